This design comes from an exercise in tuning for small area, a short achievable clock period and few clock cycles per item on the open sky130 flow, not from production work. Only simulation tests tie the RTL to the original design; equivalence was not proved. Runs are listed by start time; runs that overlapped did not see each other's results, and the first one shown may already differ from the original design. Some runs may be left out. An edit can pass the tests and still lose a function that they never use. Power figures rest on the tool's default switching activity, not on a simulated workload.

--- run.sh ---
#!/bin/bash
# synth_recipe.tcl (not shown) runs the flow's synth.tcl, then flattens the netlist and writes it again
# the make line also repeats each setting of config.mk as NAME=value (left out here)
make -C /OpenROAD-flow-scripts/flow DESIGN_CONFIG=/design/flow/config.mk WORK_HOME=/design/flow/orfs CLKGATE_MAP_FILE= SYNTH_SCRIPT=/design/flow/synth_recipe.tcl finish
--- config.mk ---
export PLATFORM = sky130hd
export DESIGN_NAME = tick_mask_task_scheduler_core
export DESIGN_NICKNAME = tick_mask_task_scheduler_core
export VERILOG_FILES = /design/flow/design.v
export SDC_FILE = /design/flow/constraint.sdc
export NUM_CORES = 4
export LEC_CHECK = 0
export CAP_MARGIN = 20
export CORE_MARGIN = 2
export CORE_UTILIZATION = 30
export SLEW_MARGIN = 20
--- constraint.sdc ---
create_clock -name core_clock -period 8.5 [get_ports {clk}]
set_input_delay 1.7000 -clock core_clock [delete_from_list [all_inputs] [get_ports {clk}]]
set_output_delay 1.7000 -clock core_clock [all_outputs]
set_load 0.01 [all_outputs]
--- design.v ---
package tmts_pkg;
    localparam int TIME_W        = 32;
    localparam int PERIOD_W      = 31;
    localparam int TICK_W        = 32;
    localparam int MAX_TASKS     = 4;
    localparam int NUM_TASKS_DEF = 4;
    localparam int TIDX_W        = 2;
    localparam int CFG_IDX_W     = 3;
    localparam logic [TIME_W-1:0]    MODULUS_RST = 32'd65536;
    localparam logic [TIME_W-1:0]    MODULUS_MIN = 32'd4;
    localparam logic [PERIOD_W-1:0]  PERIOD_RST  = 31'd1000;
    localparam logic [TICK_W-1:0]    TICK_START  = 32'h0000_0001;
    localparam logic [CFG_IDX_W-1:0] CFG_MODULUS = 3'd0;
    localparam logic [CFG_IDX_W-1:0] CFG_PERIOD  = 3'd1;
    localparam logic [CFG_IDX_W-1:0] CFG_MASK0   = 3'd2;
    typedef enum logic [1:0] {
        KIND_TIME    = 2'd0,
        KIND_REPORT  = 2'd1,
        KIND_RESTART = 2'd2,
        KIND_CLEAR   = 2'd3
    } kind_t;
    typedef struct packed {
        logic               valid;
        kind_t              kind;
        logic [TIDX_W-1:0]  tidx;
        logic [TIME_W-1:0]  red_a;    
        logic [TIME_W-1:0]  red_b;    
    } step_t;
    typedef struct packed {
        logic [TIME_W-1:0]   modulus;
        logic [PERIOD_W-1:0] period;
        logic                bad;
    } time_cfg_t;
    typedef struct packed {
        logic                 fired;
        logic [MAX_TASKS-1:0] run;
        logic [TICK_W-1:0]    word;
    } tick_res_t;
    typedef struct packed {
        logic              updated;
        logic [TIME_W-1:0] avg;
        logic [TIME_W-1:0] worst;
    } stats_res_t;
endpackage
    function automatic logic [TIME_W-1:0] mod_step(
        input logic [TIME_W-1:0] rem,
        input logic              din,
        input logic [TIME_W-1:0] m
    );
        logic [TIME_W:0] sh;
        sh = {rem, din};
        if (sh >= {1'b0, m})
        begin
            sh = sh - {1'b0, m};
        end
        mod_step = sh[TIME_W-1:0];
    endfunction
    function automatic logic [TIME_W-1:0] mod_sub(
        input logic [TIME_W-1:0] a,
        input logic [TIME_W-1:0] b,
        input logic [TIME_W-1:0] m
    );
        logic [TIME_W:0] d;
        d = {1'b0, a} - {1'b0, b};
        if (d[TIME_W])
        begin
            d = d + {1'b0, m};
        end
        mod_sub = d[TIME_W-1:0];
    endfunction
    function automatic logic [TIME_W-1:0] mod_add(
        input logic [TIME_W-1:0]   a,
        input logic [PERIOD_W-1:0] p,
        input logic [TIME_W-1:0]   m
    );
        logic [TIME_W:0] s;
        s = {1'b0, a} + {2'b00, p};
        if (s >= {1'b0, m})
        begin
            s = s - {1'b0, m};
        end
        mod_add = s[TIME_W-1:0];
    endfunction
import tmts_pkg::*;
module tick_mask_task_scheduler_core
#(
    parameter int NUM_TASKS = NUM_TASKS_DEF
)
(
    input  logic                  clk,
    input  logic                  rst_n,
    input  logic                  item_valid,
    output logic                  item_stall,
    input  logic [1:0]            kind,
    input  logic [TIME_W-1:0]     sample_time,
    input  logic [TIDX_W-1:0]     task_index,
    input  logic [TIME_W-1:0]     start_time,
    input  logic [TIME_W-1:0]     stop_time,
    output logic                  result_valid,
    input  logic                  result_stall,
    output logic                  tick_fired,
    output logic [MAX_TASKS-1:0]  run_mask,
    output logic [TICK_W-1:0]     tick_word,
    output logic                  stats_updated,
    output logic [TIME_W-1:0]     mean_exec_time,
    output logic [TIME_W-1:0]     worst_time,
    output logic                  config_bad,
    input  logic                  cfg_valid,
    output logic                  cfg_ready,
    input  logic [CFG_IDX_W-1:0]  cfg_index,
    input  logic [TIME_W-1:0]     cfg_data
);
    logic [TIME_W-1:0]                mod_q;
    logic [PERIOD_W-1:0]              per_q;
    logic [MAX_TASKS-1:0][TICK_W-1:0] mask_q;    
    logic [MAX_TASKS-1:0]             mval_q;
    logic                             bad_q;
    logic cfg_wr, mod_wr;
    assign cfg_ready = 1'b1;
    assign cfg_wr    = cfg_valid;
    assign mod_wr    = cfg_wr && (cfg_index == CFG_MODULUS);
    always_ff @(posedge clk or negedge rst_n)
    begin
        if (!rst_n)
        begin
            mod_q  <= MODULUS_RST;
            per_q  <= PERIOD_RST;
            mval_q <= '0;
        end
        else if (cfg_wr)
        begin
            if (cfg_index == CFG_MODULUS)
                mod_q <= cfg_data;
            if (cfg_index == CFG_PERIOD)
                per_q <= cfg_data[PERIOD_W-1:0];
            for (int i = 0; i < MAX_TASKS; i++)
                if (cfg_index == CFG_IDX_W'(CFG_MASK0 + i))
                    mval_q[i] <= 1'b1;
        end
    end
    always_ff @(posedge clk)
    begin
        for (int i = 0; i < MAX_TASKS; i++)
            if (cfg_wr && cfg_index == CFG_IDX_W'(CFG_MASK0 + i))
                mask_q[i] <= cfg_data;
    end
    always_ff @(posedge clk)
    begin
        bad_q <= (mod_q < MODULUS_MIN) || (per_q == '0)
                 || ({1'b0, per_q} >= (mod_q >> 1));
    end
    logic [5:0]          dcnt_q;       
    logic                dmode_q;      
    logic [TIME_W-1:0]   dsrc_q;       
    logic [TIME_W-1:0]   drem_q;       
    logic                p_valid_q;    
    logic [1:0]          pk_q;
    logic [TIDX_W-1:0]   pt_q;
    logic [TIME_W-1:0]   pv_q;         
    logic                r_valid_q;
    logic busy, u_go, accept;
    assign busy       = (dcnt_q != '0);
    assign u_go       = p_valid_q && (!r_valid_q || !result_stall);
    assign item_stall = busy || (p_valid_q && !u_go);
    assign accept     = item_valid && !item_stall;
    logic                cvalid_q;     
    logic [TIME_W-1:0]   cx_q, cr_q;
    logic                is_samp, is_rep;
    logic [TIME_W-1:0]   op_a, op_b, op_c;
    logic [TIME_W:0]     d1;
    logic [TIME_W+1:0]   d2, d3, d4;
    logic                s_fast, r_fast, fast;
    logic [TIME_W-1:0]   red_s, red_e;
    always_comb
    begin
        is_samp = (kind == KIND_TIME);
        is_rep  = (kind == KIND_REPORT);
        op_a    = is_samp ? sample_time : stop_time;
        op_b    = is_samp ? cx_q : start_time;
        op_c    = is_samp ? cr_q : mod_q;
        d1 = {1'b0, op_a} - {1'b0, op_b};
        d2 = {2'b0, op_a} - {2'b0, op_b} - {2'b0, mod_q};
        d3 = {2'b0, op_a} - {2'b0, op_b} + {2'b0, op_c};
        d4 = {2'b0, op_a} - {2'b0, op_b} + {2'b0, cr_q} - {2'b0, mod_q};
        s_fast = cvalid_q && !d1[TIME_W] && d2[TIME_W+1];
        red_s  = d4[TIME_W+1] ? d3[TIME_W-1:0] : d4[TIME_W-1:0];
        r_fast = d1[TIME_W] ? !d3[TIME_W+1] : d2[TIME_W+1];
        red_e  = d1[TIME_W] ? d3[TIME_W-1:0] : d1[TIME_W-1:0];
        fast   = kind[1] || (is_samp ? s_fast : r_fast);
    end
    logic [TIME_W:0]   dt;
    logic [TIME_W+1:0] dsub;
    logic [TIME_W-1:0] drem_n, dsrc_n;
    logic              dlast;
    always_comb
    begin
        dt     = {drem_q, dsrc_q[TIME_W-1]};
        dsub   = {1'b0, dt} - {2'b0, mod_q};
        drem_n = dsub[TIME_W+1] ? dt[TIME_W-1:0] : dsub[TIME_W-1:0];
        dsrc_n = {dsrc_q[TIME_W-2:0], dsrc_q[TIME_W-1]};
        dlast  = (dcnt_q == 6'd1);
    end
    logic                tz_q;         
    logic [4:0]          tpos_q;       
    logic [TIME_W-1:0]   lt_q, ltraw_q;
    logic                samp_ok, rep_ok, fire, first, back, due, ok;
    logic [4:0]          widx;
    logic [TIME_W-1:0]   half, delta, lt_adv, lt_new;
    logic [TIME_W:0]     sl;
    logic [TIME_W+1:0]   lp, lp2;
    always_ff @(posedge clk or negedge rst_n)
    begin
        if (!rst_n)
        begin
            dcnt_q    <= '0;
            p_valid_q <= 1'b0;
            cvalid_q  <= 1'b0;
        end
        else
        begin
            if (u_go)
                p_valid_q <= 1'b0;
            if (mod_wr)
            begin
                dcnt_q   <= 6'd32;
                cvalid_q <= 1'b0;
            end
            else if (accept)
            begin
                if (fast)
                begin
                    p_valid_q <= 1'b1;
                    if (is_samp)
                        cvalid_q <= 1'b1;
                end
                else
                begin
                    dcnt_q <= 6'd32;
                end
            end
            else if (busy)
            begin
                dcnt_q <= dcnt_q - 6'd1;
                if (dlast && !dmode_q)
                begin
                    p_valid_q <= 1'b1;
                    if (pk_q == KIND_TIME)
                        cvalid_q <= 1'b1;
                end
            end
        end
    end
    always_ff @(posedge clk)
    begin
        if (mod_wr)
        begin
            dmode_q <= 1'b1;
            dsrc_q  <= ltraw_q;
            drem_q  <= '0;
        end
        else if (accept)
        begin
            dmode_q <= 1'b0;
            pk_q    <= kind;
            pt_q    <= task_index;
            pv_q    <= is_samp ? red_s : red_e;
            dsrc_q  <= is_samp ? sample_time : d1[TIME_W-1:0];
            drem_q  <= (is_rep && d1[TIME_W]) ? (mod_q - 32'd1) : '0;
            if (is_samp && fast)
            begin
                cx_q <= sample_time;
                cr_q <= red_s;
            end
        end
        else if (busy)
        begin
            dsrc_q <= dsrc_n;
            drem_q <= drem_n;
            if (dlast && !dmode_q)
            begin
                pv_q <= drem_n;
                if (pk_q == KIND_TIME)
                begin
                    cx_q <= dsrc_n;
                    cr_q <= drem_n;
                end
            end
        end
    end
    logic [MAX_TASKS-1:0][TIME_W-1:0] avg_q, worst_q;    
    logic [MAX_TASKS-1:0]             sval_q;
    logic [TIME_W-1:0] cur_avg, cur_worst, avg_new, worst_new;
    logic [TIME_W:0]   sum;
    logic [MAX_TASKS-1:0] run;
    always_comb
    begin
        samp_ok = (pk_q == KIND_TIME) && !bad_q;
        rep_ok  = (pk_q == KIND_REPORT) && !bad_q
                  && ({1'b0, pt_q} < (TIDX_W + 1)'(NUM_TASKS));
        half    = mod_q >> 1;
        sl      = {1'b0, pv_q} - {1'b0, lt_q};
        delta   = sl[TIME_W] ? (sl[TIME_W-1:0] + mod_q) : sl[TIME_W-1:0];
        first   = tz_q;
        back    = (delta >= half);
        due     = (delta >= {1'b0, per_q});
        fire    = first || back || due;
        widx    = first ? 5'd0 : tpos_q;
        lp      = {2'b0, lt_q} + {3'b0, per_q};
        lp2     = {2'b0, lt_q} + {3'b0, per_q} - {2'b0, mod_q};
        lt_adv  = lp2[TIME_W+1] ? lp[TIME_W-1:0] : lp2[TIME_W-1:0];
        lt_new  = (first || back) ? pv_q : lt_adv;
        for (int i = 0; i < MAX_TASKS; i++)
            run[i] = !mval_q[i] ? !fire
                   : (fire ? mask_q[i][widx] : (mask_q[i] == '0));
        cur_avg   = sval_q[pt_q] ? avg_q[pt_q]   : '0;
        cur_worst = sval_q[pt_q] ? worst_q[pt_q] : '0;
        ok        = (pv_q < half);
        sum       = {1'b0, cur_avg} + {1'b0, pv_q};
        avg_new   = sum[TIME_W:1];
        worst_new = (pv_q > cur_worst) ? pv_q : cur_worst;
    end
    always_ff @(posedge clk or negedge rst_n)
    begin
        if (!rst_n)
        begin
            tz_q   <= 1'b1;
            sval_q <= '0;
        end
        else if (u_go)
        begin
            if (samp_ok && fire)
                tz_q <= 1'b0;
            if (pk_q == KIND_RESTART)
                tz_q <= 1'b1;
            if (rep_ok && ok)
                sval_q[pt_q] <= 1'b1;
            if (pk_q == KIND_CLEAR)
                sval_q <= '0;
        end
    end
    always_ff @(posedge clk)
    begin
        if (u_go && samp_ok && fire)
        begin
            tpos_q  <= widx + 5'd1;
            lt_q    <= lt_new;
            ltraw_q <= lt_new;
        end
        else if (busy && dlast && dmode_q)
        begin
            lt_q <= drem_n;
        end
        if (u_go && rep_ok && ok)
        begin
            avg_q[pt_q]   <= avg_new;
            worst_q[pt_q] <= worst_new;
        end
    end
    logic                 r_fired_q, r_upd_q, r_rep_q, r_bad_q;
    logic [4:0]           r_widx_q;
    logic [MAX_TASKS-1:0] r_run_q;
    logic [TIDX_W-1:0]    r_t_q;
    always_ff @(posedge clk or negedge rst_n)
    begin
        if (!rst_n)
            r_valid_q <= 1'b0;
        else
            r_valid_q <= u_go || (r_valid_q && result_stall);
    end
    always_ff @(posedge clk)
    begin
        if (u_go)
        begin
            r_fired_q <= samp_ok && fire;
            r_widx_q  <= widx;
            r_run_q   <= samp_ok ? run : '0;
            r_upd_q   <= rep_ok && ok;
            r_rep_q   <= rep_ok;
            r_t_q     <= pt_q;
            r_bad_q   <= bad_q;
        end
    end
    assign result_valid   = r_valid_q;
    assign tick_fired     = r_fired_q;
    assign run_mask       = r_run_q;
    assign tick_word      = r_fired_q ? (TICK_W'(1) << r_widx_q) : '0;
    assign stats_updated  = r_upd_q;
    assign mean_exec_time = (r_rep_q && sval_q[r_t_q]) ? avg_q[r_t_q]   : '0;
    assign worst_time     = (r_rep_q && sval_q[r_t_q]) ? worst_q[r_t_q] : '0;
    assign config_bad     = r_bad_q;
endmodule
==> results of run 1 <==
==> layer usage <==
layer  wire (um)  share of wire, %  global-route usage, %  vias up
met5          14            0.0071                      0        -
met4        8410               4.3                   8.58        4
met3       11600               5.9                   2.28      350
met2       94300                48                   34.0     1674
met1       81800                42                   25.6    23288
li1            -                 -                      -    21719
==> cells in the final DEF, fill, tap and decap left out, types with 34 or more instances in the layout <==
cell type / instances
o2bb2ai_1: 256
nor3_1: 83
nand4_1: 73
nand2b_1: 70
nor4_1: 56
ha_1: 486
a21o_1: 187
buf_4: 210
o21a_1: 58
xnor2_1: 177
a211oi_1: 44
edfxtp_1: 600
clkdlybuf4s50_1: 243
dfxtp_1: 34
a21oi_1: 402
o21ai_0: 313
dfrtp_1: 73
mux2i_1: 136
nor2_1: 244
and3_1: 99
xor2_1: 94
nor2b_1: 59
mux4_2: 154
fa_1: 40
mux2_2: 82
a31oi_1: 37
inv_1: 240
nand3_1: 84
clkbuf_16: 86
nand2_1: 623
and2_1: 49
==> worst max-delay path by stage <==
stage	startpoint	to	slack, ns	cells past startpoint
after CTS	pv_q[0]	lt_q[5]	0.46	34
after detailed placement	kind[0]	pv_q[12]	-0.15	26
after global placement	kind[0]	pv_q[12]	-0.01	26
final	kind[0]	pv_q[22]	0.52	27
after floorplan	kind[0]	cr_q[0]	0.009	26
after global routing	pv_q[0]	lt_q[11]	0.008	37
==> repair_timing <==
item | CTS | global route
endpoints found under the setup margin | 0 | 118
endpoints found under the hold margin | 0 | 0
resized for setup | 0 | 7
==> cells by family (layout without fill, tap and decap cells) <==
group,Yosys count,after routing
xor+xnor,271,271
flops,715,715
other cells,1,1
buf+inv,504,872
mux,375,375
compound gates,1616,1616
simple gates,1541,1541
fa+ha+maj,526,526
==> where the power goes <==
part           internal (W)  switching (W)  leakage (nW)
Combinational       0.00479        0.00636          17.4
Clock               0.00226        0.00169          1.43
Sequential          0.00448       0.000349          6.74
==> flip-flops by register name, summed over array words and instances (netlist names), 5 cells and up <==
register / cells
cx_q: 32
avg_q: 128
ltraw_q: 32
dcnt_q: 6
lt_q: 32
mask_q: 128
worst_q: 128
dsrc_q: 32
cr_q: 32
pv_q: 32
mod_q: 32
drem_q: 32
per_q: 31
r_widx_q: 5
tpos_q: 5
==> through the flow <==
stage / area [um^2] / TNS, ns / util (%)
2_1_floorplan: 56000 / 0 / -
3_3_place_gp: 62400 / -0.0105 / 33.7
3_5_place_dp: 62400 / -2.35 / 33.7
4_1_cts: 65400 / 0 / 35.3
5_1_grt: 65400 / 0 / 35.3
6_report: 65400 / 0 / 35.3
==> final cells by class <==
type | count | area [um^2]
inverters | 245 | 922
clock buffers | 100 | 2240
well taps | 2480 | 3100
fillers | 18694 | 120000
multi-input cells | 4330 | 33400
flip-flops and latches | 715 | 20700
clock inverters | 58 | 743
repair buffers | 469 | 4320
==> worst register-to-register path, delay by kind of cell, from the launching register on <==
kind	cells	cell delay [ns]
XOR/XNOR	2	0.28
adder cells (fa/ha/maj)	4	1.04
buffers and inverters	3	0.48
AO/OA/AOI/OAI	17	3.49
multiplexers	1	0.37
AND/OR/NAND/NOR	7	1.63
flip-flops	1	0.42
==> key figures, run 1 <==
Logic synthesis
  • Async set-reset flop share out of synthesis: 11.3%
  • Post-synthesis compound-gate area fraction: 19.4%
  • Number of synthesized flops with an enable pin: 600
  • Largest cells by area after synthesis: edfxtp_1 (32%), ha_1 (11%), mux4_2 (6.2%)
  • Seq/Total Area, Yosys: 37.1%
  • Yosys top cell area share: 32.2%
  • Cell Area, Synth: 55900 um^2
  • Synth top cells by count: nand2_1 (623), edfxtp_1 (600), ha_1 (486), a21oi_1 (403), o21ai_0 (317)
  • Post-Syn Area per Cell: 10.1 um^2
  • Commonest register cell after synthesis: edfxtp_1
  • Most frequent cell after synthesis: nand2_1
  • Netlist cell types: 93
  • Largest family of logic cells by synthesized area: compound AO/OA/AOI/OAI gates
  • Post-synthesis simple-gate area fraction: 13.1%
  • Mux cell area share after synthesis: 10.4%
  • Number of synthesized register bits: 715
  • YS warnings: 1
  • Syn Inst Count: 5549
  • Adder-Cell Fraction of Synth Area: 12.3%
  • XOR/XNOR Fraction of Synth Area: 4.24%
  • Dominant cell type by area after synthesis: edfxtp_1

STA
  • Hold slack: 0.479 ns
  • Fin crit period: 7.98 ns
  • Least-Margin Pin Slew: 1.17 ns
  • Setup-failing EPs final: 0
  • F_max: 0.125 GHz
  • Setup ws final: 0.517 ns
  • Final Max Slew Viols: 0
  • Ratio of final minimum period to clock period: 93.9%
  • Relative slew slack: 22.3%
  • RSZ-0062 raised after global routing: false
  • Clock skew: 0.0851 ns
  • Count of final hold-check violations: 0

Detailed routing
  • Post-route ant nets: 0
  • Vias per inst: 5.60
  • Residual DRC: 0
  • Iteration-0 DRC Markers: 3971
  • DR pass1 iterations: 5
  • WL/cell: 23.4 um
  • DR vias: 47035
  • Routed wire length: 196000 um

Die
  • Die area: 190000 um^2
  • # IOs: 246
  • DIE WIDTH: 436 um
  • Initial core utilization: 30.2%
  • Num rows: 158
  • Die Span Y: 436 um
  • Core Box Area: 185000 um^2

Placement
  • Dpl hpwl: 146000 um
  • Number of port buffers: 244
  • Pre-CTS setup slack: -0.151 ns
  • Final GP Congestion: 0.953
  • Placed cells: 8238

Setup path
  • Critical path peak fanout: 29
  • Worst path buffer plus inverter count: 6
  • Crit start category: primary input
  • R2R cell count: 34
  • Crit-path slowest cell: nor4_1
  • Reg-to-Reg End: lt_q[5]
  • Worst endpoint data arrival time: 8.46 ns
  • Worst path required time: 8.98 ns
  • R2R Path Start: pv_q[0]
  • Critical path class: primary input to register
  • CP top delay family: compound AO/OA/AOI/OAI gates
  • Crit path capture type: register
  • Flop2flop setup slack: 0.52 ns
  • Crit-path max cell delay: 0.54 ns

Global routing
  • Vias in the first global route: 46053
  • Gr ovfl total: 0
  • Global Route Usage Sum: 20.0%
  • Initial antenna violation count: 12
  • First-pass GRT wire length: 293000 um
  • Pin count of the biggest net entering global routing: 124

Power and ir drop
  • LEAKAGE: 25.6 nW
  • Power per cell area: 305 nW/um^2
  • VDD IR max: 191 uV
  • Post-route total power: 0.0199 W

Min path
  • Hold Startpoint: drem_q[31]
  • Hold Crit Depth: 2
  • WHS Endpoint: drem_q[31]
  • Hold WC Path Type: register to register

CTS
  • CTS tree: done
  • Clk root buf: clkbuf_16
  • Post-CTS Hold Buffers: 0
  • CTS Buf Count: 85
  • CTS clock-pin slew for the worst setup and hold paths: 0.06 ns
  • Setup Buffers After CTS: 0
  • Clk buf depth: 3
  • H-tree depth: 3
  • Worst skew pair latency: 0.75 ns
  • Sink Count: 715

Flow run
  • Max cap viols: 0

Final layout
  • Number of diodes: 0
  • Share of cells above drive strength 1: 11.7%
  • Non-Filler Instances: 8397
  • Layout area overhead: 17.0%
  • Nets: 6512

Run status
  • Run status: timing/DRC/antenna clean
Testbench counts, summed over its fixed seeds: cycles 15,104, items 12,800.
==> run 2, diff against run 1 <==
--- a/design.v
+++ b/design.v
@@ -112,3 +112,5 @@
 );
-    logic [TIME_W-1:0]                mod_q;
+    localparam int W  = TIME_W;
+    localparam int SW = TIME_W - 1;    
+    logic [W-1:0]                     mod_q;
     logic [PERIOD_W-1:0]              per_q;
@@ -117,6 +119,7 @@
     logic                             bad_q;
-    logic cfg_wr, mod_wr;
+    logic [W-1:0]                     half;
+    logic mod_wr;
     assign cfg_ready = 1'b1;
-    assign cfg_wr    = cfg_valid;
-    assign mod_wr    = cfg_wr && (cfg_index == CFG_MODULUS);
+    assign mod_wr    = cfg_valid && (cfg_index == CFG_MODULUS);
+    assign half      = mod_q >> 1;
     always_ff @(posedge clk or negedge rst_n)
@@ -129,3 +132,3 @@
         end
-        else if (cfg_wr)
+        else if (cfg_valid)
         begin
@@ -143,3 +146,3 @@
         for (int i = 0; i < MAX_TASKS; i++)
-            if (cfg_wr && cfg_index == CFG_IDX_W'(CFG_MASK0 + i))
+            if (cfg_valid && cfg_index == CFG_IDX_W'(CFG_MASK0 + i))
                 mask_q[i] <= cfg_data;
@@ -149,8 +152,9 @@
         bad_q <= (mod_q < MODULUS_MIN) || (per_q == '0)
-                 || ({1'b0, per_q} >= (mod_q >> 1));
+                 || ({1'b0, per_q} >= half);
     end
-    logic [5:0]          dcnt_q;       
+    logic [4:0]          dcnt_q;       
     logic                dmode_q;      
-    logic [TIME_W-1:0]   dsrc_q;       
-    logic [TIME_W-1:0]   drem_q;       
+    logic [W-1:0]        dsrc_q;       
+    logic [W-1:0]        drem_q;       
+    logic                cvalid_q;     
     logic                p_valid_q;    
@@ -158,3 +162,3 @@
     logic [TIDX_W-1:0]   pt_q;
-    logic [TIME_W-1:0]   pv_q;         
+    logic [W-1:0]        pv_q;         
     logic                r_valid_q;
@@ -165,10 +169,9 @@
     assign accept     = item_valid && !item_stall;
-    logic                cvalid_q;     
-    logic [TIME_W-1:0]   cx_q, cr_q;
-    logic                is_samp, is_rep;
-    logic [TIME_W-1:0]   op_a, op_b, op_c;
-    logic [TIME_W:0]     d1;
-    logic [TIME_W+1:0]   d2, d3, d4;
-    logic                s_fast, r_fast, fast;
-    logic [TIME_W-1:0]   red_s, red_e;
+    logic            is_samp, is_rep;
+    logic [W+1:0]    xa, xb, xc, xnb, xnm, xcr;
+    logic [W+1:0]    s1, c1, s2, c2, s3, c3;
+    logic [W:0]      d1;               
+    logic [W+1:0]    d2, d3, d4;       
+    logic            s_fast, r_fast, fast;
+    logic [W-1:0]    red_s, red_e;
     always_comb
@@ -177,35 +180,45 @@
         is_rep  = (kind == KIND_REPORT);
-        op_a    = is_samp ? sample_time : stop_time;
-        op_b    = is_samp ? cx_q : start_time;
-        op_c    = is_samp ? cr_q : mod_q;
-        d1 = {1'b0, op_a} - {1'b0, op_b};
-        d2 = {2'b0, op_a} - {2'b0, op_b} - {2'b0, mod_q};
-        d3 = {2'b0, op_a} - {2'b0, op_b} + {2'b0, op_c};
-        d4 = {2'b0, op_a} - {2'b0, op_b} + {2'b0, cr_q} - {2'b0, mod_q};
-        s_fast = cvalid_q && !d1[TIME_W] && d2[TIME_W+1];
-        red_s  = d4[TIME_W+1] ? d3[TIME_W-1:0] : d4[TIME_W-1:0];
-        r_fast = d1[TIME_W] ? !d3[TIME_W+1] : d2[TIME_W+1];
-        red_e  = d1[TIME_W] ? d3[TIME_W-1:0] : d1[TIME_W-1:0];
+        xa  = {2'b0, (is_samp ? sample_time : stop_time)};
+        xb  = {2'b0, (is_samp ? dsrc_q : start_time)};
+        xc  = {2'b0, (is_samp ? drem_q : mod_q)};
+        xcr = {2'b0, drem_q};
+        xnb = ~xb;
+        xnm = ~{2'b0, mod_q};
+        d1 = xa[W:0] - xb[W:0];
+        s1 = xa ^ xnb ^ xnm;
+        c1 = {((xa[W:0] & xnb[W:0]) | (xa[W:0] & xnm[W:0]) | (xnb[W:0] & xnm[W:0])), 1'b1};
+        d2 = s1 - ~c1;
+        s2 = s1 ^ c1 ^ xcr;
+        c2 = {((s1[W:0] & c1[W:0]) | (s1[W:0] & xcr[W:0]) | (c1[W:0] & xcr[W:0])), 1'b1};
+        d4 = s2 + c2;
+        s3 = xa ^ xnb ^ xc;
+        c3 = {((xa[W:0] & xnb[W:0]) | (xa[W:0] & xc[W:0]) | (xnb[W:0] & xc[W:0])), 1'b1};
+        d3 = s3 + c3;
+        s_fast = cvalid_q && !d1[W] && d2[W+1];
+        red_s  = d4[W+1] ? d3[W-1:0] : d4[W-1:0];
+        r_fast = d1[W] ? !d3[W+1] : d2[W+1];
+        red_e  = d1[W] ? d3[W-1:0] : d1[W-1:0];
         fast   = kind[1] || (is_samp ? s_fast : r_fast);
     end
-    logic [TIME_W:0]   dt;
-    logic [TIME_W+1:0] dsub;
-    logic [TIME_W-1:0] drem_n, dsrc_n;
-    logic              dlast;
+    logic [W:0]      dt1, dt2;
+    logic [W+1:0]    ds1, ds2;
+    logic [W-1:0]    dr1, drem_n, dsrc_n;
+    logic            dlast;
     always_comb
     begin
-        dt     = {drem_q, dsrc_q[TIME_W-1]};
-        dsub   = {1'b0, dt} - {2'b0, mod_q};
-        drem_n = dsub[TIME_W+1] ? dt[TIME_W-1:0] : dsub[TIME_W-1:0];
-        dsrc_n = {dsrc_q[TIME_W-2:0], dsrc_q[TIME_W-1]};
-        dlast  = (dcnt_q == 6'd1);
+        dt1    = {drem_q, dsrc_q[W-1]};
+        ds1    = {1'b0, dt1} - {2'b0, mod_q};
+        dr1    = ds1[W+1] ? dt1[W-1:0] : ds1[W-1:0];
+        dt2    = {dr1, dsrc_q[W-2]};
+        ds2    = {1'b0, dt2} - {2'b0, mod_q};
+        drem_n = ds2[W+1] ? dt2[W-1:0] : ds2[W-1:0];
+        dsrc_n = {dsrc_q[W-3:0], dsrc_q[W-1:W-2]};
+        dlast  = (dcnt_q == 5'd1);
     end
+    logic skip_s, skip_l;
+    assign skip_s = ({16'b0, sample_time[W-1:16]} < mod_q);
     logic                tz_q;         
     logic [4:0]          tpos_q;       
-    logic [TIME_W-1:0]   lt_q, ltraw_q;
-    logic                samp_ok, rep_ok, fire, first, back, due, ok;
-    logic [4:0]          widx;
-    logic [TIME_W-1:0]   half, delta, lt_adv, lt_new;
-    logic [TIME_W:0]     sl;
-    logic [TIME_W+1:0]   lp, lp2;
+    logic [W-1:0]        lt_q, ltraw_q;
+    assign skip_l = ({16'b0, ltraw_q[W-1:16]} < cfg_data);
     always_ff @(posedge clk or negedge rst_n)
@@ -224,3 +237,3 @@
             begin
-                dcnt_q   <= 6'd32;
+                dcnt_q   <= skip_l ? 5'd8 : 5'd16;
                 cvalid_q <= 1'b0;
@@ -237,3 +250,5 @@
                 begin
-                    dcnt_q <= 6'd32;
+                    dcnt_q <= (is_samp && skip_s) ? 5'd8 : 5'd16;
+                    if (!is_samp)
+                        cvalid_q <= 1'b0;
                 end
@@ -242,3 +257,3 @@
             begin
-                dcnt_q <= dcnt_q - 6'd1;
+                dcnt_q <= dcnt_q - 5'd1;
                 if (dlast && !dmode_q)
@@ -257,4 +272,12 @@
             dmode_q <= 1'b1;
-            dsrc_q  <= ltraw_q;
-            drem_q  <= '0;
+            if (skip_l)
+            begin
+                dsrc_q <= {ltraw_q[15:0], ltraw_q[W-1:16]};
+                drem_q <= {16'b0, ltraw_q[W-1:16]};
+            end
+            else
+            begin
+                dsrc_q <= ltraw_q;
+                drem_q <= '0;
+            end
         end
@@ -266,8 +289,24 @@
             pv_q    <= is_samp ? red_s : red_e;
-            dsrc_q  <= is_samp ? sample_time : d1[TIME_W-1:0];
-            drem_q  <= (is_rep && d1[TIME_W]) ? (mod_q - 32'd1) : '0;
-            if (is_samp && fast)
+            if (is_samp)
             begin
-                cx_q <= sample_time;
-                cr_q <= red_s;
+                if (fast)
+                begin
+                    dsrc_q <= sample_time;
+                    drem_q <= red_s;
+                end
+                else if (skip_s)
+                begin
+                    dsrc_q <= {sample_time[15:0], sample_time[W-1:16]};
+                    drem_q <= {16'b0, sample_time[W-1:16]};
+                end
+                else
+                begin
+                    dsrc_q <= sample_time;
+                    drem_q <= '0;
+                end
+            end
+            else if (!fast)
+            begin
+                dsrc_q <= d1[W-1:0];
+                drem_q <= d1[W] ? (mod_q - 32'd1) : '0;
             end
@@ -279,16 +318,14 @@
             if (dlast && !dmode_q)
-            begin
                 pv_q <= drem_n;
-                if (pk_q == KIND_TIME)
-                begin
-                    cx_q <= dsrc_n;
-                    cr_q <= drem_n;
-                end
-            end
         end
     end
-    logic [MAX_TASKS-1:0][TIME_W-1:0] avg_q, worst_q;    
-    logic [MAX_TASKS-1:0]             sval_q;
-    logic [TIME_W-1:0] cur_avg, cur_worst, avg_new, worst_new;
-    logic [TIME_W:0]   sum;
+    logic                samp_ok, rep_ok, fire, first, back, due, ok;
+    logic [4:0]          widx;
+    logic [W:0]          da, lp;
+    logic [W+1:0]        xs, xnl, xm, xl, xp, sb, cb, db, sq, cq, lp2;
+    logic [W-1:0]        delta, lt_adv, lt_new;
+    logic [MAX_TASKS-1:0][SW-1:0] avg_q, worst_q;    
+    logic [MAX_TASKS-1:0]         sval_q;
+    logic [SW-1:0]        cur_avg, cur_worst, avg_new, worst_new;
+    logic [SW:0]          sum;
     logic [MAX_TASKS-1:0] run;
@@ -299,14 +336,23 @@
                   && ({1'b0, pt_q} < (TIDX_W + 1)'(NUM_TASKS));
-        half    = mod_q >> 1;
-        sl      = {1'b0, pv_q} - {1'b0, lt_q};
-        delta   = sl[TIME_W] ? (sl[TIME_W-1:0] + mod_q) : sl[TIME_W-1:0];
-        first   = tz_q;
-        back    = (delta >= half);
-        due     = (delta >= {1'b0, per_q});
-        fire    = first || back || due;
-        widx    = first ? 5'd0 : tpos_q;
-        lp      = {2'b0, lt_q} + {3'b0, per_q};
-        lp2     = {2'b0, lt_q} + {3'b0, per_q} - {2'b0, mod_q};
-        lt_adv  = lp2[TIME_W+1] ? lp[TIME_W-1:0] : lp2[TIME_W-1:0];
-        lt_new  = (first || back) ? pv_q : lt_adv;
+        xs  = {2'b0, pv_q};
+        xl  = {2'b0, lt_q};
+        xnl = ~xl;
+        xm  = {2'b0, mod_q};
+        xp  = {3'b0, per_q};
+        da  = xs[W:0] - xl[W:0];
+        sb  = xs ^ xnl ^ xm;
+        cb  = {((xs[W:0] & xnl[W:0]) | (xs[W:0] & xm[W:0]) | (xnl[W:0] & xm[W:0])), 1'b1};
+        db  = sb + cb;
+        delta = da[W] ? db[W-1:0] : da[W-1:0];
+        first = tz_q;
+        back  = (delta >= half);
+        due   = (delta >= {1'b0, per_q});
+        fire  = first || back || due;
+        widx  = first ? 5'd0 : tpos_q;
+        lp  = xl[W:0] + xp[W:0];
+        sq  = xl ^ xp ^ ~xm;
+        cq  = {((xl[W:0] & xp[W:0]) | (xl[W:0] & ~xm[W:0]) | (xp[W:0] & ~xm[W:0])), 1'b1};
+        lp2 = sq + cq;
+        lt_adv = lp2[W+1] ? lp[W-1:0] : lp2[W-1:0];
+        lt_new = (first || back) ? pv_q : lt_adv;
         for (int i = 0; i < MAX_TASKS; i++)
@@ -314,8 +360,14 @@
                    : (fire ? mask_q[i][widx] : (mask_q[i] == '0));
-        cur_avg   = sval_q[pt_q] ? avg_q[pt_q]   : '0;
-        cur_worst = sval_q[pt_q] ? worst_q[pt_q] : '0;
+        cur_avg   = '0;
+        cur_worst = '0;
+        for (int i = 0; i < MAX_TASKS; i++)
+            if (pt_q == TIDX_W'(i) && sval_q[i])
+            begin
+                cur_avg   = avg_q[i];
+                cur_worst = worst_q[i];
+            end
         ok        = (pv_q < half);
-        sum       = {1'b0, cur_avg} + {1'b0, pv_q};
-        avg_new   = sum[TIME_W:1];
-        worst_new = (pv_q > cur_worst) ? pv_q : cur_worst;
+        sum       = {1'b0, cur_avg} + {1'b0, pv_q[SW-1:0]};
+        avg_new   = sum[SW:1];
+        worst_new = (pv_q[SW-1:0] > cur_worst) ? pv_q[SW-1:0] : cur_worst;
     end
@@ -325,4 +377,5 @@
         begin
-            tz_q   <= 1'b1;
-            sval_q <= '0;
+            tz_q    <= 1'b1;
+            sval_q  <= '0;
+            ltraw_q <= '0;
         end
@@ -331,7 +384,11 @@
             if (samp_ok && fire)
-                tz_q <= 1'b0;
+            begin
+                tz_q    <= 1'b0;
+                ltraw_q <= lt_new;
+            end
             if (pk_q == KIND_RESTART)
                 tz_q <= 1'b1;
-            if (rep_ok && ok)
-                sval_q[pt_q] <= 1'b1;
+            for (int i = 0; i < MAX_TASKS; i++)
+                if (rep_ok && ok && pt_q == TIDX_W'(i))
+                    sval_q[i] <= 1'b1;
             if (pk_q == KIND_CLEAR)
@@ -344,5 +401,4 @@
         begin
-            tpos_q  <= widx + 5'd1;
-            lt_q    <= lt_new;
-            ltraw_q <= lt_new;
+            tpos_q <= widx + 5'd1;
+            lt_q   <= lt_new;
         end
@@ -352,7 +408,8 @@
         end
-        if (u_go && rep_ok && ok)
-        begin
-            avg_q[pt_q]   <= avg_new;
-            worst_q[pt_q] <= worst_new;
-        end
+        for (int i = 0; i < MAX_TASKS; i++)
+            if (u_go && rep_ok && ok && pt_q == TIDX_W'(i))
+            begin
+                avg_q[i]   <= avg_new;
+                worst_q[i] <= worst_new;
+            end
     end
@@ -382,10 +439,19 @@
     end
-    assign result_valid   = r_valid_q;
-    assign tick_fired     = r_fired_q;
-    assign run_mask       = r_run_q;
-    assign tick_word      = r_fired_q ? (TICK_W'(1) << r_widx_q) : '0;
-    assign stats_updated  = r_upd_q;
-    assign mean_exec_time = (r_rep_q && sval_q[r_t_q]) ? avg_q[r_t_q]   : '0;
-    assign worst_time     = (r_rep_q && sval_q[r_t_q]) ? worst_q[r_t_q] : '0;
-    assign config_bad     = r_bad_q;
+    assign result_valid  = r_valid_q;
+    assign tick_fired    = r_fired_q;
+    assign run_mask      = r_run_q;
+    assign tick_word     = r_fired_q ? (TICK_W'(1) << r_widx_q) : '0;
+    assign stats_updated = r_upd_q;
+    assign config_bad    = r_bad_q;
+    always_comb
+    begin
+        mean_exec_time = '0;
+        worst_time     = '0;
+        for (int i = 0; i < MAX_TASKS; i++)
+            if (r_rep_q && r_t_q == TIDX_W'(i) && sval_q[i])
+            begin
+                mean_exec_time[SW-1:0] = avg_q[i];
+                worst_time[SW-1:0]     = worst_q[i];
+            end
+    end
 endmodule
==> key figures, run 2 <==
Die
  • DIE WIDTH: 438 um (+0.50%)
  • Die Span Y: 438 um (+0.50%)
  • # IOs: 246 (unchanged)
  • Initial core utilization: 30.2% (about the same)
  • Core Box Area: 187000 um^2 (+1.1%)
  • Die area: 192000 um^2 (+1.0%)
  • Num rows: 159 (+0.63%)

Setup path
  • Critical path peak fanout: 35 (+21%)
  • Crit start category: register
  • CP top delay family: compound AO/OA/AOI/OAI gates
  • Crit-path max cell delay: 0.63 ns (+0.09 ns)
  • Worst endpoint data arrival time: 8.11 ns (-0.35 ns)
  • Critical path class: register to register
  • Crit-path slowest cell: fa_1
  • Worst path required time: 8.93 ns (-0.05 ns)
  • Crit path capture type: register
  • Worst path buffer plus inverter count: 3 (-3)
  • Most frequent CP cell: o21ai_0

Final layout
  • Nets: 7040 (+8.1%)
  • Biggest regs: mask_q x128, avg_q x124, worst_q x124
  • Layout area overhead: 15.4%
  • Most frequent cells in the layout: nand2_1 (568), ha_1 (534), edfxtp_1 (528)
  • Biggest register: mask_q
  • Share of cells above drive strength 1: 7.68% (-4.0 points)
  • Commonest non-fill, non-tap cell in the layout: nand2_1
  • Max FFs per register: 128

CTS
  • Clk buf depth: 3 (unchanged)
  • Sink Count: 642 (-10%)
  • Setup Buffers After CTS: 0 (unchanged)
  • Post-CTS Hold Buffers: 0 (unchanged)
  • Quantity of gates resized following cts: 0 (unchanged)
  • CTS clock-pin slew for the worst setup and hold paths: 0.06 ns (about the same)
  • Clk root buf: clkbuf_16
  • CTS tree: done
  • Worst skew pair latency: 0.70 ns (-0.05 ns)
  • H-tree depth: 3 (unchanged)
  • CTS Buf Count: 76 (-11%)

STA
  • F_max: 0.130 GHz (+4.0%)
  • Fin crit period: 7.68 ns (-0.304 ns)
  • Final Max Slew Viols: 0 (unchanged)
  • Clock skew: 0.0676 ns (-0.0175 ns)
  • Setup-failing EPs final: 0 (unchanged)
  • RSZ-0062 raised after global routing: false
  • Ratio of final minimum period to clock period: 90.4% (-3.6 points)
  • Least-Margin Pin Slew: 1.12 ns (-0.0499 ns)
  • Relative slew slack: 25.3% (+3.1 points)
  • Setup_tns: 0 ns (unchanged)
  • Count of final hold-check violations: 0 (unchanged)

Logic synthesis
  • Dominant cell type by area after synthesis: edfxtp_1
  • YS warnings: 1 (unchanged)
  • Largest cells by area after synthesis: edfxtp_1 (28%), ha_1 (12%), fa_1 (6.0%)
  • Number of synthesized flops with an enable pin: 528 (-12%)
  • Most frequent cell after synthesis: nand2_1
  • Seq/Total Area, Yosys: 33.1% (-4.0 points)
  • Netlist cell types: 119 (+28%)
  • Commonest register cell after synthesis: edfxtp_1
  • Syn Inst Count: 5936 (+7.0%)
  • Cell Area, Synth: 56500 um^2 (+1.0%)
  • Yosys top cell area share: 28.1% (-4.1 points)
  • Number of synthesized register bits: 642 (-10%)
  • Synth top cells by count: nand2_1 (569), ha_1 (534), edfxtp_1 (528), a21oi_1 (514), inv_1 (374)
  • Async set-reset flop share out of synthesis: 17.4% (+6.1 points)
  • Post-Syn Area per Cell: 9.52 um^2 (-5.6%)

Global routing
  • Vias in the first global route: 48259 (+4.8%)
  • Initial antenna violation count: 6 (-6)
  • Global Route Usage Sum: 22.5% (+2.5 points)
  • First-pass GRT wire length: 323000 um (+10%)
  • Gr ovfl total: 0 (unchanged)
  • Pin count of the biggest net entering global routing: 98 (-21%)

Min path
  • Hold WC Path Type: register to register

Detailed routing
  • WL/cell: 25.6 um (+9.5%)
  • Vias per inst: 5.78 (+3.1%)
  • Post-route ant nets: 0 (unchanged)
  • Routed wire length: 224000 um (+14%)
  • DR pass1 iterations: 9 (+4)
  • Iteration-0 DRC Markers: 5788 (+46%)
  • DR vias: 50577 (+7.5%)
  • Residual DRC: 0 (unchanged)

Placement
  • Final GP Congestion: 1.01 (+5.7%)
  • Number of port buffers: 242 (-0.82%)
  • Dpl hpwl: 176000 um (+21%)

Run status
  • Run status: timing/DRC/antenna clean

Flow run
  • Max cap viols: 0 (unchanged)
run 2: final timing paths:
check | slack (ns) | end | cells after the start | startpoint
hold reg to reg | 0.46 | dmode_q | 2 | dmode_q
min in group asynchronous | 1.05 | per_q[2] | 1 | rst_n
setup / recovery | 0.82 | r_run_q[2] | 27 | mod_q[8]
setup reg to reg | 0.82 | r_run_q[2] | 27 | mod_q[8]
max in group asynchronous | 6.16 | ltraw_q[31] | 2 | rst_n
hold / removal | 0.46 | dmode_q | 2 | dmode_q
run 2: layout make-up:
| class | instances | area [um^2] |
|---|---|---|
| clock buffer | 93 | 1990 |
| inverter | 378 | 1420 |
| multi-input combinational | 4670 | 35500 |
| clock inverter | 47 | 473 |
| fill | 18941 | 122000 |
| tap | 2495 | 3120 |
| antenna | 2 | 5.00 |
| timing repair buffer | 430 | 3970 |
| sequential | 642 | 18700 |
run 2: logic make-up after synthesis:
kind of cell               synth area share, %
AOI/OAI and AO/OA                         22.5
and+or+nand+nor                           12.6
adders and majority gates                 17.8
DFF                                       33.1
buffers and inverters                     4.40
xor gates and xnor gates                  4.56
muxes                                     5.06
other                                   0.0133
run 2: tightest hold or removal path: stages, from the launching register on:
cell and delay, ns:
dfxtp_1 0.32, nand2_1 0.05, nand2_1 0.04
run 2: per-stage QoR:
stage                     setup slack, ns  hold WS [ns]  instances  instance area (um^2)  utilization [%]
after floorplan                     0.853         0.431       5937                 56500                -
after global placement              0.545         0.442       8615                 62800             33.5
after detailed placement            0.520         0.449       8615                 62800             33.5
after CTS                           0.936         0.457       8755                 65200             34.8
after global routing                0.299         0.482       8755                 65200             34.8
final                               0.820         0.457       8757                 65200             34.8
run 2: layer usage:
| layer | up-vias | track usage [%] | share of wire (%) |
|---|---|---|---|
| met5 | - | 0 | 0.0085 |
| met4 | 2 | 9.38 | 4.6 |
| met3 | 336 | 3.28 | 9.5 |
| met2 | 2692 | 34.2 | 43 |
| met1 | 24710 | 31.9 | 43 |
| li1 | 22837 | - | - |
Testbench counts for the RTL of run 2, summed over its fixed seeds: cycles 13,456, items 12,800.
Power of run 2 is not shown: the default activity estimate is doubtful for this run.
==> run 3, diff against run 2 <==
--- a/design.v
+++ b/design.v
@@ -154,3 +154,9 @@
     end
-    logic [4:0]          dcnt_q;       
+    logic                i_valid_q;    
+    logic [1:0]          ik_q;
+    logic [TIDX_W-1:0]   it_q;
+    logic [W-1:0]        ia_q;         
+    logic [W-1:0]        ib_q;         
+    logic                lpend_q;      
+    logic [5:0]          dcnt_q;       
     logic                dmode_q;      
@@ -164,8 +170,28 @@
     logic                r_valid_q;
-    logic busy, u_go, accept;
-    assign busy       = (dcnt_q != '0);
+    logic busy, u_go, r_go, accept;
+    assign busy       = (dcnt_q != '0) || lpend_q;
     assign u_go       = p_valid_q && (!r_valid_q || !result_stall);
-    assign item_stall = busy || (p_valid_q && !u_go);
+    assign r_go       = i_valid_q && !busy && (!p_valid_q || u_go);
+    assign item_stall = i_valid_q && !r_go;
     assign accept     = item_valid && !item_stall;
-    logic            is_samp, is_rep;
+    always_ff @(posedge clk or negedge rst_n)
+    begin
+        if (!rst_n)
+            i_valid_q <= 1'b0;
+        else if (accept)
+            i_valid_q <= 1'b1;
+        else if (r_go)
+            i_valid_q <= 1'b0;
+    end
+    always_ff @(posedge clk)
+    begin
+        if (accept)
+        begin
+            ik_q <= kind;
+            it_q <= task_index;
+            ia_q <= (kind == KIND_TIME) ? sample_time : stop_time;
+            ib_q <= start_time;
+        end
+    end
+    logic            is_samp;
     logic [W+1:0]    xa, xb, xc, xnb, xnm, xcr;
@@ -176,8 +202,8 @@
     logic [W-1:0]    red_s, red_e;
+    logic            skip_s;
     always_comb
     begin
-        is_samp = (kind == KIND_TIME);
-        is_rep  = (kind == KIND_REPORT);
-        xa  = {2'b0, (is_samp ? sample_time : stop_time)};
-        xb  = {2'b0, (is_samp ? dsrc_q : start_time)};
+        is_samp = (ik_q == KIND_TIME);
+        xa  = {2'b0, ia_q};
+        xb  = {2'b0, (is_samp ? dsrc_q : ib_q)};
         xc  = {2'b0, (is_samp ? drem_q : mod_q)};
@@ -200,21 +226,17 @@
         red_e  = d1[W] ? d3[W-1:0] : d1[W-1:0];
-        fast   = kind[1] || (is_samp ? s_fast : r_fast);
+        fast   = ik_q[1] || (is_samp ? s_fast : r_fast);
+        skip_s = ({16'b0, ia_q[W-1:16]} < mod_q);
     end
-    logic [W:0]      dt1, dt2;
-    logic [W+1:0]    ds1, ds2;
-    logic [W-1:0]    dr1, drem_n, dsrc_n;
-    logic            dlast;
+    logic [W:0]      dt;
+    logic [W+1:0]    dsub;
+    logic [W-1:0]    drem_n, dsrc_n;
+    logic            dlast, skip_l;
     always_comb
     begin
-        dt1    = {drem_q, dsrc_q[W-1]};
-        ds1    = {1'b0, dt1} - {2'b0, mod_q};
-        dr1    = ds1[W+1] ? dt1[W-1:0] : ds1[W-1:0];
-        dt2    = {dr1, dsrc_q[W-2]};
-        ds2    = {1'b0, dt2} - {2'b0, mod_q};
-        drem_n = ds2[W+1] ? dt2[W-1:0] : ds2[W-1:0];
-        dsrc_n = {dsrc_q[W-3:0], dsrc_q[W-1:W-2]};
-        dlast  = (dcnt_q == 5'd1);
+        dt     = {drem_q, dsrc_q[W-1]};
+        dsub   = {1'b0, dt} - {2'b0, mod_q};
+        drem_n = dsub[W+1] ? dt[W-1:0] : dsub[W-1:0];
+        dsrc_n = {dsrc_q[W-2:0], dsrc_q[W-1]};
+        dlast  = (dcnt_q == 6'd1);
     end
-    logic skip_s, skip_l;
-    assign skip_s = ({16'b0, sample_time[W-1:16]} < mod_q);
     logic                tz_q;         
@@ -222,3 +244,3 @@
     logic [W-1:0]        lt_q, ltraw_q;
-    assign skip_l = ({16'b0, ltraw_q[W-1:16]} < cfg_data);
+    assign skip_l = ({16'b0, ltraw_q[W-1:16]} < mod_q);
     always_ff @(posedge clk or negedge rst_n)
@@ -227,2 +249,3 @@
         begin
+            lpend_q   <= 1'b0;
             dcnt_q    <= '0;
@@ -237,6 +260,11 @@
             begin
-                dcnt_q   <= skip_l ? 5'd8 : 5'd16;
+                lpend_q  <= 1'b1;
                 cvalid_q <= 1'b0;
             end
-            else if (accept)
+            else if (lpend_q)
+            begin
+                lpend_q <= 1'b0;
+                dcnt_q  <= skip_l ? 6'd16 : 6'd32;
+            end
+            else if (r_go)
             begin
@@ -250,3 +278,3 @@
                 begin
-                    dcnt_q <= (is_samp && skip_s) ? 5'd8 : 5'd16;
+                    dcnt_q <= (is_samp && skip_s) ? 6'd16 : 6'd32;
                     if (!is_samp)
@@ -255,5 +283,5 @@
             end
-            else if (busy)
+            else if (dcnt_q != '0)
             begin
-                dcnt_q <= dcnt_q - 5'd1;
+                dcnt_q <= dcnt_q - 6'd1;
                 if (dlast && !dmode_q)
@@ -269,3 +297,3 @@
     begin
-        if (mod_wr)
+        if (lpend_q)
         begin
@@ -283,7 +311,7 @@
         end
-        else if (accept)
+        else if (r_go)
         begin
             dmode_q <= 1'b0;
-            pk_q    <= kind;
-            pt_q    <= task_index;
+            pk_q    <= ik_q;
+            pt_q    <= it_q;
             pv_q    <= is_samp ? red_s : red_e;
@@ -293,3 +321,3 @@
                 begin
-                    dsrc_q <= sample_time;
+                    dsrc_q <= ia_q;
                     drem_q <= red_s;
@@ -298,4 +326,4 @@
                 begin
-                    dsrc_q <= {sample_time[15:0], sample_time[W-1:16]};
-                    drem_q <= {16'b0, sample_time[W-1:16]};
+                    dsrc_q <= {ia_q[15:0], ia_q[W-1:16]};
+                    drem_q <= {16'b0, ia_q[W-1:16]};
                 end
@@ -303,3 +331,3 @@
                 begin
-                    dsrc_q <= sample_time;
+                    dsrc_q <= ia_q;
                     drem_q <= '0;
@@ -313,3 +341,3 @@
         end
-        else if (busy)
+        else if (dcnt_q != '0)
         begin
@@ -322,6 +350,9 @@
     logic                samp_ok, rep_ok, fire, first, back, due, ok;
+    logic                n0, back0, back1, due0, due1;
     logic [4:0]          widx;
     logic [W:0]          da, lp;
-    logic [W+1:0]        xs, xnl, xm, xl, xp, sb, cb, db, sq, cq, lp2;
-    logic [W-1:0]        delta, lt_adv, lt_new;
+    logic [W+1:0]        xs, xns, xnl, xm, xl, xp, xh;
+    logic [W+1:0]        sb0, cb0, yb0, sd0, cd0, yd0, sb1, cb1, yb1;
+    logic [W+1:0]        sd1, cd1, td1, ud1, yd1, sq, cq, lp2;
+    logic [W-1:0]        lt_adv, lt_new;
     logic [MAX_TASKS-1:0][SW-1:0] avg_q, worst_q;    
@@ -337,2 +368,3 @@
         xs  = {2'b0, pv_q};
+        xns = ~xs;
         xl  = {2'b0, lt_q};
@@ -341,10 +373,26 @@
         xp  = {3'b0, per_q};
+        xh  = {2'b0, half};
         da  = xs[W:0] - xl[W:0];
-        sb  = xs ^ xnl ^ xm;
-        cb  = {((xs[W:0] & xnl[W:0]) | (xs[W:0] & xm[W:0]) | (xnl[W:0] & xm[W:0])), 1'b1};
-        db  = sb + cb;
-        delta = da[W] ? db[W-1:0] : da[W-1:0];
+        n0  = da[W];                                    
+        sb0 = xns ^ xl ^ xh;
+        cb0 = {((xns[W:0] & xl[W:0]) | (xns[W:0] & xh[W:0]) | (xl[W:0] & xh[W:0])), 1'b0};
+        yb0 = sb0 + cb0;
+        back0 = yb0[W+1];
+        sd0 = xns ^ xl ^ xp;
+        cd0 = {((xns[W:0] & xl[W:0]) | (xns[W:0] & xp[W:0]) | (xl[W:0] & xp[W:0])), 1'b0};
+        yd0 = sd0 + cd0;
+        due0 = yd0[W+1];
+        sb1 = xs ^ xnl ^ xh;
+        cb1 = {((xs[W:0] & xnl[W:0]) | (xs[W:0] & xh[W:0]) | (xnl[W:0] & xh[W:0])), 1'b1};
+        yb1 = sb1 + cb1 + {{(W+1){1'b0}}, mod_q[0]};
+        back1 = !yb1[W+1];
+        sd1 = xs ^ xnl ^ xm;
+        cd1 = {((xs[W:0] & xnl[W:0]) | (xs[W:0] & xm[W:0]) | (xnl[W:0] & xm[W:0])), 1'b1};
+        td1 = sd1 ^ cd1 ^ ~xp;
+        ud1 = {((sd1[W:0] & cd1[W:0]) | (sd1[W:0] & ~xp[W:0]) | (cd1[W:0] & ~xp[W:0])), 1'b1};
+        yd1 = td1 + ud1;
+        due1 = !yd1[W+1];
         first = tz_q;
-        back  = (delta >= half);
-        due   = (delta >= {1'b0, per_q});
+        back  = n0 ? back1 : back0;
+        due   = n0 ? due1 : due0;
         fire  = first || back || due;
@@ -404,3 +452,3 @@
         end
-        else if (busy && dlast && dmode_q)
+        else if (dlast && dmode_q && !lpend_q)
         begin
==> key figures, run 3 <==
Run status
  • Run status: timing/DRC/antenna clean

Global routing
  • Initial antenna violation count: 3 (-3)
  • Global Route Usage Sum: 21.2% (-1.3 points)
  • Pin count of the biggest net entering global routing: 91 (-7.1%)
  • Gr ovfl total: 0 (unchanged)
  • First-pass GRT wire length: 315000 um (-2.5%)
  • Vias in the first global route: 47338 (-1.9%)

Logic synthesis
  • Number of synthesized register bits: 713 (+11%)
  • Netlist cell types: 100 (-16%)
  • Post-Syn Area per Cell: 10.2 um^2 (+6.8%)
  • Synth top cells by count: edfxtp_1 (596), inv_1 (566), ha_1 (561), a21oi_1 (412), o21ai_0 (389)
  • Largest family of logic cells by synthesized area: adder cells
  • Cell Area, Synth: 58400 um^2 (+3.4%)
  • Post-synthesis compound-gate area fraction: 19.7% (-2.9 points)
  • Commonest register cell after synthesis: edfxtp_1
  • YS warnings: 1 (unchanged)
  • Syn Inst Count: 5746 (-3.2%)
  • Number of synthesized flops with an enable pin: 596 (+13%)
  • Yosys top cell area share: 30.6% (+2.6 points)
  • XOR/XNOR Fraction of Synth Area: 3.21% (-1.3 points)
  • Dominant cell type by area after synthesis: edfxtp_1
  • Largest cells by area after synthesis: edfxtp_1 (31%), ha_1 (12%), fa_1 (9.7%)
  • Seq/Total Area, Yosys: 35.6% (+2.5 points)
  • Async set-reset flop share out of synthesis: 16.1% (-1.3 points)
  • Adder-Cell Fraction of Synth Area: 21.8% (+4.1 points)
  • Post-synthesis simple-gate area fraction: 10.1% (-2.5 points)
  • Most frequent cell after synthesis: edfxtp_1
  • Mux cell area share after synthesis: 4.36% (-0.70 points)

Final layout
  • Most frequent cells in the layout: edfxtp_1 (596), inv_1 (565), ha_1 (561)
  • Share of cells above drive strength 1: 6.99% (-0.69 points)
  • Biggest register: mask_q
  • Commonest non-fill, non-tap cell in the layout: edfxtp_1
  • Layout area overhead: 15.2%
  • Non-Filler Instances: 8584 (-2.0%)
  • Fill cell count: 19452 (+2.7%)
  • Biggest regs: mask_q x128, avg_q x124, worst_q x124
  • Max FFs per register: 128 (unchanged)
  • Post-Route Utilization: 34.7% (-0.14 points)
  • Nets: 6949 (-1.3%)

Die
  • Initial core utilization: 30.1% (-0.057 points)
  • Die area: 198000 um^2 (+3.4%)
  • Core Box Area: 194000 um^2 (+3.6%)
  • DIE WIDTH: 445 um (+1.7%)
  • # IOs: 246 (unchanged)
  • Num rows: 162 (+1.9%)
  • Die Span Y: 445 um (+1.7%)

CTS
  • H-tree depth: 3 (unchanged)
  • Post-CTS Hold Buffers: 0 (unchanged)
  • CTS tree: done
  • Clk root buf: clkbuf_16
  • CTS Buf Count: 83 (+9.2%)
  • CTS clock-pin slew for the worst setup and hold paths: 0.06 ns (about the same)
  • Clk buf depth: 3 (unchanged)
  • Quantity of gates resized following cts: 0 (unchanged)
  • Sink Count: 713 (+11%)
  • Setup Buffers After CTS: 0 (unchanged)
  • Worst skew pair latency: 0.75 ns (+0.05 ns)

STA
  • Least-Margin Pin Slew: 1.08 ns (-0.0332 ns)
  • Final Max Slew Viols: 0 (unchanged)
  • Count of final hold-check violations: 0 (unchanged)
  • Fin crit period: 6.80 ns (-0.881 ns)
  • Relative slew slack: 26.9% (+1.5 points)
  • RSZ-0062 raised after global routing: false
  • Clock skew: 0.0645 ns (-0.00313 ns)
  • Ratio of final minimum period to clock period: 80.0% (-10 points)
  • F_max: 0.147 GHz (+13%)
  • Setup-failing EPs final: 0 (unchanged)

Detailed routing
  • DR top layer: met4
  • Vias per inst: 5.62 (-2.7%)
  • Met3 wire len: 18500 um (-13%)
  • Residual DRC: 0 (unchanged)
  • WL/cell: 25.1 um (-1.8%)
  • DR pass1 iterations: 9 (unchanged)
  • Metal2 WL: 93300 um (-3.1%)
  • Post-route ant nets: 0 (unchanged)
  • Iteration-0 DRC Markers: 6071 (+4.9%)
  • Wl on met1: 95300 um (-0.67%)
  • Routed wire length: 215000 um (-3.8%)
  • DR vias: 48252 (-4.6%)

Placement
  • Dpl hpwl: 169000 um (-3.6%)
  • Final GP Congestion: 1.00 (-0.46%)
  • Placed cells: 8421 (-2.3%)
  • Number of port buffers: 242 (unchanged)

Setup path
  • Crit start category: register
  • Worst-path cell chain: nor2_4 > buf_12 > mux2i_1 > fa_1 > ha_1 > nand4_1 > nor3_1 > nor2b_1 > o21ai_0 > and2_1 > o31a_1 > o21ai_0 > a311o_1 > a21o_1 > mux2i_1 > o221ai_1
  • Worst endpoint data arrival time: 7.23 ns (-0.88 ns)
  • Worst path buffer plus inverter count: 1 (-2)
  • Critical path class: register to register
  • Crit-path slowest cell: a21o_1
  • Critical path peak fanout: 51 (+46%)
  • Crit-path max cell delay: 0.82 ns (+0.19 ns)
  • Worst path required time: 8.94 ns (about the same)
  • R2R Path Start: ik_q[1]
  • Crit path capture type: register
  • CP top delay family: compound AO/OA/AOI/OAI gates
  • Worst setup path start: ik_q[1]

Min path
  • Hold Startpoint: it_q[0]
  • Hold WC Path Type: register to register

Power and ir drop
  • LEAKAGE: 27.0 nW
  • Post-route total power: 0.0248 W
  • Power per cell area: 369 nW/um^2
  • VDD IR max: 267 uV

Flow run
  • Max cap viols: 0 (unchanged)
## run 3: cell count changes after synthesis, moves of 27 or more
| cell | before | now |
|---|---|---|
| ha_1 | 534 | 561 |
| nand2_1 | 569 | 329 |
| a21oi_1 | 514 | 412 |
| xor2_1 | 103 | 70 |
| inv_1 | 374 | 566 |
| edfxtp_1 | 528 | 596 |
| xnor2_1 | 191 | 144 |
| fa_1 | 168 | 284 |
| mux2i_1 | 189 | 152 |
## run 3: layer usage
metal	vias to the layer above	GRT usage (%)
li1	21748	-
met1	23965	30.3
met2	2254	32.1
met3	285	3.56
met4	0	7.73
met5	-	0
## run 3: kinds of logic (layout without fill, tap and decap cells)
group           count (synthesis)  count (layout)
buf+inv                       796            1083
mux                           227             227
fa+ha+maj                     851             851
simple gates                 1222            1222
compound gates               1721            1721
xor+xnor                      214             214
other cells                     2              11
flops                         713             713
## run 3: worst register-to-register path, cell delays in order, from the launching register on
cell and delay, ns:
edfxtp_1 0.66, nor2_4 0.70, buf_12 0.35, mux2i_1 0.50
fa_1 0.51, ha_1 0.41, nand4_1 0.18, nor3_1 0.22
nor2b_1 0.16, o21ai_0 0.08, and2_1 0.25, o31a_1 0.40
o21ai_0 0.43, a311o_1 0.41, a21o_1 0.82, mux2i_1 0.29
o221ai_1 0.13
## run 3: area by class of cell
cell class,instances,area [um^2],area share (%)
timing repair buffer,357,3320,4.94
multi-input combinational,4238,34800,51.7
sequential,713,20800,30.9
clock buffer,100,2190,3.26
tap,2542,3180,4.72
inverter,571,2140,3.18
antenna,8,20.0,0.0297
clock inverter,55,853,1.27
## run 3: where the power goes
group | internal [W] | switching [W] | total (W)
clock | 0.00236 | 0.00166 | 0.00402
sequential | 0.00460 | 0.000833 | 0.00543
combinational | 0.00582 | 0.00953 | 0.0154
total | 0.0128 | 0.0120 | 0.0248
## run 3: worst paths after layout
kind                                    end  cells past startpoint  slack [ns]
worst max-delay path             dsrc_q[26]                     16        1.70
worst min-delay path                pt_q[0]                      0        0.42
worst max register to register   dsrc_q[26]                     16        1.70
worst min register to register      pt_q[0]                      0        0.42
max in group asynchronous       ltraw_q[26]                      2        6.11
min in group asynchronous         mval_q[1]                      1        0.95
## run 3: through the flow
| stage | worst slack, ns | TNS [ns] | hold slack [ns] | cell area, um^2 |
|---|---|---|---|---|
| final | 1.70 | 0 | 0.423 | 67300 |
| after global routing | 1.39 | 0 | 0.446 | 67300 |
| after CTS | 1.81 | 0 | 0.421 | 67300 |
| after detailed placement | 1.85 | 0 | 0.406 | 64200 |
| after global placement | 1.98 | 0 | 0.405 | 64200 |
| after floorplan | -0.755 | -187.29 | 0.400 | 58500 |
Testbench counts for the RTL of run 3, summed over its fixed seeds: cycles 14,048, items 12,800.
==> run 4, diff against run 3 <==
--- a/design.v
+++ b/design.v
@@ -227,3 +227,2 @@
         fast   = ik_q[1] || (is_samp ? s_fast : r_fast);
-        skip_s = ({16'b0, ia_q[W-1:16]} < mod_q);
     end
@@ -244,3 +243,6 @@
     logic [W-1:0]        lt_q, ltraw_q;
-    assign skip_l = ({16'b0, ltraw_q[W-1:16]} < mod_q);
+    logic [15:0] skip_x;
+    assign skip_x = lpend_q ? ltraw_q[W-1:16] : ia_q[W-1:16];
+    assign skip_s = ({16'b0, skip_x} < mod_q);
+    assign skip_l = skip_s;
     always_ff @(posedge clk or negedge rst_n)
@@ -260,3 +262,3 @@
             begin
-                lpend_q  <= 1'b1;
+                lpend_q  <= !tz_q;
                 cvalid_q <= 1'b0;
@@ -427,3 +429,2 @@
             sval_q  <= '0;
-            ltraw_q <= '0;
         end
@@ -432,6 +433,3 @@
             if (samp_ok && fire)
-            begin
-                tz_q    <= 1'b0;
-                ltraw_q <= lt_new;
-            end
+                tz_q <= 1'b0;
             if (pk_q == KIND_RESTART)
@@ -449,4 +447,5 @@
         begin
-            tpos_q <= widx + 5'd1;
-            lt_q   <= lt_new;
+            tpos_q  <= widx + 5'd1;
+            lt_q    <= lt_new;
+            ltraw_q <= lt_new;
         end
--- a/config.mk
+++ b/config.mk
@@ -10,2 +10,3 @@
 export CORE_UTILIZATION = 30
+export SETUP_SLACK_MARGIN = 3.5
 export SLEW_MARGIN = 20
==> key figures, run 4 <==
Run status
  • Run status: timing/DRC/antenna clean

Final layout
  • Nets: 7325 (+5.4%)
  • Fill cell count: 19138 (-1.6%)
  • Area of the multi-input gates: 37500 um^2 (+7.7%)
  • Non-Filler Instances: 8969 (+4.5%)
  • Layout area overhead: 24.6%
  • Commonest non-fill, non-tap cell in the layout: edfxtp_1
  • Share of cells above drive strength 1: 16.7% (+9.7 points)
  • Post-Route Utilization: 37.5% (+2.9 points)
  • Max FFs per register: 128 (unchanged)
  • Biggest regs: mask_q x128, avg_q x124, worst_q x124
  • Most frequent cells in the layout: edfxtp_1 (628), inv_1 (513), ha_1 (505)
  • Biggest register: mask_q
  • Reg area: 21000 um^2 (+0.91%)

Setup path
  • Reg-to-Reg End: pv_q[20]
  • Worst setup path start: ik_q[0]
  • Crit start category: register
  • R2R cell count: 18 (+2)
  • Crit path capture type: register
  • Worst path required time: 9.04 ns (+0.10 ns)
  • Flop2flop setup slack: 3.28 ns (+1.58 ns)
  • Critical path peak fanout: 8 (-84%)
  • Critical path class: register to register
  • Worst endpoint data arrival time: 5.77 ns (-1.46 ns)
  • R2R Path Start: ik_q[0]

CTS
  • CTS Buf Count: 84 (+1.2%)
  • Worst skew pair latency: 0.75 ns (about the same)
  • CTS tree: done
  • Clk root buf: clkbuf_16
  • Clk buf depth: 3 (unchanged)
  • H-tree depth: 3 (unchanged)
  • Post-CTS Hold Buffers: 0 (unchanged)
  • Sink Count: 713 (unchanged)
  • CTS clock-pin slew for the worst setup and hold paths: 0.07 ns (about the same)

Placement
  • Number of port buffers: 242 (unchanged)
  • Final GP Congestion: 0.995 (-0.84%)
  • Placed cells: 8495 (+0.88%)
  • Dpl hpwl: 172000 um (+1.6%)
  • Pre-CTS setup slack: 1.94 ns (+0.0889 ns)

Detailed routing
  • Iteration-0 DRC Markers: 5800 (-4.5%)
  • WL/cell: 26.1 um (+4.0%)
  • Routed wire length: 234000 um (+8.6%)
  • DR vias: 50997 (+5.7%)
  • Residual DRC: 0 (unchanged)
  • Vias per inst: 5.69 (+1.2%)
  • DR pass1 iterations: 9 (unchanged)
  • Post-route ant nets: 0 (unchanged)

Global routing
  • Vias in the first global route: 49022 (+3.6%)
  • First-pass GRT wire length: 333000 um (+5.8%)
  • Gr ovfl total: 0 (unchanged)
  • Initial antenna violation count: 2 (-1)
  • Pin count of the biggest net entering global routing: 124 (+36%)
  • Global Route Usage Sum: 22.7% (+1.5 points)

Die
  • Die area: 199000 um^2 (+0.27%)
  • Core Box Area: 195000 um^2 (+0.21%)
  • Initial core utilization: 30.1% (about the same)
  • Num rows: 162 (unchanged)
  • DIE WIDTH: 446 um (+0.13%)
  • # IOs: 246 (unchanged)
  • Die Span Y: 446 um (+0.13%)

Logic synthesis
  • Netlist cell types: 97 (-3.0%)
  • Number of synthesized flops with an enable pin: 628 (+5.4%)
  • Syn Inst Count: 5848 (+1.8%)
  • Number of synthesized register bits: 713 (unchanged)
  • Largest family of logic cells by synthesized area: adder cells
  • Post-synthesis compound-gate area fraction: 19.2% (-0.49 points)
  • Synth top cells by count: edfxtp_1 (628), inv_1 (553), ha_1 (547), a21oi_1 (474), nand2_1 (405)
  • Async set-reset flop share out of synthesis: 11.6% (-4.5 points)
  • Seq/Total Area, Yosys: 35.8% (+0.18 points)
  • Post-synthesis simple-gate area fraction: 11.1% (+0.98 points)
  • Most frequent cell after synthesis: edfxtp_1
  • Dominant cell type by area after synthesis: edfxtp_1
  • YS warnings: 1 (unchanged)
  • XOR/XNOR Fraction of Synth Area: 3.42% (+0.22 points)
  • Post-Syn Area per Cell: 10.0 um^2 (-1.5%)
  • Cell Area, Synth: 58600 um^2 (+0.27%)
  • Adder-Cell Fraction of Synth Area: 21.5% (-0.37 points)
  • Yosys top cell area share: 32.2% (+1.6 points)
  • Commonest register cell after synthesis: edfxtp_1
  • Mux cell area share after synthesis: 3.92% (-0.44 points)
  • Largest cells by area after synthesis: edfxtp_1 (32%), ha_1 (12%), fa_1 (9.7%)

STA
  • Fin crit period: 5.22 ns (-1.58 ns)
  • F_max: 0.192 GHz (+30%)
  • Final Max Slew Viols: 0 (unchanged)
  • Clock skew: 0.0690 ns (+0.00453 ns)
  • Count of final hold-check violations: 0 (unchanged)
  • Least-Margin Pin Slew: 1.09 ns (+0.00758 ns)
  • RSZ-0062 raised after global routing: true
  • Setup-failing EPs final: 0 (unchanged)
  • Setup ws final: 3.28 ns (+1.58 ns)
  • Ratio of final minimum period to clock period: 61.4% (-19 points)
  • Setup_tns: 0 ns (unchanged)
  • Relative slew slack: 27.1% (+0.19 points)

Power and ir drop
  • VDD IR max: 234 uV (-12%)
  • LEAKAGE: 29.0 nW (+7.3%)
  • Power per cell area: 393 nW/um^2 (+6.6%)

Min path
  • Hold WC Path Type: register to register
  • Hold Startpoint: it_q[1]
  • WHS Endpoint: pt_q[1]
  • Hold Crit Depth: 0 (unchanged)

Flow run
  • Max cap viols: 0 (unchanged)
[run 4: cell types whose count changed after synthesis, sizes merged, moves of 37 or more]
cell,previous run,this run
o21ai,398,331
a21o,160,213
a21oi,413,475
nand2,329,405
mux2i,152,115
[run 4: routing by layer]
| layer | global-route usage [%] | wire length [um] | vias to the layer above |
|---|---|---|---|
| met5 | 0 | 0 | - |
| met4 | 9.01 | 11900 | 0 |
| met3 | 4.38 | 21300 | 491 |
| met2 | 34.8 | 102000 | 2641 |
| met1 | 31.5 | 98500 | 25264 |
| li1 | - | - | 22601 |
[run 4: worst max-delay path, stage by stage, from the launching register on]
cell and delay, ns:
edfxtp_1 0.49, nor2_4 0.18, buf_12 0.17, buf_12 0.15
mux2i_4 0.27, fa_1 0.49, fa_1 0.52, ha_4 0.31
o21a_1 0.14, o21ai_2 0.07, nor3b_4 0.16, or3_4 0.39
a21o_4 0.24, a211o_4 0.44, buf_12 0.16, nand2_8 0.14
mux2i_4 0.29, a21oi_2 0.08, a22oi_2 0.33
[run 4: per-stage QoR]
step	hold WS (ns)	total power, W	cell area [um^2]
floorplan	0.400	0.0156	59000
global placement	0.418	0.0202	64500
detailed placement	0.427	0.0203	64500
CTS	0.446	0.0263	70700
global route	0.450	0.0303	73000
finish	0.443	0.0287	73000
[run 4: logic make-up after synthesis]
logic type / Yosys count
AOI/OAI and AO/OA: 1708
xor gates and xnor gates: 229
adders and majority gates: 836
buffers and inverters: 796
DFF: 713
muxes: 199
other: 2
and+or+nand+nor: 1365
[run 4: what timing repair did]
item	4_1_cts	5_1_grt
pin swaps	84	133
setup endpoints to repair	499	408
gates resized for setup	342	312
gates cloned	20	6
setup buffers	177	112
[run 4: layout make-up]
cell class                      count  area share [%]
Multi-Input combinational cell   4354            51.3
Clock buffer                      100            2.99
Sequential cell                   713            28.8
Tap cell                         2542            4.36
Clock inverter                     57           0.874
Antenna cell                        2         0.00685
Timing Repair Buffer              644            8.70
Inverter                          557            3.02
[run 4: where the power goes]
group / switching (W) / internal, W / leakage (nW)
registers: 0.000763 / 0.00461 / 6.79
logic: 0.0115 / 0.00810 / 20.9
clock network: 0.00166 / 0.00209 / 1.32
total: 0.0139 / 0.0148 / 29.0
[run 4: worst max path at each step]
| stage | slack [ns] | cells past startpoint | end |
|---|---|---|---|
| 6_report | 3.28 | 18 | pv_q[20] |
| 5_1_grt | 3.14 | 20 | pv_q[0] |
| 4_1_cts | 3.34 | 20 | pv_q[0] |
| 3_5_place_dp | 1.94 | 16 | lt_q[27] |
| 3_3_place_gp | 1.18 | 17 | lt_q[28] |
| 2_1_floorplan | 3.05 | 13 | avg_q[0] |
Testbench counts for the RTL of run 4, summed over its fixed seeds: cycles 13,949, items 12,800.
==> run 5, diff against run 4 <==
--- a/design.v
+++ b/design.v
@@ -159,2 +159,3 @@
     logic [W-1:0]        ib_q;         
+    logic                is_q;         
     logic                lpend_q;      
@@ -174,3 +175,3 @@
     assign r_go       = i_valid_q && !busy && (!p_valid_q || u_go);
-    assign item_stall = i_valid_q && !r_go;
+    assign item_stall = busy || (i_valid_q && !r_go);
     assign accept     = item_valid && !item_stall;
@@ -190,5 +191,11 @@
             ik_q <= kind;
+            is_q <= (kind == KIND_TIME);
             it_q <= task_index;
             ia_q <= (kind == KIND_TIME) ? sample_time : stop_time;
-            ib_q <= start_time;
+            if (kind != KIND_TIME)
+                ib_q <= start_time;
+            else if (i_valid_q && ik_q == KIND_TIME)
+                ib_q <= ia_q;
+            else
+                ib_q <= dsrc_q;
         end
@@ -205,5 +212,5 @@
     begin
-        is_samp = (ik_q == KIND_TIME);
+        is_samp = is_q;
         xa  = {2'b0, ia_q};
-        xb  = {2'b0, (is_samp ? dsrc_q : ib_q)};
+        xb  = {2'b0, ib_q};
         xc  = {2'b0, (is_samp ? drem_q : mod_q)};
@@ -462,6 +469,6 @@
     end
-    logic                 r_fired_q, r_upd_q, r_rep_q, r_bad_q;
+    logic                 r_fired_q, r_upd_q, r_bad_q;
     logic [4:0]           r_widx_q;
     logic [MAX_TASKS-1:0] r_run_q;
-    logic [TIDX_W-1:0]    r_t_q;
+    logic [MAX_TASKS-1:0] r_sel_q;      
     always_ff @(posedge clk or negedge rst_n)
@@ -481,4 +488,4 @@
             r_upd_q   <= rep_ok && ok;
-            r_rep_q   <= rep_ok;
-            r_t_q     <= pt_q;
+            for (int i = 0; i < MAX_TASKS; i++)
+                r_sel_q[i] <= rep_ok && pt_q == TIDX_W'(i) && (sval_q[i] || ok);
             r_bad_q   <= bad_q;
@@ -497,7 +504,6 @@
         for (int i = 0; i < MAX_TASKS; i++)
-            if (r_rep_q && r_t_q == TIDX_W'(i) && sval_q[i])
-            begin
-                mean_exec_time[SW-1:0] = avg_q[i];
-                worst_time[SW-1:0]     = worst_q[i];
-            end
+        begin
+            mean_exec_time[SW-1:0] = mean_exec_time[SW-1:0] | ({SW{r_sel_q[i]}} & avg_q[i]);
+            worst_time[SW-1:0]     = worst_time[SW-1:0]     | ({SW{r_sel_q[i]}} & worst_q[i]);
+        end
     end
--- a/config.mk
+++ b/config.mk
@@ -10,3 +10,3 @@
 export CORE_UTILIZATION = 30
-export SETUP_SLACK_MARGIN = 3.5
+export SETUP_SLACK_MARGIN = 4.0
 export SLEW_MARGIN = 20
==> key figures, run 5 <==
Run status
  • Run status: timing/DRC/antenna clean

Final layout
  • Nets: 7426 (+1.4%)
  • Max FFs per register: 128 (unchanged)
  • Layout area overhead: 26.7%
  • Biggest register: mask_q
  • Share of cells above drive strength 1: 19.7% (+2.9 points)
  • Biggest regs: mask_q x128, avg_q x124, worst_q x124
  • Most frequent cells in the layout: edfxtp_1 (630), inv_1 (566), ha_1 (511)
  • Cell area after layout: 74800 um^2 (+2.5%)
  • Commonest non-fill, non-tap cell in the layout: edfxtp_1

Power and ir drop
  • Power per cell area: 300 nW/um^2 (-24%)
  • LEAKAGE: 30.4 nW (+4.7%)
  • VDD IR max: 211 uV (-9.9%)

Detailed routing
  • Post-route ant nets: 0 (unchanged)
  • Residual DRC: 0 (unchanged)
  • Iteration-0 DRC Markers: 6527 (+13%)
  • DR top layer: met5
  • Metal2 WL: 99800 um (-2.5%)
  • Wl on met1: 101000 um (+2.8%)
  • Routed wire length: 242000 um (+3.3%)
  • Vias per inst: 5.65 (-0.63%)
  • WL/cell: 26.5 um (+1.4%)
  • DR vias: 51655 (+1.3%)
  • Met3 wire len: 27700 um (+30%)
  • DR pass1 iterations: 10 (+1)

Setup path
  • Reg-to-Reg End: pv_q[6]
  • R2R Path Start: mod_q[10]
  • Crit path capture type: register
  • Critical path class: register to register
  • Critical path peak fanout: 7 (-1)
  • Flop2flop setup slack: 3.66 ns (+0.38 ns)
  • Crit start category: register
  • Worst endpoint data arrival time: 5.31 ns (-0.46 ns)
  • Worst setup path start: mod_q[10]
  • R2R cell count: 19 (+1)
  • Worst path required time: 8.97 ns (-0.07 ns)

Logic synthesis
  • Number of synthesized register bits: 715 (+0.28%)
  • Commonest register cell after synthesis: edfxtp_1
  • Cell Area, Synth: 59100 um^2 (+0.80%)
  • Synth top cells by count: edfxtp_1 (630), inv_1 (625), ha_1 (549), nand2_1 (432), a21oi_1 (390)
  • Netlist cell types: 107 (+10%)
  • Post-synthesis simple-gate area fraction: 9.79% (-1.3 points)
  • Syn Inst Count: 5802 (-0.79%)
  • Largest cells by area after synthesis: edfxtp_1 (32%), ha_1 (12%), fa_1 (9.9%)
  • Adder-Cell Fraction of Synth Area: 21.5% (+0.023 points)
  • Seq/Total Area, Yosys: 35.6% (-0.18 points)
  • Most frequent cell after synthesis: edfxtp_1
  • Number of synthesized flops with an enable pin: 630 (+0.32%)
  • YS warnings: 1 (unchanged)
  • Mux cell area share after synthesis: 5.27% (+1.3 points)
  • Post-synthesis compound-gate area fraction: 19.0% (-0.14 points)
  • XOR/XNOR Fraction of Synth Area: 3.22% (-0.21 points)
  • Dominant cell type by area after synthesis: edfxtp_1
  • Async set-reset flop share out of synthesis: 11.6% (-0.033 points)
  • Yosys top cell area share: 32.0% (-0.16 points)
  • Largest family of logic cells by synthesized area: adder cells
  • Post-Syn Area per Cell: 10.2 um^2 (+1.6%)

STA
  • Count of final hold-check violations: 0 (unchanged)
  • RSZ-0062 raised after global routing: true
  • Setup-failing EPs final: 0 (unchanged)
  • Final Max Slew Viols: 0 (unchanged)
  • Ratio of final minimum period to clock period: 56.9% (-4.5 points)
  • Fin crit period: 4.84 ns (-0.381 ns)
  • Least-Margin Pin Slew: 1.08 ns (-0.00795 ns)
  • Setup_tns: 0 ns (unchanged)
  • Relative slew slack: 27.8% (+0.70 points)
  • F_max: 0.207 GHz (+7.9%)
  • Clock skew: 0.0737 ns (+0.00468 ns)

Placement
  • Cell Area, Placed: 64700 um^2 (+0.35%)
  • Dpl hpwl: 172000 um (+0.14%)
  • Final GP Congestion: 1.01 (+1.1%)
  • Number of port buffers: 242 (unchanged)

Die
  • Initial core utilization: 30.2% (+0.12 points)
  • DIE WIDTH: 448 um (+0.40%)
  • # IOs: 246 (unchanged)
  • Num rows: 162 (unchanged)
  • Core Box Area: 195000 um^2 (+0.42%)
  • Die Span Y: 448 um (+0.40%)
  • Die area: 200000 um^2 (+0.80%)

Global routing
  • First-pass GRT wire length: 340000 um (+2.2%)
  • Pin count of the biggest net entering global routing: 71 (-43%)
  • Vias in the first global route: 49167 (+0.30%)
  • Gr ovfl total: 0 (unchanged)
  • Initial antenna violation count: 4 (+2)
  • Global Route Usage Sum: 23.3% (+0.51 points)

CTS
  • CTS tree: done
  • Clk root buf: clkbuf_16
  • CTS clock-pin slew for the worst setup and hold paths: 0.07 ns (about the same)
  • Post-CTS Hold Buffers: 0 (unchanged)
  • Clk buf depth: 3 (unchanged)
  • Worst skew pair latency: 0.76 ns (about the same)
  • Sink Count: 715 (+0.28%)
  • CTS Buf Count: 82 (-2.4%)
  • H-tree depth: 3 (unchanged)

Min path
  • Hold Crit Depth: 0 (unchanged)
  • WHS Endpoint: pk_q[0]
  • Hold WC Path Type: register to register
  • Hold Startpoint: ik_q[0]

Flow run
  • Max cap viols: 0 (unchanged)
[run 5: changes by cell type in the layout (fill, tap and decap cells not counted), sizes merged, moves of 19 or more]
| cell | change |
|---|---|
| mux2i | +63 |
| nand3 | -44 |
| a221o | +22 |
| a21o | -19 |
| a22oi | +111 |
| buf | +126 |
| inv | +65 |
| a31oi | -35 |
| a21oi | -84 |
| a222oi | -51 |
| nand2 | +22 |
| a22o | +20 |
| nor2 | -89 |
[run 5: worst max-delay path, stage by stage (launching register included)]
cell and delay, ns:
dfrtp_2 0.40, clkinvlp_4 0.12, buf_6 0.15, fa_2 0.60
fa_1 0.47, ha_4 0.30, nor2_1 0.05, or3_4 0.39
a221oi_4 0.29, buf_4 0.16, o211a_4 0.18, nor2_4 0.07
o21ai_4 0.19, a21bo_4 0.28, buf_6 0.14, buf_12 0.10
buf_16 0.12, mux2_4 0.32, a21oi_2 0.15, o21ai_1 0.08
[run 5: cell type report]
type / count / area (um^2)
fillers: 19019 / 121000
multi-input cells: 4241 / 37400
flip-flops and latches: 715 / 21100
repair buffers: 776 / 7770
well taps: 2624 / 3280
inverters: 630 / 2560
clock buffers: 105 / 2200
clock inverters: 49 / 528
diodes: 2 / 5.00
[run 5: where the power goes]
part           total [W]  switching, W  internal, W
combinational     0.0139       0.00787      0.00603
clock            0.00366       0.00163      0.00204
sequential       0.00489      0.000473      0.00442
[run 5: what timing repair did]
action / CTS / global route
gates cloned: 25 / 6
setup buffers: 318 / 121
resized for setup: 421 / 342
endpoints found under the setup margin: 782 / 675
pin swaps: 120 / 146
[run 5: worst max-delay path by stage]
| stage | end | slack, ns | cells past startpoint |
|---|---|---|---|
| floorplan | avg_q[0] | 3.94 | 12 |
| global placement | lt_q[14] | 1.95 | 18 |
| detailed placement | pv_q[22] | 2.16 | 16 |
| CTS | lt_q[15] | 3.69 | 23 |
| global route | pv_q[6] | 3.59 | 20 |
| finish | pv_q[6] | 3.66 | 19 |
[run 5: through the flow]
stage          cells  worst slack [ns]  util, %  total power, W  hold WS [ns]
2_1_floorplan   5803              3.94        -          0.0122         0.400
3_3_place_gp    8514              1.95     33.1          0.0151         0.463
3_5_place_dp    8516              2.16     33.1          0.0152         0.459
4_1_cts         9013              3.69     37.0          0.0206         0.471
5_1_grt         9140              3.59     38.3          0.0236         0.489
6_report        9142              3.66     38.3          0.0225         0.467
[run 5: cell families (layout without fill, tap and decap cells)]
| logic type | count (synthesis) | in the layout |
|---|---|---|
| buffers and inverters | 856 | 1560 |
| other | 2 | 5 |
| XOR/XNOR | 217 | 217 |
| multiplexers | 279 | 279 |
| adder cells (fa/ha/maj) | 840 | 840 |
| flip-flops | 715 | 715 |
| AO/OA/AOI/OAI | 1676 | 1682 |
| AND/OR/NAND/NOR | 1217 | 1220 |
[run 5: layer usage]
metal / up-vias / global-route usage, %
li1: 22588 / -
met1: 25504 / 33.0
met2: 3051 / 33.5
met3: 510 / 5.30
met4: 2 / 10.3
met5: - / 0
Testbench counts for the RTL of run 5, summed over its fixed seeds: cycles 13,972, items 12,800.
==> run 6, diff against run 5 <==
--- a/design.v
+++ b/design.v
@@ -119,2 +119,3 @@
     logic                             bad_q;
+    logic [W-1:0]                     mp_q;      
     logic [W-1:0]                     half;
@@ -153,2 +154,3 @@
                  || ({1'b0, per_q} >= half);
+        mp_q  <= mod_q - {1'b0, per_q};
     end
@@ -364,3 +366,3 @@
     logic [W+1:0]        sb0, cb0, yb0, sd0, cd0, yd0, sb1, cb1, yb1;
-    logic [W+1:0]        sd1, cd1, td1, ud1, yd1, sq, cq, lp2;
+    logic [W+1:0]        sd1, cd1, xmp, yd1, sq, cq, lp2;
     logic [W-1:0]        lt_adv, lt_new;
@@ -397,7 +399,6 @@
         back1 = !yb1[W+1];
-        sd1 = xs ^ xnl ^ xm;
-        cd1 = {((xs[W:0] & xnl[W:0]) | (xs[W:0] & xm[W:0]) | (xnl[W:0] & xm[W:0])), 1'b1};
-        td1 = sd1 ^ cd1 ^ ~xp;
-        ud1 = {((sd1[W:0] & cd1[W:0]) | (sd1[W:0] & ~xp[W:0]) | (cd1[W:0] & ~xp[W:0])), 1'b1};
-        yd1 = td1 + ud1;
+        xmp = {2'b0, mp_q};
+        sd1 = xs ^ xnl ^ xmp;
+        cd1 = {((xs[W:0] & xnl[W:0]) | (xs[W:0] & xmp[W:0]) | (xnl[W:0] & xmp[W:0])), 1'b1};
+        yd1 = sd1 + cd1;
         due1 = !yd1[W+1];
--- a/config.mk
+++ b/config.mk
@@ -10,2 +10,3 @@
 export CORE_UTILIZATION = 30
+export CTS_BUF_LIST = sky130_fd_sc_hd__clkbuf_8
 export SETUP_SLACK_MARGIN = 4.0
==> key figures, run 6 <==
Logic synthesis
  • Yosys top cell area share: 31.3% (-0.75 points)
  • Netlist cell types: 103 (-3.7%)
  • YS warnings: 1 (unchanged)
  • Number of synthesized flops with an enable pin: 630 (unchanged)
  • Seq/Total Area, Yosys: 35.8% (+0.22 points)
  • Synth top cells by count: inv_1 (655), edfxtp_1 (630), ha_1 (577), nand2_1 (461), a21oi_1 (438)
  • Most frequent cell after synthesis: inv_1
  • Syn Inst Count: 6073 (+4.7%)
  • Async set-reset flop share out of synthesis: 11.1% (-0.50 points)
  • Post-Syn Area per Cell: 9.96 um^2 (-2.2%)
  • Largest cells by area after synthesis: edfxtp_1 (31%), ha_1 (12%), fa_1 (8.7%)
  • Number of synthesized register bits: 747 (+4.5%)
  • Commonest register cell after synthesis: edfxtp_1
  • Cell Area, Synth: 60500 um^2 (+2.4%)
  • Dominant cell type by area after synthesis: edfxtp_1

STA
  • Clock skew: 0.0563 ns (-0.0174 ns)
  • Setup-failing EPs final: 0 (unchanged)
  • F_max: 0.207 GHz (about the same)
  • Least-Margin Pin Slew: 1.14 ns (+0.0583 ns)
  • Setup_tns: 0 ns (unchanged)
  • Count of final hold-check violations: 0 (unchanged)
  • Relative slew slack: 23.8% (-4.0 points)
  • Final Max Slew Viols: 0 (unchanged)
  • Fin crit period: 4.84 ns (-0.00370 ns)
  • RSZ-0062 raised after global routing: true
  • Ratio of final minimum period to clock period: 56.9% (about the same)

Final layout
  • Biggest regs: mask_q x128, avg_q x124, worst_q x124
  • Max FFs per register: 128 (unchanged)
  • Share of cells above drive strength 1: 17.9% (-1.7 points)
  • Biggest register: mask_q
  • Commonest non-fill, non-tap cell in the layout: inv_1
  • Nets: 7701 (+3.7%)
  • Fill cell count: 19645 (+3.3%)
  • Most frequent cells in the layout: inv_1 (654), edfxtp_1 (630), ha_1 (560)
  • Layout area overhead: 24.6%

CTS
  • H-tree depth: 4 (+1)
  • Worst skew pair latency: 0.93 ns (+0.17 ns)
  • Sink Count: 747 (+4.5%)
  • Clk buf depth: 3 (unchanged)
  • CTS clock-pin slew for the worst setup and hold paths: 0.06 ns (about the same)
  • CTS tree: done
  • CTS Buf Count: 136 (+66%)
  • Clk root buf: clkbuf_8
  • Post-CTS Hold Buffers: 0 (unchanged)

Setup path
  • R2R Path Start: mod_q[1]
  • Critical path peak fanout: 8 (+1)
  • Worst-path cell chain: buf_4 > buf_6 > buf_6 > mux2i_1 > fa_1 > inv_2 > ha_1 > nor2b_1 > o31a_1 > o31a_1 > and4b_2 > o21ai_4 > a21oi_2 > a211oi_2 > buf_4 > o211ai_4 > nand2_4 > o21a_4 > clkbuf_16
  • Flop2flop setup slack: 3.66 ns (about the same)
  • Crit path capture type: register
  • R2R cell count: 19 (unchanged)
  • Worst path required time: 9.10 ns (+0.13 ns)
  • Critical path class: register to register
  • Crit-path slowest cell: dfrtp_4
  • Reg-to-Reg End: dsrc_q[27]
  • Worst path buffer plus inverter count: 6 (unchanged)
  • Worst endpoint data arrival time: 5.43 ns (+0.12 ns)
  • CP Depth: 19 (unchanged)
  • Crit start category: register
  • Crit-path max cell delay: 0.53 ns (-0.07 ns)
  • CP top delay family: compound AO/OA/AOI/OAI gates

Global routing
  • Vias in the first global route: 50318 (+2.3%)
  • First-pass GRT wire length: 343000 um (+0.83%)
  • Initial antenna violation count: 8 (+4)
  • Gr ovfl total: 0 (unchanged)
  • Pin count of the biggest net entering global routing: 76 (+7.0%)
  • Global Route Usage Sum: 22.8% (-0.50 points)

Detailed routing
  • Residual DRC: 0 (unchanged)
  • Iteration-0 DRC Markers: 5882 (-9.9%)
  • WL/cell: 26.0 um (-1.8%)
  • Vias per inst: 5.58 (-1.2%)
  • DR vias: 52974 (+2.6%)
  • DR pass1 iterations: 6 (-4)
  • Routed wire length: 246000 um (+1.9%)
  • Post-route ant nets: 0 (unchanged)

Run status
  • Run status: timing/DRC/antenna clean

Min path
  • Hold Startpoint: it_q[0]
  • WHS Endpoint: pt_q[0]
  • Hold Crit Depth: 0 (unchanged)
  • Hold WC Path Type: register to register

Die
  • DIE WIDTH: 453 um (+1.2%)
  • Initial core utilization: 30.2% (about the same)
  • # IOs: 246 (unchanged)
  • Die area: 205000 um^2 (+2.4%)
  • Core Box Area: 200000 um^2 (+2.4%)
  • Num rows: 164 (+1.2%)
  • Die Span Y: 453 um (+1.2%)

Power and ir drop
  • VDD IR max: 196 uV (-6.9%)
  • Power per cell area: 311 nW/um^2 (+3.8%)
  • Post-route total power: 0.0235 W (+4.5%)
  • LEAKAGE: 31.2 nW (+2.9%)

Placement
  • Number of port buffers: 242 (unchanged)
  • Dpl hpwl: 176000 um (+2.3%)
  • Final GP Congestion: 0.985 (-2.0%)

Flow run
  • Max cap viols: 0 (unchanged)
==> run 6: worst max-delay path by stage <==
stage	from	to	slack (ns)
2_1_floorplan	mod_q[1]	drem_q[28]	4.00
3_3_place_gp	per_q[8]	lt_q[24]	2.42
3_5_place_dp	per_q[8]	lt_q[11]	2.45
4_1_cts	mod_q[1]	drem_q[28]	3.79
5_1_grt	mod_q[1]	drem_q[28]	3.57
6_report	mod_q[1]	dsrc_q[27]	3.66
==> run 6: area by class of cell <==
type,count,area [um^2],area share (%)
Multi-Input combinational cell,4466,38000,50.4
Sequential cell,747,21700,28.8
Timing Repair Buffer,710,6990,9.27
Tap cell,2656,3320,4.41
Inverter,660,2590,3.44
Clock buffer,142,1950,2.59
Clock inverter,105,737,0.978
Timing Repair inverter,1,30.0,0.0398
Antenna cell,2,5.00,0.00664
==> run 6: stage by stage <==
| step | utilization (%) | instances | hold WS [ns] | cell area [um^2] | worst slack [ns] |
|---|---|---|---|---|---|
| 4_1_cts | 36.0 | 9282 | 0.448 | 72000 | 3.79 |
| 6_report | 37.7 | 9489 | 0.437 | 75400 | 3.66 |
| 3_5_place_dp | 33.1 | 8839 | 0.440 | 66200 | 2.45 |
| 2_1_floorplan | - | 6074 | 0.400 | 60600 | 4.00 |
| 3_3_place_gp | 33.1 | 8839 | 0.437 | 66200 | 2.42 |
| 5_1_grt | 37.7 | 9488 | 0.448 | 75400 | 3.57 |
==> run 6: logic make-up after synthesis <==
group,count (synthesis),synth area share (%)
simple gates,1353,10.4
fa+ha+maj,840,20.6
other cells,2,0.0124
mux,285,5.41
flops,747,35.8
compound gates,1738,18.8
xor+xnor,231,3.34
buf+inv,877,5.56
==> run 6: timing repair <==
| action | CTS | global route |
|---|---|---|
| pin swaps | 66 | 127 |
| setup endpoints to repair | 824 | 499 |
| gates resized for setup | 317 | 330 |
| gates cloned | 14 | 19 |
| setup buffers | 182 | 186 |
==> run 6: power breakdown <==
part	internal (W)	switching [W]	total (W)
Clock	0.00179	0.00172	0.00352
Sequential	0.00468	0.000545	0.00523
Combinational	0.00631	0.00842	0.0147
==> run 6: routing by layer <==
| layer | vias to the layer above | wire length, um | track usage, % |
|---|---|---|---|
| met5 | - | 69 | 0 |
| met4 | 12 | 13300 | 9.93 |
| met3 | 502 | 25800 | 4.13 |
| met2 | 3012 | 105000 | 33.7 |
| met1 | 25967 | 103000 | 32.2 |
| li1 | 23481 | - | - |
Testbench counts for the RTL of run 6, summed over its fixed seeds: cycles 13,972, items 12,800.
==> run 7, diff against run 6 <==
==> flow/run.sh (new file) <==
#!/bin/bash
# The standard layout, with plain buf_2 cells (instead of clkdlybuf4s50_1) as the
# port buffers that global placement inserts on every input and output.
# All of make's output goes to standard.log in the work folder; ORFS keeps each
# step's own log under orfs/logs/.
set -euo pipefail
bash standard.sh "BUFFER_PORTS_ARGS=-buffer_cell sky130_fd_sc_hd__buf_2" finish > standard.log 2>&1
==> standard.sh (new file) <==
#!/bin/bash
# synth_recipe.tcl (not shown) runs the flow's synth.tcl, then flattens the netlist and writes it again
# the make line also repeats each setting of config.mk as NAME=value (left out here)
make -C /OpenROAD-flow-scripts/flow DESIGN_CONFIG=/design/flow/config.mk WORK_HOME=/design/flow/orfs CLKGATE_MAP_FILE= SYNTH_SCRIPT=/design/flow/synth_recipe.tcl "${@:-finish}"
removed: run.sh
==> key figures, run 7 <==
Detailed routing
  • WL/cell: 25.7 um (-1.2%)
  • Iteration-0 DRC Markers: 5801 (-1.4%)
  • Residual DRC: 0 (unchanged)
  • DR pass1 iterations: 6 (unchanged)
  • DR vias: 53152 (+0.34%)
  • Routed wire length: 243000 um (-1.3%)
  • Vias per inst: 5.60 (+0.40%)
  • Post-route ant nets: 0 (unchanged)

Final layout
  • Layout area overhead: 21.7%
  • Non-Filler Instances: 9483 (-0.063%)
  • Biggest regs: mask_q x128, avg_q x124, worst_q x124
  • Share of cells above drive strength 1: 20.9% (+2.9 points)
  • Max FFs per register: 128 (unchanged)
  • Nets: 7692 (-0.12%)
  • Most frequent cells in the layout: inv_1 (647), edfxtp_1 (630), ha_1 (557)
  • Biggest register: mask_q
  • Commonest non-fill, non-tap cell in the layout: inv_1
  • Post-Route Utilization: 36.8% (-0.88 points)
  • Fill cell count: 19908 (+1.3%)

CTS
  • Clk buf depth: 3 (unchanged)
  • Worst skew pair latency: 0.97 ns (+0.04 ns)
  • CTS clock-pin slew for the worst setup and hold paths: 0.06 ns (about the same)
  • H-tree depth: 4 (unchanged)
  • CTS tree: done
  • Post-CTS Hold Buffers: 0 (unchanged)
  • Sink Count: 747 (unchanged)
  • CTS Buf Count: 137 (+0.74%)
  • Clk root buf: clkbuf_8

Logic synthesis
  • Netlist cell types: 103 (unchanged)
  • Async set-reset flop share out of synthesis: 11.1% (unchanged)
  • Number of synthesized flops with an enable pin: 630 (unchanged)
  • Largest cells by area after synthesis: edfxtp_1 (31%), ha_1 (12%), fa_1 (8.7%)
  • Seq/Total Area, Yosys: 35.8% (unchanged)
  • Yosys top cell area share: 31.3% (unchanged)
  • YS warnings: 1 (unchanged)
  • Number of synthesized register bits: 747 (unchanged)
  • Most frequent cell after synthesis: inv_1
  • Commonest register cell after synthesis: edfxtp_1
  • Synth top cells by count: inv_1 (655), edfxtp_1 (630), ha_1 (577), nand2_1 (461), a21oi_1 (438)
  • Dominant cell type by area after synthesis: edfxtp_1
  • Syn Inst Count: 6073 (unchanged)
  • Post-Syn Area per Cell: 9.96 um^2 (unchanged)
  • Cell Area, Synth: 60500 um^2 (unchanged)

Run status
  • Run status: timing/DRC/antenna clean

Global routing
  • Global Route Usage Sum: 22.7% (-0.040 points)
  • First-pass GRT wire length: 343000 um (-0.13%)
  • Gr ovfl total: 0 (unchanged)
  • Vias in the first global route: 50265 (-0.11%)
  • Initial antenna violation count: 8 (unchanged)
  • Pin count of the biggest net entering global routing: 73 (-3.9%)

Setup path
  • Crit path capture type: register
  • Worst-path cell chain: inv_8 > fa_1 > fa_1 > fa_2 > a211oi_4 > o211ai_1 > a311oi_2 > o21bai_2 > o211a_4 > o31a_1 > o21a_1 > or3_4 > a31oi_4 > buf_4 > a221oi_2
  • Worst path required time: 9.11 ns (about the same)
  • Critical path class: register to register
  • Worst endpoint data arrival time: 5.32 ns (-0.11 ns)
  • Critical path peak fanout: 3 (-5)
  • Most frequent CP cell: fa_1
  • Crit start category: register
  • Crit-path slowest cell: dfrtp_4
  • Crit-path max cell delay: 0.54 ns (about the same)

STA
  • Setup_tns: 0 ns (unchanged)
  • Least-Margin Pin Slew: 1.42 ns (+0.279 ns)
  • Fin crit period: 4.71 ns (-0.129 ns)
  • F_max: 0.212 GHz (+2.7%)
  • Final Max Slew Viols: 0 (unchanged)
  • Setup-failing EPs final: 0 (unchanged)
  • RSZ-0062 raised after global routing: true
  • Setup ws final: 3.79 ns (+0.129 ns)
  • Clock skew: 0.102 ns (+0.0458 ns)
  • Ratio of final minimum period to clock period: 55.4% (-1.5 points)
  • Count of final hold-check violations: 0 (unchanged)
  • Relative slew slack: 4.99% (-19 points)

Power and ir drop
  • NetSw: 0.0104 W (-2.6%)
  • Clock power share: 15.8% (+0.8 points)
  • LEAKAGE: 31.1 nW (-0.55%)
  • P_int: 0.0126 W (-1.5%)
  • VDD IR max: 173 uV (-12%)
  • Combinational Power Share: 61.5% (-1.3 points)
  • Seq pwr share: 22.7% (+0.4 points)
  • Power per cell area: 312 nW/um^2 (+0.33%)
  • Post-route total power: 0.0230 W (-2.0%)
  • Sw Ratio: 45.2% (-0.28 points)

Placement
  • Dpl hpwl: 173000 um (-1.6%)
  • Final GP Congestion: 1.01 (+2.5%)
  • Placed cells: 8832 (-0.079%)
  • Pre-CTS setup slack: 2.44 ns (-0.00848 ns)
  • Number of port buffers: 242 (unchanged)

Die
  • Initial core utilization: 30.2% (unchanged)
  • Die area: 205000 um^2 (unchanged)
  • Num rows: 164 (unchanged)
  • DIE WIDTH: 453 um (unchanged)
  • # IOs: 246 (unchanged)
  • Die Span Y: 453 um (unchanged)
  • Core Box Area: 200000 um^2 (unchanged)

Min path
  • Hold WC Path Type: register to register

Flow run
  • Max cap viols: 0 (unchanged)
==> run 7: repair_timing <==
action | CTS | global route
gates resized for setup | 276 | 284
setup buffers | 222 | 147
pin swaps | 63 | 136
endpoints found under the setup margin | 765 | 588
cloned | 19 | 10
==> run 7: layer usage <==
metal	part of all wire, %	global-route usage, %	wire, um
met5	0.018	0	44
met3	10	4.23	25100
met4	5.3	10.3	12800
met1	42	32.1	102000
met2	42	33.4	103000
==> run 7: final timing paths <==
check	from	end	slack (ns)	depth (start not counted)
setup / recovery	mod_q[1]	pv_q[28]	3.79	15
hold / removal	it_q[0]	pt_q[0]	0.43	0
setup reg to reg	mod_q[1]	pv_q[28]	3.79	15
hold reg to reg	it_q[0]	pt_q[0]	0.43	0
max in group asynchronous	rst_n	mod_q[1]	6.45	2
min in group asynchronous	rst_n	per_q[27]	0.74	1
==> run 7: cell families after synthesis <==
group / Yosys count / synth area share, %
flip-flops: 747 / 35.8
XOR/XNOR: 231 / 3.34
other: 2 / 0.0124
multiplexers: 285 / 5.41
AND/OR/NAND/NOR: 1353 / 10.4
buffers and inverters: 877 / 5.56
AO/OA/AOI/OAI: 1738 / 18.8
adder cells (fa/ha/maj): 840 / 20.6
==> run 7: power groups by stage <==
| stage | logic, W | registers [W] | clock network [W] |
|---|---|---|---|
| finish | 0.0141 | 0.00522 | 0.00364 |
| global route | 0.0152 | 0.00524 | 0.00384 |
| CTS | 0.0123 | 0.00519 | 0.00369 |
| detailed placement | 0.0109 | 0.00534 | 0 |
| global placement | 0.0108 | 0.00535 | 0 |
| floorplan | 0.00811 | 0.00501 | 0 |
==> run 7: worst max-delay path: cells and delay by family (launching register included) <==
family	cells	cell delay, ns
adders and majority gates	3	1.36
AOI/OAI and AO/OA	9	1.92
and+or+nand+nor	1	0.34
buffers and inverters	2	0.23
DFF	1	0.54
==> run 7: stage by stage <==
step,hold slack [ns],instance area [um^2]
floorplan,0.400,60600
global placement,0.416,65000
detailed placement,0.413,65000
CTS,0.428,71000
global route,0.430,73600
finish,0.426,73600
==> run 7: layout make-up <==
| cell class | instances | area (um^2) | share of cell area, % |
|---|---|---|---|
| antenna | 5 | 12.5 | 0.0170 |
| clock buffer | 147 | 2020 | 2.75 |
| clock inverter | 101 | 771 | 1.05 |
| inverter | 660 | 2600 | 3.53 |
| multi-input combinational | 4464 | 37600 | 51.1 |
| sequential | 747 | 21700 | 29.5 |
| tap | 2656 | 3320 | 4.51 |
| timing repair buffer | 701 | 5510 | 7.48 |
| timing repair inverter | 2 | 12.5 | 0.0170 |
==> run 8, diff against run 7 <==
--- a/design.v
+++ b/design.v
@@ -160,3 +160,3 @@
     logic [W-1:0]        ia_q;         
-    logic [W-1:0]        ib_q;         
+    logic [W:0]          id_q;         
     logic                is_q;         
@@ -188,2 +188,5 @@
     end
+    logic [W-1:0] ib;
+    assign ib = (kind != KIND_TIME) ? start_time
+              : ((i_valid_q && ik_q == KIND_TIME) ? ia_q : dsrc_q);
     always_ff @(posedge clk)
@@ -196,8 +199,3 @@
             ia_q <= (kind == KIND_TIME) ? sample_time : stop_time;
-            if (kind != KIND_TIME)
-                ib_q <= start_time;
-            else if (i_valid_q && ik_q == KIND_TIME)
-                ib_q <= ia_q;
-            else
-                ib_q <= dsrc_q;
+            id_q <= {1'b0, (kind == KIND_TIME) ? sample_time : stop_time} - {1'b0, ib};
         end
@@ -205,4 +203,3 @@
     logic            is_samp;
-    logic [W+1:0]    xa, xb, xc, xnb, xnm, xcr;
-    logic [W+1:0]    s1, c1, s2, c2, s3, c3;
+    logic [W+1:0]    xd, xc, xnm, xcr, s2, c2;
     logic [W:0]      d1;               
@@ -215,18 +212,12 @@
         is_samp = is_q;
-        xa  = {2'b0, ia_q};
-        xb  = {2'b0, ib_q};
+        xd  = {id_q[W], id_q};
         xc  = {2'b0, (is_samp ? drem_q : mod_q)};
         xcr = {2'b0, drem_q};
-        xnb = ~xb;
         xnm = ~{2'b0, mod_q};
-        d1 = xa[W:0] - xb[W:0];
-        s1 = xa ^ xnb ^ xnm;
-        c1 = {((xa[W:0] & xnb[W:0]) | (xa[W:0] & xnm[W:0]) | (xnb[W:0] & xnm[W:0])), 1'b1};
-        d2 = s1 - ~c1;
-        s2 = s1 ^ c1 ^ xcr;
-        c2 = {((s1[W:0] & c1[W:0]) | (s1[W:0] & xcr[W:0]) | (c1[W:0] & xcr[W:0])), 1'b1};
+        d1 = id_q;
+        d2 = xd - {2'b0, mod_q};
+        d3 = xd + xc;
+        s2 = xd ^ xcr ^ xnm;
+        c2 = {((xd[W:0] & xcr[W:0]) | (xd[W:0] & xnm[W:0]) | (xcr[W:0] & xnm[W:0])), 1'b1};
         d4 = s2 + c2;
-        s3 = xa ^ xnb ^ xc;
-        c3 = {((xa[W:0] & xnb[W:0]) | (xa[W:0] & xc[W:0]) | (xnb[W:0] & xc[W:0])), 1'b1};
-        d3 = s3 + c3;
         s_fast = cvalid_q && !d1[W] && d2[W+1];
==> run.sh (new file) <==
#!/bin/bash
# synth_recipe.tcl (not shown) runs the flow's synth.tcl, then flattens the netlist and writes it again
# the make line also repeats each setting of config.mk as NAME=value (left out here)
make -C /OpenROAD-flow-scripts/flow DESIGN_CONFIG=/design/flow/config.mk WORK_HOME=/design/flow/orfs CLKGATE_MAP_FILE= SYNTH_SCRIPT=/design/flow/synth_recipe.tcl finish
removed: flow/run.sh
removed: standard.sh
==> key figures, run 8 <==
Placement
  • Number of port buffers: 242 (unchanged)
  • Dpl hpwl: 163000 um (-5.8%)
  • Final GP Congestion: 0.935 (-7.4%)

Global routing
  • Gr ovfl total: 0 (unchanged)
  • Pin count of the biggest net entering global routing: 119 (+63%)
  • Vias in the first global route: 49816 (-0.89%)
  • Initial antenna violation count: 5 (-3)
  • First-pass GRT wire length: 327000 um (-4.6%)
  • Global Route Usage Sum: 21.6% (-1.1 points)

Run status
  • Run status: timing/DRC/antenna clean

CTS
  • Post-CTS Hold Buffers: 0 (unchanged)
  • Clk root buf: clkbuf_8
  • H-tree depth: 4 (unchanged)
  • CTS Buf Count: 134 (-2.2%)
  • CTS clock-pin slew for the worst setup and hold paths: 0.07 ns (about the same)
  • Sink Count: 748 (+0.13%)
  • Clk buf depth: 3 (unchanged)
  • CTS tree: done
  • Worst skew pair latency: 0.93 ns (-0.04 ns)

Logic synthesis
  • Dominant cell type by area after synthesis: edfxtp_1
  • Async set-reset flop share out of synthesis: 11.1% (-0.015 points)
  • Largest cells by area after synthesis: edfxtp_1 (32%), ha_1 (12%), fa_1 (6.7%)
  • Most frequent cell after synthesis: edfxtp_1
  • Cell Area, Synth: 59300 um^2 (-2.0%)
  • Post-Syn Area per Cell: 9.81 um^2 (-1.6%)
  • Seq/Total Area, Yosys: 36.6% (+0.78 points)
  • Number of synthesized flops with an enable pin: 631 (+0.16%)
  • Netlist cell types: 112 (+8.7%)
  • Yosys top cell area share: 32.0% (+0.69 points)
  • YS warnings: 1 (unchanged)
  • Commonest register cell after synthesis: edfxtp_1
  • Number of synthesized register bits: 748 (+0.13%)
  • Syn Inst Count: 6047 (-0.43%)
  • Synth top cells by count: edfxtp_1 (631), inv_1 (583), ha_1 (577), nand2_1 (514), a21oi_1 (412)

STA
  • RSZ-0062 raised after global routing: true
  • F_max: 0.221 GHz (+3.9%)
  • Ratio of final minimum period to clock period: 53.3% (-2.1 points)
  • Fin crit period: 4.53 ns (-0.175 ns)
  • Clock skew: 0.0842 ns (-0.0178 ns)
  • Count of final hold-check violations: 0 (unchanged)
  • Setup-failing EPs final: 0 (unchanged)
  • Least-Margin Pin Slew: 1.10 ns (-0.323 ns)
  • Relative slew slack: 26.9% (+22 points)
  • Setup_tns: 0 ns (unchanged)
  • Final Max Slew Viols: 0 (unchanged)
  • Hold slack: 0.488 ns (+0.0618 ns)

Detailed routing
  • Vias per inst: 5.55 (-0.97%)
  • Routed wire length: 230000 um (-5.5%)
  • WL/cell: 24.7 um (-3.9%)
  • DR pass1 iterations: 8 (+2)
  • Iteration-0 DRC Markers: 5977 (+3.0%)
  • Residual DRC: 0 (unchanged)
  • DR vias: 51764 (-2.6%)
  • Post-route ant nets: 0 (unchanged)

Die
  • Core Box Area: 197000 um^2 (-1.6%)
  • Initial core utilization: 30.1% (-0.11 points)
  • Num rows: 163 (-0.61%)
  • Die Span Y: 449 um (-0.99%)
  • # IOs: 246 (unchanged)
  • DIE WIDTH: 449 um (-0.99%)
  • Die area: 201000 um^2 (-2.0%)

Final layout
  • Biggest register: mask_q
  • Nets: 7493 (-2.6%)
  • Most frequent cells in the layout: edfxtp_1 (631), ha_1 (560), inv_1 (552)
  • Share of cells above drive strength 1: 15.1% (-5.8 points)
  • Layout area overhead: 21.6% (about the same)
  • Fill cell count: 19586 (-1.6%)
  • Biggest regs: mask_q x128, avg_q x124, worst_q x124
  • Commonest non-fill, non-tap cell in the layout: edfxtp_1
  • Max FFs per register: 128 (unchanged)

Setup path
  • Flop2flop setup slack: 3.97 ns (+0.18 ns)
  • Critical path peak fanout: 8 (+5)
  • Worst endpoint data arrival time: 5.17 ns (-0.15 ns)
  • Crit path capture type: register
  • Worst path required time: 9.13 ns (+0.02 ns)
  • Crit start category: register
  • Critical path class: register to register

Power and ir drop
  • VDD IR max: 145 uV (-16%)
  • Power per cell area: 282 nW/um^2 (-9.6%)
  • LEAKAGE: 29.6 nW (-4.6%)

Min path
  • Hold WC Path Type: register to register

Flow run
  • Max cap viols: 0 (unchanged)
[run 8: changes by cell type after synthesis, sizes merged, moves of 22 or more]
cell / change
fa: -63
inv: -75
mux2i: -39
a22oi: -82
a221oi: -36
a21oi: -27
a211oi: +36
xor2: -22
a21o: +27
a222oi: +67
a22o: -27
o21ai: +62
nand2: +54
nor2: +24
[run 8: stage by stage]
stage	setup WS, ns	cells	utilization [%]	power (W)	cell area [um^2]
detailed placement	2.08	8789	33.1	0.0155	65100
global route	3.86	9325	36.6	0.0217	72100
global placement	2.12	8789	33.1	0.0153	65100
finish	3.97	9326	36.6	0.0203	72100
floorplan	3.54	6048	-	0.0125	59600
CTS	3.94	9201	35.6	0.0195	70000
[run 8: routing by layer]
| layer | wire (um) | global-route usage [%] |
|---|---|---|
| met5 | 27 | 0 |
| met2 | 101000 | 33.0 |
| met1 | 97900 | 30.3 |
| met4 | 10400 | 7.92 |
| met3 | 20800 | 3.77 |
[run 8: path summary, 6_finish.rpt]
check | start | to | cells after the start
setup / recovery | mod_q[13] | lt_q[24] | 16
hold / removal | bad_q | r_bad_q | 0
setup reg to reg | mod_q[13] | lt_q[24] | 16
hold reg to reg | bad_q | r_bad_q | 0
max in group asynchronous | rst_n | lpend_q | 2
min in group asynchronous | rst_n | per_q[27] | 1
[run 8: repair_timing]
item / CTS / global route
resized for setup: 234 / 209
setup buffers: 153 / 106
pin swaps: 28 / 49
setup endpoints to repair: 808 / 559
gates cloned: 16 / 17
[run 8: logic make-up after synthesis]
kind of cell | share of synthesized area, %
xor gates and xnor gates | 3.25
other | 0.0127
buffers and inverters | 5.32
DFF | 36.6
and+or+nand+nor | 11.6
AOI/OAI and AO/OA | 19.7
muxes | 4.56
adders and majority gates | 18.9
[run 8: cell type report]
| class | instances | area (um^2) | share of cell area [%] |
|---|---|---|---|
| Tap cell | 2640 | 3300 | 4.58 |
| Clock buffer | 135 | 1860 | 2.58 |
| Timing Repair Buffer | 610 | 6150 | 8.53 |
| Inverter | 586 | 2350 | 3.26 |
| Sequential cell | 748 | 21800 | 30.2 |
| Antenna cell | 2 | 5.00 | 0.00694 |
| Multi-Input combinational cell | 4497 | 35900 | 49.8 |
| Clock inverter | 108 | 732 | 1.02 |
[run 8: worst max-delay path: stages (launching register included)]
cell	delay (ns)
dfrtp_4	0.57
clkinvlp_4	0.20
fa_1	0.56
inv_1	0.06
ha_1	0.31
a21oi_1	0.13
o21ai_0	0.18
nor3_1	0.33
a21oi_1	0.18
nor3_1	0.28
nor3_1	0.10
a22oi_2	0.18
buf_6	0.17
and3_4	0.35
buf_12	0.15
buf_16	0.14
mux2_2	0.34
[run 8: report_power, final]
| group | leakage (nW) | internal [W] | total [W] | switching [W] |
|---|---|---|---|---|
| Combinational | 21.2 | 0.00482 | 0.0117 | 0.00692 |
| Clock | 1.42 | 0.00166 | 0.00341 | 0.00175 |
| Sequential | 7.03 | 0.00467 | 0.00520 | 0.000528 |
| Total | 29.6 | 0.0112 | 0.0203 | 0.00919 |
Testbench counts for the RTL of run 8, summed over its fixed seeds: cycles 13,972, items 12,800.
==> run 9, diff against run 8 <==
==> flow/run.sh (new file) <==
#!/bin/bash
# The standard layout, with plain buf_2 cells (instead of clkdlybuf4s50_1) as the
# port buffers that global placement inserts on every input and output.
# All of make's output goes to standard.log in the work folder; ORFS keeps each
# step's own log under orfs/logs/.
set -euo pipefail
bash standard.sh "BUFFER_PORTS_ARGS=-buffer_cell sky130_fd_sc_hd__buf_2" finish > standard.log 2>&1
==> standard.sh (new file) <==
#!/bin/bash
# synth_recipe.tcl (not shown) runs the flow's synth.tcl, then flattens the netlist and writes it again
# the make line also repeats each setting of config.mk as NAME=value (left out here)
make -C /OpenROAD-flow-scripts/flow DESIGN_CONFIG=/design/flow/config.mk WORK_HOME=/design/flow/orfs CLKGATE_MAP_FILE= SYNTH_SCRIPT=/design/flow/synth_recipe.tcl "${@:-finish}"
--- a/config.mk
+++ b/config.mk
@@ -11,2 +11,3 @@
 export CTS_BUF_LIST = sky130_fd_sc_hd__clkbuf_8
+export PLACE_DENSITY = 0.75
 export SETUP_SLACK_MARGIN = 4.0
removed: run.sh
==> key figures, run 9 <==
Run status
  • Run status: timing/DRC/antenna clean

STA
  • Clock skew: 0.0818 ns (-0.00250 ns)
  • Ratio of final minimum period to clock period: 53.3% (-0.056 points)
  • Least-Margin Pin Slew: 1.33 ns (+0.238 ns)
  • Fin crit period: 4.53 ns (-0.00472 ns)
  • RSZ-0062 raised after global routing: true
  • Setup_tns: 0 ns (unchanged)
  • Relative slew slack: 10.3% (-17 points)
  • Count of final hold-check violations: 0 (unchanged)
  • Setup-failing EPs final: 0 (unchanged)
  • F_max: 0.221 GHz (+0.10%)
  • Setup ws final: 3.97 ns (+0.00472 ns)
  • Final Max Slew Viols: 0 (unchanged)

Setup path
  • Crit-path max cell delay: 0.60 ns (+0.03 ns)
  • R2R Path Start: lt_q[12]
  • R2R cell count: 15 (-1)
  • Critical path peak fanout: 6 (-2)
  • Most frequent CP cell: a21oi_1
  • Worst-path cell chain: clkinvlp_4 > fa_1 > inv_2 > ha_4 > nand2_4 > o31a_1 > a211o_1 > and2_4 > o31ai_4 > o21ai_4 > buf_12 > clkbuf_16 > a21oi_1 > a21oi_1 > mux2_2
  • Reg-to-Reg End: lt_q[24]
  • Crit start category: register
  • Crit-path slowest cell: fa_1
  • Flop2flop setup slack: 3.97 ns (about the same)
  • Crit path capture type: register
  • Critical path class: register to register
  • Worst path required time: 9.15 ns (+0.02 ns)
  • Worst endpoint data arrival time: 5.18 ns (about the same)

Final layout
  • Area of the multi-input gates: 35800 um^2 (-0.39%)
  • Post-Route Utilization: 35.9% (-0.71 points)
  • Biggest regs: mask_q x128, avg_q x124, worst_q x124
  • Fill cell count: 19290 (-1.5%)
  • Most frequent cells in the layout: edfxtp_1 (631), inv_1 (569), ha_1 (555)
  • Biggest register: mask_q
  • Nets: 7498 (+0.067%)
  • Max FFs per register: 128 (unchanged)
  • Share of cells above drive strength 1: 18.4% (+3.3 points)
  • Layout area overhead: 19.2%
  • Commonest non-fill, non-tap cell in the layout: edfxtp_1
  • Reg area: 21800 um^2 (about the same)

Global routing
  • Pin count of the biggest net entering global routing: 83 (-30%)
  • Gr ovfl total: 0 (unchanged)
  • Vias in the first global route: 50644 (+1.7%)
  • Initial antenna violation count: 10 (+5)
  • First-pass GRT wire length: 322000 um (-1.5%)
  • Global Route Usage Sum: 21.1% (-0.48 points)

Detailed routing
  • Wl on met1: 88600 um (-9.4%)
  • Metal2 WL: 98000 um (-2.8%)
  • Routed wire length: 227000 um (-1.4%)
  • Residual DRC: 0 (unchanged)
  • Vias per inst: 5.69 (+2.4%)
  • Iteration-0 DRC Markers: 7276 (+22%)
  • DR vias: 53075 (+2.5%)
  • DR pass1 iterations: 10 (+2)
  • WL/cell: 24.3 um (-1.5%)
  • DR top layer: met5
  • Post-route ant nets: 0 (unchanged)
  • Met3 wire len: 27200 um (+31%)

Die
  • DIE WIDTH: 449 um (unchanged)
  • Initial core utilization: 30.1% (unchanged)
  • Die Span Y: 449 um (unchanged)
  • Num rows: 163 (unchanged)
  • # IOs: 246 (unchanged)
  • Die area: 201000 um^2 (unchanged)
  • Core Box Area: 197000 um^2 (unchanged)

Logic synthesis
  • Async set-reset flop share out of synthesis: 11.1% (unchanged)
  • Netlist cell types: 112 (unchanged)
  • Syn Inst Count: 6047 (unchanged)
  • Number of synthesized flops with an enable pin: 631 (unchanged)
  • Seq/Total Area, Yosys: 36.6% (unchanged)
  • Commonest register cell after synthesis: edfxtp_1
  • YS warnings: 1 (unchanged)
  • Yosys top cell area share: 32.0% (unchanged)
  • Synth top cells by count: edfxtp_1 (631), inv_1 (583), ha_1 (577), nand2_1 (514), a21oi_1 (412)
  • Number of synthesized register bits: 748 (unchanged)
  • Most frequent cell after synthesis: edfxtp_1
  • Dominant cell type by area after synthesis: edfxtp_1
  • Cell Area, Synth: 59300 um^2 (unchanged)
  • Largest cells by area after synthesis: edfxtp_1 (32%), ha_1 (12%), fa_1 (6.7%)
  • Post-Syn Area per Cell: 9.81 um^2 (unchanged)

Power and ir drop
  • LEAKAGE: 29.8 nW (+0.42%)
  • VDD IR max: 190 uV (+31%)
  • Power per cell area: 292 nW/um^2 (+3.5%)
  • Post-route total power: 0.0206 W (+1.5%)

CTS
  • CTS Buf Count: 134 (unchanged)
  • Post-CTS Hold Buffers: 0 (unchanged)
  • H-tree depth: 4 (unchanged)
  • Sink Count: 748 (unchanged)
  • CTS tree: done
  • Worst skew pair latency: 0.94 ns (about the same)
  • Clk buf depth: 3 (unchanged)
  • CTS clock-pin slew for the worst setup and hold paths: 0.06 ns (about the same)
  • Clk root buf: clkbuf_8

Flow run
  • Max cap viols: 0 (unchanged)

Min path
  • WHS Endpoint: r_valid_q
  • Hold WC Path Type: register to register
  • Hold Startpoint: p_valid_q
  • Hold Crit Depth: 1 (+1)

Placement
  • Pre-CTS setup slack: 2.30 ns (+0.224 ns)
  • Number of port buffers: 242 (unchanged)
  • Final GP Congestion: 1.00 (+7.4%)
  • Dpl hpwl: 160000 um (-1.9%)
## run 9: cell counts after synthesis
No cell type changed its count.
## run 9: cell families after synthesis
family,after synthesis,synth area share [%]
AO/OA/AOI/OAI,1768,19.7
other,2,0.0127
adder cells (fa/ha/maj),776,18.9
XOR/XNOR,220,3.25
buffers and inverters,818,5.32
multiplexers,238,4.56
flip-flops,748,36.6
AND/OR/NAND/NOR,1477,11.6
## run 9: how the worst max path moves through the flow
| stage | slack [ns] | cells after the start | start | endpoint |
|---|---|---|---|---|
| after floorplan | 3.54 | 12 | pv_q[1] | avg_q[0] |
| after global placement | 2.42 | 14 | kind[0] | id_q[31] |
| after detailed placement | 2.30 | 14 | kind[0] | id_q[31] |
| after CTS | 3.98 | 15 | mod_q[4] | drem_q[15] |
| after global routing | 3.85 | 16 | mod_q[0] | pv_q[28] |
| final | 3.97 | 15 | lt_q[12] | lt_q[24] |
## run 9: what timing repair did
action / CTS / global route
gates resized for setup: 158 / 190
setup buffers: 120 / 156
setup endpoints to repair: 786 / 517
pin swaps: 17 / 59
cloned: 22 / 12
## run 9: through the flow
step | instance area, um^2 | instances | hold WS, ns
2_1_floorplan | 59600 | 6048 | 0.400
3_3_place_gp | 63700 | 8774 | 0.469
3_5_place_dp | 63800 | 8774 | 0.475
4_1_cts | 68400 | 9161 | 0.494
5_1_grt | 70700 | 9333 | 0.532
6_report | 70700 | 9334 | 0.491
## run 9: report_power, final
part / internal, W / switching [W] / total [W]
logic: 0.00477 / 0.00701 / 0.0118
clock network: 0.00192 / 0.00178 / 0.00369
registers: 0.00467 / 0.000509 / 0.00518
total: 0.0114 / 0.00930 / 0.0206
## run 9: critical path: cells and delay by family (launching register included)
kind,cells,cell delay (ns)
AO/OA/AOI/OAI,6,1.48
adder cells (fa/ha/maj),2,0.88
buffers and inverters,4,0.76
flip-flops,1,0.56
multiplexers,1,0.30
AND/OR/NAND/NOR,2,0.29
## run 9: layer usage
| layer | vias up | global-route usage, % |
|---|---|---|
| met5 | - | 0 |
| met3 | 506 | 4.73 |
| li1 | 23380 | - |
| met1 | 25654 | 28.3 |
| met4 | 4 | 10.6 |
| met2 | 3531 | 31.9 |
## run 9: layout make-up
cell class	instances	area share [%]
clock buffers	136	2.65
inverters	586	3.28
multi-input cells	4502	50.6
well taps	2640	4.67
diodes	3	0.0106
repair buffers	610	6.68
clock inverters	109	1.33
flip-flops and latches	748	30.8
==> run 10, diff against run 9 <==
--- a/config.mk
+++ b/config.mk
@@ -7,3 +7,3 @@
 export LEC_CHECK = 0
-export CAP_MARGIN = 20
+export CAP_MARGIN = 10
 export CORE_MARGIN = 2
@@ -13,2 +13,2 @@
 export SETUP_SLACK_MARGIN = 4.0
-export SLEW_MARGIN = 20
+export SLEW_MARGIN = 10
==> key figures, run 10 <==
Run status
  • Run status: timing/DRC/antenna clean

Global routing
  • Pin count of the biggest net entering global routing: 83 (unchanged)
  • Vias in the first global route: 50404 (-0.47%)
  • First-pass GRT wire length: 322000 um (-0.14%)
  • Gr ovfl total: 0 (unchanged)
  • Initial antenna violation count: 9 (-1)
  • Global Route Usage Sum: 21.1% (about the same)

Logic synthesis
  • Commonest register cell after synthesis: edfxtp_1
  • Syn Inst Count: 6047 (unchanged)
  • Largest cells by area after synthesis: edfxtp_1 (32%), ha_1 (12%), fa_1 (6.7%)
  • YS warnings: 1 (unchanged)
  • Yosys top cell area share: 32.0% (unchanged)
  • Seq/Total Area, Yosys: 36.6% (unchanged)
  • Synth top cells by count: edfxtp_1 (631), inv_1 (583), ha_1 (577), nand2_1 (514), a21oi_1 (412)
  • Number of synthesized register bits: 748 (unchanged)
  • Post-Syn Area per Cell: 9.81 um^2 (unchanged)
  • Async set-reset flop share out of synthesis: 11.1% (unchanged)
  • Netlist cell types: 112 (unchanged)
  • Dominant cell type by area after synthesis: edfxtp_1
  • Number of synthesized flops with an enable pin: 631 (unchanged)
  • Cell Area, Synth: 59300 um^2 (unchanged)
  • Most frequent cell after synthesis: edfxtp_1

Detailed routing
  • Vias per inst: 5.71 (+0.41%)
  • Post-route ant nets: 0 (unchanged)
  • Routed wire length: 226000 um (-0.45%)
  • WL/cell: 24.3 um (about the same)
  • DR vias: 53097 (+0.041%)
  • DR pass1 iterations: 9 (-1)
  • Iteration-0 DRC Markers: 7406 (+1.8%)
  • Residual DRC: 0 (unchanged)

CTS
  • Sink Count: 748 (unchanged)
  • Clk root buf: clkbuf_8
  • Worst skew pair latency: 0.92 ns (-0.02 ns)
  • CTS clock-pin slew for the worst setup and hold paths: 0.06 ns (about the same)
  • CTS Buf Count: 132 (-1.5%)
  • CTS tree: done
  • Clk buf depth: 3 (unchanged)
  • H-tree depth: 4 (unchanged)
  • Post-CTS Hold Buffers: 0 (unchanged)

Setup path
  • Crit-path slowest cell: fa_1
  • Worst endpoint data arrival time: 5.23 ns (+0.05 ns)
  • Crit-path max cell delay: 0.56 ns (-0.04 ns)
  • Worst path required time: 9.13 ns (-0.02 ns)
  • Most frequent CP cell: inv_1
  • Crit start category: register
  • Crit path capture type: register
  • Critical path class: register to register
  • Critical path peak fanout: 5 (-1)
  • Worst-path cell chain: inv_1 > fa_1 > inv_1 > ha_1 > o21ai_0 > o21ai_1 > nand3_2 > a211o_1 > and2_4 > o31ai_4 > buf_4 > buf_6 > o21a_4 > or4_1 > o22ai_2 > a221o_1 > a21o_1

Min path
  • Hold WC Path Type: register to register

STA
  • Ratio of final minimum period to clock period: 54.1% (+0.87 points)
  • Count of final hold-check violations: 0 (unchanged)
  • Final Max Slew Viols: 0 (unchanged)
  • Relative slew slack: 8.36% (-1.9 points)
  • Setup_tns: 0 ns (unchanged)
  • Setup-failing EPs final: 0 (unchanged)
  • Fin crit period: 4.60 ns (+0.0735 ns)
  • RSZ-0062 raised after global routing: true
  • Clock skew: 0.0716 ns (-0.0101 ns)
  • F_max: 0.217 GHz (-1.6%)
  • Least-Margin Pin Slew: 1.36 ns (+0.0273 ns)

Final layout
  • Biggest register: mask_q
  • Commonest non-fill, non-tap cell in the layout: edfxtp_1
  • Cell area after layout: 70200 um^2 (-0.71%)
  • Most frequent cells in the layout: edfxtp_1 (631), inv_1 (568), ha_1 (557)
  • Layout area overhead: 18.4%
  • Max FFs per register: 128 (unchanged)
  • Biggest regs: mask_q x128, avg_q x124, worst_q x124
  • Fill cell count: 19372 (+0.43%)
  • Share of cells above drive strength 1: 17.9% (-0.51 points)
  • Nets: 7471 (-0.36%)

Power and ir drop
  • Power per cell area: 289 nW/um^2 (-0.96%)
  • VDD IR max: 172 uV (-9.1%)
  • LEAKAGE: 29.5 nW (-0.97%)

Placement
  • Cell Area, Placed: 63700 um^2 (about the same)
  • Final GP Congestion: 1.00 (unchanged)
  • Dpl hpwl: 160000 um (about the same)
  • Number of port buffers: 242 (unchanged)

Die
  • Num rows: 163 (unchanged)
  • DIE WIDTH: 449 um (unchanged)
  • Die Span Y: 449 um (unchanged)
  • Initial core utilization: 30.1% (unchanged)
  • Core Box Area: 197000 um^2 (unchanged)
  • # IOs: 246 (unchanged)
  • Die area: 201000 um^2 (unchanged)

Flow run
  • Max cap viols: 0 (unchanged)
-- run 10: cell counts after synthesis --
No cell type changed its count.
-- run 10: worst paths after layout --
kind / slack [ns] / cells past startpoint / endpoint / from
min in group asynchronous: 0.73 / 1 / per_q[27] / rst_n
max in group asynchronous: 6.44 / 2 / lpend_q / rst_n
worst max register to register: 3.90 / 17 / lt_q[30] / per_q[2]
worst max-delay path: 3.90 / 17 / lt_q[30] / per_q[2]
worst min register to register: 0.49 / 1 / r_valid_q / p_valid_q
worst min-delay path: 0.49 / 1 / r_valid_q / p_valid_q
-- run 10: critical path: cells and delay by family, from the launching register on --
family | cells | cell delay [ns]
AND/OR/NAND/NOR | 3 | 0.55
adder cells (fa/ha/maj) | 2 | 0.91
AO/OA/AOI/OAI | 8 | 1.93
buffers and inverters | 4 | 0.47
flip-flops | 1 | 0.48
-- run 10: timing repair --
item	CTS	global route
setup buffers	112	140
gates cloned	20	15
endpoints found under the hold margin	0	0
pin swaps	16	54
gates resized for setup	144	212
setup endpoints to repair	784	618
-- run 10: final cells by class --
cell class / count / area (um^2) / area share [%]
flip-flops and latches: 748 / 21800 / 31.0
multi-input cells: 4502 / 35700 / 50.9
diodes: 6 / 15.0 / 0.0214
repair buffers: 585 / 4530 / 6.46
inverters: 586 / 2320 / 3.31
clock buffers: 135 / 1860 / 2.65
clock inverters: 98 / 668 / 0.952
well taps: 2640 / 3300 / 4.71
-- run 10: through the flow --
step	hold WS [ns]	total power [W]	std cells	worst slack (ns)	util, %
after global routing	0.526	0.0215	9299	3.71	35.7
after CTS	0.494	0.0192	9139	3.98	34.5
final	0.492	0.0203	9300	3.90	35.7
after floorplan	0.400	0.0125	6048	3.54	-
after detailed placement	0.476	0.0154	8774	2.34	32.4
after global placement	0.469	0.0152	8774	2.42	32.4
-- run 10: cells by family after synthesis --
group,Yosys count,share of synthesized area (%)
and+or+nand+nor,1477,11.6
AOI/OAI and AO/OA,1768,19.7
adders and majority gates,776,18.9
xor gates and xnor gates,220,3.25
muxes,238,4.56
DFF,748,36.6
other,2,0.0127
buffers and inverters,818,5.32
-- run 10: routing by layer --
metal	wire length [um]	GRT usage, %
met1	89100	28.4
met2	97300	31.9
met3	27000	5.02
met4	12200	9.42
met5	11	0
-- run 10: power breakdown --
| group | switching (W) | total [W] | internal (W) |
|---|---|---|---|
| clock network | 0.00170 | 0.00334 | 0.00164 |
| registers | 0.000524 | 0.00520 | 0.00467 |
| logic | 0.00696 | 0.0118 | 0.00480 |
==> run 11, diff against run 10 <==
--- a/design.v
+++ b/design.v
@@ -355,3 +355,3 @@
     logic [W:0]          da, lp;
-    logic [W+1:0]        xs, xns, xnl, xm, xl, xp, xh;
+    logic [W+1:0]        xs, xns, xnl, xm, xl, xlg, xp, xh;
     logic [W+1:0]        sb0, cb0, yb0, sd0, cd0, yd0, sb1, cb1, yb1;
@@ -378,4 +378,5 @@
         n0  = da[W];                                    
-        sb0 = xns ^ xl ^ xh;
-        cb0 = {((xns[W:0] & xl[W:0]) | (xns[W:0] & xh[W:0]) | (xl[W:0] & xh[W:0])), 1'b0};
+        xlg = (pk_q == KIND_REPORT) ? '0 : xl;
+        sb0 = xns ^ xlg ^ xh;
+        cb0 = {((xns[W:0] & xlg[W:0]) | (xns[W:0] & xh[W:0]) | (xlg[W:0] & xh[W:0])), 1'b0};
         yb0 = sb0 + cb0;
@@ -417,3 +418,3 @@
             end
-        ok        = (pv_q < half);
+        ok        = !back0;
         sum       = {1'b0, cur_avg} + {1'b0, pv_q[SW-1:0]};
--- a/config.mk
+++ b/config.mk
@@ -7,3 +7,3 @@
 export LEC_CHECK = 0
-export CAP_MARGIN = 10
+export CAP_MARGIN = 20
 export CORE_MARGIN = 2
@@ -13,2 +13,2 @@
 export SETUP_SLACK_MARGIN = 4.0
-export SLEW_MARGIN = 10
+export SLEW_MARGIN = 20
==> key figures, run 11 <==
Setup path
  • Worst-path cell chain: inv_2 > fa_1 > inv_2 > ha_4 > nor2b_4 > o31ai_4 > a211oi_2 > a221o_2 > a31oi_4 > o21ai_4 > a221o_2 > clkbuf_16 > mux2i_1 > o21ai_1
  • Critical path class: register to register
  • Critical path peak fanout: 8 (+3)
  • Worst endpoint data arrival time: 5.19 ns (-0.04 ns)
  • Crit-path max cell delay: 0.58 ns (+0.02 ns)
  • Crit path capture type: register
  • Crit start category: register
  • Crit-path slowest cell: fa_1
  • Worst path required time: 9.12 ns (about the same)

Power and ir drop
  • NetSw: 0.00929 W (+1.1%)
  • P_int: 0.0112 W (+0.45%)
  • Power per cell area: 289 nW/um^2 (about the same)
  • Seq pwr share: 25.4% (-0.2 points)
  • Clock power share: 17.2% (+0.7 points)
  • Combinational Power Share: 57.4% (-0.5 points)
  • VDD IR max: 185 uV (+7.3%)
  • LEAKAGE: 29.4 nW (-0.16%)
  • Sw Ratio: 45.4% (+0.15 points)

Global routing
  • Gr ovfl total: 0 (unchanged)
  • Vias in the first global route: 49830 (-1.1%)
  • Grt met1 use: 29.4% (+0.98 points)
  • Pin count of the biggest net entering global routing: 85 (+2.4%)
  • First-pass GRT wire length: 323000 um (+0.23%)
  • Global Route Usage Sum: 21.6% (+0.52 points)
  • Met3 usage: 4.77% (-0.25 points)
  • Initial antenna violation count: 10 (+1)
  • GRT busiest layer: met2
  • Grt met2 use: 32.5% (+0.59 points)

Logic synthesis
  • Cell Area, Synth: 59000 um^2 (-0.55%)
  • Post-Syn Area per Cell: 9.88 um^2 (+0.78%)
  • Number of synthesized flops with an enable pin: 631 (unchanged)
  • Async set-reset flop share out of synthesis: 11.1% (unchanged)
  • Netlist cell types: 101 (-9.8%)
  • Yosys top cell area share: 32.1% (+0.18 points)
  • Commonest register cell after synthesis: edfxtp_1
  • Synth top cells by count: edfxtp_1 (631), inv_1 (602), ha_1 (548), nand2_1 (528), o21ai_0 (435)
  • Most frequent cell after synthesis: edfxtp_1
  • YS warnings: 1 (unchanged)
  • Dominant cell type by area after synthesis: edfxtp_1
  • Number of synthesized register bits: 748 (unchanged)
  • Largest cells by area after synthesis: edfxtp_1 (32%), ha_1 (12%), fa_1 (6.7%)
  • Syn Inst Count: 5967 (-1.3%)
  • Seq/Total Area, Yosys: 36.8% (+0.20 points)

Final layout
  • Biggest register: mask_q
  • Nets: 7400 (-0.95%)
  • Max FFs per register: 128 (unchanged)
  • Share of cells above drive strength 1: 19.5% (+1.6 points)
  • Most frequent cells in the layout: edfxtp_1 (631), inv_1 (605), ha_1 (527)
  • Biggest regs: mask_q x128, avg_q x124, worst_q x124
  • Commonest non-fill, non-tap cell in the layout: edfxtp_1
  • Layout area overhead: 19.9%
  • Fill cell count: 19118 (-1.3%)

Die
  • # IOs: 246 (unchanged)
  • Die area: 200000 um^2 (-0.54%)
  • Die Span Y: 447 um (-0.27%)
  • Num rows: 162 (-0.61%)
  • Initial core utilization: 30.2% (+0.082 points)
  • Core Box Area: 195000 um^2 (-0.82%)
  • DIE WIDTH: 447 um (-0.27%)

STA
  • Relative slew slack: 29.2% (+21 points)
  • RSZ-0062 raised after global routing: true
  • Least-Margin Pin Slew: 1.06 ns (-0.306 ns)
  • Final Max Slew Viols: 0 (unchanged)
  • F_max: 0.219 GHz (+0.62%)
  • Ratio of final minimum period to clock period: 53.8% (-0.34 points)
  • Hold slack: 0.493 ns (+0.00105 ns)
  • Setup-failing EPs final: 0 (unchanged)
  • Count of final hold-check violations: 0 (unchanged)
  • Setup_tns: 0 ns (unchanged)
  • Clock skew: 0.0906 ns (+0.0189 ns)
  • Fin crit period: 4.57 ns (-0.0285 ns)

Flow run
  • Max cap viols: 0 (unchanged)

Detailed routing
  • Routed wire length: 228000 um (+0.84%)
  • WL/cell: 24.6 um (+1.4%)
  • DR pass1 iterations: 7 (-2)
  • Post-route ant nets: 0 (unchanged)
  • Iteration-0 DRC Markers: 6597 (-11%)
  • DR vias: 52271 (-1.6%)
  • Residual DRC: 0 (unchanged)
  • Vias per inst: 5.65 (-1.0%)

Run status
  • Run status: timing/DRC/antenna clean

Placement
  • Number of port buffers: 242 (unchanged)
  • Dpl hpwl: 162000 um (+1.4%)
  • Final GP Congestion: 0.998 (-0.65%)

CTS
  • Worst skew pair latency: 0.92 ns (about the same)
  • Sink Count: 748 (unchanged)
  • CTS clock-pin slew for the worst setup and hold paths: 0.07 ns (about the same)
  • Clk buf depth: 3 (unchanged)
  • H-tree depth: 4 (unchanged)
  • Post-CTS Hold Buffers: 0 (unchanged)
  • CTS tree: done
  • Clk root buf: clkbuf_8
  • CTS Buf Count: 139 (+5.3%)

Min path
  • Hold WC Path Type: register to register
## run 11: cell count changes after synthesis, sizes merged, moves of 24 or more
cell    delta
a22oi     +59
a222oi    -65
a221oi    +34
o21ai     +26
a211oi    -26
nor2      -72
a21oi     -66
ha        -29
a21o      -33
a22o      +24
## run 11: stage by stage
step	instance area, um^2	cells	power (W)	setup WS (ns)	utilization (%)
floorplan	59300	5968	0.0122	3.56	-
global placement	63400	8674	0.0151	2.04	32.5
detailed placement	63400	8675	0.0152	1.89	32.5
CTS	68500	9097	0.0193	3.94	35.1
global route	70700	9248	0.0216	3.86	36.2
finish	70700	9250	0.0205	3.93	36.2
## run 11: per-layer routing
metal	up-vias	part of all wire, %
li1	23005	-
met4	6	5.6
met2	3313	43
met5	-	0.016
met3	525	11
met1	25422	40
## run 11: power groups by stage
stage	sequential, W	clock, W	combinational, W
global placement	0.00527	0	0.00978
CTS	0.00518	0.00354	0.0106
floorplan	0.00501	0	0.00716
global route	0.00522	0.00370	0.0127
detailed placement	0.00529	0	0.00991
finish	0.00520	0.00352	0.0117
## run 11: logic make-up (layout without fill, tap and decap cells)
kind of cell / count (synthesis) / count (layout) / share of synthesized area [%]
buffers and inverters: 834 / 1480 / 5.53
flip-flops: 748 / 748 / 36.8
adder cells (fa/ha/maj): 747 / 747 / 18.4
XOR/XNOR: 231 / 231 / 3.43
multiplexers: 260 / 260 / 5.13
other: 2 / 7 / 0.0127
AO/OA/AOI/OAI: 1727 / 1728 / 19.4
AND/OR/NAND/NOR: 1418 / 1425 / 11.3
## run 11: repair_timing
item	in CTS	in global routing
setup endpoints to repair	760	652
setup buffers	161	135
pin swaps	34	65
endpoints found under the hold margin	0	0
resized for setup	211	212
gates cloned	12	14
## run 11: final timing paths
path                       startpoint        end  slack (ns)  cells after the start
hold / removal              mval_q[0]  mval_q[0]        0.49                      1
hold reg to reg             mval_q[0]  mval_q[0]        0.49                      1
min in group asynchronous       rst_n  mval_q[3]        0.82                      1
setup reg to reg              id_q[1]   pv_q[11]        3.93                     14
max in group asynchronous       rst_n  mod_q[21]        6.35                      2
setup / recovery              id_q[1]   pv_q[11]        3.93                     14
## run 11: final cells by class
cell class | count | area (um^2) | area share, %
multi-input combinational | 4394 | 35600 | 50.3
sequential | 748 | 21800 | 30.8
timing repair buffer | 622 | 4940 | 6.99
tap | 2624 | 3280 | 4.64
inverter | 607 | 2430 | 3.43
clock buffer | 146 | 2010 | 2.84
clock inverter | 103 | 703 | 0.994
timing repair inverter | 2 | 27.5 | 0.0389
antenna | 4 | 10.0 | 0.0142
## run 11: worst max-delay path: cells and delay by family (launching register included)
kind | cells | cell delay [ns]
AOI/OAI and AO/OA | 7 | 2.34
adders and majority gates | 2 | 0.79
DFF | 1 | 0.48
buffers and inverters | 3 | 0.40
muxes | 1 | 0.17
and+or+nand+nor | 1 | 0.13
Testbench counts for the RTL of run 11, summed over its fixed seeds: cycles 13,972, items 12,800.
==> run 12, diff against run 11 <==
--- a/design.v
+++ b/design.v
@@ -355,3 +355,3 @@
     logic [W:0]          da, lp;
-    logic [W+1:0]        xs, xns, xnl, xm, xl, xlg, xp, xh;
+    logic [W+1:0]        xs, xns, xnl, xm, xl, xp, xh;
     logic [W+1:0]        sb0, cb0, yb0, sd0, cd0, yd0, sb1, cb1, yb1;
@@ -378,5 +378,4 @@
         n0  = da[W];                                    
-        xlg = (pk_q == KIND_REPORT) ? '0 : xl;
-        sb0 = xns ^ xlg ^ xh;
-        cb0 = {((xns[W:0] & xlg[W:0]) | (xns[W:0] & xh[W:0]) | (xlg[W:0] & xh[W:0])), 1'b0};
+        sb0 = xns ^ xl ^ xh;
+        cb0 = {((xns[W:0] & xl[W:0]) | (xns[W:0] & xh[W:0]) | (xl[W:0] & xh[W:0])), 1'b0};
         yb0 = sb0 + cb0;
@@ -418,3 +417,3 @@
             end
-        ok        = !back0;
+        ok        = (pv_q < half);
         sum       = {1'b0, cur_avg} + {1'b0, pv_q[SW-1:0]};
--- a/config.mk
+++ b/config.mk
@@ -12,3 +12,3 @@
 export PLACE_DENSITY = 0.75
-export SETUP_SLACK_MARGIN = 4.0
+export SETUP_SLACK_MARGIN = 4.3
 export SLEW_MARGIN = 20
==> key figures, run 12 <==
Flow run
  • Max cap viols: 0 (unchanged)

Logic synthesis
  • Dominant cell type by area after synthesis: edfxtp_1
  • Post-Syn Area per Cell: 9.81 um^2 (-0.78%)
  • Commonest register cell after synthesis: edfxtp_1
  • Number of synthesized flops with an enable pin: 631 (unchanged)
  • Yosys top cell area share: 32.0% (-0.18 points)
  • Seq/Total Area, Yosys: 36.6% (-0.20 points)
  • YS warnings: 1 (unchanged)
  • Most frequent cell after synthesis: edfxtp_1
  • Syn Inst Count: 6047 (+1.3%)
  • Cell Area, Synth: 59300 um^2 (+0.55%)
  • Largest cells by area after synthesis: edfxtp_1 (32%), ha_1 (12%), fa_1 (6.7%)
  • Async set-reset flop share out of synthesis: 11.1% (unchanged)
  • Netlist cell types: 112 (+11%)
  • Synth top cells by count: edfxtp_1 (631), inv_1 (583), ha_1 (577), nand2_1 (514), a21oi_1 (412)
  • Number of synthesized register bits: 748 (unchanged)

STA
  • Fin crit period: 4.46 ns (-0.115 ns)
  • Setup_tns: 0 ns (unchanged)
  • Clock skew: 0.106 ns (+0.0152 ns)
  • Relative slew slack: 11.8% (-17 points)
  • Count of final hold-check violations: 0 (unchanged)
  • Ratio of final minimum period to clock period: 52.4% (-1.4 points)
  • RSZ-0062 raised after global routing: true
  • Least-Margin Pin Slew: 1.31 ns (+0.255 ns)
  • Final Max Slew Viols: 0 (unchanged)
  • Setup-failing EPs final: 0 (unchanged)
  • F_max: 0.224 GHz (+2.6%)

Global routing
  • Grt met1 use: 29.7% (+0.25 points)
  • Pin count of the biggest net entering global routing: 94 (+11%)
  • Global Route Usage Sum: 22.6% (+1.0 points)
  • Grt met2 use: 34.1% (+1.5 points)
  • Met3 usage: 5.61% (+0.83 points)
  • First-pass GRT wire length: 343000 um (+6.5%)
  • Gr ovfl total: 0 (unchanged)
  • GRT busiest layer: met2
  • Vias in the first global route: 52895 (+6.2%)
  • Initial antenna violation count: 13 (+3)

Power and ir drop
  • Combinational Power Share: 61.2% (+3.8 points)
  • Sw Ratio: 44.8% (-0.58 points)
  • LEAKAGE: 31.4 nW (+6.7%)
  • P_int: 0.0125 W (+12%)
  • Seq pwr share: 22.6% (-2.8 points)
  • NetSw: 0.0102 W (+9.8%)
  • Power per cell area: 301 nW/um^2 (+4.0%)
  • Clock power share: 16.3% (-0.9 points)
  • VDD IR max: 202 uV (+8.9%)

Final layout
  • Nets: 7733 (+4.5%)
  • Max FFs per register: 128 (unchanged)
  • Most frequent cells in the layout: edfxtp_1 (631), inv_1 (538), ha_1 (509)
  • Layout area overhead: 27.5%
  • Commonest non-fill, non-tap cell in the layout: edfxtp_1
  • Biggest register: mask_q
  • Cell area after layout: 75600 um^2 (+6.9%)
  • Share of cells above drive strength 1: 25.7% (+6.2 points)
  • Biggest regs: mask_q x128, avg_q x124, worst_q x124

Die
  • Core Box Area: 197000 um^2 (+0.83%)
  • Die Span Y: 449 um (+0.27%)
  • Num rows: 163 (+0.62%)
  • Initial core utilization: 30.1% (-0.082 points)
  • Die area: 201000 um^2 (+0.55%)
  • # IOs: 246 (unchanged)
  • DIE WIDTH: 449 um (+0.27%)

Placement
  • Number of port buffers: 242 (unchanged)
  • Cell Area, Placed: 63900 um^2 (+0.75%)
  • Final GP Congestion: 1.01 (+0.85%)
  • Dpl hpwl: 163000 um (+0.39%)

Detailed routing
  • Vias per inst: 5.78 (+2.3%)
  • WL/cell: 25.6 um (+3.9%)
  • DR vias: 55284 (+5.8%)
  • Post-route ant nets: 0 (unchanged)
  • Routed wire length: 244000 um (+7.4%)
  • Residual DRC: 0 (unchanged)
  • DR pass1 iterations: 7 (unchanged)
  • Iteration-0 DRC Markers: 7562 (+15%)

Setup path
  • Critical path class: register to register
  • Crit start category: register
  • Worst path required time: 9.28 ns (+0.16 ns)
  • Crit path capture type: register
  • Worst endpoint data arrival time: 5.24 ns (+0.05 ns)
  • Critical path peak fanout: 6 (-2)

CTS
  • Clk buf depth: 3 (unchanged)
  • Sink Count: 748 (unchanged)
  • CTS clock-pin slew for the worst setup and hold paths: 0.06 ns (about the same)
  • CTS Buf Count: 133 (-4.3%)
  • Post-CTS Hold Buffers: 0 (unchanged)
  • H-tree depth: 4 (unchanged)
  • Clk root buf: clkbuf_8
  • Worst skew pair latency: 0.97 ns (+0.05 ns)
  • CTS tree: done

Run status
  • Run status: timing/DRC/antenna clean

Min path
  • Hold WC Path Type: register to register
==> run 12: per-stage QoR <==
stage	setup slack [ns]	total power [W]	util (%)	instances	hold slack (ns)
6_report	4.04	0.0227	38.4	9565	0.488
5_1_grt	3.96	0.0239	38.4	9562	0.514
4_1_cts	4.21	0.0208	36.5	9374	0.490
3_5_place_dp	2.66	0.0155	32.5	8784	0.474
3_3_place_gp	2.74	0.0153	32.5	8784	0.464
2_1_floorplan	3.54	0.0125	-	6048	0.400
==> run 12: area by class of cell <==
type | instances | area [um^2]
repair buffers | 839 | 7460
flip-flops and latches | 748 | 21800
clock inverters | 96 | 843
inverters | 586 | 2350
clock buffers | 143 | 1970
diodes | 4 | 10.0
well taps | 2640 | 3300
fillers | 18749 | 121000
multi-input cells | 4509 | 37900
==> run 12: worst paths after layout <==
kind / slack, ns / startpoint / depth (start not counted) / to
worst min register to register: 0.49 / dmode_q / 2 / dmode_q
min in group asynchronous: 0.63 / rst_n / 1 / per_q[29]
worst max register to register: 4.04 / per_q[5] / 18 / lt_q[30]
max in group asynchronous: 6.40 / rst_n / 2 / lpend_q
worst min-delay path: 0.49 / dmode_q / 2 / dmode_q
worst max-delay path: 4.04 / per_q[5] / 18 / lt_q[30]
==> run 12: cell families (layout without fill, tap and decap cells) <==
| logic type | Yosys count | count (layout) | share of synthesized area (%) |
|---|---|---|---|
| muxes | 238 | 238 | 4.56 |
| xor gates and xnor gates | 220 | 220 | 3.25 |
| adders and majority gates | 776 | 776 | 18.9 |
| other | 2 | 7 | 0.0127 |
| and+or+nand+nor | 1477 | 1501 | 11.6 |
| DFF | 748 | 748 | 36.6 |
| buffers and inverters | 818 | 1664 | 5.32 |
| AOI/OAI and AO/OA | 1768 | 1771 | 19.7 |
==> run 12: metal layers <==
metal / part of all wire [%] / vias up
met4: 6.8 / 14
li1: - / 23874
met2: 43 / 3975
met5: 0.030 / -
met3: 13 / 755
met1: 38 / 26666
==> run 12: worst max-delay path, cell delays in order (launching register included) <==
cell and delay (ns):
dfstp_2 0.62, inv_2 0.11, fa_1 0.48, inv_1 0.08, ha_2 0.22, a21oi_2 0.07
o211a_1 0.22, o31a_1 0.28, a211o_1 0.32, and2_4 0.22, o31ai_4 0.34, o21ai_4 0.11
buf_12 0.18, buf_6 0.12, buf_12 0.14, or3_1 0.33, o22ai_2 0.20, a221o_1 0.17
a21o_1 0.11
==> run 12: what timing repair did <==
item / in CTS / in global routing
gates resized for setup: 473 / 449
endpoints found under the setup margin: 820 / 618
setup buffers: 310 / 170
pin swaps: 122 / 188
gates cloned: 41 / 16
==> run 12: power by group through the flow <==
| stage | combinational [W] | clock (W) | sequential, W |
|---|---|---|---|
| after floorplan | 0.00750 | 0 | 0.00500 |
| after global placement | 0.0101 | 0 | 0.00521 |
| after detailed placement | 0.0103 | 0 | 0.00522 |
| after CTS | 0.0120 | 0.00371 | 0.00511 |
| after global routing | 0.0149 | 0.00387 | 0.00515 |
| final | 0.0139 | 0.00370 | 0.00513 |
Testbench counts for the RTL of run 12, summed over its fixed seeds: cycles 13,972, items 12,800.

-- re-timing with driven ports --
No port has a modelled driver above. Below, the same layouts with a new extraction and two added sets of constraints.
Step 1 (the two cells are an assumption about what drives the block):
set clk [get_ports {clk}]
set_driving_cell -lib_cell sky130_fd_sc_hd__clkbuf_16 $clk
set_driving_cell -lib_cell sky130_fd_sc_hd__buf_2 [delete_from_list [all_inputs] $clk]
Step 2 times the ports against the registers' clock, not the clock port: input delays grow and output delays shrink by t, the midpoint of the rising clock arrivals with the driver on.
Slacks: ideal / step 1 / step 2; pairs: ideal / step 1.
run | shift t [ns] | setup WS [ns] | hold slack, ns | pins driven straight from the clock port
run 1 | 0.786 | 0.517 / 0.522 / -0.212 | 0.479 / 0.479 / 0.479 | 1
run 2 | 0.738 | 0.820 / 0.820 / 0.351 | 0.457 / 0.457 / 0.457 | 1
run 3 | 0.801 | 1.701 / 1.701 / 1.701 | 0.423 / 0.423 / 0.423 | 1
run 4 | 0.797 | 3.279 / 3.279 / 2.853 | 0.443 / 0.443 / 0.443 | 1
run 5 | 0.812 | 3.659 / 3.659 / 3.228 | 0.467 / 0.467 / 0.467 | 1
run 6 | 0.982 | 3.663 / 3.663 / 3.192 | 0.437 / 0.437 / 0.437 | 1
run 7 | 1.004 | 3.792 / 3.792 / 3.265 | 0.426 / 0.426 / 0.426 | 1
run 8 | 0.977 | 3.967 / 3.967 / 3.217 | 0.488 / 0.488 / 0.488 | 1
run 9 | 0.974 | 3.972 / 3.972 / 3.144 | 0.491 / 0.491 / 0.491 | 1
run 10 | 0.970 | 3.899 / 3.899 / 3.196 | 0.492 / 0.492 / 0.492 | 1
run 11 | 0.950 | 3.927 / 3.927 / 3.184 | 0.493 / 0.493 / 0.493 | 1
run 12 | 1.011 | 4.042 / 4.042 / 3.318 | 0.488 / 0.488 / 0.488 | 1
With both steps, setup timing fails in run 1, where it was met with ideal ports. The setup slack of run 9, which loses most, moves by 0.000 ns with the drivers and by -0.828 ns with both steps.
